Source: an optimization exercise on an open RTL-to-GDS flow (aim: small area and a short achievable clock period). Production flows keep margins and buffers that such runs may drop. RTL that was checked went through simulation tests only; none was proved equivalent to the original. Runs are listed by start time; runs that overlapped did not see each other's results, and the first one shown may already differ from the original design. Some runs may be left out. An edit can pass the tests and still lose a function that they never use. Only the layout flow was run in runs 1 and 3 to 6; the RTL was not checked for function there. In runs 16 to 29 the design's own scripts or RTL, not TritonCTS, make the clock network. The clock port is modelled as an ideal driver, which makes a skipped or thinned clock tree look cheaper than it is; a real chip needs a root buffer or a tree.

### flow/run.sh
#!/bin/bash
# synth_recipe.tcl (not shown) runs the flow's synth.tcl, then flattens the netlist and writes it again
# the make line also repeats each setting of config.mk as NAME=value (left out here)
make -C /OpenROAD-flow-scripts/flow DESIGN_CONFIG=/design/flow/config.mk WORK_HOME=/design/flow/orfs CLKGATE_MAP_FILE= SYNTH_SCRIPT=/design/flow/synth_recipe.tcl finish
### flow/config.mk
export PLATFORM = sky130hd
export DESIGN_NAME = dtsWorker
export DESIGN_NICKNAME = dtsWorker
export VERILOG_FILES = /design/flow/design.v
export SDC_FILE = /design/flow/constraint.sdc
export NUM_CORES = 4
export LEC_CHECK = 0
export CAP_MARGIN = 20
export CORE_MARGIN = 2
export CORE_UTILIZATION = 40
export PLACE_DENSITY = 0.6
export SLEW_MARGIN = 20
### flow/constraint.sdc
create_clock -name core_clock -period 24.0 [get_ports {clk}]
set_input_delay 4.8000 -clock core_clock [delete_from_list [all_inputs] [get_ports {clk}]]
set_output_delay 4.8000 -clock core_clock [all_outputs]
set_load 0.01 [all_outputs]
### flow/design.v
`timescale 1ns/1ps
`default_nettype none
module dtsWorker (
	input wire logic clk,
	input wire logic reset,
	input wire logic anotherOne,
	output logic [39:0] natRuler,
	output logic done
);
	localparam logic [31:0] SEED_LAG = 32'h1e4e9fef;
	localparam logic [2:0] S_RESET = 3'd0;
	localparam logic [2:0] S_WAIT = 3'd1;
	localparam logic [2:0] S_BUILD = 3'd2;
	localparam logic [2:0] S_INSERT = 3'd3;
	localparam logic [2:0] S_FINISH = 3'd4;
	localparam logic [2:0] S_HOLD = 3'd5;
	logic [31:0] xs;
	logic [31:0] xsNext;
	logic [4:0] mark;
	always_comb begin
		xsNext = xs ^ (xs << 13);
		xsNext = xsNext ^ (xsNext >> 17);
		xsNext = xsNext ^ (xsNext << 5);
	end
	always_ff @(posedge clk) begin
		if (reset) xs <= SEED_LAG;
		else xs <= xsNext;
	end
	logic [10:0] fold1, fold1Q;
	logic [9:0] fold2;
	always_comb begin
		fold1 = 11'(xs[8:0]) + 11'(xs[26:18]) + 11'd551 - 11'(xs[17:9]) - 11'(xs[31:27]);
		fold2 = 10'(fold1Q[8:0]) + 10'd19 - 10'(fold1Q[10:9]);
	end
	always_ff @(posedge clk) begin
		fold1Q <= fold1;
		mark <= 5'(fold2 % 10'd19) + 5'd1;
	end
	logic [19:1] nat;    
	logic [19:1] cum;    
	logic [19:1] bsc;    
	logic [19:1] store0;  
	logic [2:0] state;
	logic flush, clearSet, insert, ready, blockCount;
	logic [1:0] j;
	logic [6:0] blockIters;
	logic [7:0] setIters;
	logic [2:0] quiet;  
	logic [19:0] natFull;
	logic [38:0] spread;
	logic [19:0] below, above;
	logic fits;
	assign natFull = {nat, 1'b1};
	always_comb begin
		spread = {natFull, 19'd0} >> mark;
		for (int d = 0; d < 20; d++) begin
			below[d] = spread[19 - d];  
			above[d] = spread[19 + d];  
		end
		fits = !(|(below & above)) && !(|((below[19:1] | above[19:1]) & cum));
	end
	logic candFits, startBlock, blockOut, setOut, accept, lastMark;
	assign candFits = (quiet == 3'd7) && fits;
	assign startBlock = (state == S_WAIT) && ready && !clearSet;
	assign blockOut = (state == S_BUILD) && (blockIters == 7'd64);
	assign setOut = blockOut && (setIters == 8'd255);
	assign accept = (state == S_BUILD) && !blockOut && candFits && !flush;
	assign lastMark = (j == 2'd2);
	always_ff @(posedge clk) begin
		quiet <= flush ? 3'd0 : (quiet == 3'd7 ? 3'd7 : quiet + 3'd1);
	end
	always_ff @(posedge clk) begin
		if (reset) begin
			state <= S_RESET;
			flush <= 1'b0;
			clearSet <= 1'b0;
			insert <= 1'b0;
			done <= 1'b0;
		end else begin
			flush <= 1'b0;
			clearSet <= 1'b0;
			insert <= 1'b0;
			case (state)
				S_RESET: begin
					clearSet <= 1'b1;
					flush <= 1'b1;
					state <= S_WAIT;
				end
				S_WAIT: begin
					if (startBlock) begin
						flush <= 1'b1;
						state <= S_BUILD;
					end
				end
				S_BUILD: begin
					if (setOut) begin
						state <= S_RESET;
					end else if (blockOut) begin
						flush <= 1'b1;
					end else if (accept) begin
						flush <= 1'b1;
						if (lastMark) begin
							insert <= 1'b1;
							state <= blockCount ? S_FINISH : S_INSERT;
						end
					end
				end
				S_INSERT: state <= S_WAIT;
				S_FINISH: begin
					done <= 1'b1;
					state <= S_HOLD;
				end
				S_HOLD: begin
					if (anotherOne) begin
						done <= 1'b0;
						state <= S_RESET;
					end
				end
				default: state <= S_RESET;
			endcase
		end
	end
	always_ff @(posedge clk) begin
		case (state)
			S_RESET: begin
				nat <= '0;
				cum <= '0;
				bsc <= '0;
				j <= '0;
				blockIters <= '0;
				setIters <= '0;
			end
			S_WAIT: begin
				if (startBlock) begin
					nat <= '0;
					bsc <= cum;
					j <= '0;
					blockIters <= '0;
				end
			end
			S_BUILD: begin
				if (blockOut) begin
					nat <= '0;
					cum <= bsc;
					j <= '0;
					blockIters <= '0;
					setIters <= setIters + 8'd1;
				end else begin
					blockIters <= blockIters + 7'd1;
					if (accept) begin
						nat <= nat | (19'(1) << (mark - 5'd1));
						cum <= cum | below[19:1] | above[19:1];
						j <= j + 2'd1;
					end
				end
			end
			default: ;
		endcase
	end
	always_ff @(posedge clk) begin
		ready <= !(clearSet || insert);
		if (clearSet) blockCount <= 1'b0;
		else if (insert) blockCount <= 1'b1;
		if (insert && !clearSet && !blockCount) store0 <= nat;
	end
	assign natRuler = {nat, 1'b1, store0, 1'b1};
endmodule
`default_nettype wire
==> flow_summary_export.csv, run 1 <==
group,metric,value,unit
run_status,status,"finished clean",
setup_path,end_kind,"flip-flop",
setup_path,cp_num_buf_inv,3,
grt,gr-usage-met1,24.27,%
setup_path,rrSetupSlack,14.10,ns
detailed_routing,vias,7883,
grt,grt_pass1_vias,7488,
sta,slew_violations,0,
grt,grt_pass1_wl,37.29,mm
setup_path,critPathLaunchType,"flip-flop",
detailed_routing,ant_nets,0,
detailed_routing,drt_wl_total,22.31,mm
final_layout,diodes,0,
min_path,hold_path.class,"reg2reg",
min_path,min_to,"ready$_DFF_P_",
sta,worst_slack,14.10,ns
final_layout,layout_common_cells,"125 x nor2_1, 93 x edfxtp_1, 77 x nand2_1",
final_layout,drive_gt1_share,8.473,%
setup_path,critPathMaxStageDelay,0.55,ns
sta,tightest_slew,0.8262,ns
grt,grt_busiest_layer,"met2",
grt,grt_util_met2,26.93,%
clock_tree,cts_sinks,153,
floorplanning,num_rows,58,
setup_path,worstSetupPathType,"reg2reg",
placed_design,dp.cells,1431,
sta,finalSetupViolCount,0,
grt,grt_max_degree,48,
setup_path,critPathMaxFanout,9,
detailed_routing,drc,0,
floorplanning,die_area,26750,um^2
clock_tree,cts_hold_buf,0,
final_layout,fillCellCount,2423,
clock_tree,clockBufferDepth,2,
sta,rsz0062_at_grt,"no",
sta,relSlewSlack,44.92,%
setup_path,cp_slowest_cell,"or4_1",
clock_tree,post_cts_buffers,0,
setup_path,worst_ep_arrival_time,10.25,ns
detailed_routing,drt-pass1-iter-count,6,
sta,final.period_utilization,41.26,%
synth,netlist-cell-type-count,85,
final_layout,mostFrequentLayoutCell,"nor2_1",
detailed_routing,wl_per_cell,15.25,um
floorplanning,core_area,25110,um^2
synth,ys_warn_count,1,
detailed_routing,viasPerCell,5.388,
placed_design,place_congestion,0.8471,
synth,synthFlopType,"edfxtp_1",
floorplanning,ios,44,
sta,fmax,0.1010,GHz
setup_path,r2r-end,"mark[4]$_DFF_P_",
placed_design,portBuffers,41,
final_layout,fin_nets,1182,
final_layout,fin_cells,1463,
setup_path,startpoint,"fold1Q[10]$_DFF_P_",
setup_path,cp.required,24.35,ns
synth,synth_edf_count,93,
grt,grt-ovfl-total,0,
setup_path,critical-path-top-delay-family,"simple AND/OR/NAND/NOR gates",
sta,tns,0,ns
grt,grt_usage,17.11,%
placed_design,dp_slack,14.23,ns
synth,syn_area,10180,um^2
clock_tree,cts_resized,0,
setup_path,cp_num_cells,39,
placed_design,post-dp-hpwl,15.93,mm
setup_path,ff2ff_path_depth,39,
min_path,min_from,"insert$_SDFF_PP0_",
sta,post-route-min-period,9.903,ns
clock_tree,cts-root-buf,"clkbuf_16",
synth,synth_seq_area_share,39.22,%
floorplanning,dieWidth,163.6,um
clock_tree,htree_levels,4,
synth,syn_inst,1095,
grt,antenna_found_initial,0,
grt,grtUsageMet3,2.971,%
synth,async_reset_ff_share,0,%
sta,skew,0.01124,ns
min_path,hold_depth,1,
sta,hold_viol,0,
floorplanning,start_util,40.56,%
detailed_routing,drt_iter0_markers,567,
setup_path,crit_top_cell,"ha_1",
floorplanning,die_h,163.6,um
clock_tree,cts_buffers,17,
flow_run,drv_cap,0,
clock_tree,cts_tree,"done",
synth,synth_seq_cells,153,
clock_tree,clk_pin_slew,0.07,ns
final_layout,area_delta_synth_final,13.32,%
synth,avgSynthCellArea,9.300,um^2
clock_tree,clk_latency,0.43,ns
setup_path,r2r-start,"fold1Q[10]$_DFF_P_",
## kinds of logic (layout without fill, tap and decap cells)
| family | Yosys count | in the layout | share of synthesized area, % |
|---|---|---|---|
| AO/OA/AOI/OAI | 236 | 236 | 15.59 |
| XOR/XNOR | 95 | 95 | 8.244 |
| buffers and inverters | 108 | 145 | 4.116 |
| AND/OR/NAND/NOR | 399 | 399 | 19.18 |
| other | 1 | 2 | 0.03682 |
| flip-flops | 153 | 153 | 39.22 |
| adder cells (fa/ha/maj) | 60 | 60 | 8.379 |
| multiplexers | 43 | 43 | 5.234 |
## state kept, by name (all words and copies together), names as in the netlist
register    cells
flush           1
cum            19
nat            19
mark            5
quiet           3
setIters        8
ready           1
clearSet        1
xs             32
fold1Q         11
bsc            19
blockIters      7
store0         19
done            1
insert          1
state           3
j               2
blockCount      1
## worst reg2reg max path: cells and delay by family (launching register included)
kind / cells / cell delay [ns]
multiplexers: 2 / 0.42
AND/OR/NAND/NOR: 12 / 3.67
flip-flops: 1 / 0.31
adder cells (fa/ha/maj): 7 / 1.95
XOR/XNOR: 2 / 0.39
AO/OA/AOI/OAI: 13 / 2.90
buffers and inverters: 3 / 0.22
## synthesized netlist by cell type (all sizes together) (3+ instances only)
master | instances | area, um^2
nand4 | 3 | 18.77
o31ai | 5 | 42.54
o211ai | 10 | 75.07
a2111oi | 3 | 26.28
nor3b | 6 | 45.04
xor2 | 18 | 157.7
xnor2 | 77 | 681.9
a21boi | 3 | 22.52
a221oi | 4 | 47.55
a22o | 3 | 26.28
nand2 | 77 | 289.0
fa | 14 | 280.3
a22oi | 7 | 52.55
nand3 | 23 | 115.1
nor2 | 126 | 475.5
a211oi | 10 | 92.59
a21oi | 71 | 359.1
o21ai | 48 | 259.0
mux2i | 24 | 240.2
or4 | 6 | 45.04
o21bai | 6 | 45.04
and3 | 11 | 68.82
or2 | 6 | 37.53
o21a | 5 | 38.79
mux2 | 12 | 135.1
a2bb2oi | 3 | 38.79
mux4 | 7 | 157.7
nor2b | 13 | 81.33
or3 | 3 | 23.77
nor3 | 56 | 290.3
o2111ai | 3 | 26.28
nand2b | 29 | 181.4
buf | 13 | 62.56
nor4 | 8 | 50.05
o22ai | 4 | 25.02
inv | 58 | 217.7
a311oi | 5 | 43.79
dfxtp | 60 | 1201
a21o | 8 | 60.06
clkbuf | 36 | 135.1
edfxtp | 93 | 2793
ha | 45 | 563.0
a31oi | 19 | 125.1
and2 | 26 | 162.7
## routing by layer
metal	vias to the layer above	routed length [um]
li1	3955	-
met3	28	1027
met2	196	9923
met4	0	276
met5	-	0
met1	3704	11080
## metrics by stage
stage	area [um^2]	util [%]	hold slack [ns]
2_1_floorplan	10190	-	0.4077
3_3_place_gp	10920	43.51	0.4221
3_5_place_dp	10920	43.51	0.4181
4_1_cts	11540	45.96	0.4332
5_1_grt	11540	45.96	0.4547
6_report	11540	45.96	0.4353
## how the worst max path moves through the flow
stage / endpoint
after floorplan: mark[4]$_DFF_P_
after global placement: mark[4]$_DFF_P_
after detailed placement: mark[4]$_DFF_P_
after CTS: mark[4]$_DFF_P_
after global routing: mark[4]$_DFF_P_
final: mark[4]$_DFF_P_
## cell type report
cell class                      instances  area, um^2  share of cell area [%]
Clock buffer                           18       429.2                   3.719
Clock inverter                         14       186.4                   1.616
Timing Repair Buffer                   54       508.0                   4.402
Multi-Input combinational cell        835        5788                   50.16
Tap cell                              330       412.9                   3.578
Inverter                               59       221.5                   1.919
Sequential cell                       153        3994                   34.61
Power of run 1 is left out: the tool's default activity adds up to more than one toggle a clock period on the data nets, which glitch-free logic cannot reach.
==> run 2, diff against run 1 <==
--- a/flow/design.v
+++ b/flow/design.v
@@ -1,3 +1,283 @@
+`default_nettype none
+module markFold(input logic [31:0] x, output logic [7:0] y);
+	logic a_1;
+	logic a_2;
+	logic a_3;
+	logic a_4;
+	logic a_5;
+	logic a_6;
+	logic a_7;
+	logic a_8;
+	logic a_9;
+	logic a_10;
+	logic a_11;
+	logic a_12;
+	logic a_13;
+	logic a_14;
+	logic a_15;
+	logic a_16;
+	logic a_17;
+	logic a_18;
+	logic a_19;
+	logic a_20;
+	logic a_21;
+	logic a_22;
+	logic a_23;
+	logic a_24;
+	logic a_25;
+	logic a_26;
+	logic a_27;
+	logic a_28;
+	logic a_29;
+	logic a_30;
+	logic a_31;
+	logic a_32;
+	logic a_33;
+	logic a_34;
+	logic a_35;
+	logic a_36;
+	logic a_37;
+	logic a_38;
+	logic a_39;
+	logic a_40;
+	logic a_41;
+	logic a_42;
+	logic a_43;
+	logic a_44;
+	logic a_45;
+	logic a_46;
+	logic a_47;
+	logic a_48;
+	logic a_49;
+	logic a_50;
+	logic a_51;
+	logic a_52;
+	logic a_53;
+	logic a_54;
+	logic a_55;
+	logic a_56;
+	logic a_57;
+	logic a_58;
+	logic a_59;
+	logic a_60;
+	logic a_61;
+	logic a_62;
+	logic a_63;
+	logic a_64;
+	logic a_65;
+	logic a_66;
+	logic a_67;
+	logic a_68;
+	logic a_69;
+	logic a_70;
+	logic a_71;
+	logic a_72;
+	logic a_73;
+	logic a_74;
+	logic a_75;
+	logic a_76;
+	logic a_77;
+	logic a_78;
+	logic a_79;
+	logic a_80;
+	logic a_81;
+	logic a_82;
+	logic a_83;
+	logic a_84;
+	logic a_85;
+	logic a_86;
+	logic a_87;
+	assign a_1 = x[26] ^ x[18] ^ x[16];
+	assign a_2 = (x[26] & x[18]) | (x[26] & x[16]) | (x[18] & x[16]);
+	assign a_3 = x[15] ^ x[8] ^ x[0];
+	assign a_4 = (x[15] & x[8]) | (x[15] & x[0]) | (x[8] & x[0]);
+	assign a_5 = x[27] ^ x[25] ^ x[24];
+	assign a_6 = (x[27] & x[25]) | (x[27] & x[24]) | (x[25] & x[24]);
+	assign a_7 = x[17] ^ x[9] ^ x[7];
+	assign a_8 = (x[17] & x[9]) | (x[17] & x[7]) | (x[9] & x[7]);
+	assign a_9 = x[23] ^ x[19] ^ x[5];
+	assign a_10 = (x[23] & x[19]) | (x[23] & x[5]) | (x[19] & x[5]);
+	assign a_11 = x[28] ^ x[14] ^ x[10];
+	assign a_12 = (x[28] & x[14]) | (x[28] & x[10]) | (x[14] & x[10]);
+	assign a_13 = x[20] ^ x[16] ^ x[2];
+	assign a_14 = (x[20] & x[16]) | (x[20] & x[2]) | (x[16] & x[2]);
+	assign a_15 = x[29] ^ x[25] ^ x[11];
+	assign a_16 = (x[29] & x[25]) | (x[29] & x[11]) | (x[25] & x[11]);
+	assign a_17 = x[26] ^ x[24] ^ x[21];
+	assign a_18 = (x[26] & x[24]) | (x[26] & x[21]) | (x[24] & x[21]);
+	assign a_19 = x[14] ^ x[8] ^ x[6];
+	assign a_20 = (x[14] & x[8]) | (x[14] & x[6]) | (x[8] & x[6]);
+	assign a_21 = x[30] ^ x[23] ^ x[17];
+	assign a_22 = (x[30] & x[23]) | (x[30] & x[17]) | (x[23] & x[17]);
+	assign a_23 = x[15] ^ x[12] ^ x[5];
+	assign a_24 = (x[15] & x[12]) | (x[15] & x[5]) | (x[12] & x[5]);
+	assign a_25 = ~x[22];
+	assign a_26 = x[31] ^ x[13] ^ a_25;
+	assign a_27 = (x[31] & x[13]) | (x[31] & a_25) | (x[13] & a_25);
+	assign a_28 = x[6] ^ a_7 ^ a_5;
+	assign a_29 = (x[6] & a_7) | (x[6] & a_5) | (a_7 & a_5);
+	assign a_30 = x[1] ^ a_9 ^ a_4;
+	assign a_31 = (x[1] & a_9) | (x[1] & a_4) | (a_9 & a_4);
+	assign a_32 = a_11 ^ a_8 ^ a_6;
+	assign a_33 = (a_11 & a_8) | (a_11 & a_6) | (a_8 & a_6);
+	assign a_34 = x[7] ^ a_15 ^ a_12;
+	assign a_35 = (x[7] & a_15) | (x[7] & a_12) | (a_15 & a_12);
+	assign a_36 = x[3] ^ a_19 ^ a_17;
+	assign a_37 = (x[3] & a_19) | (x[3] & a_17) | (a_19 & a_17);
+	assign a_38 = a_23 ^ a_21 ^ a_16;
+	assign a_39 = (a_23 & a_21) | (a_23 & a_16) | (a_21 & a_16);
+	assign a_40 = x[4] ^ a_20 ^ a_18;
+	assign a_41 = (x[4] & a_20) | (x[4] & a_18) | (a_20 & a_18);
+	assign a_42 = a_26 ^ a_24 ^ a_22;
+	assign a_43 = (a_26 & a_24) | (a_26 & a_22) | (a_24 & a_22);
+	assign a_44 = ~a_28;
+	assign a_45 = a_44 ^ a_3 ^ a_1;
+	assign a_46 = (a_44 & a_3) | (a_44 & a_1) | (a_3 & a_1);
+	assign a_47 = ~a_2;
+	assign a_48 = a_32 ^ a_29 ^ a_47;
+	assign a_49 = (a_32 & a_29) | (a_32 & a_47) | (a_29 & a_47);
+	assign a_50 = a_13 ^ a_10 ^ a_31;
+	assign a_51 = (a_13 & a_10) | (a_13 & a_31) | (a_10 & a_31);
+	assign a_52 = ~a_14;
+	assign a_53 = a_38 ^ a_35 ^ a_52;
+	assign a_54 = (a_38 & a_35) | (a_38 & a_52) | (a_35 & a_52);
+	assign a_55 = ~a_40;
+	assign a_56 = a_42 ^ a_39 ^ a_55;
+	assign a_57 = (a_42 & a_39) | (a_42 & a_55) | (a_39 & a_55);
+	assign a_58 = ~a_41;
+	assign a_59 = a_27 ^ a_43 ^ a_58;
+	assign a_60 = (a_27 & a_43) | (a_27 & a_58) | (a_43 & a_58);
+	assign a_61 = ~a_48;
+	assign a_62 = a_61 ^ a_30 ^ a_46;
+	assign a_63 = (a_61 & a_30) | (a_61 & a_46) | (a_30 & a_46);
+	assign a_64 = a_34 ^ a_33 ^ a_49;
+	assign a_65 = (a_34 & a_33) | (a_34 & a_49) | (a_33 & a_49);
+	assign a_66 = ~a_53;
+	assign a_67 = a_66 ^ a_36 ^ a_51;
+	assign a_68 = (a_66 & a_36) | (a_66 & a_51) | (a_36 & a_51);
+	assign a_69 = ~a_37;
+	assign a_70 = a_56 ^ a_54 ^ a_69;
+	assign a_71 = (a_56 & a_54) | (a_56 & a_69) | (a_54 & a_69);
+	assign a_72 = ~a_64;
+	assign a_73 = a_72 ^ a_50 ^ a_63;
+	assign a_74 = (a_72 & a_50) | (a_72 & a_63) | (a_50 & a_63);
+	assign a_75 = a_59 ^ a_57 ^ a_71;
+	assign a_76 = (a_59 & a_57) | (a_59 & a_71) | (a_57 & a_71);
+	assign a_77 = ~a_65;
+	assign a_78 = a_77 ^ a_67 ^ a_74;
+	assign a_79 = (a_77 & a_67) | (a_77 & a_74) | (a_67 & a_74);
+	assign a_80 = ~a_70;
+	assign a_81 = a_80 ^ a_68 ^ a_79;
+	assign a_82 = (a_80 & a_68) | (a_80 & a_79) | (a_68 & a_79);
+	assign a_83 = a_82 ^ a_75;
+	assign a_84 = a_82 & ~a_75;
+	assign a_85 = ~a_84;
+	assign a_86 = a_76 ^ a_60 ^ a_85;
+	assign a_87 = (a_76 & a_60) | (a_76 & a_85) | (a_60 & a_85);
+	assign y = {a_87, a_86, a_83, a_81, a_78, a_73, a_62, a_45};
+endmodule
+module markTable(input logic [7:0] y, output logic [4:0] r);
+	logic b_1;
+	logic b_2;
+	logic b_3;
+	logic b_4;
+	logic b_5;
+	logic b_6;
+	logic b_7;
+	logic b_8;
+	logic b_9;
+	logic b_10;
+	logic b_11;
+	logic b_12;
+	logic b_13;
+	logic b_14;
+	assign b_1 = y[7] ^ y[6] ^ y[0];
+	assign b_2 = (y[7] & y[6]) | (y[7] & y[0]) | (y[6] & y[0]);
+	assign b_3 = ~y[6];
+	assign b_4 = b_3 ^ y[5] ^ y[3];
+	assign b_5 = (b_3 & y[5]) | (b_3 & y[3]) | (y[5] & y[3]);
+	assign b_6 = ~y[5];
+	assign b_7 = b_6 ^ y[1] ^ b_2;
+	assign b_8 = (b_6 & y[1]) | (b_6 & b_2) | (y[1] & b_2);
+	assign b_9 = y[7] ^ y[2] ^ b_8;
+	assign b_10 = (y[7] & y[2]) | (y[7] & b_8) | (y[2] & b_8);
+	assign b_11 = b_10 ^ b_4;
+	assign b_12 = b_10 & b_4;
+	assign b_13 = b_5 ^ y[4] ^ b_12;
+	assign b_14 = (b_5 & y[4]) | (b_5 & b_12) | (y[4] & b_12);
+	logic [5:0] b_v;
+	assign b_v = {b_14, b_13, b_11, b_9, b_7, b_1};
+	always_comb begin
+		case (b_v)
+			6'd0: r = 5'd10;
+			6'd1: r = 5'd11;
+			6'd2: r = 5'd12;
+			6'd3: r = 5'd13;
+			6'd4: r = 5'd14;
+			6'd5: r = 5'd15;
+			6'd6: r = 5'd16;
+			6'd7: r = 5'd17;
+			6'd8: r = 5'd18;
+			6'd9: r = 5'd0;
+			6'd10: r = 5'd1;
+			6'd11: r = 5'd2;
+			6'd12: r = 5'd3;
+			6'd13: r = 5'd4;
+			6'd14: r = 5'd5;
+			6'd15: r = 5'd6;
+			6'd16: r = 5'd7;
+			6'd17: r = 5'd8;
+			6'd18: r = 5'd9;
+			6'd19: r = 5'd10;
+			6'd20: r = 5'd11;
+			6'd21: r = 5'd12;
+			6'd22: r = 5'd13;
+			6'd23: r = 5'd14;
+			6'd24: r = 5'd15;
+			6'd25: r = 5'd16;
+			6'd26: r = 5'd17;
+			6'd27: r = 5'd18;
+			6'd28: r = 5'd0;
+			6'd29: r = 5'd1;
+			6'd30: r = 5'd2;
+			6'd31: r = 5'd3;
+			6'd32: r = 5'd4;
+			6'd33: r = 5'd5;
+			6'd34: r = 5'd6;
+			6'd35: r = 5'd7;
+			6'd36: r = 5'd8;
+			6'd37: r = 5'd9;
+			6'd38: r = 5'd10;
+			6'd39: r = 5'd11;
+			6'd40: r = 5'd12;
+			6'd41: r = 5'd13;
+			6'd42: r = 5'd14;
+			6'd43: r = 5'd15;
+			6'd44: r = 5'd16;
+			6'd45: r = 5'd17;
+			6'd46: r = 5'd18;
+			6'd47: r = 5'd0;
+			6'd48: r = 5'd1;
+			6'd49: r = 5'd2;
+			6'd50: r = 5'd3;
+			6'd51: r = 5'd4;
+			6'd52: r = 5'd5;
+			6'd53: r = 5'd6;
+			6'd54: r = 5'd7;
+			6'd55: r = 5'd8;
+			6'd56: r = 5'd9;
+			6'd57: r = 5'd10;
+			6'd58: r = 5'd11;
+			6'd59: r = 5'd12;
+			6'd60: r = 5'd13;
+			6'd61: r = 5'd14;
+			6'd62: r = 5'd15;
+			6'd63: r = 5'd16;
+			default: r = 5'd0;
+		endcase
+	end
+endmodule
+`default_nettype wire
 `timescale 1ns/1ps
 `default_nettype none
 module dtsWorker (
@@ -14,9 +294,12 @@
 	localparam logic [2:0] S_INSERT = 3'd3;
 	localparam logic [2:0] S_FINISH = 3'd4;
 	localparam logic [2:0] S_HOLD = 3'd5;
+	localparam logic [6:0] BLOCK_LAST = 7'b1110001;
+	localparam logic [8:0] SET_LAST = 9'b011001111;
 	logic [31:0] xs;
 	logic [31:0] xsNext;
-	logic [4:0] mark;
+	logic [7:0] fold, foldQ;
+	logic [4:0] res, resQ;  
 	always_comb begin
 		xsNext = xs ^ (xs << 13);
 		xsNext = xsNext ^ (xsNext >> 17);
@@ -26,48 +309,48 @@
 		if (reset) xs <= SEED_LAG;
 		else xs <= xsNext;
 	end
-	logic [10:0] fold1, fold1Q;
-	logic [9:0] fold2;
-	always_comb begin
-		fold1 = 11'(xs[8:0]) + 11'(xs[26:18]) + 11'd551 - 11'(xs[17:9]) - 11'(xs[31:27]);
-		fold2 = 10'(fold1Q[8:0]) + 10'd19 - 10'(fold1Q[10:9]);
-	end
+	markFold markFold_i (.x(xs), .y(fold));
+	markTable markTable_i (.y(foldQ), .r(res));
 	always_ff @(posedge clk) begin
-		fold1Q <= fold1;
-		mark <= 5'(fold2 % 10'd19) + 5'd1;
+		foldQ <= fold;
+		resQ <= res;
 	end
-	logic [19:1] nat;    
-	logic [19:1] cum;    
-	logic [19:1] bsc;    
+	logic [19:1] nat;     
+	logic [19:1] cum;     
+	logic [19:1] bsc;     
 	logic [19:1] store0;  
 	logic [2:0] state;
 	logic flush, clearSet, insert, ready, blockCount;
 	logic [1:0] j;
 	logic [6:0] blockIters;
-	logic [7:0] setIters;
+	logic [8:0] setIters;
 	logic [2:0] quiet;  
 	logic [19:0] natFull;
-	logic [38:0] spread;
+	logic [37:0] spread;
 	logic [19:0] below, above;
+	logic [19:1] dists, markBit;
 	logic fits;
 	assign natFull = {nat, 1'b1};
 	always_comb begin
-		spread = {natFull, 19'd0} >> mark;
+		spread = {natFull, 18'd0} >> resQ;
 		for (int d = 0; d < 20; d++) begin
 			below[d] = spread[19 - d];  
-			above[d] = spread[19 + d];  
+			above[d] = (d < 19) ? spread[19 + d] : 1'b0;  
 		end
-		fits = !(|(below & above)) && !(|((below[19:1] | above[19:1]) & cum));
+		dists = below[19:1] | above[19:1];
+		fits = !(|(below[9:0] & above[9:0])) && !(|(dists & cum));
+		markBit = 19'(1) << resQ;
 	end
 	logic candFits, startBlock, blockOut, setOut, accept, lastMark;
 	assign candFits = (quiet == 3'd7) && fits;
 	assign startBlock = (state == S_WAIT) && ready && !clearSet;
-	assign blockOut = (state == S_BUILD) && (blockIters == 7'd64);
-	assign setOut = blockOut && (setIters == 8'd255);
+	assign blockOut = (state == S_BUILD) && (blockIters == BLOCK_LAST);
+	assign setOut = blockOut && (setIters == SET_LAST);
 	assign accept = (state == S_BUILD) && !blockOut && candFits && !flush;
 	assign lastMark = (j == 2'd2);
 	always_ff @(posedge clk) begin
-		quiet <= flush ? 3'd0 : (quiet == 3'd7 ? 3'd7 : quiet + 3'd1);
+		if (flush) quiet <= 3'd0;
+		else if (quiet != 3'd7) quiet <= quiet + 3'd1;
 	end
 	always_ff @(posedge clk) begin
 		if (reset) begin
@@ -144,12 +427,12 @@
 					cum <= bsc;
 					j <= '0;
 					blockIters <= '0;
-					setIters <= setIters + 8'd1;
+					setIters <= {setIters[7:0], !(setIters[8] ^ setIters[4])};
 				end else begin
-					blockIters <= blockIters + 7'd1;
+					blockIters <= {blockIters[5:0], !(blockIters[6] ^ blockIters[5])};
 					if (accept) begin
-						nat <= nat | (19'(1) << (mark - 5'd1));
-						cum <= cum | below[19:1] | above[19:1];
+						nat <= nat | markBit;
+						cum <= cum | dists;
 						j <= j + 2'd1;
 					end
 				end
==> flow_summary_export.csv, run 2 <==
group,metric,value,unit
synth,avgSynthCellArea,10.35,um^2
setup_path,cp_num_buf_inv,1,
clock_tree,clk_latency,0.43,ns
setup_path,cp.required,19.20,ns
sta,hold_viol,0,
setup_path,critical-path-top-delay-family,"buffers and inverters",
setup_path,critPathLaunchType,"flip-flop",
sta,slew_violations,0,
detailed_routing,drc,0,
setup_path,crit_chain,"clkdlybuf4s50_1",
final_layout,area_delta_synth_final,13.95,%
setup_path,worstSetupPathType,"reg2out",
grt,grt_busiest_layer,"met1",
clock_tree,cts_buffers,17,
synth,synthFlopType,"edfxtp_1",
final_layout,regMostFlops,"xs",
setup_path,critPathMaxStageDelay,0.64,ns
grt,antenna_found_initial,0,
placed_design,dpl_cell_area,10120,um^2
final_layout,mostFrequentLayoutCell,"edfxtp_1",
clock_tree,clk_pin_slew,0.07,ns
final_layout,fillCellCount,2222,
sta,rsz0062_at_grt,"no",
synth,synth.area.top_cells,"edfxtp_1 30%, dfxtp_1 12%, fa_1 8.7%",
clock_tree,cts_sinks,151,
detailed_routing,ant_nets,0,
floorplanning,die_h,157.4,um
grt,grt_max_degree,52,
synth,synth_seq_cells,151,
synth,ys_warn_count,2,
sta,skew,0.01386,ns
setup_path,r2r-start,"xs[14]$_SDFF_PP0_",
sta,fmax,0.1550,GHz
floorplanning,num_rows,56,
setup_path,cp_slowest_cell,"clkdlybuf4s50_1",
synth,synth.most_common_cell,"edfxtp_1",
sta,tns,0,ns
floorplanning,start_util,40.46,%
final_layout,largest_reg_flops,32,
run_status,status,"finished clean",
grt,grt_util_met2,27.82,%
min_path,min_to,"ready$_DFF_P_",
setup_path,ff2ff_path_depth,15,
final_layout,fin_nets,983,
synth,netlist-cell-type-count,78,
setup_path,worst_ep_arrival_time,1.65,ns
min_path,hold_path.class,"reg2reg",
placed_design,post-dp-hpwl,15.96,mm
floorplanning,ios,44,
synth,synth_seq_area_share,42.12,%
synth,async_reset_ff_share,0,%
sta,final.period_utilization,26.89,%
clock_tree,cts_hold_buf,0,
final_layout,stdcell_area,10720,um^2
synth,synth_commonest_cells,"94 x edfxtp_1, 92 x nor2_1, 85 x inv_1",
floorplanning,core_area,23260,um^2
min_path,min_from,"clearSet$_SDFF_PP0_",
sta,post-route-min-period,6.453,ns
synth,syn_inst,909,
final_layout,layout_common_cells,"94 x edfxtp_1, 92 x nor2_1, 85 x inv_1",
grt,gr-usage-met1,28.63,%
detailed_routing,wl_per_cell,18.03,um
detailed_routing,drt-pass1-iter-count,5,
placed_design,place_congestion,0.9408,
synth,syn_area,9412,um^2
grt,grt_pass1_wl,36.06,mm
sta,relSlewSlack,40.09,%
grt,grt_pass1_vias,6405,
clock_tree,post_cts_buffers,0,
flow_run,drv_cap,0,
detailed_routing,viasPerCell,5.426,
synth,post-synth-top-area-cell,"edfxtp_1",
setup_path,critPathMaxFanout,9,
placed_design,portBuffers,41,
grt,grt-ovfl-total,0,
final_layout,drive_gt1_share,10.21,%
detailed_routing,drt_iter0_markers,604,
sta,tightest_slew,0.8965,ns
final_layout,final_core_util,46.10,%
detailed_routing,vias,6831,
clock_tree,cts_tree,"done",
min_path,hold_depth,1,
sta,finalSetupViolCount,0,
setup_path,end_kind,"output port",
synth,yosysTopAreaCellShare,29.99,%
final_layout,diodes,0,
floorplanning,dieWidth,157.4,um
grt,grt_usage,18.98,%
clock_tree,clockBufferDepth,2,
setup_path,r2r-end,"foldQ[6]$_DFF_P_",
detailed_routing,drt_wl_total,22.70,mm
clock_tree,htree_levels,4,
floorplanning,die_area,24770,um^2
clock_tree,cts_resized,0,
grt,grtUsageMet3,3.634,%
setup_path,rrSetupSlack,19.55,ns
synth,synth_edf_count,94,
clock_tree,cts-root-buf,"clkbuf_16",
[run 2: cell count changes in the layout (fill, tap and decap cells not counted), moves of 11 or more]
| cell | previous run | this run |
|---|---|---|
| nor3_1 | 53 | 21 |
| ha_1 | 45 | 12 |
| nor2_1 | 125 | 92 |
| inv_1 | 56 | 85 |
| nand2_1 | 77 | 47 |
| a21oi_1 | 70 | 47 |
| nand2b_1 | 29 | 10 |
| fa_1 | 14 | 41 |
| nand3_1 | 23 | 12 |
| mux4_2 | 7 | 18 |
| xnor2_1 | 76 | 55 |
[run 2: layout make-up]
| cell class | count | area, um^2 | area share [%] |
|---|---|---|---|
| clock buffer | 19 | 475.5 | 4.434 |
| clock inverter | 13 | 131.4 | 1.225 |
| inverter | 86 | 322.8 | 3.010 |
| multi-input combinational | 619 | 4936 | 46.03 |
| sequential | 151 | 3966 | 36.99 |
| tap | 319 | 399.1 | 3.722 |
| timing repair buffer | 52 | 493.0 | 4.597 |
[run 2: metal layers]
layer | wire length, um | part of all wire (%)
met1 | 10910 | 48
met2 | 9997 | 44
met3 | 1496 | 6.6
met4 | 297 | 1.3
met5 | 0 | 0
[run 2: worst max-delay path by stage]
stage | from | cells after the start | slack (ns) | end
floorplan | anotherOne | 7 | 18.26 | state[1]$_SDFFE_PP0P_
global placement | reset | 4 | 17.12 | state[2]$_SDFFE_PP0P_
detailed placement | reset | 4 | 17.14 | state[2]$_SDFFE_PP0P_
CTS | nat[16]$_SDFFCE_PP0P_ | 1 | 17.52 | natRuler[36]
global route | reset | 4 | 17.44 | state[2]$_SDFFE_PP0P_
finish | nat[16]$_SDFFCE_PP0P_ | 1 | 17.55 | natRuler[36]
[run 2: per-stage QoR]
step | hold WS, ns | worst slack, ns | cells
detailed placement | 0.4442 | 17.14 | 1227
global placement | 0.4414 | 17.12 | 1227
floorplan | 0.4058 | 18.26 | 910
global route | 0.4765 | 17.44 | 1259
CTS | 0.4590 | 17.52 | 1259
finish | 0.4596 | 17.55 | 1259
[run 2: cells by family after synthesis]
| logic type | share of synthesized area, % |
|---|---|
| multiplexers | 8.562 |
| buffers and inverters | 6.009 |
| AO/OA/AOI/OAI | 12.95 |
| XOR/XNOR | 6.142 |
| adder cells (fa/ha/maj) | 10.32 |
| AND/OR/NAND/NOR | 13.87 |
| other | 0.03984 |
| flip-flops | 42.12 |
Power of run 2 is left out for the same reason.
==> run 3, diff against run 2 <==
--- a/flow/design.v
+++ b/flow/design.v
@@ -280,14 +280,71 @@
 `default_nettype wire
 `timescale 1ns/1ps
 `default_nettype none
-module dtsWorker (
+module candidateEval (
+	input wire logic [4:0] res,
+	input wire logic [19:1] nat,
+	input wire logic [19:1] cum,
+	output logic [19:1] dists,    
+	output logic [19:1] markBit,  
+	output logic fits
+);
+	logic [19:0] natFull;
+	logic [37:0] spread;
+	logic [19:0] below, above;
+	assign natFull = {nat, 1'b1};
+	always_comb begin
+		spread = {natFull, 18'd0} >> res;
+		for (int d = 0; d < 20; d++) begin
+			below[d] = spread[19 - d];  
+			above[d] = (d < 19) ? spread[19 + d] : 1'b0;  
+		end
+		dists = below[19:1] | above[19:1];
+		fits = !(|(below[9:0] & above[9:0])) && !(|(dists & cum));
+		markBit = 19'(1) << res;
+	end
+endmodule
+`default_nettype wire
+`timescale 1ns/1ps
+`default_nettype none
+module dtsState (
+	input wire logic clk,
+	input wire logic clearSet,    
+	input wire logic clearBlock,  
+	input wire logic accept,      
+	input wire logic keepBlock,   
+	input wire logic store,       
+	input wire logic [19:1] dists,
+	input wire logic [19:1] markBit,
+	output logic [19:1] nat,
+	output logic [19:1] cum,
+	output logic [19:1] store0
+);
+	logic [19:1] spec;  
+	logic [19:1] bsc;   
+	always_ff @(posedge clk) begin
+		nat <= (clearSet || clearBlock) ? '0 : (nat | (accept ? markBit : '0));
+		spec <= (clearSet || clearBlock) ? '0 : (spec | (accept ? dists : '0));
+		bsc <= clearSet ? '0 : (bsc | (keepBlock ? spec : '0));
+		if (store) store0 <= nat;
+	end
+	assign cum = spec | bsc;
+endmodule
+`default_nettype wire
+`timescale 1ns/1ps
+`default_nettype none
+module searchCtrl (
 	input wire logic clk,
 	input wire logic reset,
 	input wire logic anotherOne,
-	output logic [39:0] natRuler,
+	input wire logic fits,
+	output logic resetQ,      
+	output logic newSet,      
+	output logic clearBlock,  
+	output logic keepBlock,   
+	output logic accept,      
+	output logic store,       
 	output logic done
 );
-	localparam logic [31:0] SEED_LAG = 32'h1e4e9fef;
 	localparam logic [2:0] S_RESET = 3'd0;
 	localparam logic [2:0] S_WAIT = 3'd1;
 	localparam logic [2:0] S_BUILD = 3'd2;
@@ -296,79 +353,40 @@
 	localparam logic [2:0] S_HOLD = 3'd5;
 	localparam logic [6:0] BLOCK_LAST = 7'b1110001;
 	localparam logic [8:0] SET_LAST = 9'b011001111;
-	logic [31:0] xs;
-	logic [31:0] xsNext;
-	logic [7:0] fold, foldQ;
-	logic [4:0] res, resQ;  
-	always_comb begin
-		xsNext = xs ^ (xs << 13);
-		xsNext = xsNext ^ (xsNext >> 17);
-		xsNext = xsNext ^ (xsNext << 5);
-	end
-	always_ff @(posedge clk) begin
-		if (reset) xs <= SEED_LAG;
-		else xs <= xsNext;
-	end
-	markFold markFold_i (.x(xs), .y(fold));
-	markTable markTable_i (.y(foldQ), .r(res));
-	always_ff @(posedge clk) begin
-		foldQ <= fold;
-		resQ <= res;
-	end
-	logic [19:1] nat;     
-	logic [19:1] cum;     
-	logic [19:1] bsc;     
-	logic [19:1] store0;  
 	logic [2:0] state;
 	logic flush, clearSet, insert, ready, blockCount;
 	logic [1:0] j;
 	logic [6:0] blockIters;
 	logic [8:0] setIters;
 	logic [2:0] quiet;  
-	logic [19:0] natFull;
-	logic [37:0] spread;
-	logic [19:0] below, above;
-	logic [19:1] dists, markBit;
-	logic fits;
-	assign natFull = {nat, 1'b1};
-	always_comb begin
-		spread = {natFull, 18'd0} >> resQ;
-		for (int d = 0; d < 20; d++) begin
-			below[d] = spread[19 - d];  
-			above[d] = (d < 19) ? spread[19 + d] : 1'b0;  
-		end
-		dists = below[19:1] | above[19:1];
-		fits = !(|(below[9:0] & above[9:0])) && !(|(dists & cum));
-		markBit = 19'(1) << resQ;
-	end
-	logic candFits, startBlock, blockOut, setOut, accept, lastMark;
-	assign candFits = (quiet == 3'd7) && fits;
-	assign startBlock = (state == S_WAIT) && ready && !clearSet;
-	assign blockOut = (state == S_BUILD) && (blockIters == BLOCK_LAST);
+	logic startBlock, blockOut, setOut, lastMark, build;
+	assign newSet = resetQ || (state == S_RESET);
+	assign build = !resetQ && (state == S_BUILD);
+	assign startBlock = !resetQ && (state == S_WAIT) && ready && !clearSet;
+	assign blockOut = build && (blockIters == BLOCK_LAST);
 	assign setOut = blockOut && (setIters == SET_LAST);
-	assign accept = (state == S_BUILD) && !blockOut && candFits && !flush;
+	assign accept = build && !blockOut && (quiet == 3'd7) && fits && !flush;
 	assign lastMark = (j == 2'd2);
+	assign clearBlock = startBlock || blockOut;
+	assign keepBlock = startBlock;
+	assign store = insert && !clearSet && !blockCount;
+	always_ff @(posedge clk) begin
+		resetQ <= reset;
+	end
 	always_ff @(posedge clk) begin
 		if (flush) quiet <= 3'd0;
 		else if (quiet != 3'd7) quiet <= quiet + 3'd1;
 	end
 	always_ff @(posedge clk) begin
-		if (reset) begin
-			state <= S_RESET;
-			flush <= 1'b0;
-			clearSet <= 1'b0;
-			insert <= 1'b0;
-			done <= 1'b0;
+		flush <= 1'b0;
+		clearSet <= 1'b0;
+		insert <= 1'b0;
+		if (newSet) begin
+			clearSet <= 1'b1;
+			flush <= 1'b1;
+			state <= S_WAIT;
 		end else begin
-			flush <= 1'b0;
-			clearSet <= 1'b0;
-			insert <= 1'b0;
 			case (state)
-				S_RESET: begin
-					clearSet <= 1'b1;
-					flush <= 1'b1;
-					state <= S_WAIT;
-				end
 				S_WAIT: begin
 					if (startBlock) begin
 						flush <= 1'b1;
@@ -389,63 +407,84 @@
 					end
 				end
 				S_INSERT: state <= S_WAIT;
-				S_FINISH: begin
-					done <= 1'b1;
-					state <= S_HOLD;
-				end
-				S_HOLD: begin
-					if (anotherOne) begin
-						done <= 1'b0;
-						state <= S_RESET;
-					end
-				end
+				S_FINISH: state <= S_HOLD;
+				S_HOLD: if (anotherOne) state <= S_RESET;
 				default: state <= S_RESET;
 			endcase
 		end
 	end
 	always_ff @(posedge clk) begin
-		case (state)
-			S_RESET: begin
-				nat <= '0;
-				cum <= '0;
-				bsc <= '0;
+		if (reset) done <= 1'b0;
+		else if (!newSet && state == S_FINISH) done <= 1'b1;
+		else if (!newSet && state == S_HOLD && anotherOne) done <= 1'b0;
+	end
+	always_ff @(posedge clk) begin
+		if (newSet) begin
+			j <= '0;
+			blockIters <= '0;
+			setIters <= '0;
+		end else if (startBlock) begin
+			j <= '0;
+			blockIters <= '0;
+		end else if (build) begin
+			if (blockOut) begin
 				j <= '0;
 				blockIters <= '0;
-				setIters <= '0;
-			end
-			S_WAIT: begin
-				if (startBlock) begin
-					nat <= '0;
-					bsc <= cum;
-					j <= '0;
-					blockIters <= '0;
-				end
+				setIters <= {setIters[7:0], !(setIters[8] ^ setIters[4])};
+			end else begin
+				blockIters <= {blockIters[5:0], !(blockIters[6] ^ blockIters[5])};
+				if (accept) j <= j + 2'd1;
 			end
-			S_BUILD: begin
-				if (blockOut) begin
-					nat <= '0;
-					cum <= bsc;
-					j <= '0;
-					blockIters <= '0;
-					setIters <= {setIters[7:0], !(setIters[8] ^ setIters[4])};
-				end else begin
-					blockIters <= {blockIters[5:0], !(blockIters[6] ^ blockIters[5])};
-					if (accept) begin
-						nat <= nat | markBit;
-						cum <= cum | dists;
-						j <= j + 2'd1;
-					end
-				end
-			end
-			default: ;
-		endcase
+		end
 	end
 	always_ff @(posedge clk) begin
 		ready <= !(clearSet || insert);
 		if (clearSet) blockCount <= 1'b0;
 		else if (insert) blockCount <= 1'b1;
-		if (insert && !clearSet && !blockCount) store0 <= nat;
 	end
+endmodule
+`default_nettype wire
+`timescale 1ns/1ps
+`default_nettype none
+module dtsWorker (
+	input wire logic clk,
+	input wire logic reset,
+	input wire logic anotherOne,
+	output logic [39:0] natRuler,
+	output logic done
+);
+	localparam logic [31:0] SEED_NEXT = 32'h7bd03ff6;
+	logic resetQ, newSet, clearBlock, keepBlock, accept, store, fits;
+	logic [31:0] xs;
+	logic [31:0] xsNext;
+	logic [7:0] fold, foldQ;
+	logic [4:0] res, resQ;  
+	logic [19:1] nat, cum, store0, dists, markBit;
+	always_comb begin
+		xsNext = xs ^ (xs << 13);
+		xsNext = xsNext ^ (xsNext >> 17);
+		xsNext = xsNext ^ (xsNext << 5);
+	end
+	always_ff @(posedge clk) begin
+		xs <= resetQ ? SEED_NEXT : xsNext;
+		foldQ <= fold;
+		resQ <= res;
+	end
+	markFold markFold_i (.x(xs), .y(fold));
+	markTable markTable_i (.y(foldQ), .r(res));
+	candidateEval candidateEval_i (
+		.res(resQ), .nat(nat), .cum(cum), .dists(dists), .markBit(markBit), .fits(fits)
+	);
+	searchCtrl searchCtrl_i (
+		.clk(clk), .reset(reset), .anotherOne(anotherOne), .fits(fits),
+		.resetQ(resetQ), .newSet(newSet), .clearBlock(clearBlock), .keepBlock(keepBlock),
+		.accept(accept), .store(store), .done(done)
+	);
+	dtsState dtsState_i (
+		.clk(clk), .clearSet(newSet), .clearBlock(clearBlock), .accept(accept),
+		.keepBlock(keepBlock), .store(store), .dists(dists), .markBit(markBit),
+		.nat(nat), .cum(cum), .store0(store0)
+	);
 	assign natRuler = {nat, 1'b1, store0, 1'b1};
 endmodule
 `default_nettype wire
==> flow_summary_export.csv, run 3 <==
group,metric,value,unit
run_status,status,"finished clean",
final_layout,stdcell_area,10390,um^2
setup_path,critPathMaxStageDelay,0.63,ns
grt,grt_usage,19.54,%
placed_design,post-dp-hpwl,16.52,mm
clock_tree,clockBufferDepth,2,
clock_tree,cts_tree,"done",
final_layout,largest_reg_flops,32,
final_layout,final_core_util,46.05,%
synth,synth_edf_count,19,
sta,post-route-min-period,6.459,ns
clock_tree,htree_levels,4,
final_layout,fillCellCount,2203,
final_layout,layout_common_cells,"131 x dfxtp_1, 115 x nor2_1, 84 x inv_1",
final_layout,mostFrequentLayoutCell,"dfxtp_1",
synth,synth_compound_area_share,15.31,%
detailed_routing,wl_per_cell,17.56,um
synth,synth.most_common_cell,"dfxtp_1",
grt,grt_pass1_vias,6926,
detailed_routing,viasPerCell,5.555,
placed_design,place_congestion,0.9064,
clock_tree,cts_sinks,152,
detailed_routing,drt-pass1-iter-count,6,
clock_tree,clk_latency,0.43,ns
floorplanning,start_util,40.74,%
synth,synth.mux.area_fraction,10.18,%
setup_path,critical-path-top-delay-family,"buffers and inverters",
grt,gr-usage-met1,28.01,%
setup_path,r2r-start,"xs[14]$_SDFF_PP0_",
synth,synth_seq_cells,152,
floorplanning,die_area,24220,um^2
synth,synth_comb_area_leader,"simple AND/OR/NAND/NOR gates",
sta,worst_slack,17.54,ns
final_layout,drive_gt1_share,10.55,%
final_layout,diodes,0,
sta,finalSetupViolCount,0,
grt,grtUsageMet3,3.306,%
floorplanning,num_rows,55,
clock_tree,post_cts_buffers,0,
final_layout,area_delta_synth_final,13.04,%
clock_tree,cts_hold_buf,0,
synth,avgSynthCellArea,9.204,um^2
setup_path,critPathMaxFanout,11,
detailed_routing,vias,7272,
grt,grt_pass1_wl,37.63,mm
synth,synthSimpleGateAreaFrac,16.27,%
synth,synth.area.top_cells,"dfxtp_1 29%, fa_1 8.9%, edfxtp_1 6.2%",
setup_path,end_kind,"output port",
setup_path,cp_slowest_cell,"clkdlybuf4s50_1",
synth,synth_xor_area_share,6.287,%
setup_path,worst_ep_arrival_time,1.66,ns
min_path,min_from,"searchCtrl_i.insert$_SDFF_PP0_",
sta,final.period_utilization,26.91,%
synth,synthFlopType,"dfxtp_1",
grt,grt_util_met2,29.84,%
floorplanning,dieWidth,155.6,um
min_path,hold_path.class,"reg2reg",
grt,grt_busiest_layer,"met2",
clock_tree,cts_buffers,17,
sta,tightest_slew,1.046,ns
sta,fmax,0.1548,GHz
synth,synth_commonest_cells,"133 x dfxtp_1, 115 x nor2_1, 84 x inv_1",
grt,grt_max_degree,48,
sta,slew_violations,0,
setup_path,worstSetupPathType,"reg2out",
grt,antenna_found_initial,0,
synth,yosysTopAreaCellShare,28.96,%
final_layout,regMostFlops,"xs",
sta,rsz0062_at_grt,"no",
synth,syn_area,9195,um^2
sta,relSlewSlack,30.01,%
clock_tree,cts_resized,0,
synth,async_reset_ff_share,0,%
setup_path,cp.required,19.20,ns
clock_tree,cts-root-buf,"clkbuf_16",
placed_design,dp_slack,17.95,ns
synth,synth_seq_area_share,35.16,%
final_layout,fin_nets,1067,
placed_design,portBuffers,41,
detailed_routing,drt_wl_total,22.98,mm
detailed_routing,drt_iter0_markers,645,
detailed_routing,drc,0,
setup_path,cp_num_buf_inv,1,
setup_path,crit_chain,"clkdlybuf4s50_1",
synth,ys_warn_count,5,
clock_tree,clk_pin_slew,0.07,ns
grt,grt-ovfl-total,0,
sta,tns,0,ns
setup_path,startpoint,"dtsState_i.nat[19]$_SDFF_PP0_",
floorplanning,ios,44,
floorplanning,core_area,22570,um^2
placed_design,dpl_cell_area,9817,um^2
sta,skew,0.01091,ns
synth,post-synth-top-area-cell,"dfxtp_1",
setup_path,critPathLaunchType,"flip-flop",
synth,netlist-cell-type-count,73,
synth,syn_inst,999,
floorplanning,die_h,155.6,um
sta,hold_viol,0,
flow_run,drv_cap,0,
synth,yosys.area_share.adder,10.56,%
detailed_routing,ant_nets,0,
[run 3: layout make-up]
class	instances	area [um^2]	area share (%)
clock buffers	18	439.2	4.225
multi-input cells	703	5409	52.04
clock inverters	14	137.6	1.324
well taps	285	356.6	3.431
repair buffers	53	500.5	4.815
flip-flops and latches	152	3236	31.13
inverters	84	315.3	3.034
[run 3: kinds of logic after synthesis]
family | Yosys count
multiplexers | 68
flip-flops | 152
other | 1
AO/OA/AOI/OAI | 196
XOR/XNOR | 66
buffers and inverters | 145
adder cells (fa/ha/maj) | 53
AND/OR/NAND/NOR | 318
[run 3: worst paths after layout]
| kind | end | slack, ns | depth (start not counted) |
|---|---|---|---|
| setup / recovery | natRuler[39] | 17.54 | 1 |
| hold / removal | searchCtrl_i.ready$_DFF_P_ | 0.44 | 1 |
| setup reg to reg | foldQ[6]$_DFF_P_ | 19.62 | 15 |
| hold reg to reg | searchCtrl_i.ready$_DFF_P_ | 0.44 | 1 |
[run 3: stage by stage]
step | std cells | hold WS [ns]
2_1_floorplan | 1000 | 0.4077
3_3_place_gp | 1277 | 0.4218
3_5_place_dp | 1277 | 0.4262
4_1_cts | 1309 | 0.4424
5_1_grt | 1309 | 0.4672
6_report | 1309 | 0.4396
[run 3: metal layers]
metal  up-vias  share of wire [%]
li1       3478                  -
met1      3517                 48
met2       238                 45
met3        39                4.8
met4         0                2.3
met5         -                  0
Power of run 3 is not shown: the default activity estimate is doubtful for this run.
==> run 4, diff against run 3 <==
==> flow/flow/run.sh (new file) <==
#!/bin/bash
# The standard layout, with the port buffers made from buf_2 instead of
# the flow's default pick (a slow delay buffer). Every port still gets one.
set -euo pipefail
export BUFFER_PORTS_ARGS="-buffer_cell sky130_fd_sc_hd__buf_2"
bash standard.sh > standard_flow.log 2>&1
==> flow/standard.sh (new file) <==
#!/bin/bash
# synth_recipe.tcl (not shown) runs the flow's synth.tcl, then flattens the netlist and writes it again
# the make line also repeats each setting of config.mk as NAME=value (left out here)
make -C /OpenROAD-flow-scripts/flow DESIGN_CONFIG=/design/flow/config.mk WORK_HOME=/design/flow/orfs CLKGATE_MAP_FILE= SYNTH_SCRIPT=/design/flow/synth_recipe.tcl "${@:-finish}"
removed: flow/run.sh
==> flow_summary_export.csv, run 4 <==
group,metric,value,unit
clock_tree,clk_pin_slew,0.07,ns
setup_path,cp_num_buf_inv,1,
synth,synth_seq_cells,152,
grt,grt_pass1_wl,36.83,mm
clock_tree,clockBufferDepth,2,
sta,finalSetupViolCount,0,
detailed_routing,drc,0,
floorplanning,ios,44,
grt,antenna_found_initial,0,
synth,synth.area.top_cells,"dfxtp_1 29%, fa_1 8.9%, edfxtp_1 6.2%",
setup_path,startpoint,"dtsState_i.nat[19]$_SDFF_PP0_",
final_layout,regMostFlops,"xs",
final_layout,mostFrequentLayoutCell,"dfxtp_1",
clock_tree,cts_hold_buf,0,
final_layout,layout_common_cells,"132 x dfxtp_1, 115 x nor2_1, 84 x inv_1",
detailed_routing,wl_per_cell,17.28,um
detailed_routing,ant_nets,0,
final_layout,largest_reg_flops,32,
clock_tree,cts_sinks,152,
setup_path,ff2ff_path_depth,10,
final_layout,area_delta_synth_final,10.72,%
setup_path,worstSetupPathType,"reg2out",
floorplanning,die_area,24220,um^2
placed_design,dpl_cell_area,9610,um^2
sta,final.period_utilization,25.12,%
sta,tns,0,ns
clock_tree,htree_levels,4,
setup_path,end_kind,"output port",
setup_path,critPathMaxStageDelay,0.58,ns
placed_design,post-dp-hpwl,16.09,mm
sta,post-route-min-period,6.030,ns
detailed_routing,vias,7251,
sta,skew,0.007522,ns
synth,ys_warn_count,5,
floorplanning,dieWidth,155.6,um
setup_path,cp.required,19.20,ns
sta,hold_viol,0,
flow_run,drv_cap,0,
min_path,hold_depth,1,
synth,avgSynthCellArea,9.204,um^2
detailed_routing,drt_iter0_markers,624,
setup_path,cp_num_cells,1,
synth,syn_inst,999,
setup_path,critical-path-top-delay-family,"flip-flops",
synth,async_reset_ff_share,0,%
setup_path,r2r-start,"resQ[0]$_DFF_P_",
grt,grt_usage,19.24,%
floorplanning,num_rows,55,
clock_tree,cts-root-buf,"clkbuf_16",
placed_design,dp.cells,1277,
setup_path,critPathMaxFanout,11,
final_layout,final_core_util,45.11,%
final_layout,stdcell_area,10180,um^2
final_layout,fin_cells,1309,
synth,yosysTopAreaCellShare,28.96,%
floorplanning,start_util,40.74,%
setup_path,r2r-end,"dtsState_i.spec[2]$_SDFF_PP0_",
grt,grt_pass1_vias,7005,
placed_design,portBuffers,41,
synth,synth_seq_area_share,35.16,%
synth,post-synth-top-area-cell,"dfxtp_1",
sta,relSlewSlack,35.76,%
synth,synth_edf_count,19,
sta,slew_violations,0,
setup_path,endpoint,"natRuler[39]",
final_layout,drive_gt1_share,14.45,%
final_layout,fin_nets,1067,
min_path,hold_path.class,"reg2reg",
floorplanning,core_area,22570,um^2
detailed_routing,drt_wl_total,22.63,mm
run_status,status,"finished clean",
detailed_routing,drt-pass1-iter-count,6,
setup_path,crit_chain,"buf_2",
floorplanning,die_h,155.6,um
clock_tree,cts_buffers,17,
setup_path,worst_ep_arrival_time,1.23,ns
setup_path,cp_slowest_cell,"dfxtp_1",
sta,rsz0062_at_grt,"no",
clock_tree,post_cts_buffers,0,
sta,tightest_slew,0.9616,ns
synth,synth_commonest_cells,"133 x dfxtp_1, 115 x nor2_1, 84 x inv_1",
grt,grt_max_degree,61,
setup_path,critPathLaunchType,"flip-flop",
synth,synth.most_common_cell,"dfxtp_1",
final_layout,diodes,0,
sta,fmax,0.1658,GHz
placed_design,place_congestion,0.8922,
synth,syn_area,9195,um^2
synth,netlist-cell-type-count,73,
detailed_routing,viasPerCell,5.539,
synth,synthFlopType,"dfxtp_1",
setup_path,rrSetupSlack,19.44,ns
clock_tree,clk_latency,0.44,ns
clock_tree,cts_resized,0,
clock_tree,cts_tree,"done",
grt,grt-ovfl-total,0,
-- run 4: cell count changes in the layout (fill, tap and decap cells not counted), sizes merged --
cell           change
buf               +41
inv                +2
clkinvlp           -1
clkinv             -1
bufinv             -1
clkbuf             +1
clkdlybuf4s50     -41
-- run 4: kinds of logic (layout without fill, tap and decap cells) --
family / Yosys count / count (layout) / synth area share [%]
buffers and inverters: 145 / 169 / 6.191
and+or+nand+nor: 318 / 318 / 16.27
AOI/OAI and AO/OA: 196 / 196 / 15.31
other: 1 / 2 / 0.04078
adders and majority gates: 53 / 53 / 10.56
muxes: 68 / 68 / 10.18
DFF: 152 / 152 / 35.16
xor gates and xnor gates: 66 / 66 / 6.287
-- run 4: how the worst min path moves through the flow --
stage                                   start                         end
4_1_cts        searchCtrl_i.insert$_SDFF_PP0_  searchCtrl_i.ready$_DFF_P_
2_1_floorplan  searchCtrl_i.insert$_SDFF_PP0_  searchCtrl_i.ready$_DFF_P_
3_5_place_dp   searchCtrl_i.insert$_SDFF_PP0_  searchCtrl_i.ready$_DFF_P_
3_3_place_gp   searchCtrl_i.insert$_SDFF_PP0_  searchCtrl_i.ready$_DFF_P_
6_report       searchCtrl_i.insert$_SDFF_PP0_  searchCtrl_i.ready$_DFF_P_
5_1_grt        searchCtrl_i.insert$_SDFF_PP0_  searchCtrl_i.ready$_DFF_P_
-- run 4: area by class of cell --
class,instances,area (um^2)
clock buffer,19,464.2
clock inverter,13,106.4
tap,285,356.6
fill,2182,12390
timing repair buffer,53,295.3
multi-input combinational,703,5409
inverter,84,315.3
sequential,152,3234
-- run 4: layer usage --
metal  up-vias  share of wire (%)  GRT usage (%)
met5         -                  0              0
met4         0                2.9          8.257
met3        45                5.5          3.361
met2       232                 45          29.58
met1      3493                 46          26.74
li1       3481                  -              -
-- run 4: stage by stage --
step,setup WS (ns),hold WS [ns]
2_1_floorplan,18.47,0.4077
3_5_place_dp,18.27,0.4275
3_3_place_gp,18.29,0.4325
5_1_grt,17.93,0.4702
4_1_cts,17.97,0.4421
6_report,17.97,0.4357
Power of run 4 is not shown: the default activity estimate is doubtful for this run.
==> run 5, diff against run 4 <==
==> flow/flow/run.sh (replaced) <==
#!/bin/bash
# The standard layout, with the port buffers made from buf_2 instead of
# the flow's default pick (a slow delay buffer), and the timing repair asked
# to keep a margin of setup slack so that it works on the paths that set the
# achieved period. Every port still gets a buffer; the constraints are the standard flow's.
set -euo pipefail
export BUFFER_PORTS_ARGS="-buffer_cell sky130_fd_sc_hd__buf_2"
export SETUP_SLACK_MARGIN=18.4
bash standard.sh > standard_flow.log 2>&1
==> flow_summary_export.csv, run 5 <==
group,metric,value,unit
synth,synth_edf_count,19,
grt,grt_usage,19.77,%
final_layout,largest_reg_flops,32,
sta,finalSetupViolCount,0,
final_layout,diodes,0,
detailed_routing,drt_wl_total,23.34,mm
placed_design,portBuffers,41,
final_layout,area_delta_synth_final,14.49,%
clock_tree,clockBufferDepth,2,
synth,post-synth-top-area-cell,"dfxtp_1",
final_layout,fillCellCount,2135,
clock_tree,clk_latency,0.44,ns
final_layout,layout_common_cells,"115 x nor2_1, 112 x dfxtp_1, 84 x inv_1",
sta,final.period_utilization,24.02,%
setup_path,critical-path-top-delay-family,"flip-flops",
setup_path,critPathMaxFanout,1,
synth,async_reset_ff_share,0,%
synth,synth.most_common_cell,"dfxtp_1",
setup_path,crit_chain,"buf_2",
floorplanning,num_rows,55,
clock_tree,htree_levels,4,
detailed_routing,drt_iter0_markers,613,
grt,grt-ovfl-total,0,
run_status,status,"finished clean",
clock_tree,cts_hold_buf,0,
final_layout,drive_gt1_share,17.93,%
clock_tree,cts_sinks,152,
synth,ys_warn_count,5,
placed_design,post-dp-hpwl,16.09,mm
setup_path,cp_slowest_cell,"edfxtp_1",
flow_run,drv_cap,0,
clock_tree,clk_pin_slew,0.06,ns
synth,synth_commonest_cells,"133 x dfxtp_1, 115 x nor2_1, 84 x inv_1",
setup_path,critPathLaunchType,"flip-flop",
placed_design,dp_slack,18.27,ns
floorplanning,dieWidth,155.6,um
detailed_routing,vias,7355,
synth,yosysTopAreaCellShare,28.96,%
grt,grt_pass1_wl,37.61,mm
detailed_routing,ant_nets,0,
synth,synthFlopType,"dfxtp_1",
synth,netlist-cell-type-count,73,
detailed_routing,viasPerCell,5.538,
grt,grt_pass1_vias,7096,
placed_design,place_congestion,0.8922,
sta,tns,0,ns
synth,avgSynthCellArea,9.204,um^2
setup_path,end_kind,"output port",
floorplanning,ios,44,
final_layout,seq_area,3307,um^2
setup_path,cp.required,19.20,ns
synth,syn_area,9195,um^2
final_layout,regMostFlops,"xs",
sta,rsz0062_at_grt,"yes",
final_layout,mostFrequentLayoutCell,"nor2_1",
sta,skew,0.009600,ns
setup_path,critPathMaxStageDelay,0.37,ns
setup_path,cp_num_buf_inv,1,
grt,grt_max_degree,61,
setup_path,worst_ep_arrival_time,0.96,ns
sta,post-route-min-period,5.764,ns
floorplanning,die_h,155.6,um
grt,antenna_found_initial,0,
sta,fmax,0.1735,GHz
clock_tree,cts_tree,"done",
synth,syn_inst,999,
synth,synth_seq_cells,152,
clock_tree,cts_buffers,17,
detailed_routing,drt-pass1-iter-count,5,
sta,tightest_slew,0.9641,ns
floorplanning,die_area,24220,um^2
synth,synth_seq_area_share,35.16,%
clock_tree,cts-root-buf,"clkbuf_16",
sta,hold_viol,0,
detailed_routing,drc,0,
sta,relSlewSlack,35.49,%
floorplanning,start_util,40.74,%
final_layout,fin_nets,1086,
synth,synth.area.top_cells,"dfxtp_1 29%, fa_1 8.9%, edfxtp_1 6.2%",
sta,slew_violations,0,
detailed_routing,wl_per_cell,17.58,um
final_layout,multi_input_area,5409,um^2
min_path,hold_path.class,"reg2reg",
sta,worst_slack,18.24,ns
floorplanning,core_area,22570,um^2
setup_path,worstSetupPathType,"reg2out",
## run 5: final timing paths
check                                      start                            end  slack (ns)  cells after the start
setup / recovery  dtsState_i.store0[3]$_DFFE_PP_                    natRuler[3]       18.24                      1
hold / removal    searchCtrl_i.insert$_SDFF_PP0_     searchCtrl_i.ready$_DFF_P_        0.44                      1
setup reg to reg                 resQ[0]$_DFF_P_  dtsState_i.spec[2]$_SDFF_PP0_       19.43                     10
hold reg to reg   searchCtrl_i.insert$_SDFF_PP0_     searchCtrl_i.ready$_DFF_P_        0.44                      1
## run 5: what timing repair did
action,CTS,global route
setup endpoints to repair,39,39
resized for setup,61,2
setup buffers,19,0
## run 5: cells by family (layout without fill, tap and decap cells)
group                    Yosys count  after routing  synth area share, %
buffers and inverters            145            188                6.191
other                              1              2              0.04078
multiplexers                      68             68                10.18
AO/OA/AOI/OAI                    196            196                15.31
flip-flops                       152            152                35.16
AND/OR/NAND/NOR                  318            318                16.27
XOR/XNOR                          66             66                6.287
adder cells (fa/ha/maj)           53             53                10.56
## run 5: through the flow
stage               hold WS [ns]  cells  util, %  cell area (um^2)
global route              0.4702   1328    46.64             10530
global placement          0.4325   1277    42.58              9610
finish                    0.4356   1328    46.64             10530
detailed placement        0.4275   1277    42.58              9610
CTS                       0.4421   1328    46.59             10520
floorplan                 0.4077   1000        -              9199
## run 5: area by class of cell
| type | count | share of cell area, % |
|---|---|---|
| clock inverter | 13 | 1.010 |
| tap | 285 | 3.387 |
| multi-input combinational | 703 | 51.38 |
| clock buffer | 19 | 4.409 |
| sequential | 152 | 31.41 |
| timing repair buffer | 72 | 5.408 |
| inverter | 84 | 2.995 |
## run 5: routing by layer
| metal | vias up | part of all wire [%] | global-route usage [%] | wire length, um |
|---|---|---|---|---|
| met2 | 268 | 45 | 30.49 | 10570 |
| met5 | - | 0 | 0 | 0 |
| met1 | 3516 | 46 | 27.43 | 10690 |
| met4 | 0 | 2.7 | 8.301 | 637 |
| li1 | 3525 | - | - | - |
| met3 | 46 | 6.2 | 3.500 | 1440 |
Power of run 5 is not shown: the default activity estimate is doubtful for this run.
==> run 6, diff against run 5 <==
==> flow/flow/run.sh (replaced) <==
#!/bin/bash
# The standard layout, with the port buffers made from buf_2 instead of
# the flow's default pick (a slow delay buffer). Every port still gets one.
set -euo pipefail
export BUFFER_PORTS_ARGS="-buffer_cell sky130_fd_sc_hd__buf_2"
bash standard.sh > standard_flow.log 2>&1
--- a/flow/config.mk
+++ b/flow/config.mk
@@ -8,5 +8,8 @@
 export CAP_MARGIN = 20
 export CORE_MARGIN = 2
 export CORE_UTILIZATION = 40
+export CTS_BUF_LIST = sky130_fd_sc_hd__clkbuf_8
+export CTS_CLUSTER_DIAMETER = 80
+export CTS_CLUSTER_SIZE = 40
 export PLACE_DENSITY = 0.6
 export SLEW_MARGIN = 20
==> flow_summary_export.csv, run 6 <==
group,metric,value,unit
clock_tree,clk_pin_slew,0.09,ns
grt,grt_usage,18.95,%
detailed_routing,drt_iter0_markers,641,
setup_path,startpoint,"dtsState_i.nat[19]$_SDFF_PP0_",
detailed_routing,vias,7279,
setup_path,worst_ep_arrival_time,1.27,ns
synth,avgSynthCellArea,9.204,um^2
synth,synthFlopType,"dfxtp_1",
detailed_routing,wl_per_cell,17.20,um
final_layout,mostFrequentLayoutCell,"dfxtp_1",
final_layout,fillCellCount,2211,
detailed_routing,ant_nets,0,
flow_run,drv_cap,0,
detailed_routing,drt-pass1-iter-count,6,
detailed_routing,viasPerCell,5.561,
clock_tree,cts-root-buf,"clkbuf_8",
sta,rsz0062_at_grt,"no",
final_layout,fin_nets,1067,
sta,fmax,0.1648,GHz
synth,synth_seq_cells,152,
setup_path,r2r-start,"resQ[0]$_DFF_P_",
synth,synth.area.top_cells,"dfxtp_1 29%, fa_1 8.9%, edfxtp_1 6.2%",
grt,grt-ovfl-total,0,
setup_path,critical-path-top-delay-family,"flip-flops",
sta,tns,0,ns
grt,antenna_found_initial,0,
clock_tree,cts_buffers,17,
floorplanning,core_area,22570,um^2
setup_path,endpoint,"natRuler[39]",
setup_path,critPathLaunchType,"flip-flop",
synth,ys_warn_count,5,
setup_path,cp_num_cells,1,
setup_path,end_kind,"output port",
sta,hold_viol,0,
synth,synth_commonest_cells,"133 x dfxtp_1, 115 x nor2_1, 84 x inv_1",
min_path,hold_path.class,"reg2reg",
synth,netlist-cell-type-count,73,
final_layout,area_delta_synth_final,8.695,%
setup_path,crit_chain,"buf_2",
clock_tree,post_cts_buffers,0,
final_layout,drive_gt1_share,14.45,%
grt,grt_max_degree,61,
sta,finalSetupViolCount,0,
clock_tree,cts_sinks,152,
setup_path,worstSetupPathType,"reg2out",
setup_path,critPathMaxStageDelay,0.59,ns
clock_tree,cts_hold_buf,0,
clock_tree,cts_tree,"done",
placed_design,portBuffers,41,
synth,syn_inst,999,
floorplanning,start_util,40.74,%
setup_path,critPathMaxFanout,11,
setup_path,cp_num_buf_inv,1,
setup_path,ff2ff_path_depth,10,
synth,synth.most_common_cell,"dfxtp_1",
final_layout,seq_area,3234,um^2
synth,synth_edf_count,19,
sta,slew_violations,0,
floorplanning,die_h,155.6,um
synth,yosysTopAreaCellShare,28.96,%
grt,grt_pass1_vias,6926,
clock_tree,clockBufferDepth,2,
final_layout,regMostFlops,"xs",
setup_path,r2r-end,"dtsState_i.spec[2]$_SDFF_PP0_",
synth,synth_seq_area_share,35.16,%
run_status,status,"finished clean",
final_layout,largest_reg_flops,32,
grt,grt_pass1_wl,36.54,mm
min_path,hold_depth,1,
synth,async_reset_ff_share,0,%
setup_path,cp.required,19.20,ns
sta,post-route-min-period,6.069,ns
detailed_routing,drc,0,
sta,tightest_slew,0.9416,ns
floorplanning,die_area,24220,um^2
clock_tree,clk_latency,0.46,ns
sta,skew,0.01582,ns
clock_tree,htree_levels,4,
sta,final.period_utilization,25.29,%
floorplanning,ios,44,
final_layout,multi_input_area,5409,um^2
setup_path,rrSetupSlack,19.28,ns
synth,syn_area,9195,um^2
sta,relSlewSlack,36.99,%
clock_tree,cts_resized,0,
floorplanning,dieWidth,155.6,um
setup_path,cp_slowest_cell,"dfxtp_1",
floorplanning,num_rows,55,
final_layout,layout_common_cells,"132 x dfxtp_1, 115 x nor2_1, 84 x inv_1",
final_layout,diodes,0,
detailed_routing,drt_wl_total,22.51,mm
placed_design,post-dp-hpwl,16.09,mm
synth,post-synth-top-area-cell,"dfxtp_1",
placed_design,place_congestion,0.8922,
[run 6: cell counts after synthesis]
No cell type changed its count.
[run 6: cell families (layout without fill, tap and decap cells)]
logic type,count (synthesis),in the layout,synth area share [%]
AOI/OAI and AO/OA,196,196,15.31
xor gates and xnor gates,66,66,6.287
adders and majority gates,53,53,10.56
buffers and inverters,145,169,6.191
DFF,152,152,35.16
muxes,68,68,10.18
other,1,2,0.04078
and+or+nand+nor,318,318,16.27
[run 6: per-stage QoR]
step / setup WS [ns] / std cells / utilization [%] / instance area, um^2 / hold slack (ns)
6_report: 17.93 / 1309 / 44.28 / 9995 / 0.4400
5_1_grt: 17.89 / 1309 / 44.28 / 9995 / 0.4745
4_1_cts: 17.93 / 1309 / 44.28 / 9995 / 0.4457
3_5_place_dp: 18.27 / 1277 / 42.58 / 9610 / 0.4275
3_3_place_gp: 18.29 / 1277 / 42.58 / 9610 / 0.4325
2_1_floorplan: 18.47 / 1000 / - / 9199 / 0.4077
[run 6: how the worst min path moves through the flow]
| stage | start | endpoint | slack, ns |
|---|---|---|---|
| after floorplan | searchCtrl_i.insert$_SDFF_PP0_ | searchCtrl_i.ready$_DFF_P_ | 0.41 |
| after global placement | searchCtrl_i.insert$_SDFF_PP0_ | searchCtrl_i.ready$_DFF_P_ | 0.43 |
| after detailed placement | searchCtrl_i.insert$_SDFF_PP0_ | searchCtrl_i.ready$_DFF_P_ | 0.43 |
| after CTS | searchCtrl_i.insert$_SDFF_PP0_ | searchCtrl_i.ready$_DFF_P_ | 0.45 |
| after global routing | searchCtrl_i.insert$_SDFF_PP0_ | searchCtrl_i.ready$_DFF_P_ | 0.47 |
| final | searchCtrl_i.insert$_SDFF_PP0_ | searchCtrl_i.ready$_DFF_P_ | 0.44 |
[run 6: final cells by class]
| type | count | share of cell area, % |
|---|---|---|
| inverters | 84 | 3.155 |
| flip-flops and latches | 152 | 32.36 |
| multi-input cells | 703 | 54.12 |
| clock buffers | 18 | 2.479 |
| clock inverters | 14 | 1.365 |
| repair buffers | 53 | 2.954 |
| well taps | 285 | 3.568 |
[run 6: per-layer routing]
metal / track usage [%] / part of all wire, % / vias to the layer above
li1: - / - / 3479
met1: 26.56 / 46 / 3460
met2: 29.56 / 45 / 296
met3: 3.278 / 6.5 / 44
met4: 6.728 / 2.5 / 0
met5: 0 / 0 / -
Power of run 6 is not shown: the default activity estimate is doubtful for this run.
==> run 7, diff against run 6 <==
--- a/flow/design.v
+++ b/flow/design.v
@@ -293,7 +293,7 @@
 	logic [19:0] below, above;
 	assign natFull = {nat, 1'b1};
 	always_comb begin
-		spread = {natFull, 18'd0} >> res;
+		spread = res[4] ? ({natFull, 18'd0} >> (5'd16 + 5'(res[1:0]))) : ({natFull, 18'd0} >> res[3:0]);
 		for (int d = 0; d < 20; d++) begin
 			below[d] = spread[19 - d];  
 			above[d] = (d < 19) ? spread[19 + d] : 1'b0;  
@@ -346,15 +346,17 @@
 	output logic done
 );
 	localparam logic [2:0] S_RESET = 3'd0;
-	localparam logic [2:0] S_WAIT = 3'd1;
-	localparam logic [2:0] S_BUILD = 3'd2;
-	localparam logic [2:0] S_INSERT = 3'd3;
-	localparam logic [2:0] S_FINISH = 3'd4;
-	localparam logic [2:0] S_HOLD = 3'd5;
+	localparam logic [2:0] S_WAIT1 = 3'd1;
+	localparam logic [2:0] S_WAIT2 = 3'd2;
+	localparam logic [2:0] S_WAIT3 = 3'd3;
+	localparam logic [2:0] S_BUILD = 3'd4;
+	localparam logic [2:0] S_INSERT = 3'd5;
+	localparam logic [2:0] S_FINISH = 3'd6;
+	localparam logic [2:0] S_HOLD = 3'd7;
 	localparam logic [6:0] BLOCK_LAST = 7'b1110001;
 	localparam logic [8:0] SET_LAST = 9'b011001111;
 	logic [2:0] state;
-	logic flush, clearSet, insert, ready, blockCount;
+	logic flush, secondBlock;
 	logic [1:0] j;
 	logic [6:0] blockIters;
 	logic [8:0] setIters;
@@ -362,14 +364,14 @@
 	logic startBlock, blockOut, setOut, lastMark, build;
 	assign newSet = resetQ || (state == S_RESET);
 	assign build = !resetQ && (state == S_BUILD);
-	assign startBlock = !resetQ && (state == S_WAIT) && ready && !clearSet;
+	assign startBlock = !resetQ && (state == S_WAIT3);
 	assign blockOut = build && (blockIters == BLOCK_LAST);
 	assign setOut = blockOut && (setIters == SET_LAST);
 	assign accept = build && !blockOut && (quiet == 3'd7) && fits && !flush;
 	assign lastMark = (j == 2'd2);
 	assign clearBlock = startBlock || blockOut;
 	assign keepBlock = startBlock;
-	assign store = insert && !clearSet && !blockCount;
+	assign store = (state == S_INSERT);
 	always_ff @(posedge clk) begin
 		resetQ <= reset;
 	end
@@ -378,35 +380,19 @@
 		else if (quiet != 3'd7) quiet <= quiet + 3'd1;
 	end
 	always_ff @(posedge clk) begin
-		flush <= 1'b0;
-		clearSet <= 1'b0;
-		insert <= 1'b0;
+		flush <= newSet || startBlock || (blockOut && !setOut) || accept;
 		if (newSet) begin
-			clearSet <= 1'b1;
-			flush <= 1'b1;
-			state <= S_WAIT;
+			state <= S_WAIT1;
 		end else begin
 			case (state)
-				S_WAIT: begin
-					if (startBlock) begin
-						flush <= 1'b1;
-						state <= S_BUILD;
-					end
-				end
+				S_WAIT1: state <= S_WAIT2;
+				S_WAIT2: state <= S_WAIT3;
+				S_WAIT3: state <= S_BUILD;
 				S_BUILD: begin
-					if (setOut) begin
-						state <= S_RESET;
-					end else if (blockOut) begin
-						flush <= 1'b1;
-					end else if (accept) begin
-						flush <= 1'b1;
-						if (lastMark) begin
-							insert <= 1'b1;
-							state <= blockCount ? S_FINISH : S_INSERT;
-						end
-					end
+					if (setOut) state <= S_RESET;
+					else if (accept && lastMark) state <= secondBlock ? S_FINISH : S_INSERT;
 				end
-				S_INSERT: state <= S_WAIT;
+				S_INSERT: state <= S_WAIT2;
 				S_FINISH: state <= S_HOLD;
 				S_HOLD: if (anotherOne) state <= S_RESET;
 				default: state <= S_RESET;
@@ -419,28 +405,20 @@
 		else if (!newSet && state == S_HOLD && anotherOne) done <= 1'b0;
 	end
 	always_ff @(posedge clk) begin
-		if (newSet) begin
-			j <= '0;
-			blockIters <= '0;
-			setIters <= '0;
-		end else if (startBlock) begin
-			j <= '0;
-			blockIters <= '0;
-		end else if (build) begin
-			if (blockOut) begin
-				j <= '0;
-				blockIters <= '0;
-				setIters <= {setIters[7:0], !(setIters[8] ^ setIters[4])};
-			end else begin
-				blockIters <= {blockIters[5:0], !(blockIters[6] ^ blockIters[5])};
-				if (accept) j <= j + 2'd1;
-			end
-		end
+		if (newSet) secondBlock <= 1'b0;
+		else if (state == S_INSERT) secondBlock <= 1'b1;
+	end
+	always_ff @(posedge clk) begin
+		if (newSet || clearBlock) blockIters <= '0;
+		else blockIters <= {blockIters[5:0], !(blockIters[6] ^ blockIters[5])};
+	end
+	always_ff @(posedge clk) begin
+		if (newSet) setIters <= '0;
+		else if (blockOut) setIters <= {setIters[7:0], !(setIters[8] ^ setIters[4])};
 	end
 	always_ff @(posedge clk) begin
-		ready <= !(clearSet || insert);
-		if (clearSet) blockCount <= 1'b0;
-		else if (insert) blockCount <= 1'b1;
+		if (newSet || clearBlock) j <= '0;
+		else if (accept) j <= j + 2'd1;
 	end
 endmodule
 `default_nettype wire
==> flow/flow/run.sh (replaced) <==
#!/bin/bash
# The standard layout with two changes: the port buffers are buf_2
# instead of the flow's default pick (a slow delay buffer), and the clock
# tree uses clkbuf_8 in larger sink clusters without dummy loads. Every port
# still gets a buffer; the constraints and the clock period are the standard flow's.
set -euo pipefail
export BUFFER_PORTS_ARGS="-buffer_cell sky130_fd_sc_hd__buf_2"
export CTS_ARGS="-sink_clustering_enable -repair_clock_nets -sink_clustering_size 40 -sink_clustering_max_diameter 100 -buf_list sky130_fd_sc_hd__clkbuf_8 -dont_use_dummy_load"
bash standard.sh > standard_flow.log 2>&1
--- a/flow/config.mk
+++ b/flow/config.mk
@@ -8,8 +8,5 @@
 export CAP_MARGIN = 20
 export CORE_MARGIN = 2
 export CORE_UTILIZATION = 40
-export CTS_BUF_LIST = sky130_fd_sc_hd__clkbuf_8
-export CTS_CLUSTER_DIAMETER = 80
-export CTS_CLUSTER_SIZE = 40
 export PLACE_DENSITY = 0.6
 export SLEW_MARGIN = 20
==> flow_summary_export.csv, run 7 <==
group,metric,value,unit
min_path,min_from,"searchCtrl_i.j[0]$_SDFFE_PP0P_",
setup_path,worst_ep_arrival_time,1.21,ns
final_layout,diodes,0,
final_layout,fin_nets,1044,
setup_path,cp_slowest_cell,"dfxtp_1",
sta,finalSetupViolCount,0,
floorplanning,num_rows,54,
setup_path,r2r-end,"foldQ[6]$_DFF_P_",
clock_tree,cts_hold_buf,0,
setup_path,ff2ff_path_depth,15,
flow_run,drv_cap,0,
grt,grt_busiest_layer,"met2",
final_layout,regMostFlops,"xs",
detailed_routing,drt-pass1-iter-count,5,
synth,yosysTopAreaCellShare,29.14,%
sta,slew_violations,0,
clock_tree,cts_resized,0,
synth,ys_warn_count,5,
sta,tns,0,ns
synth,async_reset_ff_share,0,%
grt,grt_usage,18.93,%
clock_tree,cts_buffers,17,
floorplanning,core_area,21890,um^2
clock_tree,cts_tree,"done",
setup_path,rrSetupSlack,19.65,ns
floorplanning,ios,44,
setup_path,critPathMaxStageDelay,0.56,ns
placed_design,place_congestion,0.9438,
detailed_routing,drt_iter0_markers,608,
setup_path,end_kind,"output port",
clock_tree,clk_pin_slew,0.06,ns
setup_path,cp_num_buf_inv,1,
detailed_routing,vias,6988,
synth,syn_area,8931,um^2
detailed_routing,wl_per_cell,17.42,um
synth,synth.area.top_cells,"dfxtp_1 29%, fa_1 9.2%, edfxtp_1 6.4%",
min_path,min_to,"searchCtrl_i.j[0]$_SDFFE_PP0P_",
grt,grt_max_degree,67,
sta,post-route-min-period,6.014,ns
sta,hold_viol,0,
synth,netlist-cell-type-count,75,
min_path,hold_path.class,"reg2reg",
clock_tree,clk_latency,0.46,ns
synth,synth_seq_area_share,35.53,%
final_layout,largest_reg_flops,32,
floorplanning,die_h,153.4,um
sta,fmax,0.1663,GHz
synth,avgSynthCellArea,9.179,um^2
final_layout,layout_common_cells,"128 x dfxtp_1, 101 x nor2_1, 84 x inv_1",
grt,grtUsageMet3,4.281,%
clock_tree,clockBufferDepth,2,
grt,grt_pass1_wl,35.60,mm
sta,final.period_utilization,25.06,%
min_path,hold_depth,2,
clock_tree,htree_levels,4,
setup_path,worstSetupPathType,"reg2out",
sta,skew,0.04299,ns
grt,grt_util_met2,28.72,%
grt,grt-ovfl-total,0,
sta,relSlewSlack,28.47,%
final_layout,drive_gt1_share,11.97,%
grt,grt_pass1_vias,6579,
synth,synth.most_common_cell,"dfxtp_1",
setup_path,crit_chain,"buf_2",
setup_path,critPathMaxFanout,8,
synth,post-synth-top-area-cell,"dfxtp_1",
sta,rsz0062_at_grt,"no",
run_status,status,"finished clean",
setup_path,critical-path-top-delay-family,"flip-flops",
synth,synth_commonest_cells,"130 x dfxtp_1, 101 x nor2_1, 84 x inv_1",
floorplanning,die_area,23540,um^2
floorplanning,dieWidth,153.4,um
placed_design,portBuffers,41,
detailed_routing,drt_wl_total,22.05,mm
synth,synth_seq_cells,149,
setup_path,r2r-start,"xs[7]$_SDFF_PP1_",
detailed_routing,drc,0,
clock_tree,cts-root-buf,"clkbuf_8",
final_layout,area_delta_synth_final,6.683,%
synth,synth_edf_count,19,
synth,synthFlopType,"dfxtp_1",
setup_path,critPathLaunchType,"flip-flop",
grt,gr-usage-met1,26.70,%
floorplanning,start_util,40.80,%
placed_design,post-dp-hpwl,15.67,mm
clock_tree,post_cts_buffers,0,
clock_tree,cts_sinks,149,
detailed_routing,viasPerCell,5.520,
grt,antenna_found_initial,0,
synth,syn_inst,973,
final_layout,mostFrequentLayoutCell,"dfxtp_1",
sta,tightest_slew,1.063,ns
setup_path,cp.required,19.20,ns
detailed_routing,ant_nets,0,
==> run 7: cell types whose count changed in the layout (fill, tap and decap cells not counted), moves of 6 or more <==
cell / change
and3_1: +9
o31ai_1: +21
a22oi_1: -6
o21ai_1: -9
or3_1: -7
nor2_1: -14
o21ai_0: +8
o31ai_2: -8
mux2_2: +8
o41ai_2: -6
==> run 7: final cells by class <==
cell class	instances	area [um^2]
Sequential cell	149	3176
Clock buffer	17	234.0
Tap cell	280	350.3
Multi-Input combinational cell	681	5150
Timing Repair Buffer	53	295.3
Inverter	86	322.8
Fill cell	2193	12360
==> run 7: layer usage <==
metal | part of all wire, % | wire length (um)
met1 | 46 | 10160
met3 | 6.6 | 1463
met2 | 45 | 9919
met4 | 2.3 | 507
met5 | 0 | 0
==> run 7: kinds of logic after synthesis <==
| logic type | synth area share, % |
|---|---|
| simple gates | 16.60 |
| compound gates | 13.91 |
| flops | 35.53 |
| buf+inv | 6.865 |
| xor+xnor | 6.570 |
| mux | 9.610 |
| fa+ha+maj | 10.87 |
| other cells | 0.04199 |
==> run 7: worst max-delay path by stage <==
stage | from | endpoint | cells past startpoint
3_5_place_dp | anotherOne | searchCtrl_i.state[1]$_SDFFE_PP0P_ | 6
6_report | dtsState_i.nat[1]$_SDFF_PP0_ | natRuler[21] | 1
3_3_place_gp | anotherOne | searchCtrl_i.state[1]$_SDFFE_PP0P_ | 6
2_1_floorplan | anotherOne | searchCtrl_i.state[1]$_SDFFE_PP0P_ | 5
5_1_grt | dtsState_i.nat[1]$_SDFF_PP0_ | natRuler[21] | 1
4_1_cts | dtsState_i.nat[1]$_SDFF_PP0_ | natRuler[21] | 1
==> run 7: worst register-to-register path: stages, from the launching register on <==
cell and delay (ns):
dfxtp_1 0.46, inv_1 0.14, fa_1 0.48, fa_1 0.52, inv_1 0.05, fa_1 0.43, fa_1 0.43, inv_1 0.09
fa_1 0.16, inv_1 0.05, fa_1 0.37, fa_1 0.37, inv_1 0.06, ha_1 0.13, inv_1 0.04, fa_1 0.42
==> run 7: per-stage QoR <==
step | instance area (um^2) | instances | setup slack, ns | hold WS (ns) | util (%)
finish | 9528 | 1266 | 17.99 | 0.4626 | 43.52
global route | 9528 | 1266 | 17.96 | 0.4874 | 43.52
CTS | 9528 | 1266 | 18.00 | 0.4670 | 43.52
detailed placement | 9294 | 1249 | 18.22 | 0.4511 | 42.46
global placement | 9294 | 1249 | 18.24 | 0.4446 | 42.46
floorplan | 8935 | 974 | 18.41 | 0.4225 | -
Power of run 7 is not shown: the default activity estimate is doubtful for this run.
==> run 8, diff against run 7 <==
--- a/flow/flow/run.sh
+++ b/flow/flow/run.sh
@@ -6,4 +6,5 @@
 set -euo pipefail
 export BUFFER_PORTS_ARGS="-buffer_cell sky130_fd_sc_hd__buf_2"
 export CTS_ARGS="-sink_clustering_enable -repair_clock_nets -sink_clustering_size 40 -sink_clustering_max_diameter 100 -buf_list sky130_fd_sc_hd__clkbuf_8 -dont_use_dummy_load"
+export SETUP_SLACK_MARGIN=18.4
 bash standard.sh > standard_flow.log 2>&1
==> flow_summary_export.csv, run 8 <==
group,metric,value,unit
run_status,status,"finished clean",
synth,ys_warn_count,5,
floorplanning,die_area,23540,um^2
sta,final.period_utilization,24.13,%
synth,yosysTopAreaCellShare,29.14,%
grt,grt_max_degree,67,
detailed_routing,drt_wl_total,22.59,mm
min_path,hold_path.class,"reg2reg",
setup_path,critical-path-top-delay-family,"flip-flops",
sta,hold_viol,0,
floorplanning,die_h,153.4,um
clock_tree,clk_latency,0.46,ns
sta,tightest_slew,1.040,ns
floorplanning,num_rows,54,
final_layout,layout_common_cells,"108 x dfxtp_1, 101 x nor2_1, 84 x inv_1",
setup_path,cp.required,19.20,ns
floorplanning,start_util,40.80,%
clock_tree,cts_hold_buf,0,
sta,relSlewSlack,30.06,%
setup_path,crit_chain,"buf_2",
synth,synth.most_common_cell,"dfxtp_1",
clock_tree,cts_buffers,17,
final_layout,stdcell_area,9889,um^2
synth,syn_area,8931,um^2
placed_design,place_congestion,0.9438,
grt,grt-ovfl-total,0,
clock_tree,cts_tree,"done",
setup_path,critPathMaxFanout,1,
grt,grt_usage,19.35,%
sta,post-route-min-period,5.792,ns
clock_tree,clockBufferDepth,2,
synth,async_reset_ff_share,0,%
detailed_routing,vias,7087,
flow_run,drv_cap,0,
clock_tree,cts_sinks,149,
sta,slew_violations,0,
placed_design,portBuffers,41,
setup_path,critPathLaunchType,"flip-flop",
synth,synth_seq_area_share,35.53,%
detailed_routing,wl_per_cell,17.55,um
final_layout,fin_cells,1287,
synth,post-synth-top-area-cell,"dfxtp_1",
synth,synth_commonest_cells,"130 x dfxtp_1, 101 x nor2_1, 84 x inv_1",
grt,grt_pass1_wl,36.33,mm
setup_path,cp_slowest_cell,"edfxtp_1",
sta,fmax,0.1727,GHz
detailed_routing,ant_nets,0,
synth,synth_edf_count,19,
sta,tns,0,ns
synth,synth.area.top_cells,"dfxtp_1 29%, fa_1 9.2%, edfxtp_1 6.4%",
detailed_routing,viasPerCell,5.507,
setup_path,end_kind,"output port",
setup_path,cp_num_buf_inv,1,
sta,finalSetupViolCount,0,
synth,synthFlopType,"dfxtp_1",
setup_path,worstSetupPathType,"reg2out",
placed_design,dp.cells,1249,
final_layout,mostFrequentLayoutCell,"dfxtp_1",
final_layout,diodes,0,
clock_tree,htree_levels,4,
floorplanning,core_area,21890,um^2
placed_design,dpl_cell_area,9294,um^2
detailed_routing,drt-pass1-iter-count,7,
final_layout,area_delta_synth_final,10.73,%
floorplanning,ios,44,
final_layout,regMostFlops,"xs",
final_layout,fin_nets,1065,
final_layout,largest_reg_flops,32,
placed_design,post-dp-hpwl,15.67,mm
grt,grt_pass1_vias,6692,
detailed_routing,drt_iter0_markers,680,
sta,rsz0062_at_grt,"yes",
clock_tree,cts-root-buf,"clkbuf_8",
sta,skew,0.04367,ns
grt,antenna_found_initial,0,
synth,avgSynthCellArea,9.179,um^2
final_layout,drive_gt1_share,15.79,%
synth,synth_seq_cells,149,
floorplanning,dieWidth,153.4,um
synth,netlist-cell-type-count,75,
setup_path,worst_ep_arrival_time,0.99,ns
clock_tree,clk_pin_slew,0.06,ns
detailed_routing,drc,0,
synth,syn_inst,973,
setup_path,critPathMaxStageDelay,0.40,ns
[run 8: cell families after synthesis]
kind of cell | count (synthesis) | synth area share [%]
other cells | 1 | 0.04199
fa+ha+maj | 53 | 10.87
flops | 149 | 35.53
simple gates | 308 | 16.60
compound gates | 185 | 13.91
mux | 66 | 9.610
buf+inv | 144 | 6.865
xor+xnor | 67 | 6.570
[run 8: repair_timing]
item | in CTS | in global routing
gates resized for setup | 61 | 3
setup endpoints to repair | 39 | 39
setup buffers | 19 | 2
[run 8: path summary, 6_finish.rpt]
| check | slack (ns) | cells past startpoint | startpoint | end |
|---|---|---|---|---|
| max | 18.21 | 1 | dtsState_i.store0[12]$_DFFE_PP_ | natRuler[12] |
| min | 0.46 | 2 | searchCtrl_i.j[0]$_SDFFE_PP0P_ | searchCtrl_i.j[0]$_SDFFE_PP0P_ |
| max reg2reg | 19.65 | 15 | xs[7]$_SDFF_PP1_ | foldQ[6]$_DFF_P_ |
| min reg2reg | 0.46 | 2 | searchCtrl_i.j[0]$_SDFFE_PP0P_ | searchCtrl_i.j[0]$_SDFFE_PP0P_ |
[run 8: cell type report]
| cell class | instances | area, um^2 |
|---|---|---|
| clock buffer | 17 | 234.0 |
| fill | 2159 | 12000 |
| inverter | 86 | 322.8 |
| multi-input combinational | 681 | 5150 |
| sequential | 149 | 3248 |
| tap | 280 | 350.3 |
| timing repair buffer | 74 | 584.3 |
[run 8: worst reg2reg max path: stages (launching register included)]
cell     delay, ns
dfxtp_1       0.46
inv_1         0.14
fa_1          0.48
fa_1          0.52
inv_1         0.05
fa_1          0.43
fa_1          0.43
inv_1         0.09
fa_1          0.16
inv_1         0.05
fa_1          0.37
fa_1          0.37
inv_1         0.06
ha_1          0.13
inv_1         0.04
fa_1          0.42
[run 8: routing by layer]
metal / track usage (%) / vias up / share of wire, %
li1: - / 3412 / -
met2: 29.61 / 266 / 45
met4: 6.466 / 0 / 2.1
met5: 0 / - / 0
met1: 27.23 / 3375 / 46
met3: 4.225 / 34 / 6.5
[run 8: through the flow]
| stage | util, % | hold slack (ns) | worst slack [ns] |
|---|---|---|---|
| after floorplan | - | 0.4225 | 18.41 |
| after global placement | 42.46 | 0.4446 | 18.24 |
| after global routing | 45.18 | 0.4874 | 18.17 |
| after detailed placement | 42.46 | 0.4511 | 18.22 |
| final | 45.18 | 0.4625 | 18.21 |
| after CTS | 45.05 | 0.4670 | 18.20 |
Power of run 8 is not shown: the default activity estimate is doubtful for this run.
==> run 9, diff against run 8 <==
==> flow/flow/run.sh (replaced) <==
#!/bin/bash
# The standard layout with two changes: the port buffers are buf_2
# instead of the flow's default pick (a slow delay buffer), and the clock
# tree uses clkbuf_8 in larger sink clusters without dummy loads. Every port
# still gets a buffer; the constraints and the clock period are the standard flow's.
set -euo pipefail
export BUFFER_PORTS_ARGS="-buffer_cell sky130_fd_sc_hd__buf_2"
export CTS_ARGS="-sink_clustering_enable -repair_clock_nets -sink_clustering_size 50 -sink_clustering_max_diameter 200 -sink_buffer_max_cap_derate 0.5 -buf_list sky130_fd_sc_hd__clkbuf_8 -dont_use_dummy_load"
bash standard.sh > standard_flow.log 2>&1
==> flow_summary_export.csv, run 9 <==
group,metric,value,unit
run_status,status,"finished clean",
final_layout,fin_nets,1044,
grt,grt_pass1_wl,35.60,mm
setup_path,critical-path-top-delay-family,"flip-flops",
sta,hold_slack,0.4626,ns
sta,final.period_utilization,25.06,%
synth,netlist-cell-type-count,75,
floorplanning,num_rows,54,
synth,synth.most_common_cell,"dfxtp_1",
setup_path,rrSetupSlack,19.65,ns
sta,skew,0.04299,ns
synth,post-synth-top-area-cell,"dfxtp_1",
grt,antenna_found_initial,0,
final_layout,seq_area,3176,um^2
clock_tree,cts_buffers,17,
detailed_routing,drt_iter0_markers,608,
setup_path,startpoint,"dtsState_i.nat[1]$_SDFF_PP0_",
setup_path,end_kind,"output port",
final_layout,diodes,0,
grt,grt_pass1_vias,6579,
setup_path,ff2ff_path_depth,15,
final_layout,multi_input_area,5150,um^2
setup_path,critPathMaxStageDelay,0.56,ns
setup_path,cp_num_buf_inv,1,
clock_tree,clk_pin_slew,0.06,ns
synth,synth.area.top_cells,"dfxtp_1 29%, fa_1 9.2%, edfxtp_1 6.4%",
final_layout,mostFrequentLayoutCell,"dfxtp_1",
synth,synth_commonest_cells,"130 x dfxtp_1, 101 x nor2_1, 84 x inv_1",
clock_tree,clockBufferDepth,2,
setup_path,critPathLaunchType,"flip-flop",
final_layout,area_delta_synth_final,6.683,%
grt,grt_max_degree,67,
clock_tree,post_cts_buffers,0,
sta,slew_violations,0,
placed_design,post-dp-hpwl,15.67,mm
grt,grt-ovfl-total,0,
placed_design,portBuffers,41,
sta,fmax,0.1663,GHz
final_layout,regMostFlops,"xs",
floorplanning,core_area,21890,um^2
final_layout,layout_common_cells,"128 x dfxtp_1, 101 x nor2_1, 84 x inv_1",
placed_design,place_congestion,0.9438,
detailed_routing,drc,0,
synth,avgSynthCellArea,9.179,um^2
synth,synth_seq_cells,149,
sta,post-route-min-period,6.014,ns
clock_tree,cts_hold_buf,0,
clock_tree,cts-root-buf,"clkbuf_8",
floorplanning,start_util,40.80,%
detailed_routing,viasPerCell,5.520,
synth,ys_warn_count,5,
sta,tns,0,ns
detailed_routing,wl_per_cell,17.42,um
setup_path,critPathMaxFanout,8,
final_layout,largest_reg_flops,32,
final_layout,drive_gt1_share,11.97,%
setup_path,worstSetupPathType,"reg2out",
setup_path,cp_slowest_cell,"dfxtp_1",
sta,relSlewSlack,28.47,%
synth,synth_edf_count,19,
sta,rsz0062_at_grt,"no",
detailed_routing,drt-pass1-iter-count,5,
setup_path,cp.required,19.20,ns
clock_tree,clk_latency,0.46,ns
clock_tree,cts_resized,0,
min_path,hold_path.class,"reg2reg",
floorplanning,die_area,23540,um^2
synth,async_reset_ff_share,0,%
synth,synth_seq_area_share,35.53,%
grt,grt_usage,18.93,%
flow_run,drv_cap,0,
clock_tree,cts_sinks,149,
setup_path,crit_chain,"buf_2",
final_layout,fillCellCount,2193,
sta,hold_viol,0,
setup_path,endpoint,"natRuler[21]",
detailed_routing,ant_nets,0,
setup_path,cp_num_cells,1,
floorplanning,ios,44,
detailed_routing,vias,6988,
synth,syn_area,8931,um^2
floorplanning,dieWidth,153.4,um
floorplanning,die_h,153.4,um
synth,yosysTopAreaCellShare,29.14,%
sta,finalSetupViolCount,0,
synth,synthFlopType,"dfxtp_1",
setup_path,r2r-end,"foldQ[6]$_DFF_P_",
setup_path,r2r-start,"xs[7]$_SDFF_PP1_",
detailed_routing,drt_wl_total,22.05,mm
synth,syn_inst,973,
clock_tree,cts_tree,"done",
sta,tightest_slew,1.063,ns
setup_path,worst_ep_arrival_time,1.21,ns
clock_tree,htree_levels,4,
==> run 9: cell counts after synthesis <==
Identical to the previous run, type by type.
==> run 9: logic make-up after synthesis <==
family                     count (synthesis)  synth area share (%)
and+or+nand+nor                          308                 16.60
AOI/OAI and AO/OA                        185                 13.91
DFF                                      149                 35.53
buffers and inverters                    144                 6.865
xor gates and xnor gates                  67                 6.570
muxes                                     66                 9.610
adders and majority gates                 53                 10.87
other                                      1               0.04199
==> run 9: how the worst min path moves through the flow <==
| stage | slack, ns | cells past startpoint | endpoint | start |
|---|---|---|---|---|
| 2_1_floorplan | 0.42 | 1 | searchCtrl_i.quiet[1]$_SDFFE_PP0P_ | searchCtrl_i.flush$_DFF_P_ |
| 3_3_place_gp | 0.44 | 1 | searchCtrl_i.quiet[2]$_SDFFE_PP0P_ | searchCtrl_i.flush$_DFF_P_ |
| 3_5_place_dp | 0.45 | 1 | searchCtrl_i.quiet[2]$_SDFFE_PP0P_ | searchCtrl_i.flush$_DFF_P_ |
| 4_1_cts | 0.47 | 2 | dtsState_i.spec[12]$_SDFF_PP0_ | dtsState_i.spec[12]$_SDFF_PP0_ |
| 5_1_grt | 0.49 | 2 | searchCtrl_i.j[0]$_SDFFE_PP0P_ | searchCtrl_i.j[0]$_SDFFE_PP0P_ |
| 6_report | 0.46 | 2 | searchCtrl_i.j[0]$_SDFFE_PP0P_ | searchCtrl_i.j[0]$_SDFFE_PP0P_ |
==> run 9: cell type report <==
class	instances	area share, %
multi-input cells	681	54.05
flip-flops and latches	149	33.33
well taps	280	3.677
inverters	86	3.388
repair buffers	53	3.099
clock buffers	17	2.456
==> run 9: stage by stage <==
| step | std cells | instance area [um^2] | utilization, % | setup slack [ns] |
|---|---|---|---|---|
| 2_1_floorplan | 974 | 8935 | - | 18.41 |
| 3_3_place_gp | 1249 | 9294 | 42.46 | 18.24 |
| 3_5_place_dp | 1249 | 9294 | 42.46 | 18.22 |
| 4_1_cts | 1266 | 9528 | 43.52 | 18.00 |
| 5_1_grt | 1266 | 9528 | 43.52 | 17.96 |
| 6_report | 1266 | 9528 | 43.52 | 17.99 |
==> run 9: metal layers <==
| layer | vias to the layer above | wire length, um | global-route usage, % |
|---|---|---|---|
| met5 | - | 0 | 0 |
| met4 | 0 | 507 | 6.422 |
| met3 | 35 | 1463 | 4.281 |
| met2 | 241 | 9919 | 28.72 |
| met1 | 3337 | 10160 | 26.70 |
| li1 | 3375 | - | - |
==> run 9: worst reg2reg max path, cell delays in order (launching register included) <==
cell and delay, ns:
dfxtp_1 0.46, inv_1 0.14, fa_1 0.48, fa_1 0.52, inv_1 0.05, fa_1 0.43
fa_1 0.43, inv_1 0.09, fa_1 0.16, inv_1 0.05, fa_1 0.37, fa_1 0.37
inv_1 0.06, ha_1 0.13, inv_1 0.04, fa_1 0.42
Power of run 9 is not shown: the default activity estimate is doubtful for this run.
==> run 10, diff against run 9 <==
==> flow/flow/run.sh (replaced) <==
#!/bin/bash
# The standard layout with two changes: the port buffers are buf_2
# instead of the flow's default pick (a slow delay buffer), and the clock
# tree uses clkbuf_8 in larger sink clusters without dummy loads. Every port
# still gets a buffer; the constraints and the clock period are the standard flow's.
set -euo pipefail
export BUFFER_PORTS_ARGS="-buffer_cell sky130_fd_sc_hd__buf_2"
export CTS_ARGS="-sink_clustering_enable -repair_clock_nets -sink_clustering_size 40 -sink_clustering_max_diameter 100 -buf_list sky130_fd_sc_hd__clkbuf_4 -root_buf sky130_fd_sc_hd__clkbuf_8 -dont_use_dummy_load"
bash standard.sh > standard_flow.log 2>&1
--- a/flow/config.mk
+++ b/flow/config.mk
@@ -5,6 +5,7 @@
 export SDC_FILE = /design/flow/constraint.sdc
 export NUM_CORES = 4
 export LEC_CHECK = 0
+export ABC_AREA = 1
 export CAP_MARGIN = 20
 export CORE_MARGIN = 2
 export CORE_UTILIZATION = 40
==> flow_summary_export.csv, run 10 <==
group,metric,value,unit
detailed_routing,wl_per_cell,14.39,um
sta,finalSetupViolCount,0,
min_path,hold_path.class,"reg2reg",
detailed_routing,vias,7073,
detailed_routing,drt-pass1-iter-count,7,
final_layout,largest_reg_flops,32,
setup_path,critPathMaxFanout,5,
floorplanning,ios,44,
min_path,min_from,"searchCtrl_i.blockIters[1]$_SDFF_PP0_",
clock_tree,cts_resized,0,
synth,synth_edf_count,19,
run_status,status,"finished clean",
synth,netlist-cell-type-count,44,
synth,synth.most_common_cell,"nand2_1",
detailed_routing,drt_wl_total,20.70,mm
sta,hold_viol,0,
floorplanning,core_area,21020,um^2
synth,post-synth-top-area-cell,"dfxtp_1",
floorplanning,start_util,40.65,%
grt,grt_pass1_wl,33.35,mm
synth,syn_inst,1143,
setup_path,critPathMaxStageDelay,0.59,ns
floorplanning,die_h,150.2,um
clock_tree,clk_pin_slew,0.13,ns
placed_design,post-dp-hpwl,15.36,mm
floorplanning,num_rows,53,
setup_path,critical-path-top-delay-family,"flip-flops",
setup_path,critPathLaunchType,"flip-flop",
grt,antenna_found_initial,0,
clock_tree,cts-root-buf,"clkbuf_8",
detailed_routing,viasPerCell,4.919,
sta,rsz0062_at_grt,"no",
final_layout,area_delta_synth_final,5.301,%
grt,grt_busiest_layer,"met2",
detailed_routing,drt_iter0_markers,463,
final_layout,fin_nets,1221,
sta,final.period_utilization,25.12,%
flow_run,drv_cap,0,
setup_path,end_kind,"output port",
clock_tree,cts_buffers,17,
grt,gr-usage-met1,25.85,%
setup_path,cp_num_buf_inv,1,
sta,tns,0,ns
synth,avgSynthCellArea,7.475,um^2
setup_path,worst_ep_arrival_time,1.23,ns
placed_design,dp.cells,1421,
detailed_routing,ant_nets,0,
sta,post-route-min-period,6.028,ns
detailed_routing,drc,0,
grt,grt_util_met2,29.73,%
clock_tree,cts_hold_buf,0,
sta,hold_slack,0.4347,ns
final_layout,diodes,0,
sta,skew,0.04012,ns
synth,synth.area.top_cells,"dfxtp_1 30%, nand2_1 11%, fa_1 9.6%",
sta,relSlewSlack,46.83,%
setup_path,crit_chain,"buf_2",
synth,synth_commonest_cells,"256 x nand2_1, 174 x inv_1, 130 x dfxtp_1",
clock_tree,post_cts_buffers,0,
grt,grt-ovfl-total,0,
sta,tightest_slew,0.7967,ns
sta,slew_violations,0,
grt,grt_max_degree,48,
synth,async_reset_ff_share,0,%
clock_tree,clockBufferDepth,2,
setup_path,cp_slowest_cell,"dfxtp_1",
setup_path,startpoint,"dtsState_i.nat[4]$_SDFF_PP0_",
grt,grt_pass1_vias,6622,
clock_tree,clk_latency,0.44,ns
final_layout,regMostFlops,"xs",
final_layout,layout_common_cells,"256 x nand2_1, 174 x inv_1, 130 x dfxtp_1",
synth,synth_seq_area_share,37.14,%
synth,syn_area,8544,um^2
grt,grtUsageMet3,3.970,%
floorplanning,die_area,22550,um^2
setup_path,cp.required,19.20,ns
setup_path,r2r-start,"xs[14]$_SDFF_PP0_",
synth,synthFlopType,"dfxtp_1",
final_layout,drive_gt1_share,7.911,%
final_layout,mostFrequentLayoutCell,"nand2_1",
clock_tree,cts_sinks,149,
floorplanning,dieWidth,150.2,um
final_layout,fin_cells,1438,
placed_design,portBuffers,41,
synth,ys_warn_count,5,
placed_design,place_congestion,0.9447,
sta,fmax,0.1659,GHz
synth,synth_seq_cells,149,
setup_path,worstSetupPathType,"reg2out",
clock_tree,cts_tree,"done",
grt,grt_usage,19.15,%
synth,yosysTopAreaCellShare,30.46,%
clock_tree,htree_levels,4,
[run 10: kinds of logic after synthesis]
group	after synthesis	share of synthesized area (%)
simple gates	510	25.68
buf+inv	224	11.25
compound gates	164	10.22
flops	149	37.14
fa+ha+maj	53	11.36
xor+xnor	42	4.305
other cells	1	0.04389
[run 10: per-layer routing]
layer,routed length [um],up-vias
li1,-,3624
met1,9762,3223
met2,9242,191
met3,1069,35
met4,622,0
met5,0,-
[run 10: area by class of cell]
class,count,area (um^2)
Clock buffer,17,133.9
Fill cell,2179,12020
Inverter,179,675.6
Multi-Input combinational cell,771,4420
Sequential cell,149,3173
Tap cell,275,344.1
Timing Repair Buffer,47,250.2
[run 10: through the flow]
step	worst slack [ns]	area [um^2]	util, %
detailed placement	18.45	8864	42.16
global placement	18.45	8864	42.16
finish	17.97	8997	42.80
global route	17.89	8997	42.80
floorplan	18.78	8548	-
CTS	17.96	8997	42.80
[run 10: worst paths after layout]
kind	to	slack, ns	cells after the start
worst max-delay path	natRuler[24]	17.97	1
worst max register to register	foldQ[6]$_DFF_P_	19.71	15
worst min-delay path	searchCtrl_i.blockIters[2]$_SDFF_PP0_	0.43	2
worst min register to register	searchCtrl_i.blockIters[2]$_SDFF_PP0_	0.43	2
Power of run 10 is not shown: default switching activity piles up to over one toggle a cycle in this logic, so the estimate is an artifact.
==> run 11, diff against run 10 <==
==> flow/flow/run.sh (replaced) <==
#!/bin/bash
# The standard layout with two changes: the port buffers are buf_2
# instead of the flow's default pick (a slow delay buffer), and the clock
# tree uses clkbuf_8 in larger sink clusters without dummy loads. Every port
# still gets a buffer; the constraints and the clock period are the standard flow's.
set -euo pipefail
export BUFFER_PORTS_ARGS="-buffer_cell sky130_fd_sc_hd__buf_2"
export CTS_ARGS="-sink_clustering_enable -repair_clock_nets -sink_clustering_size 40 -sink_clustering_max_diameter 150 -sink_clustering_levels 1 -buf_list sky130_fd_sc_hd__clkbuf_8 -dont_use_dummy_load"
bash standard.sh > standard_flow.log 2>&1
==> flow_summary_export.csv, run 11 <==
group,metric,value,unit
sta,relSlewSlack,47.42,%
grt,grt_pass1_wl,33.37,mm
run_status,status,"finished clean",
grt,antenna_found_initial,0,
setup_path,critPathMaxFanout,5,
sta,post-route-min-period,6.038,ns
placed_design,dp.cells,1421,
clock_tree,post_cts_buffers,0,
grt,grt_pass1_vias,6625,
floorplanning,die_h,150.2,um
clock_tree,cts_buffers,17,
floorplanning,start_util,40.65,%
synth,synth.most_common_cell,"nand2_1",
final_layout,diodes,0,
grt,grt-ovfl-total,0,
synth,async_reset_ff_share,0,%
setup_path,critPathLaunchType,"flip-flop",
grt,grt_max_degree,48,
grt,grt_usage,19.21,%
detailed_routing,ant_nets,0,
final_layout,fillCellCount,2166,
sta,final.period_utilization,25.16,%
detailed_routing,wl_per_cell,14.41,um
final_layout,stdcell_area,9097,um^2
placed_design,dpl_cell_area,8864,um^2
sta,rsz0062_at_grt,"no",
setup_path,worstSetupPathType,"reg2out",
clock_tree,cts_resized,0,
final_layout,largest_reg_flops,32,
final_layout,fin_cells,1438,
floorplanning,num_rows,53,
setup_path,crit_chain,"buf_2",
detailed_routing,wl_met2,9.238,mm
detailed_routing,highest_layer,"met4",
clock_tree,cts-root-buf,"clkbuf_8",
sta,hold_viol,0,
clock_tree,cts_hold_buf,0,
sta,skew,0.02711,ns
clock_tree,clk_pin_slew,0.08,ns
placed_design,post-dp-hpwl,15.36,mm
floorplanning,ios,44,
synth,synthFlopType,"dfxtp_1",
sta,finalSetupViolCount,0,
setup_path,critPathMaxStageDelay,0.57,ns
synth,yosysTopAreaCellShare,30.46,%
detailed_routing,viasPerCell,4.935,
detailed_routing,drt_wl_total,20.72,mm
setup_path,cp_num_buf_inv,1,
min_path,hold_path.class,"reg2reg",
final_layout,fin_nets,1221,
synth,synth_seq_cells,149,
final_layout,regMostFlops,"xs",
flow_run,drv_cap,0,
sta,tightest_slew,0.7879,ns
clock_tree,clk_latency,0.46,ns
synth,syn_area,8544,um^2
detailed_routing,vias,7096,
synth,synth_seq_area_share,37.14,%
synth,synth_edf_count,19,
setup_path,cp_slowest_cell,"dfxtp_1",
setup_path,worst_ep_arrival_time,1.24,ns
clock_tree,htree_levels,4,
detailed_routing,drt_iter0_markers,446,
placed_design,portBuffers,41,
setup_path,cp.required,19.20,ns
clock_tree,cts_sinks,149,
synth,ys_warn_count,5,
sta,tns,0,ns
synth,synth_commonest_cells,"256 x nand2_1, 174 x inv_1, 130 x dfxtp_1",
sta,hold_slack,0.4282,ns
setup_path,critical-path-top-delay-family,"flip-flops",
final_layout,drive_gt1_share,7.911,%
synth,synth.area.top_cells,"dfxtp_1 30%, nand2_1 11%, fa_1 9.6%",
final_layout,area_delta_synth_final,6.472,%
setup_path,end_kind,"output port",
placed_design,place_congestion,0.9447,
final_layout,layout_common_cells,"256 x nand2_1, 174 x inv_1, 130 x dfxtp_1",
synth,syn_inst,1143,
sta,slew_violations,0,
clock_tree,clockBufferDepth,2,
clock_tree,cts_tree,"done",
final_layout,mostFrequentLayoutCell,"nand2_1",
sta,fmax,0.1656,GHz
floorplanning,core_area,21020,um^2
detailed_routing,drt-pass1-iter-count,4,
floorplanning,die_area,22550,um^2
detailed_routing,drc,0,
synth,netlist-cell-type-count,44,
synth,avgSynthCellArea,7.475,um^2
detailed_routing,route.met3.wl,1.066,mm
detailed_routing,wl_met1,9.773,mm
synth,post-synth-top-area-cell,"dfxtp_1",
floorplanning,dieWidth,150.2,um
[run 11: worst register-to-register path: stages, from the launching register on]
cell	delay, ns
dfxtp_1	0.45
inv_1	0.09
fa_1	0.50
fa_1	0.55
inv_1	0.05
fa_1	0.43
fa_1	0.43
inv_1	0.09
fa_1	0.16
inv_1	0.05
fa_1	0.38
fa_1	0.36
inv_1	0.06
ha_1	0.14
inv_1	0.04
fa_1	0.42
[run 11: worst paths after layout]
check,slack [ns],to,depth (start not counted),from
setup / recovery,17.96,natRuler[24],1,dtsState_i.nat[4]$_SDFF_PP0_
hold / removal,0.43,searchCtrl_i.blockIters[2]$_SDFF_PP0_,2,searchCtrl_i.blockIters[1]$_SDFF_PP0_
hold reg to reg,0.43,searchCtrl_i.blockIters[2]$_SDFF_PP0_,2,searchCtrl_i.blockIters[1]$_SDFF_PP0_
setup reg to reg,19.69,foldQ[6]$_DFF_P_,15,xs[14]$_SDFF_PP0_
[run 11: kinds of logic after synthesis]
group           synth area share [%]
flops                          37.14
other cells                  0.04389
xor+xnor                       4.305
buf+inv                        11.25
compound gates                 10.22
fa+ha+maj                      11.36
simple gates                   25.68
[run 11: metal layers]
metal	vias to the layer above	global-route usage, %
met3	43	4.242
met5	-	0
li1	3626	-
met2	184	29.79
met1	3243	25.81
met4	0	8.255
[run 11: layout make-up]
type,instances,area [um^2],share of cell area (%)
multi-input combinational,771,4420,48.59
sequential,149,3173,34.88
inverter,179,675.6,7.427
tap,275,344.1,3.782
timing repair buffer,47,250.2,2.751
clock buffer,17,234.0,2.572
[run 11: through the flow]
stage	setup slack, ns	utilization, %
after global placement	18.45	42.16
after detailed placement	18.45	42.16
after CTS	17.94	43.28
after floorplan	18.78	-
final	17.96	43.28
after global routing	17.88	43.28
Power of run 11 is left out for the same reason.
==> run 12, diff against run 11 <==
==> flow/flow/run.sh (replaced) <==
#!/bin/bash
# The standard layout with two changes: the port buffers are buf_2
# instead of the flow's default pick (a slow delay buffer), and the clock
# tree uses clkbuf_8 in larger sink clusters without dummy loads. Every port
# still gets a buffer; the constraints and the clock period are the standard flow's.
set -euo pipefail
export BUFFER_PORTS_ARGS="-buffer_cell sky130_fd_sc_hd__buf_2"
export CTS_ARGS="-sink_clustering_enable -repair_clock_nets -sink_clustering_size 40 -sink_clustering_max_diameter 100 -buf_list sky130_fd_sc_hd__clkbuf_8 -dont_use_dummy_load"
bash standard.sh > standard_flow.log 2>&1
==> flow_summary_export.csv, run 12 <==
group,metric,value,unit
run_status,status,"finished clean",
grt,grt_pass1_wl,33.37,mm
grt,grtUsageMet3,4.242,%
synth,syn_inst,1143,
min_path,hold_path.class,"reg2reg",
setup_path,worst_ep_arrival_time,1.24,ns
sta,final.period_utilization,25.16,%
sta,tns,0,ns
clock_tree,cts_sinks,149,
sta,post-route-min-period,6.038,ns
sta,finalSetupViolCount,0,
floorplanning,num_rows,53,
clock_tree,cts_resized,0,
sta,fmax,0.1656,GHz
sta,rsz0062_at_grt,"no",
grt,antenna_found_initial,0,
setup_path,crit_chain,"buf_2",
placed_design,post-dp-hpwl,15.36,mm
synth,post-synth-top-area-cell,"dfxtp_1",
clock_tree,htree_levels,4,
synth,synth.area.top_cells,"dfxtp_1 30%, nand2_1 11%, fa_1 9.6%",
final_layout,largest_reg_flops,32,
synth,synth_xor_area_share,4.305,%
synth,yosysTopAreaCellShare,30.46,%
setup_path,critPathLaunchType,"flip-flop",
synth,synthSimpleGateAreaFrac,25.68,%
sta,skew,0.02711,ns
clock_tree,clk_latency,0.46,ns
sta,hold_viol,0,
detailed_routing,drt-pass1-iter-count,4,
setup_path,end_kind,"output port",
final_layout,mostFrequentLayoutCell,"nand2_1",
grt,grt_busiest_layer,"met2",
grt,gr-usage-met1,25.81,%
clock_tree,cts_buffers,17,
synth,synthFlopType,"dfxtp_1",
setup_path,cp_num_buf_inv,1,
synth,synth_seq_cells,149,
clock_tree,cts_tree,"done",
detailed_routing,wl_per_cell,14.41,um
sta,tightest_slew,0.7879,ns
detailed_routing,vias,7096,
synth,synth_compound_area_share,10.22,%
synth,synth_seq_area_share,37.14,%
final_layout,fillCellCount,2166,
setup_path,worstSetupPathType,"reg2out",
synth,syn_area,8544,um^2
detailed_routing,viasPerCell,4.935,
detailed_routing,drt_iter0_markers,446,
flow_run,drv_cap,0,
synth,netlist-cell-type-count,44,
synth,synth.most_common_cell,"nand2_1",
synth,avgSynthCellArea,7.475,um^2
clock_tree,cts_hold_buf,0,
setup_path,rrSetupSlack,19.69,ns
placed_design,portBuffers,41,
final_layout,layout_common_cells,"256 x nand2_1, 174 x inv_1, 130 x dfxtp_1",
grt,grt_max_degree,48,
floorplanning,dieWidth,150.2,um
detailed_routing,ant_nets,0,
floorplanning,core_area,21020,um^2
setup_path,critical-path-top-delay-family,"flip-flops",
grt,grt_usage,19.21,%
synth,synth_comb_area_leader,"simple AND/OR/NAND/NOR gates",
setup_path,critPathMaxStageDelay,0.57,ns
floorplanning,start_util,40.65,%
final_layout,fin_nets,1221,
setup_path,cp_slowest_cell,"dfxtp_1",
grt,grt_pass1_vias,6625,
grt,grt-ovfl-total,0,
setup_path,cp.required,19.20,ns
synth,ys_warn_count,5,
final_layout,area_delta_synth_final,6.472,%
synth,synth_edf_count,19,
placed_design,place_congestion,0.9447,
detailed_routing,drc,0,
floorplanning,die_h,150.2,um
sta,slew_violations,0,
final_layout,drive_gt1_share,7.911,%
detailed_routing,drt_wl_total,20.72,mm
final_layout,regMostFlops,"xs",
setup_path,critPathMaxFanout,5,
synth,synth.mux.area_fraction,0,%
final_layout,diodes,0,
clock_tree,clk_pin_slew,0.08,ns
synth,async_reset_ff_share,0,%
synth,yosys.area_share.adder,11.36,%
clock_tree,post_cts_buffers,0,
grt,grt_util_met2,29.79,%
floorplanning,ios,44,
clock_tree,clockBufferDepth,2,
clock_tree,cts-root-buf,"clkbuf_8",
synth,synth_commonest_cells,"256 x nand2_1, 174 x inv_1, 130 x dfxtp_1",
floorplanning,die_area,22550,um^2
sta,relSlewSlack,47.42,%
## run 12: cell counts after synthesis
No cell type changed its count.
## run 12: final cells by class
class                      instances  area, um^2  area share (%)
timing repair buffer              47       250.2           2.751
tap                              275       344.1           3.782
sequential                       149        3173           34.88
clock buffer                      17       234.0           2.572
inverter                         179       675.6           7.427
multi-input combinational        771        4420           48.59
## run 12: routing by layer
metal  part of all wire, %  wire [um]
met3                   5.1       1066
met5                     0          0
met2                    45       9238
met1                    47       9773
met4                   3.1        646
## run 12: path summary, 6_finish.rpt
kind	startpoint	end	depth (start not counted)
worst min register to register	searchCtrl_i.blockIters[1]$_SDFF_PP0_	searchCtrl_i.blockIters[2]$_SDFF_PP0_	2
worst max register to register	xs[14]$_SDFF_PP0_	foldQ[6]$_DFF_P_	15
worst max-delay path	dtsState_i.nat[4]$_SDFF_PP0_	natRuler[24]	1
worst min-delay path	searchCtrl_i.blockIters[1]$_SDFF_PP0_	searchCtrl_i.blockIters[2]$_SDFF_PP0_	2
## run 12: logic make-up after synthesis
family / after synthesis
other: 1
adder cells (fa/ha/maj): 53
AND/OR/NAND/NOR: 510
buffers and inverters: 224
flip-flops: 149
XOR/XNOR: 42
AO/OA/AOI/OAI: 164
## run 12: stage by stage
step	instances	util, %	setup slack, ns	hold WS, ns	area, um^2
2_1_floorplan	1144	-	18.78	0.4084	8548
3_3_place_gp	1421	42.16	18.45	0.4139	8864
3_5_place_dp	1421	42.16	18.45	0.4181	8864
4_1_cts	1438	43.28	17.94	0.4313	9097
5_1_grt	1438	43.28	17.88	0.4420	9097
6_report	1438	43.28	17.96	0.4282	9097
Power of run 12 is left out for the same reason.
==> run 13, diff against run 12 <==
==> flow/flow/run.sh (replaced) <==
#!/bin/bash
# The standard layout with three changes: the port buffers are buf_2
# instead of the flow's default pick (a slow delay buffer), the clock tree
# uses clkbuf_8 without dummy loads, and timing repair keeps a setup margin
# so that it also works on the few paths that set the achieved period.
# Every port still gets a buffer; the constraints and the clock period are
# the standard flow's.
set -euo pipefail
export BUFFER_PORTS_ARGS="-buffer_cell sky130_fd_sc_hd__buf_2"
export CTS_ARGS="-sink_clustering_enable -repair_clock_nets -sink_clustering_size 40 -sink_clustering_max_diameter 100 -buf_list sky130_fd_sc_hd__clkbuf_8 -dont_use_dummy_load"
export SETUP_SLACK_MARGIN=18.15
bash standard.sh > standard_flow.log 2>&1
==> flow_summary_export.csv, run 13 <==
group,metric,value,unit
clock_tree,clk_pin_slew,0.08,ns
final_layout,mostFrequentLayoutCell,"nand2_1",
floorplanning,die_area,22550,um^2
clock_tree,cts_buffers,17,
placed_design,place_congestion,0.9447,
setup_path,critPathLaunchType,"flip-flop",
placed_design,post-dp-hpwl,15.36,mm
final_layout,largest_reg_flops,32,
detailed_routing,drt-pass1-iter-count,5,
setup_path,critPathMaxFanout,4,
grt,antenna_found_initial,0,
synth,post-synth-top-area-cell,"dfxtp_1",
setup_path,r2r-start,"xs[14]$_SDFF_PP0_",
grt,grt_pass1_vias,6625,
sta,rsz0062_at_grt,"no",
final_layout,fin_nets,1223,
clock_tree,clockBufferDepth,2,
clock_tree,cts_sinks,149,
detailed_routing,drc,0,
floorplanning,dieWidth,150.2,um
synth,yosysTopAreaCellShare,30.46,%
synth,synthFlopType,"dfxtp_1",
floorplanning,num_rows,53,
clock_tree,cts-root-buf,"clkbuf_8",
setup_path,rrSetupSlack,19.70,ns
sta,tns,0,ns
final_layout,fillCellCount,2164,
sta,slew_violations,0,
synth,syn_inst,1143,
placed_design,dp.cells,1421,
synth,synth_edf_count,19,
sta,skew,0.02637,ns
setup_path,worst_ep_arrival_time,1.00,ns
setup_path,cp.required,19.20,ns
synth,synth.area.top_cells,"dfxtp_1 30%, nand2_1 11%, fa_1 9.6%",
sta,hold_viol,0,
grt,grt_max_degree,48,
setup_path,end_kind,"output port",
final_layout,regMostFlops,"xs",
floorplanning,core_area,21020,um^2
final_layout,drive_gt1_share,9.356,%
synth,yosys.area_share.adder,11.36,%
floorplanning,ios,44,
final_layout,diodes,0,
final_layout,multi_input_area,4420,um^2
synth,netlist-cell-type-count,44,
clock_tree,clk_latency,0.46,ns
synth,synth_compound_area_share,10.22,%
grt,grt-ovfl-total,0,
setup_path,cp_slowest_cell,"dfxtp_1",
setup_path,critical-path-top-delay-family,"flip-flops",
synth,avgSynthCellArea,7.475,um^2
sta,final.period_utilization,24.15,%
clock_tree,htree_levels,4,
grt,grt_usage,19.21,%
min_path,hold_path.class,"reg2reg",
synth,synth_seq_cells,149,
synth,synth_commonest_cells,"256 x nand2_1, 174 x inv_1, 130 x dfxtp_1",
synth,synth_comb_area_leader,"simple AND/OR/NAND/NOR gates",
synth,synth_seq_area_share,37.14,%
synth,synth.most_common_cell,"nand2_1",
placed_design,portBuffers,41,
setup_path,startpoint,"dtsState_i.nat[2]$_SDFF_PP0_",
synth,synthSimpleGateAreaFrac,25.68,%
setup_path,cp_num_buf_inv,1,
sta,fmax,0.1726,GHz
sta,tightest_slew,0.7922,ns
floorplanning,start_util,40.65,%
synth,synth.mux.area_fraction,0,%
detailed_routing,drt_wl_total,20.84,mm
final_layout,seq_area,3194,um^2
sta,relSlewSlack,47.13,%
detailed_routing,drt_iter0_markers,442,
detailed_routing,ant_nets,0,
final_layout,layout_common_cells,"256 x nand2_1, 174 x inv_1, 123 x nand3_1",
detailed_routing,vias,7133,
detailed_routing,wl_per_cell,14.47,um
run_status,status,"finished clean",
synth,ys_warn_count,5,
sta,post-route-min-period,5.795,ns
sta,finalSetupViolCount,0,
clock_tree,cts_tree,"done",
floorplanning,die_h,150.2,um
synth,synth_xor_area_share,4.305,%
synth,async_reset_ff_share,0,%
setup_path,crit_chain,"buf_2",
synth,syn_area,8544,um^2
setup_path,worstSetupPathType,"reg2out",
final_layout,area_delta_synth_final,6.897,%
grt,grt_pass1_wl,33.37,mm
min_path,min_from,"searchCtrl_i.blockIters[1]$_SDFF_PP0_",
final_layout,fin_cells,1440,
detailed_routing,viasPerCell,4.953,
flow_run,drv_cap,0,
setup_path,critPathMaxStageDelay,0.39,ns
==> run 13: cell types whose count changed in the layout (fill, tap and decap cells not counted) <==
cell     previous run  this run
dfxtp_4             0         1
buf_4               6         8
dfxtp_1           130       115
dfxtp_2             0        14
==> run 13: kinds of logic (layout without fill, tap and decap cells) <==
logic type / after synthesis / in the layout
and+or+nand+nor: 510 / 510
other: 1 / 2
AOI/OAI and AO/OA: 164 / 164
buffers and inverters: 224 / 245
adders and majority gates: 53 / 53
xor gates and xnor gates: 42 / 42
DFF: 149 / 149
==> run 13: cell type report <==
cell class,count,area share (%)
multi-input combinational,771,48.40
sequential,149,34.97
inverter,179,7.397
tap,275,3.767
timing repair buffer,49,2.904
clock buffer,17,2.562
==> run 13: what timing repair did <==
item	in CTS	in global routing
setup buffers	0	2
hold buffers	0	0
setup endpoints to repair	6	10
gates resized for setup	7	9
==> run 13: worst paths after layout <==
path / to / cells after the start
worst max-delay path: natRuler[22] / 1
worst max register to register: foldQ[6]$_DFF_P_ / 15
worst min register to register: searchCtrl_i.blockIters[2]$_SDFF_PP0_ / 2
worst min-delay path: searchCtrl_i.blockIters[2]$_SDFF_PP0_ / 2
==> run 13: routing by layer <==
layer	wire, um	track usage, %	vias to the layer above
met5	0	0	-
met4	622	8.255	0
met3	1098	4.242	39
met2	9342	29.79	178
met1	9779	25.81	3285
li1	-	-	3631
==> run 13: through the flow <==
stage	setup WS [ns]	hold slack, ns	cell area, um^2	utilization [%]
finish	18.20	0.4282	9134	43.45
global route	18.15	0.4420	9134	43.45
CTS	18.15	0.4313	9107	43.32
detailed placement	18.45	0.4181	8864	42.16
global placement	18.45	0.4139	8864	42.16
floorplan	18.78	0.4084	8548	-
Power of run 13 is left out for the same reason.
==> run 14, diff against run 13 <==
--- a/flow/config.mk
+++ b/flow/config.mk
@@ -8,6 +8,6 @@
 export ABC_AREA = 1
 export CAP_MARGIN = 20
 export CORE_MARGIN = 2
-export CORE_UTILIZATION = 40
-export PLACE_DENSITY = 0.6
+export CORE_UTILIZATION = 65
+export PLACE_DENSITY = 0.75
 export SLEW_MARGIN = 20
==> flow_summary_export.csv, run 14 <==
group,metric,value,unit
floorplanning,core_area,12720,um^2
setup_path,critPathMaxStageDelay,0.40,ns
floorplanning,num_rows,41,
floorplanning,die_area,14080,um^2
sta,relSlewSlack,45.88,%
synth,synth.mux.area_fraction,0,%
setup_path,critPathMaxFanout,7,
setup_path,critical-path-top-delay-family,"flip-flops",
detailed_routing,drt_iter0_markers,775,
clock_tree,clockBufferDepth,2,
clock_tree,post_cts_buffers,0,
setup_path,crit_chain,"buf_2",
grt,grt-ovfl-total,0,
sta,finalSetupViolCount,0,
grt,antenna_found_initial,0,
synth,synth_compound_area_share,10.22,%
synth,ys_warn_count,5,
grt,grt_pass1_vias,6840,
synth,synth.area.top_cells,"dfxtp_1 30%, nand2_1 11%, fa_1 9.6%",
sta,final.period_utilization,24.14,%
synth,synthFlopType,"dfxtp_1",
final_layout,regMostFlops,"xs",
setup_path,worstSetupPathType,"reg2out",
synth,synth_comb_area_leader,"simple AND/OR/NAND/NOR gates",
sta,slew_violations,0,
synth,async_reset_ff_share,0,%
setup_path,cp_num_buf_inv,1,
detailed_routing,drt_wl_total,19.75,mm
floorplanning,start_util,67.16,%
synth,yosys.area_share.adder,11.36,%
clock_tree,clk_latency,0.45,ns
min_path,hold_path.class,"reg2reg",
final_layout,drive_gt1_share,8.527,%
setup_path,critPathLaunchType,"flip-flop",
synth,synth_seq_cells,149,
final_layout,multi_input_area,4425,um^2
placed_design,post-dp-hpwl,14.53,mm
final_layout,area_delta_synth_final,4.979,%
grt,grt_usage,29.03,%
placed_design,portBuffers,41,
final_layout,fillCellCount,1101,
synth,syn_inst,1143,
synth,syn_area,8544,um^2
sta,tns,0,ns
final_layout,layout_common_cells,"256 x nand2_1, 174 x inv_1, 123 x nand3_1",
clock_tree,htree_levels,4,
clock_tree,cts-root-buf,"clkbuf_8",
setup_path,worst_ep_arrival_time,0.99,ns
final_layout,mostFrequentLayoutCell,"nand2_1",
synth,synth_edf_count,19,
final_layout,diodes,0,
detailed_routing,vias,7354,
detailed_routing,ant_nets,0,
final_layout,largest_reg_flops,32,
synth,synthSimpleGateAreaFrac,25.68,%
detailed_routing,viasPerCell,5.517,
final_layout,seq_area,3184,um^2
sta,fmax,0.1726,GHz
setup_path,cp_slowest_cell,"dfxtp_2",
detailed_routing,wl_per_cell,14.81,um
detailed_routing,drc,0,
synth,synth.most_common_cell,"nand2_1",
floorplanning,die_h,118.7,um
detailed_routing,drt-pass1-iter-count,5,
flow_run,drv_cap,0,
sta,hold_viol,0,
synth,avgSynthCellArea,7.475,um^2
placed_design,dpl_cell_area,8725,um^2
floorplanning,dieWidth,118.7,um
run_status,status,"finished clean",
synth,synth_xor_area_share,4.305,%
synth,synth_commonest_cells,"256 x nand2_1, 174 x inv_1, 130 x dfxtp_1",
sta,rsz0062_at_grt,"no",
sta,post-route-min-period,5.793,ns
setup_path,end_kind,"output port",
final_layout,stdcell_area,8970,um^2
clock_tree,cts_sinks,149,
final_layout,fin_nets,1219,
synth,post-synth-top-area-cell,"dfxtp_1",
sta,skew,0.02511,ns
synth,yosysTopAreaCellShare,30.46,%
grt,grt_max_degree,48,
setup_path,cp.required,19.20,ns
floorplanning,ios,44,
clock_tree,cts_tree,"done",
grt,grt_pass1_wl,32.57,mm
sta,tightest_slew,0.8109,ns
synth,synth_seq_area_share,37.14,%
synth,netlist-cell-type-count,44,
clock_tree,clk_pin_slew,0.08,ns
clock_tree,cts_buffers,17,
placed_design,place_congestion,0.9817,
-- run 14: final timing paths --
check | startpoint | end | slack, ns | depth (start not counted)
min reg2reg | searchCtrl_i.blockIters[2]$_SDFF_PP0_ | searchCtrl_i.blockIters[3]$_SDFF_PP0_ | 0.43 | 2
min | searchCtrl_i.blockIters[2]$_SDFF_PP0_ | searchCtrl_i.blockIters[3]$_SDFF_PP0_ | 0.43 | 2
max reg2reg | xs[14]$_SDFF_PP0_ | foldQ[6]$_DFF_P_ | 19.65 | 15
max | dtsState_i.nat[19]$_SDFF_PP0_ | natRuler[39] | 18.21 | 1
-- run 14: cells by family (layout without fill, tap and decap cells) --
kind of cell / Yosys count / count (layout)
AND/OR/NAND/NOR: 510 / 510
other: 1 / 2
flip-flops: 149 / 149
AO/OA/AOI/OAI: 164 / 164
buffers and inverters: 224 / 241
adder cells (fa/ha/maj): 53 / 53
XOR/XNOR: 42 / 42
-- run 14: final cells by class --
type	instances	share of cell area (%)
tap	172	2.399
inverter	179	7.532
sequential	149	35.50
timing repair buffer	45	2.622
multi-input combinational	771	49.34
clock buffer	17	2.608
-- run 14: worst register-to-register path, stage by stage, from the launching register on --
cell and delay [ns]:
dfxtp_1 0.43, inv_1 0.09, fa_1 0.50, fa_1 0.55, inv_1 0.05, fa_1 0.45, fa_1 0.44, inv_1 0.09
fa_1 0.17, inv_1 0.04, fa_1 0.37, fa_1 0.36, inv_1 0.06, ha_1 0.14, inv_1 0.05, fa_1 0.42
-- run 14: what timing repair did --
action / in CTS / in global routing
gates resized for setup: 2 / 6
endpoints found under the setup margin: 2 / 6
hold buffers: 0 / 0
-- run 14: stage by stage --
step                      std cells  setup WS, ns  util, %  hold WS, ns
after global placement         1316         18.61    68.54       0.4144
after floorplan                1144         18.78        -       0.4084
after detailed placement       1316         18.60    68.58       0.4184
after CTS                      1333         18.15    70.44       0.4297
after global routing           1333         18.15    70.51       0.4398
final                          1333         18.21    70.51       0.4284
-- run 14: metal layers --
| layer | wire length, um | track usage [%] | vias to the layer above | part of all wire, % |
|---|---|---|---|---|
| met1 | 8449 | 37.78 | 3373 | 43 |
| met3 | 1321 | 6.612 | 68 | 6.7 |
| met5 | 0 | 0 | - | 0 |
| li1 | - | - | 3626 | - |
| met4 | 940 | 14.73 | 0 | 4.8 |
| met2 | 9036 | 45.40 | 287 | 46 |
Power of run 14 is left out for the same reason.
==> run 15, diff against run 14 <==
--- a/flow/flow/run.sh
+++ b/flow/flow/run.sh
@@ -7,6 +7,6 @@
 # the standard flow's.
 set -euo pipefail
 export BUFFER_PORTS_ARGS="-buffer_cell sky130_fd_sc_hd__buf_2"
-export CTS_ARGS="-sink_clustering_enable -repair_clock_nets -sink_clustering_size 40 -sink_clustering_max_diameter 100 -buf_list sky130_fd_sc_hd__clkbuf_8 -dont_use_dummy_load"
+export CTS_ARGS="-sink_clustering_enable -repair_clock_nets -sink_clustering_size 40 -sink_clustering_max_diameter 100 -buf_list sky130_fd_sc_hd__clkbuf_8 -root_buf sky130_fd_sc_hd__clkbuf_16 -dont_use_dummy_load"
 export SETUP_SLACK_MARGIN=18.15
 bash standard.sh > standard_flow.log 2>&1
--- a/flow/config.mk
+++ b/flow/config.mk
@@ -8,6 +8,6 @@
 export ABC_AREA = 1
 export CAP_MARGIN = 20
 export CORE_MARGIN = 2
-export CORE_UTILIZATION = 65
-export PLACE_DENSITY = 0.75
+export CORE_UTILIZATION = 40
+export PLACE_DENSITY = 0.6
 export SLEW_MARGIN = 20
==> flow_summary_export.csv, run 15 <==
group,metric,value,unit
run_status,status,"finished clean",
detailed_routing,vias,7089,
synth,synth.most_common_cell,"nand2_1",
sta,skew,0.02732,ns
setup_path,worstSetupPathType,"reg2out",
sta,finalSetupViolCount,0,
setup_path,critPathMaxStageDelay,0.45,ns
detailed_routing,viasPerCell,4.930,
clock_tree,clk_pin_slew,0.08,ns
detailed_routing,ant_nets,0,
setup_path,cp_num_buf_inv,1,
grt,gr-usage-met1,25.71,%
sta,tns,0,ns
final_layout,regMostFlops,"xs",
detailed_routing,drt_iter0_markers,457,
setup_path,critical-path-top-delay-family,"flip-flops",
detailed_routing,drc,0,
synth,syn_area,8544,um^2
final_layout,stdcell_area,9112,um^2
synth,synth_commonest_cells,"256 x nand2_1, 174 x inv_1, 130 x dfxtp_1",
placed_design,post-dp-hpwl,15.36,mm
grt,antenna_found_initial,0,
final_layout,mostFrequentLayoutCell,"nand2_1",
final_layout,drive_gt1_share,7.997,%
setup_path,worst_ep_arrival_time,1.01,ns
setup_path,cp.required,19.20,ns
final_layout,layout_common_cells,"256 x nand2_1, 174 x inv_1, 129 x dfxtp_1",
synth,syn_inst,1143,
floorplanning,num_rows,53,
synth,yosysTopAreaCellShare,30.46,%
final_layout,area_delta_synth_final,6.648,%
final_layout,diodes,0,
final_layout,final_core_util,43.35,%
grt,grt_pass1_wl,33.38,mm
setup_path,critPathLaunchType,"flip-flop",
placed_design,dp_slack,18.45,ns
detailed_routing,drt_wl_total,20.78,mm
sta,fmax,0.1722,GHz
sta,post-route-min-period,5.806,ns
flow_run,drv_cap,0,
detailed_routing,drt-pass1-iter-count,6,
placed_design,portBuffers,41,
synth,netlist-cell-type-count,44,
synth,ys_warn_count,5,
synth,synth.area.top_cells,"dfxtp_1 30%, nand2_1 11%, fa_1 9.6%",
clock_tree,cts_hold_buf,0,
floorplanning,die_area,22550,um^2
setup_path,cp_slowest_cell,"dfxtp_1",
setup_path,crit_chain,"buf_2",
clock_tree,cts_sinks,149,
final_layout,largest_reg_flops,32,
placed_design,dpl_cell_area,8864,um^2
synth,synth_seq_cells,149,
grt,grt_util_met2,30.16,%
sta,final.period_utilization,24.19,%
clock_tree,clockBufferDepth,2,
clock_tree,cts_buffers,17,
floorplanning,core_area,21020,um^2
floorplanning,start_util,40.65,%
grt,grt_pass1_vias,6630,
sta,relSlewSlack,46.53,%
synth,avgSynthCellArea,7.475,um^2
detailed_routing,wl_per_cell,14.45,um
grt,grt_max_degree,48,
synth,synth_seq_area_share,37.14,%
floorplanning,die_h,150.2,um
grt,grtUsageMet3,3.848,%
sta,tightest_slew,0.8012,ns
setup_path,critPathMaxFanout,7,
floorplanning,ios,44,
clock_tree,htree_levels,4,
grt,grt-ovfl-total,0,
synth,synth_edf_count,19,
floorplanning,dieWidth,150.2,um
synth,post-synth-top-area-cell,"dfxtp_1",
clock_tree,cts-root-buf,"clkbuf_16",
grt,grt_busiest_layer,"met2",
sta,slew_violations,0,
sta,rsz0062_at_grt,"no",
final_layout,fin_nets,1221,
placed_design,place_congestion,0.9447,
sta,hold_viol,0,
clock_tree,cts_tree,"done",
sta,worst_slack,18.19,ns
setup_path,end_kind,"output port",
synth,synthFlopType,"dfxtp_1",
min_path,hold_path.class,"reg2reg",
synth,async_reset_ff_share,0,%
grt,grt_usage,19.15,%
clock_tree,clk_latency,0.38,ns
-- run 15: cell counts after synthesis --
No cell type changed its count.
-- run 15: cell families after synthesis --
family / synth area share, %
simple gates: 25.68
buf+inv: 11.25
compound gates: 10.22
flops: 37.14
fa+ha+maj: 11.36
xor+xnor: 4.305
other cells: 0.04389
-- run 15: final timing paths --
path                                    startpoint                               endpoint  slack (ns)  depth (start not counted)
max                  dtsState_i.nat[19]$_SDFF_PP0_                           natRuler[39]       18.19                          1
min          searchCtrl_i.blockIters[1]$_SDFF_PP0_  searchCtrl_i.blockIters[2]$_SDFF_PP0_        0.43                          2
max reg2reg                      xs[14]$_SDFF_PP0_                       foldQ[6]$_DFF_P_       19.70                         15
min reg2reg  searchCtrl_i.blockIters[1]$_SDFF_PP0_  searchCtrl_i.blockIters[2]$_SDFF_PP0_        0.43                          2
-- run 15: layer usage --
layer	part of all wire, %	vias up	routed length, um
li1	-	3623	-
met1	47	3257	9860
met2	45	172	9408
met3	4.5	37	945
met4	2.7	0	569
met5	0	-	0
-- run 15: cell type report --
| cell class | count | area (um^2) |
|---|---|---|
| inverter | 179 | 675.6 |
| multi-input combinational | 771 | 4420 |
| clock buffer | 17 | 245.2 |
| timing repair buffer | 47 | 250.2 |
| sequential | 149 | 3177 |
| fill | 2160 | 11910 |
| tap | 275 | 344.1 |
-- run 15: metrics by stage --
step / std cells / hold slack (ns)
after floorplan: 1144 / 0.4084
after global placement: 1421 / 0.4139
after detailed placement: 1421 / 0.4181
after CTS: 1438 / 0.4311
after global routing: 1438 / 0.4418
final: 1438 / 0.4283
-- run 15: timing repair --
action / in CTS / in global routing
cloned: 0 / 0
resized for setup: 1 / 1
setup buffers: 0 / 0
setup endpoints to repair: 1 / 1
Power of run 15 is left out for the same reason.
==> run 16, diff against run 15 <==
==> flow/flow/run.sh (replaced) <==
#!/bin/bash
# The standard layout with these changes:
# - the port buffers are buf_2 instead of the flow's default pick (a slow
#   delay buffer); every port still gets a buffer;
# - the clock tree is built by hand in two short levels: the clock port feeds
#   four clkbuf_16, which feed twelve clkbuf_8, each at the centre of the
#   flip-flops it drives (manual_cts.tcl, sourced before the CTS step, which
#   then skips TritonCTS);
# - timing repair keeps a setup margin so that it also works on the few paths
#   that set the achieved period.
# The constraints and the clock period are the standard flow's.
set -euo pipefail
export BUFFER_PORTS_ARGS="-buffer_cell sky130_fd_sc_hd__buf_2"
export PRE_CTS_TCL="$(pwd)/flow/manual_cts.tcl"
export SETUP_SLACK_MARGIN=18.45
bash standard.sh > standard_flow.log 2>&1
==> flow/flow/manual_cts.tcl (new file) <==
# Clock distribution in two short levels, built by hand before the CTS step.
# The flip-flops are split by position into NLEAF balanced groups; each group
# gets a leaf clkbuf_8 at its centre. The leaves are split into NTOP balanced
# groups; each gets a clkbuf_16 at its centre, fed straight from the clock
# port (which so drives NTOP cell pins). TritonCTS is then not run for this
# design: clock_tree_synthesis becomes a no-op, and the rest of the CTS step
# (legalisation, timing repair) runs as usual.

set nleaf 12
set ntop 4

# balanced k-means: pts is a list of {x y}; returns {assignment centres}
proc balanced_kmeans {pts k} {
  set n [llength $pts]
  set order [lsort -integer -indices [lmap p $pts {expr {[lindex $p 0] + [lindex $p 1]}}]]
  set cent {}
  for {set i 0} {$i < $k} {incr i} {
    lappend cent [lindex $pts [lindex $order [expr {int(($i + 0.5) * $n / $k)}]]]
  }
  set cap [expr {($n + $k - 1) / $k}]
  for {set iter 0} {$iter < 30} {incr iter} {
    # nearest centre first, at most cap points per centre
    set pairs {}
    set i 0
    foreach p $pts {
      for {set c 0} {$c < $k} {incr c} {
        set q [lindex $cent $c]
        lappend pairs [list [expr {abs([lindex $p 0] - [lindex $q 0]) + abs([lindex $p 1] - [lindex $q 1])}] $i $c]
      }
      incr i
    }
    set asg [lrepeat $n -1]
    set fill [lrepeat $k 0]
    foreach pr [lsort -real -index 0 $pairs] {
      lassign $pr d i c
      if {[lindex $asg $i] < 0 && [lindex $fill $c] < $cap} {
        lset asg $i $c
        lset fill $c [expr {[lindex $fill $c] + 1}]
      }
    }
    set cent {}
    for {set c 0} {$c < $k} {incr c} {
      set sx 0; set sy 0; set cnt 0
      foreach p $pts a $asg {
        if {$a == $c} { set sx [expr {$sx + [lindex $p 0]}]; set sy [expr {$sy + [lindex $p 1]}]; incr cnt }
      }
      lappend cent [list [expr {$sx / max($cnt, 1)}] [expr {$sy / max($cnt, 1)}]]
    }
  }
  return [list $asg $cent]
}

proc place_clock_buffer {block master name x y inNet} {
  set inst [odb::dbInst_create $block $master $name]
  set net [odb::dbNet_create $block "${name}_net"]
  $net setSigType CLOCK
  [$inst findITerm A] connect $inNet
  [$inst findITerm X] connect $net
  $inst setLocation [expr {int($x)}] [expr {int($y)}]
  $inst setPlacementStatus PLACED
  return $net
}

set block [ord::get_db_block]
set db [ord::get_db]
set clkNet [$block findNet clk]
set leafMaster [$db findMaster sky130_fd_sc_hd__clkbuf_8]
set topMaster [$db findMaster sky130_fd_sc_hd__clkbuf_16]

set sinks [$clkNet getITerms]
set pts {}
foreach it $sinks {
  set b [[$it getInst] getBBox]
  lappend pts [list [expr {([$b xMin] + [$b xMax]) / 2}] [expr {([$b yMin] + [$b yMax]) / 2}]]
}
lassign [balanced_kmeans $pts $nleaf] leafAsg leafCent
lassign [balanced_kmeans $leafCent $ntop] topAsg topCent

foreach it $sinks { $it disconnect }
for {set t 0} {$t < $ntop} {incr t} {
  set c [lindex $topCent $t]
  set topNet [place_clock_buffer $block $topMaster "clkbuf_top_$t" [lindex $c 0] [lindex $c 1] $clkNet]
  for {set l 0} {$l < $nleaf} {incr l} {
    if {[lindex $topAsg $l] != $t} continue
    set c [lindex $leafCent $l]
    set leafNet [place_clock_buffer $block $leafMaster "clkbuf_leaf_$l" [lindex $c 0] [lindex $c 1] $topNet]
    set cnt 0
    foreach it $sinks a $leafAsg {
      if {$a == $l} { $it connect $leafNet; incr cnt }
    }
    puts "clock leaf $l under top $t drives $cnt flip-flops"
  }
}

proc clock_tree_synthesis {args} {
  puts "clock_tree_synthesis skipped: the clock buffers were placed by manual_cts.tcl"
}
--- a/flow/config.mk
+++ b/flow/config.mk
@@ -8,6 +8,6 @@
 export ABC_AREA = 1
 export CAP_MARGIN = 20
 export CORE_MARGIN = 2
-export CORE_UTILIZATION = 40
-export PLACE_DENSITY = 0.6
+export CORE_UTILIZATION = 65
+export PLACE_DENSITY = 0.75
 export SLEW_MARGIN = 20
==> flow_summary_export.csv, run 16 <==
group,metric,value,unit
synth,syn_area,8544,um^2
final_layout,seq_area,3234,um^2
clock_tree,clk_pin_slew,0.10,ns
setup_path,critical-path-top-delay-family,"flip-flops",
setup_path,r2r-start,"xs[14]$_SDFF_PP0_",
setup_path,cp_slowest_cell,"edfxtp_1",
placed_design,portBuffers,41,
grt,grt_pass1_wl,32.46,mm
floorplanning,die_h,118.7,um
floorplanning,num_rows,41,
detailed_routing,drc,0,
synth,synth.most_common_cell,"nand2_1",
setup_path,critPathMaxFanout,1,
final_layout,regMostFlops,"xs",
setup_path,worst_ep_arrival_time,0.86,ns
final_layout,final_core_util,73.21,%
final_layout,mostFrequentLayoutCell,"nand2_1",
final_layout,layout_common_cells,"256 x nand2_1, 174 x inv_1, 123 x nand3_1",
detailed_routing,drt-pass1-iter-count,5,
sta,hold_viol,0,
min_path,min_from,"dtsState_i.nat[4]$_SDFF_PP0_",
min_path,hold_path.class,"reg2reg",
placed_design,post-dp-hpwl,14.53,mm
floorplanning,die_area,14080,um^2
sta,relSlewSlack,46.83,%
sta,post-route-min-period,5.665,ns
setup_path,cp_num_buf_inv,1,
setup_path,critPathMaxStageDelay,0.40,ns
final_layout,fin_nets,1238,
synth,synth_seq_area_share,37.14,%
sta,fmax,0.1765,GHz
detailed_routing,ant_nets,0,
synth,syn_inst,1143,
setup_path,end_kind,"output port",
synth,netlist-cell-type-count,44,
setup_path,crit_chain,"buf_2",
synth,post-synth-top-area-cell,"dfxtp_1",
floorplanning,core_area,12720,um^2
grt,grt_pass1_vias,6824,
grt,antenna_found_initial,0,
final_layout,multi_input_area,4425,um^2
synth,ys_warn_count,5,
setup_path,cp.required,19.20,ns
final_layout,fillCellCount,1049,
synth,synthFlopType,"dfxtp_1",
setup_path,startpoint,"dtsState_i.store0[9]$_DFFE_PP_",
floorplanning,dieWidth,118.7,um
final_layout,drive_gt1_share,11.02,%
synth,synth_commonest_cells,"256 x nand2_1, 174 x inv_1, 130 x dfxtp_1",
detailed_routing,wl_per_cell,14.95,um
grt,grt_usage,27.89,%
floorplanning,start_util,67.16,%
sta,finalSetupViolCount,0,
detailed_routing,drt_iter0_markers,676,
sta,tightest_slew,0.7967,ns
setup_path,worstSetupPathType,"reg2out",
synth,async_reset_ff_share,0,%
grt,grt_max_degree,48,
sta,rsz0062_at_grt,"yes",
final_layout,largest_reg_flops,32,
detailed_routing,viasPerCell,5.450,
clock_tree,clk_latency,0.31,ns
synth,synth_edf_count,19,
synth,synth_seq_cells,149,
flow_run,drv_cap,0,
detailed_routing,vias,7368,
synth,avgSynthCellArea,7.475,um^2
sta,final.period_utilization,23.60,%
sta,tns,0,ns
grt,grt-ovfl-total,0,
run_status,status,"finished clean",
floorplanning,ios,44,
final_layout,diodes,0,
setup_path,critPathLaunchType,"flip-flop",
final_layout,area_delta_synth_final,9.006,%
placed_design,place_congestion,0.9817,
sta,slew_violations,0,
synth,yosysTopAreaCellShare,30.46,%
synth,synth.area.top_cells,"dfxtp_1 30%, nand2_1 11%, fa_1 9.6%",
sta,skew,0.04363,ns
detailed_routing,drt_wl_total,20.21,mm
run 16: through the flow:
step / std cells / setup slack (ns) / hold slack (ns) / area [um^2]
global route: 1352 / 18.33 / 0.4422 / 9314
detailed placement: 1316 / 18.60 / 0.4184 / 8725
CTS: 1332 / 18.60 / 0.4229 / 8990
floorplan: 1144 / 18.78 / 0.4084 / 8548
global placement: 1316 / 18.61 / 0.4144 / 8720
finish: 1352 / 18.34 / 0.4270 / 9314
run 16: worst register-to-register path, cell delays in order (launching register included):
cell and delay [ns]:
dfxtp_1 0.43, inv_1 0.09, fa_1 0.50, fa_1 0.55
inv_1 0.05, fa_1 0.45, fa_1 0.44, inv_1 0.09
fa_1 0.16, inv_1 0.04, fa_1 0.37, fa_1 0.36
inv_1 0.06, ha_1 0.14, inv_1 0.05, fa_1 0.42
run 16: logic make-up after synthesis:
kind of cell	Yosys count	synth area share, %
AO/OA/AOI/OAI	164	10.22
AND/OR/NAND/NOR	510	25.68
XOR/XNOR	42	4.305
adder cells (fa/ha/maj)	53	11.36
other	1	0.04389
flip-flops	149	37.14
buffers and inverters	224	11.25
run 16: final timing paths:
path,endpoint,cells after the start,slack [ns]
worst max-delay path,natRuler[9],1,18.34
worst min-delay path,dtsState_i.store0[4]$_DFFE_PP_,0,0.43
worst max register to register,foldQ[6]$_DFF_P_,15,19.66
worst min register to register,dtsState_i.store0[4]$_DFFE_PP_,0,0.43
run 16: what timing repair did:
item / CTS / global route
gates resized for setup: 0 / 53
endpoints found under the setup margin: 0 / 39
hold endpoints to repair: 0 / 0
hold buffers: 0 / 0
setup buffers: 0 / 20
run 16: area by class of cell:
class,count,area share (%)
multi-input cells,771,47.51
flip-flops and latches,149,34.73
inverters,179,7.254
repair buffers,65,5.347
plain buffers,16,2.848
well taps,172,2.311
run 16: metal layers:
layer / global-route usage [%] / part of all wire [%]
met3: 3.571 / 6.4
met4: 12.80 / 5.1
met1: 37.35 / 43
met5: 0 / 0
met2: 45.11 / 46
Power of run 16 is left out for the same reason.
==> run 17, diff against run 16 <==
--- a/flow/flow/run.sh
+++ b/flow/flow/run.sh
@@ -12,5 +12,5 @@
 set -euo pipefail
 export BUFFER_PORTS_ARGS="-buffer_cell sky130_fd_sc_hd__buf_2"
 export PRE_CTS_TCL="$(pwd)/flow/manual_cts.tcl"
-export SETUP_SLACK_MARGIN=18.45
+export SETUP_SLACK_MARGIN=18.35
 bash standard.sh > standard_flow.log 2>&1
==> flow_summary_export.csv, run 17 <==
group,metric,value,unit
synth,syn_area,8544,um^2
synth,synth.most_common_cell,"nand2_1",
min_path,hold_path.class,"reg2reg",
synth,synth_seq_cells,149,
grt,grt_usage,27.89,%
sta,worst_slack,18.33,ns
detailed_routing,wl_per_cell,14.87,um
setup_path,critPathMaxFanout,5,
synth,synth_commonest_cells,"256 x nand2_1, 174 x inv_1, 130 x dfxtp_1",
grt,grt-ovfl-total,0,
final_layout,mostFrequentLayoutCell,"nand2_1",
setup_path,critPathLaunchType,"flip-flop",
synth,synth_seq_area_share,37.14,%
detailed_routing,drt-pass1-iter-count,7,
synth,avgSynthCellArea,7.475,um^2
min_path,hold_depth,2,
setup_path,worstSetupPathType,"reg2out",
sta,tns,0,ns
sta,fmax,0.1765,GHz
floorplanning,start_util,67.16,%
min_path,min_to,"searchCtrl_i.blockIters[2]$_SDFF_PP0_",
setup_path,worst_ep_arrival_time,0.87,ns
placed_design,dp.cells,1316,
synth,synthSimpleGateAreaFrac,25.68,%
final_layout,fin_nets,1218,
setup_path,critical-path-top-delay-family,"flip-flops",
placed_design,dp_slack,18.60,ns
synth,async_reset_ff_share,0,%
sta,relSlewSlack,46.39,%
sta,rsz0062_at_grt,"yes",
synth,synth.mux.area_fraction,0,%
synth,yosysTopAreaCellShare,30.46,%
placed_design,place_congestion,0.9817,
setup_path,cp_num_buf_inv,1,
synth,synth_xor_area_share,4.305,%
detailed_routing,vias,7278,
floorplanning,die_area,14080,um^2
synth,ys_warn_count,5,
clock_tree,cts_hold_buf,0,
setup_path,cp_slowest_cell,"dfxtp_2",
setup_path,crit_chain,"buf_2",
synth,yosys.area_share.adder,11.36,%
setup_path,end_kind,"output port",
floorplanning,ios,44,
sta,slew_violations,0,
grt,grt_pass1_wl,32.46,mm
synth,synth_compound_area_share,10.22,%
grt,grt_max_degree,48,
run_status,status,"finished clean",
synth,post-synth-top-area-cell,"dfxtp_1",
synth,syn_inst,1143,
flow_run,drv_cap,0,
sta,post-route-min-period,5.666,ns
placed_design,dpl_cell_area,8725,um^2
grt,grt_pass1_vias,6824,
sta,skew,0.04143,ns
floorplanning,num_rows,41,
setup_path,critPathMaxStageDelay,0.40,ns
final_layout,layout_common_cells,"256 x nand2_1, 174 x inv_1, 123 x nand3_1",
grt,antenna_found_initial,0,
setup_path,ff2ff_path_depth,15,
clock_tree,cts_resized,0,
floorplanning,dieWidth,118.7,um
sta,finalSetupViolCount,0,
final_layout,fin_cells,1332,
detailed_routing,ant_nets,0,
final_layout,drive_gt1_share,9.138,%
detailed_routing,viasPerCell,5.464,
setup_path,rrSetupSlack,19.67,ns
detailed_routing,drt_wl_total,19.81,mm
clock_tree,clk_latency,0.30,ns
clock_tree,post_cts_buffers,0,
final_layout,stdcell_area,9021,um^2
final_layout,area_delta_synth_final,5.579,%
synth,synth.area.top_cells,"dfxtp_1 30%, nand2_1 11%, fa_1 9.6%",
setup_path,cp.required,19.20,ns
detailed_routing,drt_iter0_markers,763,
final_layout,largest_reg_flops,32,
placed_design,portBuffers,41,
clock_tree,clk_pin_slew,0.10,ns
synth,synth_comb_area_leader,"simple AND/OR/NAND/NOR gates",
sta,hold_viol,0,
floorplanning,die_h,118.7,um
sta,tightest_slew,0.8033,ns
final_layout,diodes,0,
placed_design,post-dp-hpwl,14.53,mm
final_layout,fillCellCount,1085,
synth,synth_edf_count,19,
synth,netlist-cell-type-count,44,
final_layout,regMostFlops,"xs",
floorplanning,core_area,12720,um^2
synth,synthFlopType,"dfxtp_1",
sta,final.period_utilization,23.61,%
min_path,min_from,"searchCtrl_i.blockIters[1]$_SDFF_PP0_",
setup_path,r2r-end,"foldQ[6]$_DFF_P_",
setup_path,r2r-start,"xs[14]$_SDFF_PP0_",
detailed_routing,drc,0,
[run 17: cell counts after synthesis]
Identical to the previous run, type by type.
[run 17: metrics by stage]
stage	hold WS (ns)	util, %
floorplan	0.4084	-
global placement	0.4144	68.54
detailed placement	0.4184	68.58
CTS	0.4229	70.66
global route	0.4434	70.91
finish	0.4306	70.91
[run 17: worst register-to-register path, stage by stage (launching register included)]
cell	delay (ns)
dfxtp_1	0.43
inv_1	0.09
fa_1	0.50
fa_1	0.55
inv_1	0.05
fa_1	0.45
fa_1	0.44
inv_1	0.09
fa_1	0.16
inv_1	0.04
fa_1	0.37
fa_1	0.36
inv_1	0.06
ha_1	0.14
inv_1	0.05
fa_1	0.42
[run 17: how the worst max path moves through the flow]
| stage | startpoint | end | slack [ns] | depth (start not counted) |
|---|---|---|---|---|
| after floorplan | dtsState_i.nat[19]$_SDFF_PP0_ | natRuler[39] | 18.78 | 0 |
| after global placement | dtsState_i.nat[10]$_SDFF_PP0_ | natRuler[30] | 18.61 | 1 |
| after detailed placement | anotherOne | searchCtrl_i.state[2]$_SDFFE_PP0P_ | 18.60 | 6 |
| after CTS | anotherOne | searchCtrl_i.state[2]$_SDFFE_PP0P_ | 18.60 | 6 |
| after global routing | dtsState_i.nat[10]$_SDFF_PP0_ | natRuler[30] | 18.31 | 1 |
| final | dtsState_i.nat[10]$_SDFF_PP0_ | natRuler[30] | 18.33 | 1 |
[run 17: cell families (layout without fill, tap and decap cells)]
| family | Yosys count | in the layout |
|---|---|---|
| simple gates | 510 | 510 |
| buf+inv | 224 | 240 |
| compound gates | 164 | 164 |
| flops | 149 | 149 |
| fa+ha+maj | 53 | 53 |
| xor+xnor | 42 | 42 |
| other cells | 1 | 2 |
[run 17: final cells by class]
class	count	area [um^2]	share of cell area (%)
sequential	149	3204	35.52
inverter	179	675.6	7.490
buffer	16	265.3	2.940
timing repair buffer	45	235.2	2.607
multi-input combinational	771	4425	49.06
tap	172	215.2	2.386
[run 17: layer usage]
layer | routed length [um] | track usage (%) | vias up
met5 | 0 | 0 | -
met4 | 1053 | 12.80 | 0
met3 | 1369 | 3.571 | 75
met2 | 8965 | 45.11 | 271
met1 | 8422 | 37.35 | 3315
li1 | - | - | 3617
Power of run 17 is left out for the same reason.
==> run 18, diff against run 17 <==
--- a/flow/config.mk
+++ b/flow/config.mk
@@ -8,6 +8,6 @@
 export ABC_AREA = 1
 export CAP_MARGIN = 20
 export CORE_MARGIN = 2
-export CORE_UTILIZATION = 65
-export PLACE_DENSITY = 0.75
+export CORE_UTILIZATION = 40
+export PLACE_DENSITY = 0.6
 export SLEW_MARGIN = 20
==> flow_summary_export.csv, run 18 <==
group,metric,value,unit
min_path,hold_depth,2,
setup_path,cp_num_buf_inv,1,
synth,avgSynthCellArea,7.475,um^2
synth,synth_edf_count,19,
sta,rsz0062_at_grt,"yes",
final_layout,seq_area,3206,um^2
detailed_routing,drc,0,
setup_path,critical-path-top-delay-family,"flip-flops",
grt,grt_usage,18.44,%
detailed_routing,ant_nets,0,
setup_path,startpoint,"dtsState_i.nat[4]$_SDFF_PP0_",
detailed_routing,highest_layer,"met4",
grt,grt_max_degree,48,
synth,synth_seq_area_share,37.14,%
sta,finalSetupViolCount,0,
grt,antenna_found_initial,0,
final_layout,drive_gt1_share,9.208,%
sta,skew,0.03717,ns
grt,grt_pass1_wl,33.55,mm
setup_path,critPathMaxStageDelay,0.42,ns
clock_tree,clk_pin_slew,0.08,ns
sta,hold_slack,0.4283,ns
sta,final.period_utilization,23.67,%
sta,hold_viol,0,
setup_path,critPathLaunchType,"flip-flop",
floorplanning,ios,44,
synth,yosysTopAreaCellShare,30.46,%
grt,grt-ovfl-total,0,
run_status,status,"finished clean",
final_layout,regMostFlops,"xs",
final_layout,fin_nets,1220,
synth,async_reset_ff_share,0,%
setup_path,rrSetupSlack,19.70,ns
synth,synth.most_common_cell,"nand2_1",
detailed_routing,viasPerCell,4.961,
floorplanning,num_rows,53,
sta,slew_violations,0,
synth,syn_area,8544,um^2
setup_path,critPathMaxFanout,5,
placed_design,dp_slack,18.45,ns
detailed_routing,drt_iter0_markers,413,
detailed_routing,drt-pass1-iter-count,5,
synth,post-synth-top-area-cell,"dfxtp_1",
final_layout,multi_input_area,4420,um^2
flow_run,drv_cap,0,
placed_design,portBuffers,41,
setup_path,cp_slowest_cell,"dfxtp_4",
setup_path,r2r-end,"foldQ[6]$_DFF_P_",
setup_path,worst_ep_arrival_time,0.88,ns
min_path,min_to,"searchCtrl_i.blockIters[2]$_SDFF_PP0_",
clock_tree,clk_latency,0.30,ns
placed_design,post-dp-hpwl,15.36,mm
final_layout,largest_reg_flops,32,
synth,syn_inst,1143,
setup_path,end_kind,"output port",
final_layout,area_delta_synth_final,7.219,%
final_layout,mostFrequentLayoutCell,"nand2_1",
grt,grt_pass1_vias,6638,
final_layout,layout_common_cells,"256 x nand2_1, 174 x inv_1, 123 x nand3_1",
detailed_routing,drt_wl_total,20.83,mm
detailed_routing,wl_met1,9.701,mm
floorplanning,die_area,22550,um^2
detailed_routing,route.met3.wl,1.143,mm
setup_path,worstSetupPathType,"reg2out",
synth,ys_warn_count,5,
detailed_routing,wl_met2,9.172,mm
detailed_routing,vias,7129,
setup_path,crit_chain,"buf_2",
clock_tree,cts_hold_buf,0,
floorplanning,dieWidth,150.2,um
floorplanning,core_area,21020,um^2
sta,relSlewSlack,47.50,%
final_layout,fillCellCount,2148,
sta,worst_slack,18.32,ns
final_layout,diodes,0,
synth,synth_commonest_cells,"256 x nand2_1, 174 x inv_1, 130 x dfxtp_1",
setup_path,ff2ff_path_depth,15,
min_path,hold_path.class,"reg2reg",
setup_path,cp.required,19.20,ns
synth,netlist-cell-type-count,44,
floorplanning,start_util,40.65,%
synth,synth.area.top_cells,"dfxtp_1 30%, nand2_1 11%, fa_1 9.6%",
placed_design,place_congestion,0.9447,
synth,synth_seq_cells,149,
sta,fmax,0.1761,GHz
floorplanning,die_h,150.2,um
sta,tightest_slew,0.7867,ns
detailed_routing,wl_per_cell,14.50,um
clock_tree,post_cts_buffers,0,
sta,post-route-min-period,5.680,ns
setup_path,r2r-start,"xs[14]$_SDFF_PP0_",
final_layout,final_core_util,43.58,%
sta,tns,0,ns
min_path,min_from,"searchCtrl_i.blockIters[1]$_SDFF_PP0_",
synth,synthFlopType,"dfxtp_1",
==> run 18: cell types whose count changed in the layout (fill, tap and decap cells not counted) <==
cell	previous run	this run
buf_4	4	6
dfxtp_1	113	114
dfxtp_2	13	11
dfxtp_4	4	5
nor2_2	3	4
nor2_4	2	1
==> run 18: metrics by stage <==
stage	cell area, um^2	instances
final	9161	1437
after global routing	9161	1437
after CTS	9129	1437
after detailed placement	8864	1421
after global placement	8864	1421
after floorplan	8548	1144
==> run 18: per-layer routing <==
layer	vias to the layer above	global-route usage (%)
met5	-	0
met4	0	6.415
met3	54	1.909
met2	198	29.77
met1	3252	25.79
li1	3625	-
==> run 18: worst max-delay path by stage <==
stage	to	slack, ns	depth (start not counted)
after detailed placement	natRuler[24]	18.45	1
final	natRuler[24]	18.32	1
after CTS	natRuler[24]	18.43	1
after global placement	natRuler[24]	18.45	1
after floorplan	natRuler[39]	18.78	0
after global routing	natRuler[24]	18.28	1
==> run 18: logic make-up (layout without fill, tap and decap cells) <==
group | Yosys count | after routing | synth area share [%]
flops | 149 | 149 | 37.14
simple gates | 510 | 510 | 25.68
fa+ha+maj | 53 | 53 | 11.36
other cells | 1 | 2 | 0.04389
compound gates | 164 | 164 | 10.22
xor+xnor | 42 | 42 | 4.305
buf+inv | 224 | 242 | 11.25
==> run 18: tightest hold or removal path: stages, from the launching register on <==
cell and delay [ns]:
dfxtp_1 0.31, inv_1 0.05, nor2_1 0.03
==> run 18: area by class of cell <==
class / instances / area share [%]
inverters: 179 / 7.375
well taps: 275 / 3.756
multi-input cells: 771 / 48.25
flip-flops and latches: 149 / 34.99
repair buffers: 47 / 2.731
plain buffers: 16 / 2.895
==> run 18: timing repair <==
action                                 in CTS  in global routing
setup endpoints to repair                   0                 19
gates resized for setup                     0                 21
endpoints found under the hold margin       0                  0
Power of run 18 is not shown: the default activity estimate is doubtful for this run.
==> run 19, diff against run 18 <==
--- a/flow/flow/run.sh
+++ b/flow/flow/run.sh
@@ -12,5 +12,5 @@
 set -euo pipefail
 export BUFFER_PORTS_ARGS="-buffer_cell sky130_fd_sc_hd__buf_2"
 export PRE_CTS_TCL="$(pwd)/flow/manual_cts.tcl"
-export SETUP_SLACK_MARGIN=18.35
+export SETUP_SLACK_MARGIN=18.25
 bash standard.sh > standard_flow.log 2>&1
==> flow_summary_export.csv, run 19 <==
group,metric,value,unit
run_status,status,"finished clean",
floorplanning,start_util,40.65,%
sta,slew_violations,0,
synth,yosysTopAreaCellShare,30.46,%
sta,post-route-min-period,5.689,ns
synth,synth_edf_count,19,
grt,antenna_found_initial,0,
setup_path,critPathLaunchType,"flip-flop",
sta,tns,0,ns
synth,synth_commonest_cells,"256 x nand2_1, 174 x inv_1, 130 x dfxtp_1",
final_layout,area_delta_synth_final,6.912,%
final_layout,fillCellCount,2155,
sta,fmax,0.1758,GHz
final_layout,mostFrequentLayoutCell,"nand2_1",
floorplanning,ios,44,
floorplanning,num_rows,53,
synth,syn_area,8544,um^2
final_layout,layout_common_cells,"256 x nand2_1, 174 x inv_1, 127 x dfxtp_1",
sta,tightest_slew,0.7994,ns
synth,ys_warn_count,5,
final_layout,diodes,0,
synth,synth_seq_area_share,37.14,%
synth,async_reset_ff_share,0,%
setup_path,critical-path-top-delay-family,"flip-flops",
sta,finalSetupViolCount,0,
synth,syn_inst,1143,
detailed_routing,drt-pass1-iter-count,5,
sta,rsz0062_at_grt,"no",
sta,hold_slack,0.4283,ns
floorplanning,dieWidth,150.2,um
setup_path,crit_chain,"buf_2",
grt,grt_max_degree,48,
setup_path,worstSetupPathType,"reg2out",
sta,relSlewSlack,46.65,%
detailed_routing,viasPerCell,4.961,
detailed_routing,drc,0,
placed_design,place_congestion,0.9447,
grt,grt_pass1_wl,33.55,mm
grt,grt_pass1_vias,6638,
setup_path,critPathMaxStageDelay,0.41,ns
detailed_routing,drt_iter0_markers,399,
detailed_routing,wl_per_cell,14.52,um
setup_path,critPathMaxFanout,5,
final_layout,multi_input_area,4420,um^2
clock_tree,clk_latency,0.31,ns
synth,post-synth-top-area-cell,"dfxtp_1",
grt,grt_usage,18.44,%
detailed_routing,vias,7129,
synth,synthFlopType,"dfxtp_1",
setup_path,worst_ep_arrival_time,0.89,ns
setup_path,cp.required,19.20,ns
sta,skew,0.03704,ns
synth,avgSynthCellArea,7.475,um^2
detailed_routing,drt_wl_total,20.87,mm
synth,synth.most_common_cell,"nand2_1",
final_layout,final_core_util,43.46,%
sta,hold_viol,0,
setup_path,cp_slowest_cell,"dfxtp_1",
grt,grt-ovfl-total,0,
floorplanning,core_area,21020,um^2
placed_design,portBuffers,41,
synth,netlist-cell-type-count,44,
synth,synth_seq_cells,149,
final_layout,seq_area,3179,um^2
clock_tree,cts_hold_buf,0,
final_layout,regMostFlops,"xs",
synth,synth.area.top_cells,"dfxtp_1 30%, nand2_1 11%, fa_1 9.6%",
floorplanning,die_h,150.2,um
placed_design,post-dp-hpwl,15.36,mm
setup_path,cp_num_buf_inv,1,
sta,final.period_utilization,23.70,%
final_layout,largest_reg_flops,32,
floorplanning,die_area,22550,um^2
final_layout,drive_gt1_share,8.090,%
flow_run,drv_cap,0,
setup_path,end_kind,"output port",
detailed_routing,ant_nets,0,
clock_tree,clk_pin_slew,0.09,ns
final_layout,fin_nets,1220,
min_path,hold_path.class,"reg2reg",
## run 19: layout make-up
type,count,area share [%]
plain buffers,16,2.904
inverters,179,7.396
multi-input cells,771,48.39
flip-flops and latches,149,34.80
well taps,275,3.767
repair buffers,47,2.739
## run 19: final timing paths
| path | to | startpoint | cells after the start | slack [ns] |
|---|---|---|---|---|
| min reg2reg | searchCtrl_i.blockIters[2]$_SDFF_PP0_ | searchCtrl_i.blockIters[1]$_SDFF_PP0_ | 2 | 0.43 |
| max | natRuler[30] | dtsState_i.nat[10]$_SDFF_PP0_ | 1 | 18.31 |
| min | searchCtrl_i.blockIters[2]$_SDFF_PP0_ | searchCtrl_i.blockIters[1]$_SDFF_PP0_ | 2 | 0.43 |
| max reg2reg | foldQ[6]$_DFF_P_ | xs[14]$_SDFF_PP0_ | 15 | 19.70 |
## run 19: kinds of logic (layout without fill, tap and decap cells)
family	after synthesis	after routing	share of synthesized area, %
adder cells (fa/ha/maj)	53	53	11.36
AO/OA/AOI/OAI	164	164	10.22
other	1	2	0.04389
AND/OR/NAND/NOR	510	510	25.68
flip-flops	149	149	37.14
buffers and inverters	224	242	11.25
XOR/XNOR	42	42	4.305
## run 19: what timing repair did
action,CTS,global route
setup endpoints to repair,0,3
resized for setup,0,4
setup buffers,0,0
hold endpoints to repair,0,0
## run 19: layer usage
layer / vias up / wire length, um / track usage, % / share of wire (%)
met1: 3250 / 9746 / 25.79 / 47
met3: 52 / 1101 / 1.909 / 5.3
met4: 0 / 811 / 6.415 / 3.9
li1: 3626 / - / - / -
met5: - / 0 / 0 / 0
met2: 201 / 9208 / 29.77 / 44
## run 19: stage by stage
step	instance area (um^2)	worst slack, ns	std cells
after floorplan	8548	18.78	1144
after global placement	8864	18.45	1421
after global routing	9135	18.26	1437
after CTS	9129	18.43	1437
final	9135	18.31	1437
after detailed placement	8864	18.45	1421
## run 19: worst register-to-register path, stage by stage, from the launching register on
cell     delay, ns
dfxtp_1       0.44
inv_1         0.09
fa_1          0.49
fa_1          0.55
inv_1         0.05
fa_1          0.43
fa_1          0.43
inv_1         0.09
fa_1          0.16
inv_1         0.05
fa_1          0.38
fa_1          0.36
inv_1         0.06
ha_1          0.13
inv_1         0.04
fa_1          0.42
Power of run 19 is not shown: the default activity estimate is doubtful for this run.
==> run 20, diff against run 19 <==
--- a/flow/design.v
+++ b/flow/design.v
@@ -332,7 +332,10 @@
 `default_nettype wire
 `timescale 1ns/1ps
 `default_nettype none
-module searchCtrl (
+module searchCtrl #(
+	parameter int BLOCK_THRESH = 64,   
+	parameter int SET_THRESH = 256     
+) (
 	input wire logic clk,
 	input wire logic reset,
 	input wire logic anotherOne,
@@ -353,8 +356,20 @@
 	localparam logic [2:0] S_INSERT = 3'd5;
 	localparam logic [2:0] S_FINISH = 3'd6;
 	localparam logic [2:0] S_HOLD = 3'd7;
-	localparam logic [6:0] BLOCK_LAST = 7'b1110001;
-	localparam logic [8:0] SET_LAST = 9'b011001111;
+	function automatic logic [6:0] blockAfter(input int n);
+		logic [6:0] q;
+		q = '0;
+		for (int i = 0; i < n; i++) q = {q[5:0], !(q[6] ^ q[5])};
+		blockAfter = q;
+	endfunction
+	function automatic logic [8:0] setAfter(input int n);
+		logic [8:0] q;
+		q = '0;
+		for (int i = 0; i < n; i++) q = {q[7:0], !(q[8] ^ q[4])};
+		setAfter = q;
+	endfunction
+	localparam logic [6:0] BLOCK_LAST = blockAfter(BLOCK_THRESH);
+	localparam logic [8:0] SET_LAST = setAfter(SET_THRESH - 1);
 	logic [2:0] state;
 	logic flush, secondBlock;
 	logic [1:0] j;
@@ -424,14 +439,28 @@
 `default_nettype wire
 `timescale 1ns/1ps
 `default_nettype none
-module dtsWorker (
+module dtsWorker #(
+	parameter logic [31:0] SEED = 32'h2545f491,  
+	parameter int BLOCK_THRESH = 64,   
+	parameter int SET_THRESH = 256     
+) (
 	input wire logic clk,
 	input wire logic reset,
 	input wire logic anotherOne,
 	output logic [39:0] natRuler,
 	output logic done
 );
-	localparam logic [31:0] SEED_NEXT = 32'h7bd03ff6;
+	function automatic logic [31:0] xsBack(input logic [31:0] y);
+		logic [31:0] x;
+		x = y;
+		for (int i = 0; i < 7; i++) x = y ^ (x << 5);
+		y = x;
+		for (int i = 0; i < 2; i++) x = y ^ (x >> 17);
+		y = x;
+		for (int i = 0; i < 3; i++) x = y ^ (x << 13);
+		xsBack = x;
+	endfunction
+	localparam logic [31:0] SEED_NEXT = xsBack(xsBack(xsBack(xsBack(xsBack(SEED)))));
 	logic resetQ, newSet, clearBlock, keepBlock, accept, store, fits;
 	logic [31:0] xs;
 	logic [31:0] xsNext;
@@ -453,7 +482,7 @@
 	candidateEval candidateEval_i (
 		.res(resQ), .nat(nat), .cum(cum), .dists(dists), .markBit(markBit), .fits(fits)
 	);
-	searchCtrl searchCtrl_i (
+	searchCtrl #(.BLOCK_THRESH(BLOCK_THRESH), .SET_THRESH(SET_THRESH)) searchCtrl_i (
 		.clk(clk), .reset(reset), .anotherOne(anotherOne), .fits(fits),
 		.resetQ(resetQ), .newSet(newSet), .clearBlock(clearBlock), .keepBlock(keepBlock),
 		.accept(accept), .store(store), .done(done)
--- a/flow/flow/run.sh
+++ b/flow/flow/run.sh
@@ -12,5 +12,5 @@
 set -euo pipefail
 export BUFFER_PORTS_ARGS="-buffer_cell sky130_fd_sc_hd__buf_2"
 export PRE_CTS_TCL="$(pwd)/flow/manual_cts.tcl"
-export SETUP_SLACK_MARGIN=18.25
+export SETUP_SLACK_MARGIN=18.35
 bash standard.sh > standard_flow.log 2>&1
==> flow_summary_export.csv, run 20 <==
group,metric,value,unit
run_status,status,"finished clean",
sta,finalSetupViolCount,0,
min_path,hold_depth,2,
sta,tightest_slew,0.7867,ns
floorplanning,dieWidth,150.2,um
detailed_routing,drt_wl_total,20.83,mm
final_layout,area_delta_synth_final,7.219,%
sta,skew,0.03717,ns
synth,post-synth-top-area-cell,"dfxtp_1",
floorplanning,ios,44,
setup_path,end_kind,"output port",
synth,syn_area,8544,um^2
clock_tree,cts_hold_buf,0,
final_layout,stdcell_area,9161,um^2
setup_path,critPathMaxStageDelay,0.42,ns
setup_path,crit_chain,"buf_2",
setup_path,worstSetupPathType,"reg2out",
detailed_routing,viasPerCell,4.961,
sta,hold_viol,0,
floorplanning,start_util,40.65,%
sta,rsz0062_at_grt,"yes",
sta,post-route-min-period,5.680,ns
synth,synth.most_common_cell,"nand2_1",
final_layout,regMostFlops,"xs",
grt,grt_pass1_vias,6638,
min_path,hold_path.class,"reg2reg",
flow_run,drv_cap,0,
setup_path,ff2ff_path_depth,15,
synth,syn_inst,1143,
placed_design,portBuffers,41,
setup_path,cp_num_cells,1,
sta,slew_violations,0,
setup_path,critPathMaxFanout,5,
detailed_routing,wl_per_cell,14.50,um
setup_path,worst_ep_arrival_time,0.88,ns
floorplanning,die_area,22550,um^2
synth,synth.area.top_cells,"dfxtp_1 30%, nand2_1 11%, fa_1 9.6%",
grt,grt_usage,18.44,%
synth,async_reset_ff_share,0,%
grt,grt-ovfl-total,0,
clock_tree,clk_latency,0.30,ns
detailed_routing,vias,7129,
synth,synth_edf_count,19,
floorplanning,die_h,150.2,um
setup_path,cp_num_buf_inv,1,
synth,ys_warn_count,5,
synth,synth_commonest_cells,"256 x nand2_1, 174 x inv_1, 130 x dfxtp_1",
sta,tns,0,ns
detailed_routing,drt-pass1-iter-count,5,
final_layout,layout_common_cells,"256 x nand2_1, 174 x inv_1, 123 x nand3_1",
synth,synthSimpleGateAreaFrac,25.68,%
final_layout,mostFrequentLayoutCell,"nand2_1",
synth,synth.mux.area_fraction,0,%
synth,yosys.area_share.adder,11.36,%
final_layout,diodes,0,
final_layout,fin_nets,1220,
synth,synth_seq_area_share,37.14,%
grt,antenna_found_initial,0,
sta,relSlewSlack,47.50,%
synth,netlist-cell-type-count,44,
placed_design,post-dp-hpwl,15.36,mm
synth,synth_compound_area_share,10.22,%
synth,synth_xor_area_share,4.305,%
setup_path,critical-path-top-delay-family,"flip-flops",
setup_path,cp_slowest_cell,"dfxtp_4",
grt,grt_pass1_wl,33.55,mm
detailed_routing,ant_nets,0,
synth,yosysTopAreaCellShare,30.46,%
sta,fmax,0.1761,GHz
synth,synth_comb_area_leader,"simple AND/OR/NAND/NOR gates",
synth,synthFlopType,"dfxtp_1",
grt,grt_max_degree,48,
detailed_routing,drt_iter0_markers,413,
synth,avgSynthCellArea,7.475,um^2
setup_path,critPathLaunchType,"flip-flop",
clock_tree,clk_pin_slew,0.08,ns
final_layout,largest_reg_flops,32,
floorplanning,num_rows,53,
floorplanning,core_area,21020,um^2
synth,synth_seq_cells,149,
final_layout,drive_gt1_share,9.208,%
setup_path,cp.required,19.20,ns
sta,final.period_utilization,23.67,%
detailed_routing,drc,0,
placed_design,place_congestion,0.9447,
placed_design,dpl_cell_area,8864,um^2
-- run 20: layout make-up --
| cell class | instances | area [um^2] |
|---|---|---|
| fillers | 2148 | 11860 |
| flip-flops and latches | 149 | 3206 |
| inverters | 179 | 675.6 |
| plain buffers | 16 | 265.3 |
| multi-input cells | 771 | 4420 |
| repair buffers | 47 | 250.2 |
| well taps | 275 | 344.1 |
-- run 20: final timing paths --
kind / startpoint / slack [ns] / to
worst max-delay path: dtsState_i.nat[4]$_SDFF_PP0_ / 18.32 / natRuler[24]
worst min-delay path: searchCtrl_i.blockIters[1]$_SDFF_PP0_ / 0.43 / searchCtrl_i.blockIters[2]$_SDFF_PP0_
worst max register to register: xs[14]$_SDFF_PP0_ / 19.70 / foldQ[6]$_DFF_P_
worst min register to register: searchCtrl_i.blockIters[1]$_SDFF_PP0_ / 0.43 / searchCtrl_i.blockIters[2]$_SDFF_PP0_
-- run 20: tightest hold or removal path: stages (launching register included) --
cell,delay [ns]
dfxtp_1,0.31
inv_1,0.05
nor2_1,0.03
-- run 20: kinds of logic after synthesis --
group	after synthesis
xor gates and xnor gates	42
and+or+nand+nor	510
other	1
buffers and inverters	224
AOI/OAI and AO/OA	164
DFF	149
adders and majority gates	53
-- run 20: repair_timing --
item,in CTS,in global routing
endpoints found under the setup margin,0,19
setup buffers,0,0
gates resized for setup,0,21
-- run 20: metal layers --
metal,share of wire (%),GRT usage (%),up-vias
met5,0,0,-
met4,3.9,6.415,0
met3,5.5,1.909,54
met2,44,29.77,198
met1,47,25.79,3252
li1,-,-,3625
-- run 20: through the flow --
stage                     setup WS (ns)  hold slack (ns)  instances  utilization, %
after floorplan                   18.78           0.4084       1144               -
after global placement            18.45           0.4139       1421           42.16
after detailed placement          18.45           0.4181       1421           42.16
after CTS                         18.43           0.4192       1437           43.43
after global routing              18.28           0.4420       1437           43.58
final                             18.32           0.4283       1437           43.58
Power of run 20 is not shown: the default activity estimate is doubtful for this run.
==> run 21, diff against run 20 <==
--- a/flow/config.mk
+++ b/flow/config.mk
@@ -9,5 +9,6 @@
 export CAP_MARGIN = 20
 export CORE_MARGIN = 2
 export CORE_UTILIZATION = 40
+export GPL_TIMING_DRIVEN = 1
 export PLACE_DENSITY = 0.6
 export SLEW_MARGIN = 20
==> flow_summary_export.csv, run 21 <==
group,metric,value,unit
run_status,status,"finished clean",
synth,synth_commonest_cells,"256 x nand2_1, 174 x inv_1, 130 x dfxtp_1",
min_path,hold_depth,2,
synth,post-synth-top-area-cell,"dfxtp_1",
grt,grt_max_degree,48,
setup_path,cp_num_buf_inv,1,
final_layout,multi_input_area,4420,um^2
final_layout,fin_nets,1220,
sta,final.period_utilization,23.67,%
synth,synthFlopType,"dfxtp_1",
synth,async_reset_ff_share,0,%
setup_path,ff2ff_path_depth,15,
setup_path,critPathLaunchType,"flip-flop",
setup_path,critPathMaxFanout,5,
placed_design,place_congestion,0.9447,
detailed_routing,wl_per_cell,14.50,um
detailed_routing,drt-pass1-iter-count,5,
synth,netlist-cell-type-count,44,
floorplanning,dieWidth,150.2,um
floorplanning,ios,44,
detailed_routing,viasPerCell,4.961,
final_layout,area_delta_synth_final,7.219,%
sta,relSlewSlack,47.50,%
grt,antenna_found_initial,0,
synth,avgSynthCellArea,7.475,um^2
synth,syn_area,8544,um^2
synth,yosysTopAreaCellShare,30.46,%
setup_path,worstSetupPathType,"reg2out",
detailed_routing,drt_iter0_markers,413,
placed_design,portBuffers,41,
sta,fmax,0.1761,GHz
clock_tree,cts_resized,0,
setup_path,crit_chain,"buf_2",
setup_path,end_kind,"output port",
sta,hold_viol,0,
clock_tree,clk_pin_slew,0.08,ns
setup_path,worst_ep_arrival_time,0.88,ns
synth,synth.area.top_cells,"dfxtp_1 30%, nand2_1 11%, fa_1 9.6%",
floorplanning,die_area,22550,um^2
detailed_routing,drt_wl_total,20.83,mm
synth,synth_seq_area_share,37.14,%
synth,synth.most_common_cell,"nand2_1",
min_path,min_from,"searchCtrl_i.blockIters[1]$_SDFF_PP0_",
min_path,hold_path.class,"reg2reg",
final_layout,regMostFlops,"xs",
final_layout,mostFrequentLayoutCell,"nand2_1",
clock_tree,post_cts_buffers,0,
setup_path,critical-path-top-delay-family,"flip-flops",
floorplanning,start_util,40.65,%
grt,grt-ovfl-total,0,
detailed_routing,ant_nets,0,
setup_path,cp_slowest_cell,"dfxtp_4",
flow_run,drv_cap,0,
final_layout,seq_area,3206,um^2
final_layout,diodes,0,
floorplanning,core_area,21020,um^2
setup_path,rrSetupSlack,19.70,ns
sta,tns,0,ns
sta,post-route-min-period,5.680,ns
sta,tightest_slew,0.7867,ns
synth,synth_edf_count,19,
detailed_routing,drc,0,
grt,grt_pass1_vias,6638,
setup_path,r2r-end,"foldQ[6]$_DFF_P_",
grt,grt_usage,18.44,%
setup_path,cp.required,19.20,ns
final_layout,fillCellCount,2148,
clock_tree,cts_hold_buf,0,
sta,rsz0062_at_grt,"yes",
setup_path,critPathMaxStageDelay,0.42,ns
placed_design,post-dp-hpwl,15.36,mm
sta,slew_violations,0,
setup_path,r2r-start,"xs[14]$_SDFF_PP0_",
detailed_routing,vias,7129,
final_layout,drive_gt1_share,9.208,%
grt,grt_pass1_wl,33.55,mm
floorplanning,die_h,150.2,um
final_layout,largest_reg_flops,32,
floorplanning,num_rows,53,
synth,syn_inst,1143,
clock_tree,clk_latency,0.30,ns
min_path,min_to,"searchCtrl_i.blockIters[2]$_SDFF_PP0_",
final_layout,layout_common_cells,"256 x nand2_1, 174 x inv_1, 123 x nand3_1",
synth,ys_warn_count,5,
synth,synth_seq_cells,149,
sta,finalSetupViolCount,0,
sta,skew,0.03717,ns
## run 21: per-stage QoR
stage,area [um^2],utilization [%],hold slack [ns],setup slack [ns],instances
floorplan,8548,-,0.4084,18.78,1144
finish,9161,43.58,0.4283,18.32,1437
CTS,9129,43.43,0.4192,18.43,1437
detailed placement,8864,42.16,0.4181,18.45,1421
global placement,8864,42.16,0.4139,18.45,1421
global route,9161,43.58,0.4420,18.28,1437
## run 21: worst register-to-register path: stages (launching register included)
cell and delay (ns):
dfxtp_1 0.44, inv_1 0.09, fa_1 0.49, fa_1 0.55, inv_1 0.05, fa_1 0.43
fa_1 0.43, inv_1 0.09, fa_1 0.16, inv_1 0.05, fa_1 0.38, fa_1 0.36
inv_1 0.06, ha_1 0.13, inv_1 0.04, fa_1 0.42
## run 21: final cells by class
| type | instances | area share (%) |
|---|---|---|
| well taps | 275 | 3.756 |
| plain buffers | 16 | 2.895 |
| flip-flops and latches | 149 | 34.99 |
| multi-input cells | 771 | 48.25 |
| inverters | 179 | 7.375 |
| repair buffers | 47 | 2.731 |
## run 21: kinds of logic after synthesis
family | count (synthesis) | share of synthesized area (%)
other cells | 1 | 0.04389
buf+inv | 224 | 11.25
xor+xnor | 42 | 4.305
fa+ha+maj | 53 | 11.36
simple gates | 510 | 25.68
compound gates | 164 | 10.22
flops | 149 | 37.14
## run 21: metal layers
metal	share of wire, %	up-vias	track usage [%]
met5	0	-	0
met4	3.9	0	6.415
met3	5.5	54	1.909
met2	44	198	29.77
met1	47	3252	25.79
li1	-	3625	-
## run 21: worst max path at each step
| stage | from | endpoint | slack, ns | cells after the start |
|---|---|---|---|---|
| CTS | dtsState_i.nat[4]$_SDFF_PP0_ | natRuler[24] | 18.43 | 1 |
| global placement | dtsState_i.nat[4]$_SDFF_PP0_ | natRuler[24] | 18.45 | 1 |
| finish | dtsState_i.nat[4]$_SDFF_PP0_ | natRuler[24] | 18.32 | 1 |
| floorplan | dtsState_i.nat[19]$_SDFF_PP0_ | natRuler[39] | 18.78 | 0 |
| global route | dtsState_i.nat[4]$_SDFF_PP0_ | natRuler[24] | 18.28 | 1 |
| detailed placement | dtsState_i.nat[4]$_SDFF_PP0_ | natRuler[24] | 18.45 | 1 |
Power of run 21 is not shown: the default activity estimate is doubtful for this run.
==> run 22, diff against run 21 <==
--- a/flow/flow/run.sh
+++ b/flow/flow/run.sh
@@ -3,7 +3,7 @@
 # - the port buffers are buf_2 instead of the flow's default pick (a slow
 #   delay buffer); every port still gets a buffer;
 # - the clock tree is built by hand in two short levels: the clock port feeds
-#   four clkbuf_16, which feed twelve clkbuf_8, each at the centre of the
+#   four clkbuf_8, which feed twelve clkbuf_8, each at the centre of the
 #   flip-flops it drives (manual_cts.tcl, sourced before the CTS step, which
 #   then skips TritonCTS);
 # - timing repair keeps a setup margin so that it also works on the few paths
--- a/flow/flow/manual_cts.tcl
+++ b/flow/flow/manual_cts.tcl
@@ -1,7 +1,7 @@
 # Clock distribution in two short levels, built by hand before the CTS step.
 # The flip-flops are split by position into NLEAF balanced groups; each group
 # gets a leaf clkbuf_8 at its centre. The leaves are split into NTOP balanced
-# groups; each gets a clkbuf_16 at its centre, fed straight from the clock
+# groups; each gets a clkbuf_8 at its centre, fed straight from the clock
 # port (which so drives NTOP cell pins). TritonCTS is then not run for this
 # design: clock_tree_synthesis becomes a no-op, and the rest of the CTS step
 # (legalisation, timing repair) runs as usual.
@@ -65,7 +65,7 @@
 set db [ord::get_db]
 set clkNet [$block findNet clk]
 set leafMaster [$db findMaster sky130_fd_sc_hd__clkbuf_8]
-set topMaster [$db findMaster sky130_fd_sc_hd__clkbuf_16]
+set topMaster [$db findMaster sky130_fd_sc_hd__clkbuf_8]
 
 set sinks [$clkNet getITerms]
 set pts {}
--- a/flow/config.mk
+++ b/flow/config.mk
@@ -9,6 +9,5 @@
 export CAP_MARGIN = 20
 export CORE_MARGIN = 2
 export CORE_UTILIZATION = 40
-export GPL_TIMING_DRIVEN = 1
 export PLACE_DENSITY = 0.6
 export SLEW_MARGIN = 20
==> flow_summary_export.csv, run 22 <==
group,metric,value,unit
sta,fmax,0.1768,GHz
synth,syn_inst,1143,
final_layout,regMostFlops,"xs",
flow_run,drv_cap,0,
sta,hold_viol,0,
setup_path,critical-path-top-delay-family,"flip-flops",
detailed_routing,wl_per_cell,14.49,um
floorplanning,start_util,40.65,%
final_layout,drive_gt1_share,10.00,%
run_status,status,"finished clean",
synth,synth_seq_cells,149,
synth,synth_commonest_cells,"256 x nand2_1, 174 x inv_1, 130 x dfxtp_1",
sta,finalSetupViolCount,0,
grt,grt-ovfl-total,0,
setup_path,r2r-end,"foldQ[6]$_DFF_P_",
placed_design,post-dp-hpwl,15.36,mm
floorplanning,core_area,21020,um^2
setup_path,cp_slowest_cell,"edfxtp_1",
clock_tree,clk_pin_slew,0.09,ns
setup_path,critPathMaxFanout,1,
final_layout,area_delta_synth_final,7.878,%
setup_path,endpoint,"natRuler[4]",
floorplanning,die_h,150.2,um
floorplanning,die_area,22550,um^2
detailed_routing,viasPerCell,4.931,
floorplanning,ios,44,
synth,ys_warn_count,5,
grt,grt_usage,18.42,%
setup_path,critPathLaunchType,"flip-flop",
synth,synth.most_common_cell,"nand2_1",
synth,async_reset_ff_share,0,%
setup_path,cp.required,19.20,ns
detailed_routing,drt_wl_total,20.93,mm
min_path,hold_path.class,"reg2reg",
setup_path,r2r-start,"xs[14]$_SDFF_PP0_",
sta,tightest_slew,0.8030,ns
final_layout,fin_nets,1228,
setup_path,worst_ep_arrival_time,0.86,ns
detailed_routing,drt-pass1-iter-count,5,
clock_tree,clk_latency,0.33,ns
sta,relSlewSlack,46.41,%
detailed_routing,route.met3.wl,1.032,mm
synth,post-synth-top-area-cell,"dfxtp_1",
final_layout,diodes,0,
setup_path,end_kind,"output port",
setup_path,cp_num_cells,1,
synth,synth_edf_count,19,
sta,skew,0.05245,ns
setup_path,worstSetupPathType,"reg2out",
grt,grt_max_degree,48,
final_layout,layout_common_cells,"256 x nand2_1, 174 x inv_1, 123 x nand3_1",
detailed_routing,highest_layer,"met4",
floorplanning,dieWidth,150.2,um
detailed_routing,drt_iter0_markers,349,
sta,final.period_utilization,23.57,%
setup_path,startpoint,"dtsState_i.store0[4]$_DFFE_PP_",
detailed_routing,wl_met2,9.374,mm
synth,syn_area,8544,um^2
grt,antenna_found_initial,0,
floorplanning,num_rows,53,
final_layout,largest_reg_flops,32,
sta,tns,0,ns
synth,netlist-cell-type-count,44,
detailed_routing,wl_met1,9.792,mm
setup_path,cp_num_buf_inv,1,
grt,grt_pass1_wl,33.49,mm
detailed_routing,ant_nets,0,
setup_path,critPathMaxStageDelay,0.38,ns
setup_path,rrSetupSlack,19.69,ns
grt,grt_pass1_vias,6630,
synth,synth_seq_area_share,37.14,%
final_layout,mostFrequentLayoutCell,"nand2_1",
setup_path,ff2ff_path_depth,15,
setup_path,crit_chain,"buf_2",
detailed_routing,vias,7125,
synth,avgSynthCellArea,7.475,um^2
sta,rsz0062_at_grt,"yes",
synth,synth.area.top_cells,"dfxtp_1 30%, nand2_1 11%, fa_1 9.6%",
placed_design,place_congestion,0.9447,
sta,post-route-min-period,5.657,ns
synth,synthFlopType,"dfxtp_1",
sta,slew_violations,0,
synth,yosysTopAreaCellShare,30.46,%
detailed_routing,drc,0,
placed_design,portBuffers,41,
## run 22: changes by cell type in the layout (fill, tap and decap cells not counted), sizes merged
| cell | change |
|---|---|
| buf | +8 |
## run 22: worst min path at each step
stage / end / start / cells past startpoint
3_5_place_dp: searchCtrl_i.blockIters[2]$_SDFF_PP0_ / searchCtrl_i.blockIters[1]$_SDFF_PP0_ / 2
3_3_place_gp: searchCtrl_i.blockIters[4]$_SDFF_PP0_ / searchCtrl_i.blockIters[3]$_SDFF_PP0_ / 2
2_1_floorplan: searchCtrl_i.blockIters[2]$_SDFF_PP0_ / searchCtrl_i.blockIters[1]$_SDFF_PP0_ / 2
6_report: searchCtrl_i.blockIters[2]$_SDFF_PP0_ / searchCtrl_i.blockIters[1]$_SDFF_PP0_ / 2
4_1_cts: searchCtrl_i.blockIters[2]$_SDFF_PP0_ / searchCtrl_i.blockIters[1]$_SDFF_PP0_ / 2
5_1_grt: searchCtrl_i.blockIters[3]$_SDFF_PP0_ / searchCtrl_i.blockIters[2]$_SDFF_PP0_ / 2
## run 22: final cells by class
type	instances	area (um^2)
Buffer	16	220.2
Fill cell	2147	11800
Inverter	179	675.6
Multi-Input combinational cell	771	4420
Sequential cell	149	3228
Tap cell	275	344.1
Timing Repair Buffer	55	329.1
## run 22: logic make-up after synthesis
logic type / count (synthesis) / share of synthesized area (%)
AO/OA/AOI/OAI: 164 / 10.22
XOR/XNOR: 42 / 4.305
other: 1 / 0.04389
AND/OR/NAND/NOR: 510 / 25.68
buffers and inverters: 224 / 11.25
adder cells (fa/ha/maj): 53 / 11.36
flip-flops: 149 / 37.14
## run 22: stage by stage
stage,std cells,hold WS [ns],util (%),cell area [um^2],worst slack [ns]
after floorplan,1144,0.4084,-,8548,18.78
after global placement,1421,0.4139,42.16,8864,18.45
after detailed placement,1421,0.4181,42.16,8864,18.45
after CTS,1437,0.4192,43.21,9084,18.43
after global routing,1445,0.4420,43.85,9218,18.30
final,1445,0.4281,43.85,9218,18.34
## run 22: per-layer routing
layer / global-route usage, % / up-vias
met1: 25.83 / 3253
met4: 6.132 / 0
li1: - / 3641
met5: 0 / -
met3: 1.909 / 44
met2: 29.77 / 187
## run 22: tightest hold or removal path, stage by stage (launching register included)
cell     delay, ns
dfxtp_1       0.31
inv_1         0.05
nor2_1        0.03
## run 22: timing repair
| item | 4_1_cts | 5_1_grt |
|---|---|---|
| resized for setup | 0 | 35 |
| endpoints found under the setup margin | 0 | 29 |
| hold buffers | 0 | 0 |
| setup buffers | 0 | 8 |
Power of run 22 is not shown: the default activity estimate is doubtful for this run.
==> run 23, diff against run 22 <==
--- a/flow/design.v
+++ b/flow/design.v
@@ -87,93 +87,57 @@
 	logic a_85;
 	logic a_86;
 	logic a_87;
-	assign a_1 = x[26] ^ x[18] ^ x[16];
-	assign a_2 = (x[26] & x[18]) | (x[26] & x[16]) | (x[18] & x[16]);
-	assign a_3 = x[15] ^ x[8] ^ x[0];
-	assign a_4 = (x[15] & x[8]) | (x[15] & x[0]) | (x[8] & x[0]);
-	assign a_5 = x[27] ^ x[25] ^ x[24];
-	assign a_6 = (x[27] & x[25]) | (x[27] & x[24]) | (x[25] & x[24]);
-	assign a_7 = x[17] ^ x[9] ^ x[7];
-	assign a_8 = (x[17] & x[9]) | (x[17] & x[7]) | (x[9] & x[7]);
-	assign a_9 = x[23] ^ x[19] ^ x[5];
-	assign a_10 = (x[23] & x[19]) | (x[23] & x[5]) | (x[19] & x[5]);
-	assign a_11 = x[28] ^ x[14] ^ x[10];
-	assign a_12 = (x[28] & x[14]) | (x[28] & x[10]) | (x[14] & x[10]);
-	assign a_13 = x[20] ^ x[16] ^ x[2];
-	assign a_14 = (x[20] & x[16]) | (x[20] & x[2]) | (x[16] & x[2]);
-	assign a_15 = x[29] ^ x[25] ^ x[11];
-	assign a_16 = (x[29] & x[25]) | (x[29] & x[11]) | (x[25] & x[11]);
-	assign a_17 = x[26] ^ x[24] ^ x[21];
-	assign a_18 = (x[26] & x[24]) | (x[26] & x[21]) | (x[24] & x[21]);
-	assign a_19 = x[14] ^ x[8] ^ x[6];
-	assign a_20 = (x[14] & x[8]) | (x[14] & x[6]) | (x[8] & x[6]);
-	assign a_21 = x[30] ^ x[23] ^ x[17];
-	assign a_22 = (x[30] & x[23]) | (x[30] & x[17]) | (x[23] & x[17]);
-	assign a_23 = x[15] ^ x[12] ^ x[5];
-	assign a_24 = (x[15] & x[12]) | (x[15] & x[5]) | (x[12] & x[5]);
+	assign {a_2, a_1} = 2'(x[26]) + 2'(x[18]) + 2'(x[16]);
+	assign {a_4, a_3} = 2'(x[15]) + 2'(x[8]) + 2'(x[0]);
+	assign {a_6, a_5} = 2'(x[27]) + 2'(x[25]) + 2'(x[24]);
+	assign {a_8, a_7} = 2'(x[17]) + 2'(x[9]) + 2'(x[7]);
+	assign {a_10, a_9} = 2'(x[23]) + 2'(x[19]) + 2'(x[5]);
+	assign {a_12, a_11} = 2'(x[28]) + 2'(x[14]) + 2'(x[10]);
+	assign {a_14, a_13} = 2'(x[20]) + 2'(x[16]) + 2'(x[2]);
+	assign {a_16, a_15} = 2'(x[29]) + 2'(x[25]) + 2'(x[11]);
+	assign {a_18, a_17} = 2'(x[26]) + 2'(x[24]) + 2'(x[21]);
+	assign {a_20, a_19} = 2'(x[14]) + 2'(x[8]) + 2'(x[6]);
+	assign {a_22, a_21} = 2'(x[30]) + 2'(x[23]) + 2'(x[17]);
+	assign {a_24, a_23} = 2'(x[15]) + 2'(x[12]) + 2'(x[5]);
 	assign a_25 = ~x[22];
-	assign a_26 = x[31] ^ x[13] ^ a_25;
-	assign a_27 = (x[31] & x[13]) | (x[31] & a_25) | (x[13] & a_25);
-	assign a_28 = x[6] ^ a_7 ^ a_5;
-	assign a_29 = (x[6] & a_7) | (x[6] & a_5) | (a_7 & a_5);
-	assign a_30 = x[1] ^ a_9 ^ a_4;
-	assign a_31 = (x[1] & a_9) | (x[1] & a_4) | (a_9 & a_4);
-	assign a_32 = a_11 ^ a_8 ^ a_6;
-	assign a_33 = (a_11 & a_8) | (a_11 & a_6) | (a_8 & a_6);
-	assign a_34 = x[7] ^ a_15 ^ a_12;
-	assign a_35 = (x[7] & a_15) | (x[7] & a_12) | (a_15 & a_12);
-	assign a_36 = x[3] ^ a_19 ^ a_17;
-	assign a_37 = (x[3] & a_19) | (x[3] & a_17) | (a_19 & a_17);
-	assign a_38 = a_23 ^ a_21 ^ a_16;
-	assign a_39 = (a_23 & a_21) | (a_23 & a_16) | (a_21 & a_16);
-	assign a_40 = x[4] ^ a_20 ^ a_18;
-	assign a_41 = (x[4] & a_20) | (x[4] & a_18) | (a_20 & a_18);
-	assign a_42 = a_26 ^ a_24 ^ a_22;
-	assign a_43 = (a_26 & a_24) | (a_26 & a_22) | (a_24 & a_22);
+	assign {a_27, a_26} = 2'(x[31]) + 2'(x[13]) + 2'(a_25);
+	assign {a_29, a_28} = 2'(x[6]) + 2'(a_7) + 2'(a_5);
+	assign {a_31, a_30} = 2'(x[1]) + 2'(a_9) + 2'(a_4);
+	assign {a_33, a_32} = 2'(a_11) + 2'(a_8) + 2'(a_6);
+	assign {a_35, a_34} = 2'(x[7]) + 2'(a_15) + 2'(a_12);
+	assign {a_37, a_36} = 2'(x[3]) + 2'(a_19) + 2'(a_17);
+	assign {a_39, a_38} = 2'(a_23) + 2'(a_21) + 2'(a_16);
+	assign {a_41, a_40} = 2'(x[4]) + 2'(a_20) + 2'(a_18);
+	assign {a_43, a_42} = 2'(a_26) + 2'(a_24) + 2'(a_22);
 	assign a_44 = ~a_28;
-	assign a_45 = a_44 ^ a_3 ^ a_1;
-	assign a_46 = (a_44 & a_3) | (a_44 & a_1) | (a_3 & a_1);
+	assign {a_46, a_45} = 2'(a_44) + 2'(a_3) + 2'(a_1);
 	assign a_47 = ~a_2;
-	assign a_48 = a_32 ^ a_29 ^ a_47;
-	assign a_49 = (a_32 & a_29) | (a_32 & a_47) | (a_29 & a_47);
-	assign a_50 = a_13 ^ a_10 ^ a_31;
-	assign a_51 = (a_13 & a_10) | (a_13 & a_31) | (a_10 & a_31);
+	assign {a_49, a_48} = 2'(a_32) + 2'(a_29) + 2'(a_47);
+	assign {a_51, a_50} = 2'(a_13) + 2'(a_10) + 2'(a_31);
 	assign a_52 = ~a_14;
-	assign a_53 = a_38 ^ a_35 ^ a_52;
-	assign a_54 = (a_38 & a_35) | (a_38 & a_52) | (a_35 & a_52);
+	assign {a_54, a_53} = 2'(a_38) + 2'(a_35) + 2'(a_52);
 	assign a_55 = ~a_40;
-	assign a_56 = a_42 ^ a_39 ^ a_55;
-	assign a_57 = (a_42 & a_39) | (a_42 & a_55) | (a_39 & a_55);
+	assign {a_57, a_56} = 2'(a_42) + 2'(a_39) + 2'(a_55);
 	assign a_58 = ~a_41;
-	assign a_59 = a_27 ^ a_43 ^ a_58;
-	assign a_60 = (a_27 & a_43) | (a_27 & a_58) | (a_43 & a_58);
+	assign {a_60, a_59} = 2'(a_27) + 2'(a_43) + 2'(a_58);
 	assign a_61 = ~a_48;
-	assign a_62 = a_61 ^ a_30 ^ a_46;
-	assign a_63 = (a_61 & a_30) | (a_61 & a_46) | (a_30 & a_46);
-	assign a_64 = a_34 ^ a_33 ^ a_49;
-	assign a_65 = (a_34 & a_33) | (a_34 & a_49) | (a_33 & a_49);
+	assign {a_63, a_62} = 2'(a_61) + 2'(a_30) + 2'(a_46);
+	assign {a_65, a_64} = 2'(a_34) + 2'(a_33) + 2'(a_49);
 	assign a_66 = ~a_53;
-	assign a_67 = a_66 ^ a_36 ^ a_51;
-	assign a_68 = (a_66 & a_36) | (a_66 & a_51) | (a_36 & a_51);
+	assign {a_68, a_67} = 2'(a_66) + 2'(a_36) + 2'(a_51);
 	assign a_69 = ~a_37;
-	assign a_70 = a_56 ^ a_54 ^ a_69;
-	assign a_71 = (a_56 & a_54) | (a_56 & a_69) | (a_54 & a_69);
+	assign {a_71, a_70} = 2'(a_56) + 2'(a_54) + 2'(a_69);
 	assign a_72 = ~a_64;
-	assign a_73 = a_72 ^ a_50 ^ a_63;
-	assign a_74 = (a_72 & a_50) | (a_72 & a_63) | (a_50 & a_63);
-	assign a_75 = a_59 ^ a_57 ^ a_71;
-	assign a_76 = (a_59 & a_57) | (a_59 & a_71) | (a_57 & a_71);
+	assign {a_74, a_73} = 2'(a_72) + 2'(a_50) + 2'(a_63);
+	assign {a_76, a_75} = 2'(a_59) + 2'(a_57) + 2'(a_71);
 	assign a_77 = ~a_65;
-	assign a_78 = a_77 ^ a_67 ^ a_74;
-	assign a_79 = (a_77 & a_67) | (a_77 & a_74) | (a_67 & a_74);
+	assign {a_79, a_78} = 2'(a_77) + 2'(a_67) + 2'(a_74);
 	assign a_80 = ~a_70;
-	assign a_81 = a_80 ^ a_68 ^ a_79;
-	assign a_82 = (a_80 & a_68) | (a_80 & a_79) | (a_68 & a_79);
+	assign {a_82, a_81} = 2'(a_80) + 2'(a_68) + 2'(a_79);
 	assign a_83 = a_82 ^ a_75;
 	assign a_84 = a_82 & ~a_75;
 	assign a_85 = ~a_84;
-	assign a_86 = a_76 ^ a_60 ^ a_85;
-	assign a_87 = (a_76 & a_60) | (a_76 & a_85) | (a_60 & a_85);
+	assign {a_87, a_86} = 2'(a_76) + 2'(a_60) + 2'(a_85);
 	assign y = {a_87, a_86, a_83, a_81, a_78, a_73, a_62, a_45};
 endmodule
 module markTable(input logic [7:0] y, output logic [4:0] r);
@@ -191,20 +155,14 @@
 	logic b_12;
 	logic b_13;
 	logic b_14;
-	assign b_1 = y[7] ^ y[6] ^ y[0];
-	assign b_2 = (y[7] & y[6]) | (y[7] & y[0]) | (y[6] & y[0]);
+	assign {b_2, b_1} = 2'(y[7]) + 2'(y[6]) + 2'(y[0]);
 	assign b_3 = ~y[6];
-	assign b_4 = b_3 ^ y[5] ^ y[3];
-	assign b_5 = (b_3 & y[5]) | (b_3 & y[3]) | (y[5] & y[3]);
+	assign {b_5, b_4} = 2'(b_3) + 2'(y[5]) + 2'(y[3]);
 	assign b_6 = ~y[5];
-	assign b_7 = b_6 ^ y[1] ^ b_2;
-	assign b_8 = (b_6 & y[1]) | (b_6 & b_2) | (y[1] & b_2);
-	assign b_9 = y[7] ^ y[2] ^ b_8;
-	assign b_10 = (y[7] & y[2]) | (y[7] & b_8) | (y[2] & b_8);
-	assign b_11 = b_10 ^ b_4;
-	assign b_12 = b_10 & b_4;
-	assign b_13 = b_5 ^ y[4] ^ b_12;
-	assign b_14 = (b_5 & y[4]) | (b_5 & b_12) | (y[4] & b_12);
+	assign {b_8, b_7} = 2'(b_6) + 2'(y[1]) + 2'(b_2);
+	assign {b_10, b_9} = 2'(y[7]) + 2'(y[2]) + 2'(b_8);
+	assign {b_12, b_11} = 2'(b_10) + 2'(b_4);
+	assign {b_14, b_13} = 2'(b_5) + 2'(y[4]) + 2'(b_12);
 	logic [5:0] b_v;
 	assign b_v = {b_14, b_13, b_11, b_9, b_7, b_1};
 	always_comb begin
--- a/flow/flow/run.sh
+++ b/flow/flow/run.sh
@@ -3,7 +3,7 @@
 # - the port buffers are buf_2 instead of the flow's default pick (a slow
 #   delay buffer); every port still gets a buffer;
 # - the clock tree is built by hand in two short levels: the clock port feeds
-#   four clkbuf_8, which feed twelve clkbuf_8, each at the centre of the
+#   four clkbuf_16, which feed twelve clkbuf_8, each at the centre of the
 #   flip-flops it drives (manual_cts.tcl, sourced before the CTS step, which
 #   then skips TritonCTS);
 # - timing repair keeps a setup margin so that it also works on the few paths
--- a/flow/flow/manual_cts.tcl
+++ b/flow/flow/manual_cts.tcl
@@ -1,7 +1,7 @@
 # Clock distribution in two short levels, built by hand before the CTS step.
 # The flip-flops are split by position into NLEAF balanced groups; each group
 # gets a leaf clkbuf_8 at its centre. The leaves are split into NTOP balanced
-# groups; each gets a clkbuf_8 at its centre, fed straight from the clock
+# groups; each gets a clkbuf_16 at its centre, fed straight from the clock
 # port (which so drives NTOP cell pins). TritonCTS is then not run for this
 # design: clock_tree_synthesis becomes a no-op, and the rest of the CTS step
 # (legalisation, timing repair) runs as usual.
@@ -65,7 +65,7 @@
 set db [ord::get_db]
 set clkNet [$block findNet clk]
 set leafMaster [$db findMaster sky130_fd_sc_hd__clkbuf_8]
-set topMaster [$db findMaster sky130_fd_sc_hd__clkbuf_8]
+set topMaster [$db findMaster sky130_fd_sc_hd__clkbuf_16]
 
 set sinks [$clkNet getITerms]
 set pts {}
==> flow_summary_export.csv, run 23 <==
group,metric,value,unit
placed_design,portBuffers,41,
setup_path,critical-path-top-delay-family,"flip-flops",
synth,synth.mux.area_fraction,0,%
placed_design,place_congestion,0.8834,
sta,skew,0.02378,ns
min_path,hold_depth,2,
synth,synth.area.top_cells,"dfxtp_1 31%, nand2_1 11%, fa_1 9.8%",
clock_tree,cts_hold_buf,0,
setup_path,critPathLaunchType,"flip-flop",
detailed_routing,ant_nets,0,
floorplanning,die_h,148.9,um
run_status,status,"finished clean",
synth,synth_commonest_cells,"255 x nand2_1, 153 x inv_1, 131 x nand3_1",
floorplanning,core_area,20820,um^2
grt,grt_pass1_wl,33.40,mm
final_layout,layout_common_cells,"255 x nand2_1, 153 x inv_1, 131 x nand3_1",
min_path,hold_path.class,"reg2reg",
final_layout,area_delta_synth_final,8.131,%
floorplanning,dieWidth,148.9,um
clock_tree,clk_latency,0.29,ns
setup_path,worstSetupPathType,"reg2out",
detailed_routing,vias,7099,
synth,synth.most_common_cell,"nand2_1",
setup_path,ff2ff_path_depth,13,
final_layout,fin_nets,1207,
synth,synth_seq_cells,149,
detailed_routing,drt_iter0_markers,452,
detailed_routing,drt_wl_total,20.37,mm
final_layout,mostFrequentLayoutCell,"nand2_1",
grt,antenna_found_initial,0,
flow_run,drv_cap,0,
placed_design,dp_slack,18.58,ns
sta,tns,0,ns
synth,yosys.area_share.adder,11.56,%
grt,grt_usage,18.32,%
setup_path,r2r-end,"foldQ[6]$_DFF_P_",
sta,final.period_utilization,23.53,%
setup_path,r2r-start,"xs[10]$_SDFF_PP1_",
min_path,min_from,"searchCtrl_i.blockIters[0]$_SDFF_PP0_",
final_layout,fin_cells,1424,
grt,grt_max_degree,40,
synth,synth_edf_count,19,
synth,async_reset_ff_share,0,%
floorplanning,die_area,22180,um^2
setup_path,rrSetupSlack,19.70,ns
clock_tree,clk_pin_slew,0.08,ns
grt,grt-ovfl-total,0,
placed_design,post-dp-hpwl,15.11,mm
sta,rsz0062_at_grt,"yes",
grt,grt_pass1_vias,6617,
detailed_routing,drc,0,
synth,post-synth-top-area-cell,"dfxtp_1",
placed_design,dp.cells,1408,
final_layout,drive_gt1_share,9.051,%
synth,yosysTopAreaCellShare,30.98,%
synth,synth_xor_area_share,3.961,%
sta,finalSetupViolCount,0,
setup_path,end_kind,"output port",
setup_path,cp.required,19.20,ns
floorplanning,ios,44,
synth,synthFlopType,"dfxtp_1",
final_layout,final_core_util,43.63,%
final_layout,fillCellCount,2184,
synth,netlist-cell-type-count,43,
floorplanning,num_rows,53,
setup_path,crit_chain,"buf_2",
synth,synth_compound_area_share,10.38,%
sta,slew_violations,0,
synth,ys_warn_count,5,
final_layout,regMostFlops,"xs",
synth,synth_comb_area_leader,"simple AND/OR/NAND/NOR gates",
min_path,min_to,"searchCtrl_i.blockIters[1]$_SDFF_PP0_",
synth,synth_seq_area_share,37.77,%
final_layout,largest_reg_flops,32,
sta,worst_slack,18.35,ns
sta,post-route-min-period,5.648,ns
detailed_routing,viasPerCell,4.985,
synth,syn_area,8402,um^2
sta,relSlewSlack,40.50,%
synth,syn_inst,1128,
setup_path,cp_num_buf_inv,1,
synth,synthSimpleGateAreaFrac,26.21,%
setup_path,cp_slowest_cell,"dfxtp_2",
sta,tightest_slew,0.8913,ns
setup_path,worst_ep_arrival_time,0.85,ns
detailed_routing,drt-pass1-iter-count,7,
final_layout,diodes,0,
setup_path,critPathMaxStageDelay,0.39,ns
sta,fmax,0.1770,GHz
setup_path,critPathMaxFanout,5,
sta,hold_viol,0,
floorplanning,start_util,40.35,%
synth,avgSynthCellArea,7.448,um^2
detailed_routing,wl_per_cell,14.31,um
## run 23: layout make-up
cell class / count / area, um^2 / share of cell area (%)
Multi-Input combinational cell: 772 / 4393 / 48.35
Sequential cell: 149 / 3214 / 35.38
Inverter: 166 / 623.1 / 6.859
Tap cell: 275 / 344.1 / 3.787
Buffer: 16 / 265.3 / 2.920
Timing Repair Buffer: 46 / 245.2 / 2.699
## run 23: per-stage QoR
step / area (um^2) / hold WS (ns)
2_1_floorplan: 8406 / 0.4084
3_3_place_gp: 8776 / 0.4131
3_5_place_dp: 8776 / 0.4178
4_1_cts: 9041 / 0.4178
5_1_grt: 9085 / 0.4627
6_report: 9085 / 0.4278
## run 23: cells by family (layout without fill, tap and decap cells)
kind of cell | after synthesis | in the layout
buffers and inverters | 208 | 228
DFF | 149 | 149
AOI/OAI and AO/OA | 161 | 161
other | 1 | 2
xor gates and xnor gates | 38 | 38
and+or+nand+nor | 518 | 518
adders and majority gates | 53 | 53
## run 23: timing repair
| item | in CTS | in global routing |
|---|---|---|
| endpoints found under the setup margin | 0 | 20 |
| setup buffers | 0 | 0 |
| resized for setup | 0 | 27 |
## run 23: worst reg2reg max path: stages, from the launching register on
cell	delay, ns
dfxtp_1	0.37
fa_1	0.55
inv_1	0.05
fa_1	0.56
fa_1	0.45
fa_1	0.45
fa_1	0.43
fa_1	0.40
inv_1	0.08
fa_1	0.16
inv_1	0.04
ha_1	0.18
inv_1	0.07
fa_1	0.38
## run 23: per-layer routing
metal,up-vias,wire [um],GRT usage [%]
met4,0,657,5.381
met3,42,1214,2.446
li1,3622,-,-
met1,3235,9428,25.33
met5,-,0,0
met2,200,9073,30.05
## run 23: worst max-delay path by stage
stage,end,cells after the start,start
detailed placement,natRuler[39],1,dtsState_i.nat[19]$_SDFF_PP0_
global placement,natRuler[38],1,dtsState_i.nat[18]$_SDFF_PP0_
floorplan,searchCtrl_i.state[0]$_SDFFE_PP1P_,4,anotherOne
finish,natRuler[36],1,dtsState_i.nat[16]$_SDFF_PP0_
global route,natRuler[36],1,dtsState_i.nat[16]$_SDFF_PP0_
CTS,natRuler[39],1,dtsState_i.nat[19]$_SDFF_PP0_
Power of run 23 is not shown: the default activity estimate is doubtful for this run.
==> run 24, diff against run 23 <==
--- a/flow/flow/run.sh
+++ b/flow/flow/run.sh
@@ -12,5 +12,5 @@
 set -euo pipefail
 export BUFFER_PORTS_ARGS="-buffer_cell sky130_fd_sc_hd__buf_2"
 export PRE_CTS_TCL="$(pwd)/flow/manual_cts.tcl"
-export SETUP_SLACK_MARGIN=18.35
+export SETUP_SLACK_MARGIN=18.42
 bash standard.sh > standard_flow.log 2>&1
==> flow_summary_export.csv, run 24 <==
group,metric,value,unit
floorplanning,die_area,22180,um^2
sta,final.period_utilization,23.40,%
setup_path,end_kind,"output port",
sta,relSlewSlack,39.42,%
floorplanning,ios,44,
final_layout,layout_common_cells,"255 x nand2_1, 153 x inv_1, 131 x nand3_1",
detailed_routing,wl_per_cell,14.17,um
flow_run,drv_cap,0,
floorplanning,num_rows,53,
sta,worst_slack,18.38,ns
grt,grt_pass1_wl,33.40,mm
final_layout,mostFrequentLayoutCell,"nand2_1",
final_layout,largest_reg_flops,32,
final_layout,stdcell_area,9370,um^2
placed_design,dpl_cell_area,8776,um^2
final_layout,area_delta_synth_final,11.53,%
detailed_routing,drt-pass1-iter-count,5,
setup_path,rrSetupSlack,19.70,ns
placed_design,post-dp-hpwl,15.11,mm
synth,syn_area,8402,um^2
synth,synth_seq_cells,149,
grt,grt_max_degree,40,
min_path,hold_path.class,"reg2reg",
clock_tree,clk_latency,0.29,ns
run_status,status,"finished clean",
setup_path,crit_chain,"buf_2",
synth,post-synth-top-area-cell,"dfxtp_1",
final_layout,drive_gt1_share,10.69,%
synth,synthFlopType,"dfxtp_1",
final_layout,diodes,0,
final_layout,fin_cells,1444,
setup_path,cp_num_cells,1,
detailed_routing,ant_nets,0,
floorplanning,die_h,148.9,um
synth,netlist-cell-type-count,43,
detailed_routing,vias,7201,
sta,tns,0,ns
synth,ys_warn_count,5,
grt,grt_pass1_vias,6617,
setup_path,ff2ff_path_depth,13,
synth,yosysTopAreaCellShare,30.98,%
floorplanning,core_area,20820,um^2
detailed_routing,drt_wl_total,20.47,mm
synth,synth_edf_count,19,
setup_path,cp.required,19.20,ns
sta,slew_violations,0,
floorplanning,start_util,40.35,%
synth,synth.area.top_cells,"dfxtp_1 31%, nand2_1 11%, fa_1 9.8%",
setup_path,worst_ep_arrival_time,0.82,ns
sta,hold_viol,0,
detailed_routing,drt_iter0_markers,484,
synth,synth_commonest_cells,"255 x nand2_1, 153 x inv_1, 131 x nand3_1",
synth,synth.most_common_cell,"nand2_1",
grt,antenna_found_initial,0,
placed_design,dp_slack,18.58,ns
placed_design,place_congestion,0.8834,
setup_path,critPathMaxStageDelay,0.37,ns
synth,syn_inst,1128,
sta,tightest_slew,0.9074,ns
setup_path,critPathMaxFanout,1,
sta,finalSetupViolCount,0,
setup_path,cp_num_buf_inv,1,
synth,synth_seq_area_share,37.77,%
setup_path,worstSetupPathType,"reg2out",
synth,async_reset_ff_share,0,%
min_path,hold_depth,2,
placed_design,portBuffers,41,
setup_path,critical-path-top-delay-family,"flip-flops",
final_layout,fin_nets,1227,
sta,skew,0.02398,ns
sta,rsz0062_at_grt,"yes",
clock_tree,clk_pin_slew,0.08,ns
placed_design,dp.cells,1408,
sta,fmax,0.1780,GHz
detailed_routing,drc,0,
synth,avgSynthCellArea,7.448,um^2
detailed_routing,viasPerCell,4.987,
setup_path,cp_slowest_cell,"edfxtp_1",
grt,grt-ovfl-total,0,
grt,grt_usage,18.32,%
floorplanning,dieWidth,148.9,um
final_layout,regMostFlops,"xs",
sta,post-route-min-period,5.617,ns
clock_tree,cts_hold_buf,0,
setup_path,critPathLaunchType,"flip-flop",
-- run 24: cell counts after synthesis --
No cell type changed its count.
-- run 24: layer usage --
metal	vias up	global-route usage, %	wire length, um
met5	-	0	0
met4	0	5.381	656
met3	42	2.446	1112
met2	197	30.05	9214
met1	3299	25.33	9483
li1	3663	-	-
-- run 24: cell type report --
cell class | count | area, um^2
plain buffers | 16 | 265.3
flip-flops and latches | 149 | 3243
inverters | 166 | 623.1
well taps | 275 | 344.1
repair buffers | 66 | 501.7
fillers | 2158 | 11450
multi-input cells | 772 | 4393
-- run 24: worst register-to-register path, cell delays in order (launching register included) --
cell	delay (ns)
dfxtp_1	0.37
fa_1	0.55
inv_1	0.05
fa_1	0.56
fa_1	0.45
fa_1	0.45
fa_1	0.43
fa_1	0.40
inv_1	0.08
fa_1	0.16
inv_1	0.04
ha_1	0.18
inv_1	0.07
fa_1	0.38
-- run 24: cell families after synthesis --
group / Yosys count / synth area share (%)
xor+xnor: 38 / 3.961
compound gates: 161 / 10.38
simple gates: 518 / 26.21
fa+ha+maj: 53 / 11.56
buf+inv: 208 / 10.08
other cells: 1 / 0.04463
flops: 149 / 37.77
-- run 24: repair_timing --
action | CTS | global route
gates resized for setup | 0 | 59
setup endpoints to repair | 0 | 39
setup buffers | 0 | 20
-- run 24: path summary, 6_finish.rpt --
check	start	end
max	dtsState_i.store0[16]$_DFFE_PN_	natRuler[16]
min	searchCtrl_i.blockIters[0]$_SDFF_PP0_	searchCtrl_i.blockIters[1]$_SDFF_PP0_
max reg2reg	xs[10]$_SDFF_PP1_	foldQ[6]$_DFF_P_
min reg2reg	searchCtrl_i.blockIters[0]$_SDFF_PP0_	searchCtrl_i.blockIters[1]$_SDFF_PP0_
-- run 24: metrics by stage --
| stage | hold WS [ns] | util (%) |
|---|---|---|
| after floorplan | 0.4084 | - |
| after global placement | 0.4131 | 42.15 |
| after detailed placement | 0.4178 | 42.15 |
| after CTS | 0.4178 | 43.42 |
| after global routing | 0.4627 | 45.00 |
| final | 0.4275 | 45.00 |
Power of run 24 is not shown: the default activity estimate is doubtful for this run.
==> run 25, diff against run 24 <==
==> flow/flow/run.sh (replaced) <==
#!/bin/bash
# The standard layout with these changes:
# - the port buffers are buf_2 instead of the flow's default pick (a slow
#   delay buffer); every port still gets a buffer;
# - the clock tree is built by hand in two short levels: the clock port feeds
#   four clkbuf_8, which feed twelve clkbuf_8, each at the centre of the
#   flip-flops it drives (manual_cts.tcl, sourced before the CTS step, which
#   then skips TritonCTS);
# - timing repair keeps a setup margin so that it also works on the few paths
#   that set the achieved period.
# The constraints and the clock period are the standard flow's.
set -euo pipefail
export BUFFER_PORTS_ARGS="-buffer_cell sky130_fd_sc_hd__buf_2"
export PRE_CTS_TCL="$(pwd)/flow/manual_cts.tcl"
export SETUP_SLACK_MARGIN=18.35
bash standard.sh > standard_flow.log 2>&1
--- a/flow/flow/manual_cts.tcl
+++ b/flow/flow/manual_cts.tcl
@@ -1,7 +1,7 @@
 # Clock distribution in two short levels, built by hand before the CTS step.
 # The flip-flops are split by position into NLEAF balanced groups; each group
 # gets a leaf clkbuf_8 at its centre. The leaves are split into NTOP balanced
-# groups; each gets a clkbuf_16 at its centre, fed straight from the clock
+# groups; each gets a clkbuf_8 at its centre, fed straight from the clock
 # port (which so drives NTOP cell pins). TritonCTS is then not run for this
 # design: clock_tree_synthesis becomes a no-op, and the rest of the CTS step
 # (legalisation, timing repair) runs as usual.
@@ -65,7 +65,7 @@
 set db [ord::get_db]
 set clkNet [$block findNet clk]
 set leafMaster [$db findMaster sky130_fd_sc_hd__clkbuf_8]
-set topMaster [$db findMaster sky130_fd_sc_hd__clkbuf_16]
+set topMaster [$db findMaster sky130_fd_sc_hd__clkbuf_8]
 
 set sinks [$clkNet getITerms]
 set pts {}
==> flow_summary_export.csv, run 25 <==
group,metric,value,unit
grt,grt_pass1_vias,6606,
floorplanning,dieWidth,148.9,um
final_layout,regMostFlops,"xs",
setup_path,critical-path-top-delay-family,"flip-flops",
clock_tree,clk_pin_slew,0.08,ns
detailed_routing,viasPerCell,4.990,
floorplanning,num_rows,53,
synth,syn_area,8402,um^2
synth,ys_warn_count,5,
setup_path,critPathMaxFanout,5,
synth,synth_commonest_cells,"255 x nand2_1, 153 x inv_1, 131 x nand3_1",
sta,tns,0,ns
synth,synth_edf_count,19,
setup_path,cp.required,19.20,ns
sta,finalSetupViolCount,0,
sta,post-route-min-period,5.671,ns
placed_design,portBuffers,41,
setup_path,worstSetupPathType,"reg2out",
synth,async_reset_ff_share,0,%
floorplanning,ios,44,
sta,slew_violations,0,
synth,netlist-cell-type-count,43,
sta,tightest_slew,0.9278,ns
detailed_routing,ant_nets,0,
synth,synth.most_common_cell,"nand2_1",
placed_design,post-dp-hpwl,15.11,mm
detailed_routing,drt_iter0_markers,453,
floorplanning,core_area,20820,um^2
grt,antenna_found_initial,0,
final_layout,largest_reg_flops,32,
synth,synth_seq_area_share,37.77,%
sta,relSlewSlack,38.06,%
sta,rsz0062_at_grt,"yes",
final_layout,layout_common_cells,"255 x nand2_1, 153 x inv_1, 131 x nand3_1",
setup_path,worst_ep_arrival_time,0.87,ns
sta,final.period_utilization,23.63,%
grt,grt_pass1_wl,33.35,mm
synth,synthFlopType,"dfxtp_1",
min_path,hold_path.class,"reg2reg",
floorplanning,die_h,148.9,um
setup_path,critPathLaunchType,"flip-flop",
setup_path,end_kind,"output port",
detailed_routing,drt-pass1-iter-count,5,
placed_design,place_congestion,0.8834,
grt,grt_max_degree,40,
final_layout,fillCellCount,2185,
grt,grt_usage,18.29,%
floorplanning,die_area,22180,um^2
final_layout,mostFrequentLayoutCell,"nand2_1",
detailed_routing,drt_wl_total,20.41,mm
setup_path,cp_slowest_cell,"dfxtp_2",
sta,skew,0.03202,ns
run_status,status,"finished clean",
sta,fmax,0.1763,GHz
synth,synth.area.top_cells,"dfxtp_1 31%, nand2_1 11%, fa_1 9.8%",
final_layout,diodes,0,
grt,grt-ovfl-total,0,
synth,syn_inst,1128,
detailed_routing,drc,0,
setup_path,critPathMaxStageDelay,0.39,ns
final_layout,area_delta_synth_final,8.563,%
synth,yosysTopAreaCellShare,30.98,%
clock_tree,clk_latency,0.31,ns
floorplanning,start_util,40.35,%
synth,post-synth-top-area-cell,"dfxtp_1",
flow_run,drv_cap,0,
setup_path,cp_num_buf_inv,1,
detailed_routing,wl_per_cell,14.26,um
synth,synth_seq_cells,149,
synth,avgSynthCellArea,7.448,um^2
detailed_routing,vias,7140,
final_layout,fin_nets,1214,
setup_path,crit_chain,"buf_2",
sta,hold_viol,0,
final_layout,drive_gt1_share,9.602,%
-- run 25: per-layer routing --
| layer | vias up | global-route usage (%) | part of all wire [%] | wire length [um] |
|---|---|---|---|---|
| li1 | 3637 | - | - | - |
| met1 | 3283 | 25.31 | 47 | 9539 |
| met2 | 177 | 29.95 | 45 | 9100 |
| met3 | 43 | 2.446 | 5.3 | 1086 |
| met4 | 0 | 5.381 | 3.3 | 679 |
| met5 | - | 0 | 0 | 0 |
-- run 25: worst min-delay path: stages (launching register included) --
cell and delay (ns):
dfxtp_1 0.31, inv_1 0.05, nor2_1 0.03
-- run 25: layout make-up --
cell class                 count  area [um^2]  area share [%]
inverter                     166        623.1           6.831
tap                          275        344.1           3.772
buffer                        16        220.2           2.414
timing repair buffer          53        314.1           3.443
multi-input combinational    772         4393           48.16
sequential                   149         3227           35.38
-- run 25: timing repair --
action | 4_1_cts | 5_1_grt
hold buffers | 0 | 0
setup endpoints to repair | 0 | 26
setup buffers | 0 | 7
resized for setup | 0 | 36
-- run 25: cells by family after synthesis --
group / count (synthesis) / share of synthesized area [%]
fa+ha+maj: 53 / 11.56
flops: 149 / 37.77
simple gates: 518 / 26.21
xor+xnor: 38 / 3.961
buf+inv: 208 / 10.08
compound gates: 161 / 10.38
other cells: 1 / 0.04463
-- run 25: through the flow --
stage | instance area, um^2 | hold WS, ns | utilization, % | setup WS (ns) | instances
after floorplan | 8406 | 0.4084 | - | 18.77 | 1129
after global placement | 8776 | 0.4131 | 42.15 | 18.59 | 1408
after detailed placement | 8776 | 0.4178 | 42.15 | 18.58 | 1408
final | 9121 | 0.4269 | 43.80 | 18.33 | 1431
after CTS | 8996 | 0.4178 | 43.20 | 18.57 | 1424
after global routing | 9121 | 0.4627 | 43.80 | 18.29 | 1431
-- run 25: final timing paths --
kind / slack [ns] / startpoint / end / depth (start not counted)
worst min-delay path: 0.43 / searchCtrl_i.blockIters[0]$_SDFF_PP0_ / searchCtrl_i.blockIters[1]$_SDFF_PP0_ / 2
worst max-delay path: 18.33 / dtsState_i.nat[16]$_SDFF_PP0_ / natRuler[36] / 1
worst max register to register: 19.69 / xs[10]$_SDFF_PP1_ / foldQ[6]$_DFF_P_ / 13
worst min register to register: 0.43 / searchCtrl_i.blockIters[0]$_SDFF_PP0_ / searchCtrl_i.blockIters[1]$_SDFF_PP0_ / 2
Power of run 25 is not shown: the default activity estimate is doubtful for this run.
==> run 26, diff against run 25 <==
==> flow/flow/run.sh (replaced) <==
#!/bin/bash
# The standard layout with these changes:
# - the port buffers are buf_2 instead of the flow's default pick (a slow
#   delay buffer); every port still gets a buffer;
# - the clock tree is built by hand in two short levels: the clock port feeds
#   four clkbuf_16, which feed twelve clkbuf_8, each at the centre of the
#   flip-flops it drives (manual_cts.tcl, sourced before the CTS step, which
#   then skips TritonCTS);
# - timing repair keeps a setup margin so that it also works on the few paths
#   that set the achieved period.
# The constraints and the clock period are the standard flow's.
set -euo pipefail
export BUFFER_PORTS_ARGS="-buffer_cell sky130_fd_sc_hd__buf_2"
export PRE_CTS_TCL="$(pwd)/flow/manual_cts.tcl"
bash standard.sh > standard_flow.log 2>&1
--- a/flow/flow/manual_cts.tcl
+++ b/flow/flow/manual_cts.tcl
@@ -1,7 +1,7 @@
 # Clock distribution in two short levels, built by hand before the CTS step.
 # The flip-flops are split by position into NLEAF balanced groups; each group
 # gets a leaf clkbuf_8 at its centre. The leaves are split into NTOP balanced
-# groups; each gets a clkbuf_8 at its centre, fed straight from the clock
+# groups; each gets a clkbuf_16 at its centre, fed straight from the clock
 # port (which so drives NTOP cell pins). TritonCTS is then not run for this
 # design: clock_tree_synthesis becomes a no-op, and the rest of the CTS step
 # (legalisation, timing repair) runs as usual.
@@ -65,7 +65,7 @@
 set db [ord::get_db]
 set clkNet [$block findNet clk]
 set leafMaster [$db findMaster sky130_fd_sc_hd__clkbuf_8]
-set topMaster [$db findMaster sky130_fd_sc_hd__clkbuf_8]
+set topMaster [$db findMaster sky130_fd_sc_hd__clkbuf_16]
 
 set sinks [$clkNet getITerms]
 set pts {}
==> flow_summary_export.csv, run 26 <==
group,metric,value,unit
sta,worst_slack,18.26,ns
detailed_routing,drt_wl_total,20.34,mm
detailed_routing,vias,7137,
final_layout,drive_gt1_share,7.398,%
flow_run,drv_cap,0,
setup_path,worstSetupPathType,"reg2out",
sta,final.period_utilization,23.90,%
detailed_routing,highest_layer,"met4",
sta,fmax,0.1744,GHz
synth,post-synth-top-area-cell,"dfxtp_1",
synth,yosysTopAreaCellShare,30.98,%
setup_path,cp_slowest_cell,"dfxtp_1",
final_layout,stdcell_area,9041,um^2
grt,grt-ovfl-total,0,
floorplanning,ios,44,
setup_path,critPathMaxStageDelay,0.45,ns
placed_design,dp.cells,1408,
clock_tree,clk_pin_slew,0.08,ns
setup_path,end_kind,"output port",
synth,synth_commonest_cells,"255 x nand2_1, 153 x inv_1, 131 x nand3_1",
synth,synth_seq_area_share,37.77,%
synth,syn_inst,1128,
setup_path,rrSetupSlack,19.70,ns
synth,async_reset_ff_share,0,%
floorplanning,core_area,20820,um^2
grt,antenna_found_initial,0,
min_path,hold_path.class,"reg2reg",
synth,synth.most_common_cell,"nand2_1",
clock_tree,cts_resized,0,
placed_design,place_congestion,0.8834,
grt,grt_max_degree,40,
sta,rsz0062_at_grt,"no",
sta,finalSetupViolCount,0,
setup_path,critPathMaxFanout,5,
final_layout,largest_reg_flops,32,
sta,relSlewSlack,38.48,%
synth,synth_seq_cells,149,
synth,synth_edf_count,19,
grt,grt_usage,18.32,%
setup_path,critPathLaunchType,"flip-flop",
sta,skew,0.02386,ns
detailed_routing,viasPerCell,5.012,
sta,tns,0,ns
floorplanning,start_util,40.35,%
synth,synthFlopType,"dfxtp_1",
final_layout,regMostFlops,"xs",
placed_design,post-dp-hpwl,15.11,mm
setup_path,cp_num_buf_inv,1,
run_status,status,"finished clean",
placed_design,dp_slack,18.58,ns
sta,tightest_slew,0.9215,ns
sta,slew_violations,0,
sta,hold_viol,0,
floorplanning,die_h,148.9,um
setup_path,worst_ep_arrival_time,0.94,ns
detailed_routing,ant_nets,0,
floorplanning,die_area,22180,um^2
final_layout,mostFrequentLayoutCell,"nand2_1",
setup_path,cp.required,19.20,ns
clock_tree,clk_latency,0.29,ns
detailed_routing,drt-pass1-iter-count,5,
detailed_routing,drt_iter0_markers,451,
detailed_routing,wl_met1,9.398,mm
final_layout,diodes,0,
detailed_routing,wl_met2,9.084,mm
clock_tree,cts_hold_buf,0,
synth,ys_warn_count,5,
synth,netlist-cell-type-count,43,
grt,grt_pass1_wl,33.40,mm
final_layout,fin_cells,1424,
grt,grt_pass1_vias,6617,
detailed_routing,route.met3.wl,1.197,mm
setup_path,crit_chain,"buf_2",
floorplanning,dieWidth,148.9,um
final_layout,fin_nets,1207,
final_layout,layout_common_cells,"255 x nand2_1, 153 x inv_1, 131 x nand3_1",
floorplanning,num_rows,53,
detailed_routing,drc,0,
synth,synth.area.top_cells,"dfxtp_1 31%, nand2_1 11%, fa_1 9.8%",
synth,avgSynthCellArea,7.448,um^2
final_layout,area_delta_synth_final,7.610,%
detailed_routing,wl_per_cell,14.28,um
placed_design,dpl_cell_area,8776,um^2
setup_path,critical-path-top-delay-family,"flip-flops",
synth,syn_area,8402,um^2
sta,post-route-min-period,5.735,ns
placed_design,portBuffers,41,
clock_tree,post_cts_buffers,0,
==> run 26: layer usage <==
metal  track usage, %  up-vias
li1                 -     3620
met1            25.33     3280
met2            30.05      195
met3            2.446       42
met4            5.381        0
met5                0        -
==> run 26: final timing paths <==
kind	start	endpoint	cells after the start
hold / removal	searchCtrl_i.blockIters[0]$_SDFF_PP0_	searchCtrl_i.blockIters[1]$_SDFF_PP0_	2
setup / recovery	dtsState_i.nat[16]$_SDFF_PP0_	natRuler[36]	1
setup reg to reg	xs[10]$_SDFF_PP1_	foldQ[6]$_DFF_P_	13
hold reg to reg	searchCtrl_i.blockIters[0]$_SDFF_PP0_	searchCtrl_i.blockIters[1]$_SDFF_PP0_	2
==> run 26: cells by family after synthesis <==
family | after synthesis | share of synthesized area [%]
xor+xnor | 38 | 3.961
buf+inv | 208 | 10.08
other cells | 1 | 0.04463
simple gates | 518 | 26.21
compound gates | 161 | 10.38
fa+ha+maj | 53 | 11.56
flops | 149 | 37.77
==> run 26: worst min-delay path, cell delays in order, from the launching register on <==
cell and delay, ns:
dfxtp_1 0.31, inv_1 0.05, nor2_1 0.03
==> run 26: layout make-up <==
class	count	area [um^2]
Sequential cell	149	3173
Fill cell	2194	11780
Multi-Input combinational cell	772	4393
Timing Repair Buffer	46	242.7
Tap cell	275	344.1
Buffer	16	265.3
Inverter	166	623.1
==> run 26: per-stage QoR <==
stage          utilization [%]  hold slack [ns]
6_report                 43.42           0.4278
5_1_grt                  43.42           0.4627
4_1_cts                  43.42           0.4178
3_5_place_dp             42.15           0.4178
3_3_place_gp             42.15           0.4131
2_1_floorplan                -           0.4084
Power of run 26 is not shown: the default activity estimate is doubtful for this run.
==> run 27, diff against run 26 <==
--- a/flow/design.v
+++ b/flow/design.v
@@ -1,3 +1,4 @@
+`timescale 1ns/1ps
 `default_nettype none
 module markFold(input logic [31:0] x, output logic [7:0] y);
 	logic a_1;
--- a/flow/flow/run.sh
+++ b/flow/flow/run.sh
@@ -12,4 +12,5 @@
 set -euo pipefail
 export BUFFER_PORTS_ARGS="-buffer_cell sky130_fd_sc_hd__buf_2"
 export PRE_CTS_TCL="$(pwd)/flow/manual_cts.tcl"
+export SETUP_SLACK_MARGIN=18.35
 bash standard.sh > standard_flow.log 2>&1
==> flow_summary_export.csv, run 27 <==
group,metric,value,unit
run_status,status,"finished clean",
final_layout,fin_nets,1207,
setup_path,cp_num_buf_inv,1,
detailed_routing,drc,0,
synth,netlist-cell-type-count,43,
clock_tree,post_cts_buffers,0,
synth,synth.mux.area_fraction,0,%
sta,worst_slack,18.35,ns
sta,slew_violations,0,
setup_path,critical-path-top-delay-family,"flip-flops",
floorplanning,num_rows,53,
placed_design,portBuffers,41,
clock_tree,clk_pin_slew,0.08,ns
synth,synth_compound_area_share,10.38,%
min_path,hold_path.class,"reg2reg",
synth,ys_warn_count,5,
placed_design,post-dp-hpwl,15.11,mm
synth,yosys.area_share.adder,11.56,%
synth,async_reset_ff_share,0,%
setup_path,critPathLaunchType,"flip-flop",
sta,rsz0062_at_grt,"yes",
final_layout,fillCellCount,2184,
synth,synth_edf_count,19,
setup_path,critPathMaxStageDelay,0.39,ns
sta,hold_viol,0,
final_layout,largest_reg_flops,32,
grt,antenna_found_initial,0,
synth,synth.most_common_cell,"nand2_1",
placed_design,place_congestion,0.8834,
placed_design,dp_slack,18.58,ns
final_layout,seq_area,3214,um^2
grt,grt_max_degree,40,
synth,syn_area,8402,um^2
detailed_routing,ant_nets,0,
setup_path,cp_slowest_cell,"dfxtp_2",
final_layout,drive_gt1_share,9.051,%
floorplanning,die_area,22180,um^2
synth,synth_seq_area_share,37.77,%
detailed_routing,drt_iter0_markers,452,
clock_tree,clk_latency,0.29,ns
grt,grt_pass1_wl,33.40,mm
synth,avgSynthCellArea,7.448,um^2
setup_path,worstSetupPathType,"reg2out",
floorplanning,start_util,40.35,%
final_layout,mostFrequentLayoutCell,"nand2_1",
final_layout,area_delta_synth_final,8.131,%
synth,yosysTopAreaCellShare,30.98,%
sta,tns,0,ns
detailed_routing,vias,7099,
detailed_routing,drt-pass1-iter-count,7,
grt,grt-ovfl-total,0,
sta,final.period_utilization,23.53,%
synth,syn_inst,1128,
setup_path,critPathMaxFanout,5,
final_layout,regMostFlops,"xs",
synth,synth_xor_area_share,3.961,%
final_layout,multi_input_area,4393,um^2
sta,skew,0.02378,ns
final_layout,layout_common_cells,"255 x nand2_1, 153 x inv_1, 131 x nand3_1",
setup_path,crit_chain,"buf_2",
floorplanning,ios,44,
synth,synth_seq_cells,149,
synth,synth_comb_area_leader,"simple AND/OR/NAND/NOR gates",
synth,synth.area.top_cells,"dfxtp_1 31%, nand2_1 11%, fa_1 9.8%",
detailed_routing,drt_wl_total,20.37,mm
final_layout,diodes,0,
setup_path,worst_ep_arrival_time,0.85,ns
detailed_routing,wl_per_cell,14.31,um
synth,synth_commonest_cells,"255 x nand2_1, 153 x inv_1, 131 x nand3_1",
sta,hold_slack,0.4278,ns
floorplanning,dieWidth,148.9,um
grt,grt_usage,18.32,%
synth,synthFlopType,"dfxtp_1",
sta,relSlewSlack,40.50,%
sta,finalSetupViolCount,0,
floorplanning,die_h,148.9,um
setup_path,end_kind,"output port",
floorplanning,core_area,20820,um^2
setup_path,cp.required,19.20,ns
flow_run,drv_cap,0,
synth,synthSimpleGateAreaFrac,26.21,%
grt,grt_pass1_vias,6617,
synth,post-synth-top-area-cell,"dfxtp_1",
sta,post-route-min-period,5.648,ns
detailed_routing,viasPerCell,4.985,
sta,tightest_slew,0.8913,ns
sta,fmax,0.1770,GHz
-- run 27: kinds of logic (layout without fill, tap and decap cells) --
family,count (synthesis),after routing
simple gates,518,518
buf+inv,208,228
compound gates,161,161
flops,149,149
fa+ha+maj,53,53
xor+xnor,38,38
other cells,1,2
-- run 27: layout make-up --
type                       count  area share, %
timing repair buffer          46          2.699
tap                          275          3.787
sequential                   149          35.38
buffer                        16          2.920
inverter                     166          6.859
multi-input combinational    772          48.35
-- run 27: path summary, 6_finish.rpt --
check	slack, ns	cells after the start	end	start
worst min register to register	0.43	2	searchCtrl_i.blockIters[1]$_SDFF_PP0_	searchCtrl_i.blockIters[0]$_SDFF_PP0_
worst min-delay path	0.43	2	searchCtrl_i.blockIters[1]$_SDFF_PP0_	searchCtrl_i.blockIters[0]$_SDFF_PP0_
worst max-delay path	18.35	1	natRuler[36]	dtsState_i.nat[16]$_SDFF_PP0_
worst max register to register	19.70	13	foldQ[6]$_DFF_P_	xs[10]$_SDFF_PP1_
-- run 27: stage by stage --
step                      util [%]  area, um^2  cells
after floorplan                  -        8406   1129
after global routing         43.63        9085   1424
final                        43.63        9085   1424
after detailed placement     42.15        8776   1408
after global placement       42.15        8776   1408
after CTS                    43.42        9041   1424
-- run 27: metal layers --
layer	share of wire, %	track usage (%)	vias to the layer above
met5	0	0	-
met4	3.2	5.381	0
met3	6.0	2.446	42
met1	46	25.33	3235
li1	-	-	3622
met2	45	30.05	200
-- run 27: repair_timing --
item | 4_1_cts | 5_1_grt
hold buffers | 0 | 0
resized for setup | 0 | 27
endpoints found under the setup margin | 0 | 20
Power of run 27 is not shown: the default activity estimate is doubtful for this run.
==> run 28, diff against run 27 <==
--- a/flow/flow/run.sh
+++ b/flow/flow/run.sh
@@ -12,5 +12,5 @@
 set -euo pipefail
 export BUFFER_PORTS_ARGS="-buffer_cell sky130_fd_sc_hd__buf_2"
 export PRE_CTS_TCL="$(pwd)/flow/manual_cts.tcl"
-export SETUP_SLACK_MARGIN=18.35
+export SETUP_SLACK_MARGIN=18.38
 bash standard.sh > standard_flow.log 2>&1
==> flow_summary_export.csv, run 28 <==
group,metric,value,unit
sta,slew_violations,0,
setup_path,cp_slowest_cell,"dfxtp_4",
setup_path,crit_chain,"buf_2",
grt,antenna_found_initial,0,
flow_run,drv_cap,0,
synth,synth_xor_area_share,3.961,%
floorplanning,die_area,22180,um^2
setup_path,critPathMaxStageDelay,0.38,ns
final_layout,largest_reg_flops,32,
setup_path,cp_num_cells,1,
synth,post-synth-top-area-cell,"dfxtp_1",
final_layout,fillCellCount,2178,
final_layout,seq_area,3242,um^2
setup_path,end_kind,"output port",
synth,syn_inst,1128,
setup_path,cp_num_buf_inv,1,
sta,hold_viol,0,
setup_path,critPathLaunchType,"flip-flop",
synth,synth_commonest_cells,"255 x nand2_1, 153 x inv_1, 131 x nand3_1",
synth,synthFlopType,"dfxtp_1",
final_layout,area_delta_synth_final,9.561,%
final_layout,diodes,0,
synth,synth.most_common_cell,"nand2_1",
final_layout,mostFrequentLayoutCell,"nand2_1",
final_layout,layout_common_cells,"255 x nand2_1, 153 x inv_1, 131 x nand3_1",
grt,grt_pass1_vias,6617,
detailed_routing,drt_iter0_markers,463,
floorplanning,core_area,20820,um^2
sta,tightest_slew,0.9083,ns
sta,tns,0,ns
sta,relSlewSlack,39.37,%
sta,post-route-min-period,5.623,ns
floorplanning,ios,44,
floorplanning,num_rows,53,
setup_path,worst_ep_arrival_time,0.82,ns
detailed_routing,drt-pass1-iter-count,7,
setup_path,critPathMaxFanout,5,
final_layout,regMostFlops,"xs",
detailed_routing,drt_wl_total,20.47,mm
placed_design,post-dp-hpwl,15.11,mm
synth,synth_compound_area_share,10.38,%
sta,skew,0.02403,ns
synth,synth_comb_area_leader,"simple AND/OR/NAND/NOR gates",
synth,avgSynthCellArea,7.448,um^2
grt,grt_pass1_wl,33.40,mm
placed_design,portBuffers,41,
synth,netlist-cell-type-count,43,
grt,grt_max_degree,40,
clock_tree,cts_hold_buf,0,
final_layout,fin_nets,1216,
setup_path,ff2ff_path_depth,13,
detailed_routing,wl_per_cell,14.28,um
setup_path,critical-path-top-delay-family,"flip-flops",
grt,grt-ovfl-total,0,
synth,synth_seq_area_share,37.77,%
floorplanning,die_h,148.9,um
detailed_routing,vias,7149,
sta,fmax,0.1778,GHz
synth,synth_seq_cells,149,
final_layout,drive_gt1_share,9.758,%
detailed_routing,ant_nets,0,
sta,finalSetupViolCount,0,
floorplanning,dieWidth,148.9,um
clock_tree,clk_pin_slew,0.08,ns
min_path,hold_path.class,"reg2reg",
sta,final.period_utilization,23.43,%
grt,grt_usage,18.32,%
detailed_routing,drc,0,
placed_design,place_congestion,0.8834,
run_status,status,"finished clean",
setup_path,worstSetupPathType,"reg2out",
floorplanning,start_util,40.35,%
sta,rsz0062_at_grt,"yes",
synth,synth_edf_count,19,
setup_path,cp.required,19.20,ns
detailed_routing,viasPerCell,4.989,
synth,async_reset_ff_share,0,%
clock_tree,clk_latency,0.29,ns
synth,synth.mux.area_fraction,0,%
synth,yosys.area_share.adder,11.56,%
synth,ys_warn_count,5,
synth,synthSimpleGateAreaFrac,26.21,%
min_path,hold_depth,2,
final_layout,multi_input_area,4393,um^2
synth,synth.area.top_cells,"dfxtp_1 31%, nand2_1 11%, fa_1 9.8%",
synth,syn_area,8402,um^2
synth,yosysTopAreaCellShare,30.98,%
-- run 28: repair_timing --
action / in CTS / in global routing
setup buffers: 0 / 9
endpoints found under the setup margin: 0 / 30
gates resized for setup: 0 / 44
-- run 28: final timing paths --
| kind | startpoint | to | slack (ns) |
|---|---|---|---|
| max | dtsState_i.nat[16]$_SDFF_PP0_ | natRuler[36] | 18.38 |
| min | searchCtrl_i.blockIters[0]$_SDFF_PP0_ | searchCtrl_i.blockIters[1]$_SDFF_PP0_ | 0.43 |
| max reg2reg | xs[10]$_SDFF_PP1_ | foldQ[6]$_DFF_P_ | 19.70 |
| min reg2reg | searchCtrl_i.blockIters[0]$_SDFF_PP0_ | searchCtrl_i.blockIters[1]$_SDFF_PP0_ | 0.43 |
-- run 28: metal layers --
metal	part of all wire (%)	global-route usage, %	vias to the layer above	routed length, um
met5	0	0	-	0
met2	45	30.05	200	9196
met1	46	25.33	3263	9368
li1	-	-	3644	-
met3	6.1	2.446	42	1246
met4	3.2	5.381	0	658
-- run 28: cells by family (layout without fill, tap and decap cells) --
group	count (synthesis)	in the layout
simple gates	518	518
buf+inv	208	237
compound gates	161	161
flops	149	149
fa+ha+maj	53	53
xor+xnor	38	38
other cells	1	2
-- run 28: layout make-up --
| class | count | share of cell area (%) |
|---|---|---|
| inverter | 166 | 6.769 |
| timing repair buffer | 55 | 3.670 |
| multi-input combinational | 772 | 47.72 |
| sequential | 149 | 35.22 |
| tap | 275 | 3.738 |
| buffer | 16 | 2.882 |
-- run 28: through the flow --
step | area, um^2 | cells | worst slack [ns] | utilization [%] | hold WS, ns
4_1_cts | 9041 | 1424 | 18.57 | 43.42 | 0.4178
2_1_floorplan | 8406 | 1129 | 18.77 | - | 0.4084
6_report | 9205 | 1433 | 18.38 | 44.21 | 0.4270
3_3_place_gp | 8776 | 1408 | 18.59 | 42.15 | 0.4131
3_5_place_dp | 8776 | 1408 | 18.58 | 42.15 | 0.4178
5_1_grt | 9205 | 1433 | 18.34 | 44.21 | 0.4627
Power of run 28 is not shown: the default activity estimate is doubtful for this run.
==> run 29, diff against run 28 <==
--- a/flow/flow/run.sh
+++ b/flow/flow/run.sh
@@ -12,5 +12,5 @@
 set -euo pipefail
 export BUFFER_PORTS_ARGS="-buffer_cell sky130_fd_sc_hd__buf_2"
 export PRE_CTS_TCL="$(pwd)/flow/manual_cts.tcl"
-export SETUP_SLACK_MARGIN=18.38
+export SETUP_SLACK_MARGIN=18.3
 bash standard.sh > standard_flow.log 2>&1
==> flow_summary_export.csv, run 29 <==
group,metric,value,unit
run_status,status,"finished clean",
synth,ys_warn_count,5,
placed_design,post-dp-hpwl,15.11,mm
synth,synth.area.top_cells,"dfxtp_1 31%, nand2_1 11%, fa_1 9.8%",
synth,async_reset_ff_share,0,%
floorplanning,start_util,40.35,%
final_layout,largest_reg_flops,32,
setup_path,critPathMaxStageDelay,0.41,ns
detailed_routing,drt_iter0_markers,461,
floorplanning,dieWidth,148.9,um
sta,post-route-min-period,5.644,ns
setup_path,cp_num_buf_inv,1,
final_layout,layout_common_cells,"255 x nand2_1, 153 x inv_1, 131 x nand3_1",
setup_path,critPathMaxFanout,5,
sta,hold_viol,0,
clock_tree,clk_latency,0.29,ns
synth,synth_edf_count,19,
floorplanning,die_h,148.9,um
sta,final.period_utilization,23.52,%
setup_path,critical-path-top-delay-family,"flip-flops",
sta,tightest_slew,0.9190,ns
grt,grt_busiest_layer,"met2",
flow_run,drv_cap,0,
placed_design,dpl_cell_area,8776,um^2
setup_path,rrSetupSlack,19.70,ns
min_path,hold_path.class,"reg2reg",
setup_path,end_kind,"output port",
synth,syn_inst,1128,
min_path,min_from,"searchCtrl_i.blockIters[0]$_SDFF_PP0_",
final_layout,mostFrequentLayoutCell,"nand2_1",
grt,grt_pass1_wl,33.40,mm
sta,tns,0,ns
synth,synthFlopType,"dfxtp_1",
setup_path,worstSetupPathType,"reg2out",
sta,finalSetupViolCount,0,
sta,slew_violations,0,
detailed_routing,ant_nets,0,
grt,antenna_found_initial,0,
final_layout,diodes,0,
setup_path,crit_chain,"buf_2",
sta,skew,0.02373,ns
grt,grt_pass1_vias,6617,
final_layout,stdcell_area,9061,um^2
grt,grt-ovfl-total,0,
final_layout,final_core_util,43.52,%
min_path,min_to,"searchCtrl_i.blockIters[1]$_SDFF_PP0_",
setup_path,worst_ep_arrival_time,0.84,ns
detailed_routing,wl_per_cell,14.25,um
setup_path,cp_slowest_cell,"dfxtp_1",
synth,synth_seq_area_share,37.77,%
synth,synth.most_common_cell,"nand2_1",
synth,netlist-cell-type-count,43,
final_layout,area_delta_synth_final,7.848,%
min_path,hold_depth,2,
floorplanning,die_area,22180,um^2
detailed_routing,drt_wl_total,20.30,mm
setup_path,ff2ff_path_depth,13,
synth,synth_seq_cells,149,
setup_path,startpoint,"dtsState_i.nat[3]$_SDFF_PP0_",
grt,grtUsageMet3,2.446,%
synth,yosysTopAreaCellShare,30.98,%
grt,grt_util_met2,30.05,%
placed_design,portBuffers,41,
synth,syn_area,8402,um^2
setup_path,r2r-end,"foldQ[6]$_DFF_P_",
setup_path,cp.required,19.20,ns
floorplanning,ios,44,
setup_path,critPathLaunchType,"flip-flop",
clock_tree,clk_pin_slew,0.08,ns
detailed_routing,drc,0,
synth,post-synth-top-area-cell,"dfxtp_1",
sta,relSlewSlack,38.65,%
setup_path,r2r-start,"xs[10]$_SDFF_PP1_",
detailed_routing,drt-pass1-iter-count,6,
final_layout,regMostFlops,"xs",
final_layout,fillCellCount,2190,
detailed_routing,viasPerCell,4.975,
floorplanning,core_area,20820,um^2
sta,fmax,0.1772,GHz
floorplanning,num_rows,53,
final_layout,fin_nets,1207,
sta,rsz0062_at_grt,"no",
final_layout,drive_gt1_share,8.790,%
grt,gr-usage-met1,25.33,%
synth,synth_commonest_cells,"255 x nand2_1, 153 x inv_1, 131 x nand3_1",
placed_design,place_congestion,0.8834,
sta,hold_slack,0.4274,ns
grt,grt_max_degree,40,
detailed_routing,vias,7085,
synth,avgSynthCellArea,7.448,um^2
grt,grt_usage,18.32,%
[run 29: changes by cell type in the layout (fill, tap and decap cells not counted)]
cell	change
dfxtp_1	+3
buf_6	-4
buf_2	+5
dfxtp_2	+15
buf_4	-10
dfxtp_4	-18
[run 29: timing repair]
item / CTS / global route
resized for setup: 0 / 16
setup buffers: 0 / 0
hold buffers: 0 / 0
endpoints found under the setup margin: 0 / 16
[run 29: worst max path at each step]
| stage | end | cells after the start |
|---|---|---|
| after floorplan | searchCtrl_i.state[0]$_SDFFE_PP1P_ | 4 |
| after global placement | natRuler[38] | 1 |
| after CTS | natRuler[39] | 1 |
| final | natRuler[23] | 1 |
| after global routing | natRuler[23] | 1 |
| after detailed placement | natRuler[39] | 1 |
[run 29: kinds of logic after synthesis]
logic type	synth area share, %
and+or+nand+nor	26.21
buffers and inverters	10.08
AOI/OAI and AO/OA	10.38
DFF	37.77
adders and majority gates	11.56
xor gates and xnor gates	3.961
other	0.04463
[run 29: metal layers]
layer  vias up  part of all wire, %
met5         -                    0
met4         0                  3.3
met3        42                  6.1
met2       188                   45
met1      3233                   46
li1       3622                    -
[run 29: area by class of cell]
class	count	area [um^2]	share of cell area, %
tap	275	344.1	3.797
timing repair buffer	46	242.7	2.679
multi-input combinational	772	4393	48.48
buffer	16	265.3	2.927
sequential	149	3193	35.24
inverter	166	623.1	6.877
[run 29: worst reg2reg max path: stages (launching register included)]
cell and delay, ns:
dfxtp_1 0.37, fa_1 0.55, inv_1 0.05, fa_1 0.56, fa_1 0.45, fa_1 0.45, fa_1 0.43, fa_1 0.40
inv_1 0.08, fa_1 0.16, inv_1 0.04, ha_1 0.18, inv_1 0.07, fa_1 0.38
[run 29: stage by stage]
step	worst slack, ns	cells
after global placement	18.59	1408
after global routing	18.31	1424
after floorplan	18.77	1129
after CTS	18.57	1424
after detailed placement	18.58	1408
final	18.36	1424
Power of run 29 is not shown: the default activity estimate is doubtful for this run.

==> afterwards: timing with drivers on the ports <==
The results above use ideal ports. As a check the final layouts listed here were re-extracted and re-timed, cells and wires unchanged.
Step 1 sets driving cells, clkbuf_16 on the clock port and buf_2 on the other inputs (assumed; they add their load-dependent delay and slew).
Step 2 also shifts input and output timing later by t, the mid clock arrival at the registers, as if the neighbouring blocks saw the same clock.
a / b / c = ideal ports / drivers / drivers and shift; a / b = the first two.
| run | shift t [ns] | slack for setup (ns) | worst setup path at the end | worst data-port slew with drivers (ns) |
|---|---|---|---|---|
| run 1 | 0.461 | 14.097 / 14.097 / 14.097 | register to register | 0.03 |
| run 2 | 0.474 | 17.547 / 17.498 / 17.143 | input to register | 0.03 |
| run 3 | 0.469 | 17.541 / 17.496 / 17.946 | input to register | 0.03 |
| run 4 | 0.481 | 17.970 / 17.924 / 18.222 | input to register | 0.03 |
| run 5 | 0.481 | 18.236 / 18.190 / 18.223 | input to register | 0.03 |
| run 6 | 0.496 | 17.931 / 17.892 / 18.238 | input to register | 0.03 |
| run 7 | 0.482 | 17.986 / 17.947 / 18.237 | input to register | 0.03 |
| run 8 | 0.480 | 18.208 / 18.169 / 18.207 | input to register | 0.03 |
| run 9 | 0.482 | 17.986 / 17.947 / 18.237 | input to register | 0.03 |
| run 10 | 0.463 | 17.972 / 17.931 / 18.393 | register to output | 0.03 |
| run 11 | 0.486 | 17.961 / 17.919 / 18.405 | register to output | 0.03 |
| run 12 | 0.486 | 17.961 / 17.919 / 18.405 | register to output | 0.03 |
| run 13 | 0.484 | 18.205 / 18.163 / 18.612 | input to register | 0.03 |
| run 14 | 0.471 | 18.207 / 18.170 / 18.586 | input to register | 0.03 |
| run 15 | 0.410 | 18.194 / 18.152 / 18.562 | register to output | 0.03 |
| run 16 | 0.374 | 18.335 / 18.245 / 18.569 | input to register | 0.03 |
| run 17 | 0.371 | 18.334 / 18.243 / 18.573 | input to register | 0.03 |
| run 18 | 0.378 | 18.320 / 18.229 / 18.604 | input to register | 0.03 |
| run 19 | 0.381 | 18.311 / 18.217 / 18.598 | register to output | 0.03 |
| run 20 | 0.378 | 18.320 / 18.229 / 18.604 | input to register | 0.03 |
| run 21 | 0.378 | 18.320 / 18.229 / 18.604 | input to register | 0.03 |
| run 22 | 0.380 | 18.343 / 18.269 / 18.594 | input to register | 0.03 |
| run 23 | 0.369 | 18.352 / 18.261 / 18.588 | input to register | 0.03 |
| run 24 | 0.370 | 18.383 / 18.292 / 18.588 | input to register | 0.03 |
| run 25 | 0.370 | 18.329 / 18.255 / 18.585 | input to register | 0.03 |
| run 26 | 0.370 | 18.265 / 18.174 / 18.544 | register to output | 0.03 |
| run 27 | 0.369 | 18.352 / 18.261 / 18.588 | input to register | 0.03 |
| run 28 | 0.370 | 18.377 / 18.285 / 18.588 | input to register | 0.03 |
| run 29 | 0.369 | 18.356 / 18.265 / 18.588 | input to register | 0.03 |
After both steps every run listed still meets setup and hold. The setup slack of run 2, which loses most, moves by -0.049 ns with the drivers and by -0.404 ns with both steps.
